From an optimization exercise on the open Yosys and OpenROAD flow, aimed at small area and a short achievable clock period; shortcuts taken in it are not production practice. Where RTL was checked, it was by simulation tests only, not by an equivalence proof against the original. Order is by start time. A run may have started before the one above it ended, and the first run may already hold edits. Some runs may be left out. An edit can pass the tests and still lose a function that they never use. For runs 2, 3 and 15 to 19, only the layout was checked, not whether the RTL still works. Power and IR drop assume default switching activity.

**config.mk**
```make
export PLATFORM = sky130hd
export DESIGN_NAME = ldpc_check_node
export DESIGN_NICKNAME = ldpc_check_node
export VERILOG_FILES = /design/flow/design.v
export SDC_FILE = /design/flow/constraint.sdc
export NUM_CORES = 4
export LEC_CHECK = 0
export CAP_MARGIN = 20
export CORE_MARGIN = 2
export CORE_UTILIZATION = 40
export SLEW_MARGIN = 20
```
**constraint.sdc**
```tcl
create_clock -name core_clock -period 4.0 [get_ports {i_clock}]
set_input_delay 0.8000 -clock core_clock [delete_from_list [all_inputs] [get_ports {i_clock}]]
set_output_delay 0.8000 -clock core_clock [all_outputs]
set_load 0.01 [all_outputs]
```
**design.v**
```verilog
`default_nettype none
package ldpc_types_pkg;
    typedef logic signed [8-1:0] llr_t;
    typedef logic [8-1:0] mag_t;
    typedef logic [6-1:0] loc_t;
    typedef struct packed {
        llr_t a0;
        llr_t a1;
        llr_t a2;
        llr_t a3;
        llr_t a4;
        llr_t a5;
    } llr_row_t;
    typedef mag_t [7:0] mag_vec_t;
endpackage
`default_nettype wire
`default_nettype none
package ldpc_axil_pkg;
    typedef logic [31:0] axil_addr_t;
    typedef logic [31:0] axil_data_t;
    typedef logic [1:0]  axil_resp_t;
    localparam axil_resp_t AXIL_OKAY   = 2'd0;
    localparam axil_resp_t AXIL_SLVERR = 2'd2;
    typedef struct packed {
        axil_addr_t awaddr;
        logic       awvalid;
        axil_data_t wdata;
        logic [3:0] wstrb;
        logic       wvalid;
        logic       bready;
        axil_addr_t araddr;
        logic       arvalid;
        logic       rready;
    } axil_req_t;
    typedef struct packed {
        logic       awready;
        logic       wready;
        logic       bvalid;
        axil_resp_t bresp;
        logic       arready;
        logic       rvalid;
        axil_data_t rdata;
        axil_resp_t rresp;
    } axil_rsp_t;
endpackage
`default_nettype wire
`timescale 1ns/10ps
`default_nettype none
module ldpc_minimum #(
    parameter int WIDTH = 8
) (
    input  wire logic                  i_clock,
    input  wire logic                  i_reset,
    input  wire logic [7:0][WIDTH-1:0] i_in_data,
    output      logic [WIDTH-1:0]      o_out_data,
    output      logic [7:0]            o_min_location
);
logic [WIDTH-1:0] val_l1 [4];
logic [7:0]       loc_l1 [4];
logic [WIDTH-1:0] val_l2 [2];
logic [7:0]       loc_l2 [2];
logic [3:0]       odd_l1;
logic [1:0]       odd_l2;
logic             odd_l3;
always_comb begin
    for (int k = 0; k < 4; k++) begin
        odd_l1[k] = i_in_data[2*k+1] < i_in_data[2*k];
    end
    for (int k = 0; k < 2; k++) begin
        odd_l2[k] = val_l1[2*k+1] < val_l1[2*k];
    end
    odd_l3 = val_l2[1] < val_l2[0];
end
always_ff @(posedge i_clock) begin
    for (int k = 0; k < 4; k++) begin
        val_l1[k] <= odd_l1[k] ? i_in_data[2*k+1] : i_in_data[2*k];
    end
    for (int k = 0; k < 2; k++) begin
        val_l2[k] <= odd_l2[k] ? val_l1[2*k+1] : val_l1[2*k];
    end
    o_out_data <= odd_l3 ? val_l2[1] : val_l2[0];
end
always_ff @(posedge i_clock) begin
    if (i_reset) begin
        for (int k = 0; k < 4; k++) begin
            loc_l1[k] <= '0;
        end
        for (int k = 0; k < 2; k++) begin
            loc_l2[k] <= '0;
        end
        o_min_location <= '0;
    end else begin
        for (int k = 0; k < 4; k++) begin
            loc_l1[k] <= 8'b1 << (2*k + odd_l1[k]);
        end
        for (int k = 0; k < 2; k++) begin
            loc_l2[k] <= odd_l2[k] ? loc_l1[2*k+1] : loc_l1[2*k];
        end
        o_min_location <= odd_l3 ? loc_l2[1] : loc_l2[0];
    end
end
endmodule
`default_nettype wire
`timescale 1ns/10ps
`default_nettype none
module ldpc_minsigner (
    input  wire logic                     i_clock,
    input  wire logic                     i_reset,
    input  wire ldpc_types_pkg::llr_row_t i_row,
    input  wire logic                     i_valid,
    input  wire ldpc_types_pkg::mag_t     i_offset,
    output      ldpc_types_pkg::llr_row_t o_row,
    output      logic                     o_valid
);
ldpc_types_pkg::llr_t                    in_llr [6];
ldpc_types_pkg::mag_t [6-1:0] mag_s [3+1];
logic [6-1:0]                 sign_s [11];
ldpc_types_pkg::mag_vec_t                first_in;
ldpc_types_pkg::mag_t                    first_min_s3;
logic [7:0]                              first_loc_s3;
ldpc_types_pkg::mag_t [6-1:0] excl_s4;
ldpc_types_pkg::mag_t                    first_min_s [4:11];
ldpc_types_pkg::loc_t                    loc_s [4:11];
ldpc_types_pkg::mag_vec_t                second_in;
ldpc_types_pkg::mag_t                    second_min_s7;
ldpc_types_pkg::mag_t                    second_min_s [8:11];
logic                                    par_lo_s9;
logic                                    par_hi_s9;
logic                                    parity_s10;
logic [6-1:0]                 out_sign_s11;
ldpc_types_pkg::mag_t                    sel_mag [6];
ldpc_types_pkg::mag_t                    cor_mag [6];
ldpc_types_pkg::llr_t                    out_llr [6];
logic [13-2:0]                 valid_sr;
assign in_llr[0] = i_row.a0;
assign in_llr[1] = i_row.a1;
assign in_llr[2] = i_row.a2;
assign in_llr[3] = i_row.a3;
assign in_llr[4] = i_row.a4;
assign in_llr[5] = i_row.a5;
always_ff @(posedge i_clock) begin
    for (int i = 0; i < 6; i++) begin
        mag_s[0][i]  <= in_llr[i][8-1] ? ldpc_types_pkg::mag_t'(-in_llr[i])
                                                  : ldpc_types_pkg::mag_t'(in_llr[i]);
        sign_s[0][i] <= in_llr[i][8-1];
    end
    for (int k = 1; k <= 3; k++) begin
        mag_s[k] <= mag_s[k-1];
    end
    for (int k = 1; k < 11; k++) begin
        sign_s[k] <= sign_s[k-1];
    end
end
assign first_in = {{(2*8){1'b1}}, mag_s[0]};
ldpc_minimum #(
    .WIDTH (8)
) u_first_min (
    .i_clock        (i_clock),
    .i_reset        (i_reset),
    .i_in_data      (first_in),
    .o_out_data     (first_min_s3),
    .o_min_location (first_loc_s3)
);
always_ff @(posedge i_clock) begin
    for (int i = 0; i < 6; i++) begin
        excl_s4[i] <= first_loc_s3[i] ? mag_s[3][i] - first_min_s3 - 1'b1
                                      : mag_s[3][i];
    end
    first_min_s[4] <= first_min_s3;
    loc_s[4]       <= first_loc_s3[6-1:0];
    for (int k = 5; k <= 11; k++) begin
        first_min_s[k] <= first_min_s[k-1];
        loc_s[k]       <= loc_s[k-1];
    end
end
assign second_in = {{(2*8){1'b1}}, excl_s4};
ldpc_minimum #(
    .WIDTH (8)
) u_second_min (
    .i_clock        (i_clock),
    .i_reset        (i_reset),
    .i_in_data      (second_in),
    .o_out_data     (second_min_s7),
    .o_min_location ()
);
always_ff @(posedge i_clock) begin
    second_min_s[8] <= second_min_s7;
    for (int k = 9; k <= 11; k++) begin
        second_min_s[k] <= second_min_s[k-1];
    end
    par_lo_s9    <= ^sign_s[8][2:0];
    par_hi_s9    <= ^sign_s[8][5:3];
    parity_s10   <= par_lo_s9 ^ par_hi_s9;
    out_sign_s11 <= {6{parity_s10}} ^ sign_s[10];
end
always_comb begin
    for (int i = 0; i < 6; i++) begin
        sel_mag[i] = loc_s[11][i] ? second_min_s[11] : first_min_s[11];
        cor_mag[i] = (sel_mag[i] > i_offset) ? sel_mag[i] - i_offset : '0;
        out_llr[i] = out_sign_s11[i] ? -ldpc_types_pkg::llr_t'(cor_mag[i])
                                     : ldpc_types_pkg::llr_t'(cor_mag[i]);
    end
end
always_ff @(posedge i_clock) begin
    o_row.a0 <= out_llr[0];
    o_row.a1 <= out_llr[1];
    o_row.a2 <= out_llr[2];
    o_row.a3 <= out_llr[3];
    o_row.a4 <= out_llr[4];
    o_row.a5 <= out_llr[5];
end
always_ff @(posedge i_clock) begin
    if (i_reset) begin
        valid_sr <= '0;
        o_valid  <= 1'b0;
    end else begin
        valid_sr <= {valid_sr[13-3:0], i_valid};
        o_valid  <= valid_sr[13-2];
    end
end
endmodule
`default_nettype wire
`timescale 1ns/10ps
`default_nettype none
module ldpc_ctrl_regs (
    input  wire logic                     i_clock,
    input  wire logic                     i_reset,
    input  wire ldpc_axil_pkg::axil_req_t i_axil,
    output      ldpc_axil_pkg::axil_rsp_t o_axil,
    input  wire logic                     i_row_done,
    output      ldpc_types_pkg::mag_t     o_offset
);
typedef enum logic {IDLE, RESP} resp_state_t;
resp_state_t               wr_state;
resp_state_t               rd_state;
logic                      aw_ready;
logic                      ar_ready;
logic                      b_valid;
logic                      r_valid;
ldpc_axil_pkg::axil_resp_t b_resp;
ldpc_axil_pkg::axil_resp_t r_resp;
ldpc_axil_pkg::axil_data_t r_data;
ldpc_axil_pkg::axil_data_t row_count;
ldpc_types_pkg::mag_t      offset;
always_ff @(posedge i_clock) begin
    if (i_reset) begin
        wr_state <= IDLE;
        aw_ready <= 1'b0;
        b_valid  <= 1'b0;
        b_resp   <= ldpc_axil_pkg::AXIL_OKAY;
        offset   <= '0;
    end else begin
        case (wr_state)
            IDLE: begin
                if (aw_ready) begin
                    aw_ready <= 1'b0;
                    b_valid  <= 1'b1;
                    wr_state <= RESP;
                    if (i_axil.awaddr == 32'h0000_0000) begin
                        b_resp <= ldpc_axil_pkg::AXIL_OKAY;
                        if (i_axil.wstrb[0]) begin
                            offset <= i_axil.wdata[8-1:0];
                        end
                    end else begin
                        b_resp <= ldpc_axil_pkg::AXIL_SLVERR;
                    end
                end else if (i_axil.awvalid && i_axil.wvalid) begin
                    aw_ready <= 1'b1;
                end
            end
            RESP: begin
                if (i_axil.bready) begin
                    b_valid  <= 1'b0;
                    wr_state <= IDLE;
                end
            end
        endcase
    end
end
always_ff @(posedge i_clock) begin
    if (i_reset) begin
        rd_state <= IDLE;
        ar_ready <= 1'b0;
        r_valid  <= 1'b0;
        r_resp   <= ldpc_axil_pkg::AXIL_OKAY;
        r_data   <= '0;
    end else begin
        case (rd_state)
            IDLE: begin
                if (ar_ready) begin
                    ar_ready <= 1'b0;
                    r_valid  <= 1'b1;
                    rd_state <= RESP;
                    r_resp   <= ldpc_axil_pkg::AXIL_OKAY;
                    case (i_axil.araddr)
                        32'h0000_0000: r_data <= ldpc_axil_pkg::axil_data_t'(offset);
                        32'h0000_0004:   r_data <= row_count;
                        default: begin
                            r_data <= '0;
                            r_resp <= ldpc_axil_pkg::AXIL_SLVERR;
                        end
                    endcase
                end else if (i_axil.arvalid) begin
                    ar_ready <= 1'b1;
                end
            end
            RESP: begin
                if (i_axil.rready) begin
                    r_valid  <= 1'b0;
                    rd_state <= IDLE;
                end
            end
        endcase
    end
end
always_ff @(posedge i_clock) begin
    if (i_reset) begin
        row_count <= '0;
    end else if (i_row_done) begin
        row_count <= row_count + 1'b1;
    end
end
always_comb begin
    o_axil.awready = aw_ready;
    o_axil.wready  = aw_ready;
    o_axil.bvalid  = b_valid;
    o_axil.bresp   = b_resp;
    o_axil.arready = ar_ready;
    o_axil.rvalid  = r_valid;
    o_axil.rdata   = r_data;
    o_axil.rresp   = r_resp;
end
assign o_offset = offset;
endmodule
`default_nettype wire
`timescale 1ns/10ps
`default_nettype none
module ldpc_check_node (
    input  wire logic        i_clock,
    input  wire logic        i_reset,
    input  wire logic [47:0] i_row,
    input  wire logic        i_valid,
    output      logic [47:0] o_row,
    output      logic        o_valid,
    input  wire logic [31:0] s_axil_awaddr,
    input  wire logic        s_axil_awvalid,
    output      logic        s_axil_awready,
    input  wire logic [31:0] s_axil_wdata,
    input  wire logic [3:0]  s_axil_wstrb,
    input  wire logic        s_axil_wvalid,
    output      logic        s_axil_wready,
    output      logic        s_axil_bvalid,
    output      logic [1:0]  s_axil_bresp,
    input  wire logic        s_axil_bready,
    input  wire logic [31:0] s_axil_araddr,
    input  wire logic        s_axil_arvalid,
    output      logic        s_axil_arready,
    output      logic        s_axil_rvalid,
    output      logic [31:0] s_axil_rdata,
    output      logic [1:0]  s_axil_rresp,
    input  wire logic        s_axil_rready
);
ldpc_types_pkg::mag_t     offset;
ldpc_types_pkg::llr_row_t row_in;
ldpc_types_pkg::llr_row_t row_out;
ldpc_axil_pkg::axil_req_t axil_req;
ldpc_axil_pkg::axil_rsp_t axil_rsp;
assign row_in = i_row;
assign o_row  = row_out;
always_comb begin
    axil_req.awaddr  = s_axil_awaddr;
    axil_req.awvalid = s_axil_awvalid;
    axil_req.wdata   = s_axil_wdata;
    axil_req.wstrb   = s_axil_wstrb;
    axil_req.wvalid  = s_axil_wvalid;
    axil_req.bready  = s_axil_bready;
    axil_req.araddr  = s_axil_araddr;
    axil_req.arvalid = s_axil_arvalid;
    axil_req.rready  = s_axil_rready;
end
assign s_axil_awready = axil_rsp.awready;
assign s_axil_wready  = axil_rsp.wready;
assign s_axil_bvalid  = axil_rsp.bvalid;
assign s_axil_bresp   = axil_rsp.bresp;
assign s_axil_arready = axil_rsp.arready;
assign s_axil_rvalid  = axil_rsp.rvalid;
assign s_axil_rdata   = axil_rsp.rdata;
assign s_axil_rresp   = axil_rsp.rresp;
ldpc_ctrl_regs u_ctrl_regs (
    .i_clock    (i_clock),
    .i_reset    (i_reset),
    .i_axil     (axil_req),
    .o_axil     (axil_rsp),
    .i_row_done (o_valid),
    .o_offset   (offset)
);
ldpc_minsigner u_minsigner (
    .i_clock  (i_clock),
    .i_reset  (i_reset),
    .i_row    (row_in),
    .i_valid  (i_valid),
    .i_offset (offset),
    .o_row    (row_out),
    .o_valid  (o_valid)
);
endmodule
`default_nettype wire
```
**run.sh**
```bash
#!/bin/bash
# synth_recipe.tcl (not shown) runs the flow's synth.tcl, then flattens the netlist and writes it again
# the make line also repeats each setting of config.mk as NAME=value (left out here)
make -C /OpenROAD-flow-scripts/flow DESIGN_CONFIG=/design/flow/config.mk WORK_HOME=/design/flow/orfs CLKGATE_MAP_FILE= SYNTH_SCRIPT=/design/flow/synth_recipe.tcl finish
```
==> run notes, run 1 <==
Max_cap viols - 0
Share of layout cells above drive strength 1 - 13.0%
Final Non-Filler Cells - 3418
Buf/Inv on CP - 0
Antenna viol nets, final - 0
First-pass GRT wire length - 81100 µm
Outcome - timing/DRC/antenna clean
Hold Buf Count CTS - 0
CP endpoint kind - flop
Synth Cell Area - 25800 µm²
Worst EP arrival - 3870 ps
DRC violations left - 0
Final Setup Violations - 0
Setup crit start kind - flop
Routed wire per std cell - 14.6 µm
Routed Wire Length - 50100 µm
Antenna violations before repair - 3
Setup Fix Bufs, Post-CTS - 0
CTS tree - built
Final #Nets - 2848
Cts repair resizes - 0
Setup CP Type - reg2reg
Pint - 16700 µW
Max VDD drop - 0.367 mV
Syn avg cell area - 11.5 µm²
Slowest CP cell - dfxtp_1
RSZ-0062 raised after global routing - no
Seq cells post-synth - 714
Ys Warns - 17
Height of the die - 258 µm
Synth unique cells - 70
CTS max path bufs - 3
Critical Path RT - 4490 ps
Top FF cell, synth - dfxtp_1
Hold path start - u_minsigner.u_second_min.val_l1[2][7]$_DFF_P_
Detailed Routing Iterations Pass 1 - 6
Port Buf Inserts - 216
Normalized max-slew margin - 34.9%
Clock latency (worst-skew pair) - 610 ps
Dpl cells - 3286
Vias per inst - 4.67
Static leakage - 0.0131 µW
Seq/Total Area, Yosys - 55.5%
Placed cell area - 28800 µm²
Final Skew - 30.4 ps
Mapped Cells - 2250
Psw - 7500 µW
Register area - 14300 µm²
# fillers - 5676
CP max stage delay - 530 ps
Placeable Area - 64100 µm²
Tmin final - 3380 ps
Total negative slack - 0 ps
GPL Wtd Cong - 0.830
Logic pwr share - 32.5%
Switching Share - 31.0%
Fin. Hold Viols - 0
Starting Density - 40.2%
Seq pwr share - 38.7%
R2r startpoint - u_minsigner.loc_s[11][1]$_DFF_P_
Io pins - 246
Grt ovf - 0
Tcrit/Tclk final - 84.5%
Root Buffer - clkbuf_16
Post-synth ARST share - 0%
Fin area - 31400 µm²
CP Cell Sequence - mux2_2 > ha_1 > nor2b_1 > o21ai_0 > a21oi_1 > o31ai_2 > or2_2 > ha_1 > nand2_1 > o21ai_0 > a211oi_1 > a21o_1
Worst min path class - reg2reg
First DRT Iteration DRCs - 591
Area growth syn-to-layout - 21.8%
Tot GR Track Use - 15.1%
Pwr dens - 771 nW/µm²
Die W - 258 µm
DR vias - 15967
Pins Over Slew Limit - 0
Slew @ Worst Pin - 973 ps
Clock-pin slew on the worst setup and hold paths - 60 ps
Critical Path Source - u_minsigner.loc_s[11][1]$_DFF_P_
H-tree levels - 3
DP HPWL - 37800 µm
Area of the multi-input gates - 10800 µm²
Rows - 93
CP delay by family, top - compound AO/OA/AOI/OAI gates
F_max - 296 MHz
Area of the die - 66500 µm²
Vias in the first global route - 16146
Num CTS Buffers - 74
Post-synth EDFFs - 0
Sinks on Clock Net - 714
Clock network power share - 28.8%
Largest net degree at the start of global routing - 55
Maximum fanout along the worst path - 8
[state kept, by name (all words and copies together) (netlist names), 32 cells and up]
register                  flops
u_ctrl_regs.r_data           32
u_minsigner.loc_s            48
u_minsigner.second_min_s     32
u_minsigner.mag_s           192
u_minsigner.sign_s           66
u_ctrl_regs.row_count        32
u_minsigner.excl_s4          48
u_minsigner.o_row            48
u_minsigner.first_min_s      64
[final timing paths]
kind	slack, ps	end	cells after the start
worst min-delay path	300	u_minsigner.u_second_min.val_l2[1][7]$_DFF_P_	0
worst max register to register	620	u_minsigner.o_row[36]$_DFF_P_	12
worst max-delay path	620	u_minsigner.o_row[36]$_DFF_P_	12
worst min register to register	300	u_minsigner.u_second_min.val_l2[1][7]$_DFF_P_	0
[stage by stage]
step                      power [µW]  utilization, %  hold WS [ps]  worst slack [ps]
after floorplan                15200               -           310               958
after CTS                      24500            48.9           302               639
after detailed placement       17400            45.0           312               689
after global routing           25800            48.9           306               280
final                          24200            48.9           302               621
after global placement         17200            45.0           310               787
[power groups by stage]
stage               Clock (µW)  Combinational [µW]  Sequential [µW]
floorplan                    0                5880             9310
global placement             0                7680             9520
detailed placement           0                7880             9550
CTS                       7170                7940             9400
global route              7470                8830             9540
finish                    6960                7870             9370
[cell usage in the layout (no fill, tap or decap), types with 9 or more instances in the layout]
cell type,count
a21o_1,35
a21oi_1,88
a22o_1,24
clkbuf_1,13
clkbuf_16,75
clkbuf_8,9
clkdlybuf4s50_1,215
clkinv_2,11
dfxtp_1,714
fa_1,12
ha_1,173
inv_1,132
mux2_2,152
mux2i_1,35
nand2_1,84
nand2b_1,31
nand3_1,22
nand4_1,20
nor2_1,146
nor2b_1,47
nor3_1,51
nor3b_1,9
nor4_1,16
o21a_1,27
o21ai_0,83
o31ai_1,14
o41ai_4,9
or2_2,27
xnor2_1,91
xor2_1,60
[layout make-up]
type | instances | share of cell area, %
clock inverters | 32 | 1.52
repair buffers | 223 | 7.04
clock buffers | 97 | 6.53
diodes | 3 | 0.0239
well taps | 855 | 3.41
inverters | 132 | 1.58
flip-flops and latches | 714 | 45.6
multi-input cells | 1362 | 34.4
[synth_stat cells (14+ instances only)]
cell,n,share of area [%]
a21o_1,35,1.0
a21oi_1,88,1.7
a22o_1,24,0.82
clkbuf_1,30,0.44
dfxtp_1,714,55
ha_1,173,8.4
inv_1,132,1.9
mux2_2,152,6.6
mux2i_1,35,1.4
nand2_1,84,1.2
nand2b_1,31,0.75
nand3_1,22,0.43
nand4_1,20,0.49
nor2_1,146,2.1
nor2b_1,47,1.1
nor3_1,51,0.99
nor4_1,16,0.39
o21a_1,27,0.79
o21ai_0,83,1.6
o31ai_1,14,0.41
or2_2,27,0.66
xnor2_1,91,3.1
xor2_1,60,2.0
[cells by family after synthesis]
| logic type | share of synthesized area [%] |
|---|---|
| flops | 55.5 |
| simple gates | 10.3 |
| compound gates | 9.08 |
| mux | 8.00 |
| fa+ha+maj | 9.33 |
| buf+inv | 2.73 |
| xor+xnor | 5.13 |
| other cells | 0.0146 |
[worst register-to-register path, delay by kind of cell, from the launching register on]
family | cells | cell delay [ps]
simple gates | 3 | 460
fa+ha+maj | 2 | 570
compound gates | 6 | 1320
flops | 1 | 530
mux | 1 | 390
[routing by layer]
| layer | part of all wire, % | track usage [%] |
|---|---|---|
| met5 | 0 | 0 |
| met4 | 3.4 | 6.98 |
| met3 | 3.3 | 2.72 |
| met2 | 49 | 26.3 |
| met1 | 45 | 18.1 |
==> run 2, diff against run 1 <==
==> design.v (replaced) <==
`default_nettype none
package ldpc_types_pkg;
    typedef logic signed [8-1:0] llr_t;
    typedef logic [8-1:0] mag_t;
    typedef logic [6-1:0] loc_t;
    typedef struct packed {
        llr_t a0;
        llr_t a1;
        llr_t a2;
        llr_t a3;
        llr_t a4;
        llr_t a5;
    } llr_row_t;
    typedef mag_t [7:0] mag_vec_t;
endpackage
`default_nettype wire
`default_nettype none
package ldpc_axil_pkg;
    typedef logic [31:0] axil_addr_t;
    typedef logic [31:0] axil_data_t;
    typedef logic [1:0]  axil_resp_t;
    localparam axil_resp_t AXIL_OKAY   = 2'd0;
    localparam axil_resp_t AXIL_SLVERR = 2'd2;
    typedef struct packed {
        axil_addr_t awaddr;
        logic       awvalid;
        axil_data_t wdata;
        logic [3:0] wstrb;
        logic       wvalid;
        logic       bready;
        axil_addr_t araddr;
        logic       arvalid;
        logic       rready;
    } axil_req_t;
    typedef struct packed {
        logic       awready;
        logic       wready;
        logic       bvalid;
        axil_resp_t bresp;
        logic       arready;
        logic       rvalid;
        axil_data_t rdata;
        axil_resp_t rresp;
    } axil_rsp_t;
endpackage
`default_nettype wire
`timescale 1ns/10ps
`default_nettype none
module ldpc_minsigner (
    input  wire logic        i_clock,
    input  wire logic        i_reset,
    input  wire logic [47:0] i_row,
    input  wire logic        i_valid,
    input  wire logic [7:0]  i_offset,
    output      logic [47:0] o_row,
    output      logic        o_valid
);
logic [7:0]  key_in [6];
logic        lt_in  [6][6];    
always_comb begin
    for (int i = 0; i < 6; i++) begin
        key_in[i] = {i_row[(5-i)*8 +: 7] ^ {7{i_row[(5-i)*8+7]}}, i_row[(5-i)*8+7]};
    end
    for (int j = 0; j < 6; j++) begin
        for (int k = 0; k < 6; k++) begin
            lt_in[j][k] = (j > k) ? (key_in[j] < key_in[k]) : 1'b0;
        end
    end
end
logic [7:0]  key_s1 [6];
logic        lt_s1  [6][6];
always_ff @(posedge i_clock) begin
    for (int i = 0; i < 6; i++) begin
        key_s1[i] <= key_in[i];
    end
    for (int j = 1; j < 6; j++) begin
        for (int k = 0; k < j; k++) begin
            lt_s1[j][k] <= lt_in[j][k];
        end
    end
end
logic [5:0]  beats  [6];
logic [5:0]  is_min;
logic [5:0]  is_sec;
logic [7:0]  min1_key;
logic [7:0]  min2_key;
logic        parity;
always_comb begin
    for (int j = 0; j < 6; j++) begin
        for (int k = 0; k < 6; k++) begin
            if (j == k)     beats[j][k] = 1'b1;
            else if (j > k) beats[j][k] = lt_s1[j][k];
            else            beats[j][k] = ~lt_s1[k][j];
        end
    end
    for (int j = 0; j < 6; j++) begin
        is_min[j] = &beats[j];
        is_sec[j] = 1'b0;
        for (int k = 0; k < 6; k++) begin
            if (k != j) begin
                is_sec[j] = is_sec[j] | (&(beats[j] | (6'b1 << k)) & ~beats[j][k]);
            end
        end
    end
    min1_key = '0;
    min2_key = '0;
    parity   = 1'b0;
    for (int j = 0; j < 6; j++) begin
        min1_key = min1_key | ({8{is_min[j]}} & key_s1[j]);
        min2_key = min2_key | ({8{is_sec[j]}} & key_s1[j]);
        parity   = parity ^ key_s1[j][0];
    end
end
logic [7:0]  mag1_s2;
logic [7:0]  mag2_s2;
logic [5:0]  loc_s2;
logic [5:0]  sign_s2;
always_ff @(posedge i_clock) begin
    mag1_s2 <= {1'b0, min1_key[7:1]} + {7'b0, min1_key[0]};
    mag2_s2 <= {1'b0, min2_key[7:1]} + {7'b0, min2_key[0]};
    loc_s2  <= is_min;
    for (int i = 0; i < 6; i++) begin
        sign_s2[i] <= parity ^ key_s1[i][0];
    end
end
logic [8:0]  dif1;
logic [8:0]  dif2;
logic [7:0]  pos1;
logic [7:0]  pos2;
logic [7:0]  neg1;
logic [7:0]  neg2;
logic [47:0] row_out;
always_comb begin
    dif1 = {1'b0, mag1_s2} - {1'b0, i_offset};
    dif2 = {1'b0, mag2_s2} - {1'b0, i_offset};
    pos1 = dif1[8] ? 8'd0 : dif1[7:0];
    pos2 = dif2[8] ? 8'd0 : dif2[7:0];
    neg1 = dif1[8] ? 8'd0 : i_offset - mag1_s2;
    neg2 = dif2[8] ? 8'd0 : i_offset - mag2_s2;
    for (int i = 0; i < 6; i++) begin
        row_out[(5-i)*8 +: 8] = loc_s2[i] ? (sign_s2[i] ? neg2 : pos2)
                                          : (sign_s2[i] ? neg1 : pos1);
    end
end
always_ff @(posedge i_clock) begin
    o_row <= row_out;
end
logic [1:0]  valid_sr;
always_ff @(posedge i_clock) begin
    if (i_reset) begin
        valid_sr <= '0;
        o_valid  <= 1'b0;
    end else begin
        valid_sr <= {valid_sr[0], i_valid};
        o_valid  <= valid_sr[1];
    end
end
endmodule
`default_nettype wire
`timescale 1ns/10ps
`default_nettype none
module ldpc_ctrl_regs (
    input  wire logic        i_clock,
    input  wire logic        i_reset,
    input  wire logic [31:0] i_awaddr,
    input  wire logic        i_awvalid,
    output      logic        o_awready,
    input  wire logic [31:0] i_wdata,
    input  wire logic [3:0]  i_wstrb,
    input  wire logic        i_wvalid,
    output      logic        o_wready,
    output      logic        o_bvalid,
    output      logic [1:0]  o_bresp,
    input  wire logic        i_bready,
    input  wire logic [31:0] i_araddr,
    input  wire logic        i_arvalid,
    output      logic        o_arready,
    output      logic        o_rvalid,
    output      logic [31:0] o_rdata,
    output      logic [1:0]  o_rresp,
    input  wire logic        i_rready,
    input  wire logic        i_row_done,
    output      logic [7:0]  o_offset
);
logic        aw_ready;
logic        ar_ready;
logic        b_valid;
logic        r_valid;
logic        b_err;
logic        r_err;
logic [31:0] r_data;
logic [31:0] row_count;
logic [7:0]  offset;
always_ff @(posedge i_clock) begin
    if (i_reset) begin
        aw_ready <= 1'b0;
        b_valid  <= 1'b0;
        offset   <= '0;
    end else begin
        aw_ready <= 1'b0;
        if (aw_ready) begin
            b_valid <= 1'b1;
            if (i_awaddr == 32'h0000_0000 && i_wstrb[0]) begin
                offset <= i_wdata[7:0];
            end
        end else if (b_valid) begin
            if (i_bready) begin
                b_valid <= 1'b0;
            end
        end else if (i_awvalid && i_wvalid) begin
            aw_ready <= 1'b1;
        end
    end
end
always_ff @(posedge i_clock) begin
    if (aw_ready) begin
        b_err <= i_awaddr != 32'h0000_0000;
    end
end
always_ff @(posedge i_clock) begin
    if (i_reset) begin
        ar_ready <= 1'b0;
        r_valid  <= 1'b0;
    end else begin
        ar_ready <= 1'b0;
        if (ar_ready) begin
            r_valid <= 1'b1;
        end else if (r_valid) begin
            if (i_rready) begin
                r_valid <= 1'b0;
            end
        end else if (i_arvalid) begin
            ar_ready <= 1'b1;
        end
    end
end
always_ff @(posedge i_clock) begin
    if (ar_ready) begin
        r_err <= 1'b0;
        case (i_araddr)
            32'h0000_0000: r_data <= {24'b0, offset};
            32'h0000_0004:   r_data <= row_count;
            default: begin
                r_data <= '0;
                r_err  <= 1'b1;
            end
        endcase
    end
end
always_ff @(posedge i_clock) begin
    if (i_reset) begin
        row_count <= '0;
    end else if (i_row_done) begin
        row_count <= row_count + 1'b1;
    end
end
assign o_awready = aw_ready;
assign o_wready  = aw_ready;
assign o_bvalid  = b_valid;
assign o_bresp   = {b_err, 1'b0};
assign o_arready = ar_ready;
assign o_rvalid  = r_valid;
assign o_rdata   = r_data;
assign o_rresp   = {r_err, 1'b0};
assign o_offset  = offset;
endmodule
`default_nettype wire
`timescale 1ns/10ps
`default_nettype none
module ldpc_check_node (
    input  wire logic        i_clock,
    input  wire logic        i_reset,
    input  wire logic [47:0] i_row,
    input  wire logic        i_valid,
    output      logic [47:0] o_row,
    output      logic        o_valid,
    input  wire logic [31:0] s_axil_awaddr,
    input  wire logic        s_axil_awvalid,
    output      logic        s_axil_awready,
    input  wire logic [31:0] s_axil_wdata,
    input  wire logic [3:0]  s_axil_wstrb,
    input  wire logic        s_axil_wvalid,
    output      logic        s_axil_wready,
    output      logic        s_axil_bvalid,
    output      logic [1:0]  s_axil_bresp,
    input  wire logic        s_axil_bready,
    input  wire logic [31:0] s_axil_araddr,
    input  wire logic        s_axil_arvalid,
    output      logic        s_axil_arready,
    output      logic        s_axil_rvalid,
    output      logic [31:0] s_axil_rdata,
    output      logic [1:0]  s_axil_rresp,
    input  wire logic        s_axil_rready
);
logic [7:0] offset;
ldpc_ctrl_regs u_ctrl_regs (
    .i_clock    (i_clock),
    .i_reset    (i_reset),
    .i_awaddr   (s_axil_awaddr),
    .i_awvalid  (s_axil_awvalid),
    .o_awready  (s_axil_awready),
    .i_wdata    (s_axil_wdata),
    .i_wstrb    (s_axil_wstrb),
    .i_wvalid   (s_axil_wvalid),
    .o_wready   (s_axil_wready),
    .o_bvalid   (s_axil_bvalid),
    .o_bresp    (s_axil_bresp),
    .i_bready   (s_axil_bready),
    .i_araddr   (s_axil_araddr),
    .i_arvalid  (s_axil_arvalid),
    .o_arready  (s_axil_arready),
    .o_rvalid   (s_axil_rvalid),
    .o_rdata    (s_axil_rdata),
    .o_rresp    (s_axil_rresp),
    .i_rready   (s_axil_rready),
    .i_row_done (o_valid),
    .o_offset   (offset)
);
ldpc_minsigner u_minsigner (
    .i_clock  (i_clock),
    .i_reset  (i_reset),
    .i_row    (i_row),
    .i_valid  (i_valid),
    .i_offset (offset),
    .o_row    (o_row),
    .o_valid  (o_valid)
);
endmodule
`default_nettype wire
==> run notes, run 2 <==
Static leakage - 0.00706 µW
Pwr dens - 562 nW/µm²
Seq pwr share - 33.0%
Top FF cell, synth - dfxtp_1
Share of the synthesized area in the top cell type - 27.6%
Height of the die - 188 µm
Post-synth top cells - 186 x dfxtp_1, 140 x ha_1, 94 x nor2_1
RSZ-0062 raised after global routing - no
CTS tree - built
First-pass GRT wire length - 56700 µm
Placed cell area - 16000 µm²
CP Cell Sequence - ha_1 > inv_1 > fa_1 > a21o_1 > a211o_1 > a21oi_2 > o2bb2ai_1 > or2_2 > mux2i_1 > mux4_2
Area of the die - 35200 µm²
Final #Nets - 1875
Commonest non-fill, non-tap cells in the layout - 216 x clkdlybuf4s50_1, 186 x dfxtp_1, 140 x ha_1, 94 x nor2_1, 81 x inv_1
Routed Wire Length - 36100 µm
Largest family of logic cells by synthesized area - simple AND/OR/NAND/NOR gates
Synth Cell Area - 13500 µm²
Die W - 188 µm
Share of layout cells above drive strength 1 - 6.97%
Final Setup Violations - 0
Port Buf Inserts - 216
Tot GR Track Use - 20.1%
Outcome - timing/DRC/antenna clean
Fin area - 16800 µm²
Sinks on Clock Net - 220
Area growth syn-to-layout - 24.6%
Post-synthesis compound-gate area fraction - 14.5%
CP delay by family, top - compound AO/OA/AOI/OAI gates
Seq cells post-synth - 220
Vias per inst - 5.18
Normalized max-slew margin - 41.4%
Vias in the first global route - 10578
Max VDD drop - 0.321 mV
Post-synth EDFFs - 34
GPL Wtd Cong - 0.938
Tmin final - 3400 ps
Tcrit/Tclk final - 85.0%
Max_cap viols - 0
Switching Share - 36.0%
Antenna viol nets, final - 0
Simple-gate share of the synthesized area - 15.3%
Final Skew - 11.5 ps
Rows - 67
Maximum fanout along the worst path - 11
Area leader, netlist - dfxtp_1
CP endpoint kind - flop
Logic pwr share - 44.1%
Clock-pin slew on the worst setup and hold paths - 60 ps
Area share of fa/ha/maj cells after synthesis - 13.6%
Worst min path class - reg2reg
Clock latency (worst-skew pair) - 520 ps
Xor-xnor portion of the synthesized cell area - 8.44%
Buf/Inv on CP - 1
Largest net degree at the start of global routing - 48
Post-synthesis mux area share - 8.21%
Grt ovf - 0
Fin. Hold Viols - 0
DR vias - 10584
Pins Over Slew Limit - 0
Most common cell after layout, fill and taps aside - clkdlybuf4s50_1
Starting Density - 40.4%
Slowest CP cell - fa_1
Setup Fix Bufs, Post-CTS - 0
CTS max path bufs - 3
Setup crit start kind - flop
Worst EP arrival - 3780 ps
Hold Buf Count CTS - 0
Slew @ Worst Pin - 872 ps
DRC violations left - 0
Setup CP Type - reg2reg
Cts repair resizes - 0
First DRT Iteration DRCs - 681
Placeable Area - 33400 µm²
Root Buffer - clkbuf_16
Post-synth ARST share - 0%
Seq/Total Area, Yosys - 35.2%
Detailed Routing Iterations Pass 1 - 5
Critical Path RT - 4390 ps
Top cells by area, synth - dfxtp_1 28%, ha_1 13%, edfxtp_1 7.6%, xor2_1 5.1%, a21o_1 4.0%
Mapped Cells - 1382
Psw - 3400 µW
Routed wire per std cell - 17.7 µm
Num CTS Buffers - 24
Antenna violations before repair - 1
# fillers - 3148
Synth unique cells - 77
DP HPWL - 28300 µm
Ys Warns - 7
Io pins - 246
H-tree levels - 1
Most common cell in the netlist - dfxtp_1
CP max stage delay - 490 ps
Pint - 6030 µW
Clock network power share - 22.9%
F_max - 294 MHz
Total negative slack - 0 ps
Biggest regs - u_minsigner.key_s1: 48 flops, u_minsigner.o_row: 48 flops
Syn avg cell area - 9.75 µm²
[run 2: worst paths after layout]
check	from	end	slack [ps]	depth (start not counted)
max reg2reg	u_ctrl_regs.offset[0]$_SDFFE_PP0P_	u_minsigner.o_row[45]$_DFF_P_	600	10
max	u_ctrl_regs.offset[0]$_SDFFE_PP0P_	u_minsigner.o_row[45]$_DFF_P_	600	10
min	u_minsigner.valid_sr[1]$_SDFF_PP0_	u_minsigner.o_valid$_SDFF_PP0_	430	1
min reg2reg	u_minsigner.valid_sr[1]$_SDFF_PP0_	u_minsigner.o_valid$_SDFF_PP0_	430	1
[run 2: power by group through the flow]
stage | Clock [µW] | Sequential (µW) | Combinational (µW)
floorplan | 0 | 2940 | 3040
global placement | 0 | 3150 | 4060
detailed placement | 0 | 3160 | 4140
CTS | 2220 | 3110 | 4160
global route | 2300 | 3170 | 4570
finish | 2160 | 3110 | 4160
[run 2: kinds of logic (layout without fill, tap and decap cells)]
| logic type | count (synthesis) | after routing |
|---|---|---|
| multiplexers | 79 | 79 |
| flip-flops | 220 | 220 |
| XOR/XNOR | 129 | 129 |
| AND/OR/NAND/NOR | 387 | 387 |
| other | 1 | 3 |
| AO/OA/AOI/OAI | 274 | 274 |
| buffers and inverters | 148 | 358 |
| adder cells (fa/ha/maj) | 144 | 144 |
[run 2: per-stage QoR]
stage	hold WS, ps	total power, µW	setup slack, ps	instances	utilization (%)
floorplan	414	5980	1220	1383	-
global placement	423	7210	613	1997	47.9
detailed placement	420	7300	577	1997	47.9
CTS	437	9490	600	2041	50.3
global route	468	10000	422	2042	50.3
finish	434	9430	601	2042	50.3
[run 2: per-layer routing]
layer	up-vias	GRT usage [%]	routed length, µm
met1	4886	24.8	15600
met4	0	7.60	1320
met3	80	2.43	1470
met2	283	36.0	17700
met5	-	0	0
li1	5335	-	-
[run 2: worst reg2reg max path, stage by stage (launching register included)]
cell and delay, ps:
dfxtp_1 470, ha_1 190, inv_1 60, fa_1 490
a21o_1 230, a211o_1 310, a21oi_2 220, o2bb2ai_1 420
or2_2 250, mux2i_1 130, mux4_2 490
[run 2: layout make-up]
cell class,count,area (µm²),share of cell area [%]
multi-input cells,1015,8100,48.2
clock inverters,15,153,0.909
clock buffers,29,639,3.81
flip-flops and latches,220,4740,28.3
repair buffers,232,2280,13.6
inverters,82,308,1.83
well taps,448,561,3.34
diodes,1,2.50,0.0149
==> run 3, diff against run 2 <==
--- a/config.mk
+++ b/config.mk
@@ -8,4 +8,5 @@
 export CAP_MARGIN = 20
 export CORE_MARGIN = 2
 export CORE_UTILIZATION = 40
+export SETUP_SLACK_MARGIN = 2.0
 export SLEW_MARGIN = 20
==> run notes, run 3 <==
Outcome - timing/DRC/antenna clean
# diodes - 0
Normalized max-slew margin - 41.5%
Rows - 67
Hold path start - i_row[39]
Worst min path class - in2reg
RSZ-0062 raised after global routing - yes
First DRT Iteration DRCs - 565
Routed Wire Length - 40700 µm
Height of the die - 188 µm
Grt ovf - 0
Top FF cell, synth - dfxtp_1
Final Setup Violations - 0
Seq cells post-synth - 220
Maximum fanout along the worst path - 6
CP endpoint kind - flop
Area leader, netlist - dfxtp_1
Area of the die - 35200 µm²
Hold path depth - 1
Total negative slack - 0 ps
Syn avg cell area - 9.75 µm²
Antenna violations before repair - 0
Slowest CP cell - mux4_2
Pins Over Slew Limit - 0
Placeable Area - 33400 µm²
Setup crit start kind - flop
Largest net degree at the start of global routing - 48
Detailed Routing Iterations Pass 1 - 5
CP max stage delay - 470 ps
Final Skew - 11.9 ps
Most common cell in the netlist - dfxtp_1
Ys Warns - 7
Area growth syn-to-layout - 47.6%
Fin. Hold Viols - 0
Share of layout cells above drive strength 1 - 31.4%
Clock-pin slew on the worst setup and hold paths - 60 ps
FF-to-FF path depth - 10
Finished Core Util - 59.6%
Seq/Total Area, Yosys - 35.2%
DP HPWL - 29100 µm
First-pass GRT wire length - 62100 µm
Synth Cell Area - 13500 µm²
Setup CP Type - reg2reg
Pre-CTS setup slack - 540 ps
Dpl cells - 1994
Die W - 188 µm
Critical Path RT - 4390 ps
Fin area - 19900 µm²
Synth unique cells - 77
GPL Wtd Cong - 0.898
Pwr dens - 554 nW/µm²
Starting Density - 40.4%
Post-synth ARST share - 0%
Num CTS Buffers - 23
Clock latency (worst-skew pair) - 520 ps
Top cells by area, synth - dfxtp_1 28%, ha_1 13%, edfxtp_1 7.6%, xor2_1 5.1%, a21o_1 4.0%
Tmin final - 2650 ps
Max_cap viols - 0
DRC violations left - 0
Worst r2r dst - u_minsigner.o_row[5]$_DFF_P_
Sinks on Clock Net - 220
Mapped Cells - 1382
Tcrit/Tclk final - 66.4%
Biggest regs - u_minsigner.key_s1: 48 flops, u_minsigner.o_row: 48 flops
Worst EP arrival - 3050 ps
Max VDD drop - 0.357 mV
CP Cell Sequence - ha_4 > inv_2 > fa_2 > a21o_1 > a211o_1 > a21oi_4 > o2bb2ai_4 > or2b_4 > mux2i_4 > mux4_2
Antenna viol nets, final - 0
Post-synth top cells - 186 x dfxtp_1, 140 x ha_1, 94 x nor2_1
Routed wire per std cell - 18.7 µm
Final #Nets - 2008
R2r startpoint - u_ctrl_regs.offset[0]$_SDFFE_PP0P_
H-tree levels - 1
DR vias - 11541
Tot GR Track Use - 22.0%
F_max - 377 MHz
PnR worst setup slack - 1350 ps
Io pins - 246
Share of the synthesized area in the top cell type - 27.6%
Slew @ Worst Pin - 877 ps
Root Buffer - clkbuf_16
Hold Path Sink - u_minsigner.key_s1[1][0]$_DFF_P_
Static leakage - 0.00853 µW
Post-synth EDFFs - 34
Port Buf Inserts - 216
Vias per inst - 5.31
R2r setup slk - 1350 ps
Vias in the first global route - 11416
Most common cell after layout, fill and taps aside - dfxtp_1
CTS max path bufs - 3
Commonest non-fill, non-tap cells in the layout - 161 x dfxtp_1, 103 x ha_1, 101 x buf_4, 78 x nor2_1, 71 x a21o_1
Final Non-Filler Cells - 2173
CTS tree - built
Placed cell area - 16300 µm²
-- run 3: cell counts after synthesis --
No cell type changed its count.
-- run 3: worst max path at each step --
stage | endpoint | startpoint | slack, ps | depth (start not counted)
after floorplan | u_minsigner.o_row[13]$_DFF_P_ | u_ctrl_regs.offset[0]$_SDFFE_PP0P_ | 1470 | 10
after global placement | u_minsigner.lt_s1[27]$_DFF_P_ | i_row[23] | 550 | 9
after detailed placement | u_minsigner.lt_s1[33]$_DFF_P_ | i_row[23] | 540 | 9
after CTS | u_minsigner.o_row[37]$_DFF_P_ | u_ctrl_regs.offset[0]$_SDFFE_PP0P_ | 1350 | 10
after global routing | u_minsigner.o_row[31]$_DFF_P_ | u_ctrl_regs.offset[2]$_SDFFE_PP0P_ | 1270 | 8
final | u_minsigner.o_row[5]$_DFF_P_ | u_ctrl_regs.offset[0]$_SDFFE_PP0P_ | 1350 | 10
-- run 3: final cells by class --
class / instances / area, µm²
inverter: 82 / 318
clock inverter: 10 / 144
tap: 448 / 561
timing repair buffer: 364 / 3400
fill: 2864 / 13500
multi-input combinational: 1017 / 9950
sequential: 220 / 4820
clock buffer: 32 / 682
-- run 3: what timing repair did --
| action | in CTS | in global routing |
|---|---|---|
| setup endpoints to repair | 218 | 146 |
| pin swaps | 104 | 141 |
| cloned | 2 | 1 |
| hold buffers | 0 | 0 |
| gates resized for setup | 440 | 226 |
| setup buffers | 71 | 63 |
-- run 3: per-layer routing --
layer	global-route usage [%]	share of wire, %	vias to the layer above
met4	8.81	4.0	0
met1	27.1	41	5468
met3	2.56	4.9	93
met2	39.1	50	370
met5	0	0	-
li1	-	-	5610
-- run 3: kinds of logic (layout without fill, tap and decap cells) --
family,after synthesis,count (layout),share of synthesized area (%)
flip-flops,220,220,35.2
adder cells (fa/ha/maj),144,144,13.6
other,1,2,0.0278
buffers and inverters,148,488,4.74
XOR/XNOR,129,129,8.44
AO/OA/AOI/OAI,274,276,14.5
AND/OR/NAND/NOR,387,387,15.3
multiplexers,79,79,8.21
-- run 3: through the flow --
stage               power [µW]  hold slack (ps)
floorplan                 6160              414
global placement          7390              417
detailed placement        7470              421
CTS                      10400              426
global route             11600              399
finish                   11000              412
-- run 3: where the power goes --
| part | leakage, µW | switching [µW] | total, µW | internal [µW] |
|---|---|---|---|---|
| registers | 0.00188 | 469 | 3130 | 2660 |
| logic | 0.00625 | 2690 | 5620 | 2930 |
| clock network | 0.000407 | 878 | 2270 | 1400 |
-- run 3: worst max-delay path: cells and delay by family (launching register included) --
kind | cells | cell delay, ps
compound gates | 4 | 880
fa+ha+maj | 2 | 470
buf+inv | 1 | 40
flops | 1 | 390
mux | 2 | 560
simple gates | 1 | 190
==> run 4, diff against run 3 <==
--- a/design.v
+++ b/design.v
@@ -51,10 +51,16 @@
     input  wire logic        i_reset,
     input  wire logic [47:0] i_row,
     input  wire logic        i_valid,
-    input  wire logic [7:0]  i_offset,
+    input  wire logic [8:0]  i_neg_offset,
     output      logic [47:0] o_row,
     output      logic        o_valid
 );
+function automatic less8(input [7:0] a, input [7:0] b);
+    less8 = 1'b0;
+    for (int i = 0; i < 8; i++) begin
+        less8 = (~a[i] & b[i]) | ((~a[i] | b[i]) & less8);
+    end
+endfunction
 logic [7:0]  key_in [6];
 logic        lt_in  [6][6];    
 always_comb begin
@@ -63,7 +69,7 @@
     end
     for (int j = 0; j < 6; j++) begin
         for (int k = 0; k < 6; k++) begin
-            lt_in[j][k] = (j > k) ? (key_in[j] < key_in[k]) : 1'b0;
+            lt_in[j][k] = (j > k) ? less8(key_in[j], key_in[k]) : 1'b0;
         end
     end
 end
@@ -111,13 +117,13 @@
         parity   = parity ^ key_s1[j][0];
     end
 end
-logic [7:0]  mag1_s2;
-logic [7:0]  mag2_s2;
+logic [7:0]  key1_s2;
+logic [7:0]  key2_s2;
 logic [5:0]  loc_s2;
 logic [5:0]  sign_s2;
 always_ff @(posedge i_clock) begin
-    mag1_s2 <= {1'b0, min1_key[7:1]} + {7'b0, min1_key[0]};
-    mag2_s2 <= {1'b0, min2_key[7:1]} + {7'b0, min2_key[0]};
+    key1_s2 <= min1_key;
+    key2_s2 <= min2_key;
     loc_s2  <= is_min;
     for (int i = 0; i < 6; i++) begin
         sign_s2[i] <= parity ^ key_s1[i][0];
@@ -125,34 +131,42 @@
 end
 logic [8:0]  dif1;
 logic [8:0]  dif2;
-logic [7:0]  pos1;
-logic [7:0]  pos2;
+logic [7:0]  cor1_s3;
+logic [7:0]  cor2_s3;
+logic [5:0]  loc_s3;
+logic [5:0]  sign_s3;
+always_comb begin
+    dif1 = {2'b0, key1_s2[7:1]} + i_neg_offset + {8'b0, key1_s2[0]};
+    dif2 = {2'b0, key2_s2[7:1]} + i_neg_offset + {8'b0, key2_s2[0]};
+end
+always_ff @(posedge i_clock) begin
+    cor1_s3 <= dif1[8] ? 8'd0 : dif1[7:0];
+    cor2_s3 <= dif2[8] ? 8'd0 : dif2[7:0];
+    loc_s3  <= loc_s2;
+    sign_s3 <= sign_s2;
+end
 logic [7:0]  neg1;
 logic [7:0]  neg2;
 logic [47:0] row_out;
 always_comb begin
-    dif1 = {1'b0, mag1_s2} - {1'b0, i_offset};
-    dif2 = {1'b0, mag2_s2} - {1'b0, i_offset};
-    pos1 = dif1[8] ? 8'd0 : dif1[7:0];
-    pos2 = dif2[8] ? 8'd0 : dif2[7:0];
-    neg1 = dif1[8] ? 8'd0 : i_offset - mag1_s2;
-    neg2 = dif2[8] ? 8'd0 : i_offset - mag2_s2;
+    neg1 = -cor1_s3;
+    neg2 = -cor2_s3;
     for (int i = 0; i < 6; i++) begin
-        row_out[(5-i)*8 +: 8] = loc_s2[i] ? (sign_s2[i] ? neg2 : pos2)
-                                          : (sign_s2[i] ? neg1 : pos1);
+        row_out[(5-i)*8 +: 8] = loc_s3[i] ? (sign_s3[i] ? neg2 : cor2_s3)
+                                          : (sign_s3[i] ? neg1 : cor1_s3);
     end
 end
 always_ff @(posedge i_clock) begin
     o_row <= row_out;
 end
-logic [1:0]  valid_sr;
+logic [2:0]  valid_sr;
 always_ff @(posedge i_clock) begin
     if (i_reset) begin
         valid_sr <= '0;
         o_valid  <= 1'b0;
     end else begin
-        valid_sr <= {valid_sr[0], i_valid};
-        o_valid  <= valid_sr[1];
+        valid_sr <= {valid_sr[1:0], i_valid};
+        o_valid  <= valid_sr[2];
     end
 end
 endmodule
@@ -180,7 +194,7 @@
     output      logic [1:0]  o_rresp,
     input  wire logic        i_rready,
     input  wire logic        i_row_done,
-    output      logic [7:0]  o_offset
+    output      logic [8:0]  o_neg_offset
 );
 logic        aw_ready;
 logic        ar_ready;
@@ -190,18 +204,20 @@
 logic        r_err;
 logic [31:0] r_data;
 logic [31:0] row_count;
-logic [7:0]  offset;
+logic [7:0]  neg_offset;     
+logic [7:0]  wr_neg;
+assign wr_neg = -i_wdata[7:0];
 always_ff @(posedge i_clock) begin
     if (i_reset) begin
         aw_ready <= 1'b0;
         b_valid  <= 1'b0;
-        offset   <= '0;
+        neg_offset <= '0;
     end else begin
         aw_ready <= 1'b0;
         if (aw_ready) begin
             b_valid <= 1'b1;
             if (i_awaddr == 32'h0000_0000 && i_wstrb[0]) begin
-                offset <= i_wdata[7:0];
+                neg_offset <= wr_neg;
             end
         end else if (b_valid) begin
             if (i_bready) begin
@@ -238,7 +254,7 @@
     if (ar_ready) begin
         r_err <= 1'b0;
         case (i_araddr)
-            32'h0000_0000: r_data <= {24'b0, offset};
+            32'h0000_0000: r_data <= {24'b0, -neg_offset};
             32'h0000_0004:   r_data <= row_count;
             default: begin
                 r_data <= '0;
@@ -262,7 +278,7 @@
 assign o_rvalid  = r_valid;
 assign o_rdata   = r_data;
 assign o_rresp   = {r_err, 1'b0};
-assign o_offset  = offset;
+assign o_neg_offset = {|neg_offset, neg_offset};
 endmodule
 `default_nettype wire
 `timescale 1ns/10ps
@@ -292,7 +308,7 @@
     output      logic [1:0]  s_axil_rresp,
     input  wire logic        s_axil_rready
 );
-logic [7:0] offset;
+logic [8:0] neg_offset;
 ldpc_ctrl_regs u_ctrl_regs (
     .i_clock    (i_clock),
     .i_reset    (i_reset),
@@ -314,14 +330,14 @@
     .o_rresp    (s_axil_rresp),
     .i_rready   (s_axil_rready),
     .i_row_done (o_valid),
-    .o_offset   (offset)
+    .o_neg_offset (neg_offset)
 );
 ldpc_minsigner u_minsigner (
     .i_clock  (i_clock),
     .i_reset  (i_reset),
     .i_row    (i_row),
     .i_valid  (i_valid),
-    .i_offset (offset),
+    .i_neg_offset (neg_offset),
     .o_row    (o_row),
     .o_valid  (o_valid)
 );
--- a/config.mk
+++ b/config.mk
@@ -8,5 +8,4 @@
 export CAP_MARGIN = 20
 export CORE_MARGIN = 2
 export CORE_UTILIZATION = 40
-export SETUP_SLACK_MARGIN = 2.0
 export SLEW_MARGIN = 20
==> run notes, run 4 <==
Ys Warns - 7
CTS max path bufs - 3
Share of layout cells above drive strength 1 - 8.92%
Clock latency (worst-skew pair) - 520 ps
Setup crit start kind - input pin
Slowest CP cell - clkdlybuf4s50_1
Fin area - 15500 µm²
DRC violations left - 0
Routed Wire Length - 30700 µm
Root Buffer - clkbuf_16
Setup Fix Bufs, Post-CTS - 0
# fillers - 2782
Most common cell in the netlist - dfxtp_1
Fin. Hold Viols - 0
FF-to-FF path depth - 11
Synth Cell Area - 12100 µm²
CP endpoint kind - flop
Syn avg cell area - 9.64 µm²
Normalized max-slew margin - 25.7%
DP HPWL - 23400 µm
Max_cap viols - 0
Critical Path RT - 4400 ps
First-pass GRT wire length - 49900 µm
Register area - 5330 µm²
DR vias - 9902
Starting Density - 40.7%
Setup CP Type - in2reg
R2r setup slk - 1360 ps
Post-synth ARST share - 0%
CP delay by family, top - buffers and inverters
Post-synth EDFFs - 34
Vias in the first global route - 9662
Grt ovf - 0
Antenna viol nets, final - 0
Maximum fanout along the worst path - 12
Final Setup Violations - 0
CP Capture Point - u_minsigner.lt_s1[27]$_DFF_P_
Total negative slack - 0 ps
Worst min path class - reg2reg
Seq/Total Area, Yosys - 44.2%
Cts repair resizes - 0
Port Buf Inserts - 216
Area growth syn-to-layout - 29.0%
Detailed Routing Iterations Pass 1 - 7
CTS tree - built
Height of the die - 178 µm
R2r startpoint - u_ctrl_regs.neg_offset[0]$_SDFFE_PP0P_
Dpl cells - 1826
Top cells by area, synth - dfxtp_1 36%, edfxtp_1 8.5%, mux4_2 5.6%, xnor2_1 5.2%, a22oi_1 4.2%
Synth unique cells - 72
Mapped Cells - 1250
H-tree levels - 1
GPL Wtd Cong - 0.861
CP Cell Sequence - clkdlybuf4s50_1 > buf_4 > or2_2 > a21oi_1 > o31ai_1 > a221o_1 > o311ai_1 > maj3_1 > maj3_1
Final Skew - 20.7 ps
Top FF cell, synth - dfxtp_1
Largest net degree at the start of global routing - 49
Placed cell area - 14700 µm²
Buf/Inv on CP - 2
Area of the die - 31500 µm²
Max VDD drop - 0.273 mV
Outcome - timing/DRC/antenna clean
Crit. path cell count - 9
Sinks on Clock Net - 249
Placeable Area - 29600 µm²
Worst EP arrival - 3450 ps
Most common cell after layout, fill and taps aside - clkdlybuf4s50_1
Area of the multi-input gates - 6190 µm²
Rows - 63
Area leader, netlist - dfxtp_1
Final Non-Filler Cells - 1870
Antenna violations before repair - 0
Biggest regs - u_minsigner.key_s1: 48 flops, u_minsigner.o_row: 48 flops
Pwr dens - 541 nW/µm²
Post-synth top cells - 215 x dfxtp_1, 104 x nor2_1, 82 x nand2_1
Vias per inst - 5.30
Die W - 178 µm
Pins Over Slew Limit - 0
# diodes - 0
First DRT Iteration DRCs - 974
Commonest non-fill, non-tap cells in the layout - 216 x clkdlybuf4s50_1, 215 x dfxtp_1, 104 x nor2_1, 82 x nand2_1, 71 x xnor2_1
Routed wire per std cell - 16.4 µm
Num CTS Buffers - 25
RSZ-0062 raised after global routing - no
Slew @ Worst Pin - 1100 ps
Worst r2r dst - u_minsigner.cor1_s3[3]$_SDFF_PP0_
Tot GR Track Use - 19.4%
Hold Buf Count CTS - 0
Seq cells post-synth - 249
Io pins - 246
Final #Nets - 1640
Critical Path Source - i_row[15]
Static leakage - 0.00586 µW
Tcrit/Tclk final - 76.5%
F_max - 327 MHz
Share of the synthesized area in the top cell type - 35.7%
Clock-pin slew on the worst setup and hold paths - 60 ps
CP max stage delay - 710 ps
Tmin final - 3060 ps
Cell mode on critical path - maj3_1
==> run 4: cell count changes in the layout (fill, tap and decap cells not counted), sizes merged, moves of 27 or more <==
cell and delta:
dfxtp +29, o21ai +43, clkdlybuf4s15 -37, clkdlybuf4s50 +161, a22oi +40, dlygate4sd2 -69
mux2i -27, ha -123, a21o -68, buf -142
==> run 4: final cells by class <==
| type | count | area share [%] |
|---|---|---|
| clock inverter | 10 | 0.765 |
| multi-input combinational | 871 | 39.9 |
| sequential | 249 | 34.3 |
| tap | 390 | 3.14 |
| inverter | 67 | 1.62 |
| timing repair buffer | 249 | 15.5 |
| clock buffer | 34 | 4.84 |
==> run 4: cell families after synthesis <==
| logic type | synth area share [%] |
|---|---|
| other | 0.0311 |
| buffers and inverters | 4.50 |
| adder cells (fa/ha/maj) | 3.63 |
| AND/OR/NAND/NOR | 15.7 |
| AO/OA/AOI/OAI | 15.4 |
| XOR/XNOR | 9.63 |
| multiplexers | 6.94 |
| flip-flops | 44.2 |
==> run 4: worst reg2reg max path: stages (launching register included) <==
cell	delay [ps]
dfxtp_1	400
inv_1	170
fa_1	470
inv_1	90
fa_1	210
a21o_1	130
a21oi_1	90
o21bai_1	170
a21oi_1	110
nand2b_1	160
a31o_2	300
nor3_1	240
==> run 4: routing by layer <==
layer	track usage, %	routed length [µm]	up-vias
met1	25.4	13700	4614
met3	2.19	1420	66
li1	-	-	4918
met5	0	0	-
met2	32.9	14700	304
met4	6.86	903	0
==> run 4: worst min-delay path by stage <==
stage,start,endpoint,slack (ps),cells after the start
floorplan,u_minsigner.loc_s2[0]$_DFF_P_,u_minsigner.loc_s3[0]$_DFF_P_,310,0
global placement,u_minsigner.loc_s2[2]$_DFF_P_,u_minsigner.loc_s3[2]$_DFF_P_,310,0
detailed placement,u_minsigner.loc_s2[2]$_DFF_P_,u_minsigner.loc_s3[2]$_DFF_P_,310,0
CTS,u_minsigner.sign_s2[4]$_DFF_P_,u_minsigner.sign_s3[4]$_DFF_P_,330,0
global route,u_minsigner.sign_s2[4]$_DFF_P_,u_minsigner.sign_s3[4]$_DFF_P_,330,0
finish,u_minsigner.sign_s2[4]$_DFF_P_,u_minsigner.sign_s3[4]$_DFF_P_,320,0
==> run 4: report_power, final <==
group          internal [µW]  switching (µW)
clock network           1450             940
registers               3010             421
logic                   1390            1200
total                   5860            2560
==> run 4: through the flow <==
step / hold slack, ps / utilization, % / power [µW] / worst slack [ps]
2_1_floorplan: 310 / - / 5030 / 1380
3_3_place_gp: 314 / 49.5 / 6030 / 437
3_5_place_dp: 313 / 49.5 / 6070 / 394
4_1_cts: 326 / 52.4 / 8480 / 946
5_1_grt: 329 / 52.4 / 8900 / 798
6_report: 324 / 52.4 / 8410 / 942
==> run 5, diff against run 4 <==
==> flow/run.sh (new file) <==
#!/bin/bash
# Standard layout, with plain buffers on the ports instead of the delay cell
# that buffer_ports picks by default.
cp standard.sh standard_sh.txt
cp config.mk config_mk.txt
export BUFFER_PORTS_ARGS="-buffer_cell sky130_fd_sc_hd__buf_2"
bash standard.sh > standard.log 2>&1
==> standard.sh (new file) <==
#!/bin/bash
# synth_recipe.tcl (not shown) runs the flow's synth.tcl, then flattens the netlist and writes it again
# the make line also repeats each setting of config.mk as NAME=value (left out here)
make -C /OpenROAD-flow-scripts/flow DESIGN_CONFIG=/design/flow/config.mk WORK_HOME=/design/flow/orfs CLKGATE_MAP_FILE= SYNTH_SCRIPT=/design/flow/synth_recipe.tcl "${@:-finish}"
removed: run.sh
==> run notes, run 5 <==
Final #Nets - 1615
Vias per inst - 5.29
Worst EP arrival - 3120 ps
Routed Wire Length - 29400 µm
Height of the die - 178 µm
Commonest non-fill, non-tap cells in the layout - 216 x buf_2, 215 x dfxtp_1, 104 x nor2_1, 82 x nand2_1, 71 x xnor2_1
Pint - 5650 µW
Area growth syn-to-layout - 18.7%
Area of the die - 31500 µm²
Seq pwr share - 41.8%
Synth Cell Area - 12100 µm²
Die W - 178 µm
Clock-pin slew on the worst setup and hold paths - 60 ps
Setup CP Type - in2reg
Critical Path RT - 4390 ps
H-tree levels - 1
Port Buf Inserts - 216
Static leakage - 0.00583 µW
Post-synth top cells - 215 x dfxtp_1, 104 x nor2_1, 82 x nand2_1
DRC violations left - 0
Tmin final - 2730 ps
Clock latency (worst-skew pair) - 520 ps
Cts repair resizes - 0
Share of layout cells above drive strength 1 - 22.2%
Total negative slack - 0 ps
Pins Over Slew Limit - 0
Worst min path class - reg2reg
Normalized max-slew margin - 24.7%
Rows - 63
Finished Core Util - 48.2%
Max VDD drop - 0.292 mV
DP HPWL - 22400 µm
Seq cells post-synth - 249
Maximum fanout along the worst path - 25
Mapped Cells - 1250
Most common cell in the netlist - dfxtp_1
Slew @ Worst Pin - 1120 ps
CP endpoint kind - flop
First-pass GRT wire length - 47900 µm
RSZ-0062 raised after global routing - no
GPL Wtd Cong - 0.877
Post-synth EDFFs - 34
Logic pwr share - 27.9%
Antenna viol nets, final - 0
First DRT Iteration DRCs - 923
Syn avg cell area - 9.64 µm²
Area leader, netlist - dfxtp_1
Biggest regs - u_minsigner.key_s1: 48 flops, u_minsigner.o_row: 48 flops
Largest net degree at the start of global routing - 49
Share of the synthesized area in the top cell type - 35.7%
Outcome - timing/DRC/antenna clean
CTS tree - built
Clock network power share - 30.3%
Grt ovf - 0
# diodes - 0
Final Skew - 10.4 ps
Antenna violations before repair - 0
Pwr dens - 572 nW/µm²
Tot GR Track Use - 18.6%
Vias in the first global route - 9333
Synth unique cells - 72
DR vias - 9765
Switching Share - 30.9%
Hold Buf Count CTS - 0
Ys Warns - 7
Seq/Total Area, Yosys - 44.2%
Post-synth ARST share - 0%
Max_cap viols - 0
Io pins - 246
Detailed Routing Iterations Pass 1 - 5
Final Setup Violations - 0
Psw - 2530 µW
Top FF cell, synth - dfxtp_1
Most common cell after layout, fill and taps aside - buf_2
CTS max path bufs - 3
Starting Density - 40.7%
Tcrit/Tclk final - 68.2%
Placeable Area - 29600 µm²
F_max - 366 MHz
Setup Fix Bufs, Post-CTS - 0
Sinks on Clock Net - 249
Routed wire per std cell - 15.9 µm
Fin. Hold Viols - 0
Root Buffer - clkbuf_16
Top cells by area, synth - dfxtp_1 36%, edfxtp_1 8.5%, mux4_2 5.6%, xnor2_1 5.2%, a22oi_1 4.2%
Setup crit start kind - input pin
Fin Hold WS - 326 ps
Num CTS Buffers - 26
[run 5: metal layers]
layer  up-vias  GRT usage, %  share of wire, %
met1      4539          25.0                46
li1       4875             -                 -
met4         0          5.16               1.8
met3        40          2.31               5.0
met5         -             0                 0
met2       311          31.3                47
[run 5: area by class of cell]
type | count | area (µm²)
inverters | 67 | 251
flip-flops and latches | 249 | 5330
well taps | 390 | 488
clock inverters | 16 | 195
multi-input cells | 871 | 6190
fillers | 2808 | 15300
repair buffers | 223 | 1130
clock buffers | 31 | 711
[run 5: power by group through the flow]
stage	sequential (µW)	combinational (µW)	clock, µW
final	3420	2280	2480
after global routing	3470	2550	2650
after CTS	3420	2280	2540
after detailed placement	3470	2270	0
after global placement	3460	2240	0
after floorplan	3350	1680	0
[run 5: worst max-delay path, stage by stage]
cell	delay [ps]
buf_2	410
inv_1	240
and3_1	230
o31ai_1	320
a221o_1	200
o311ai_1	130
maj3_1	390
maj3_1	370
[run 5: final timing paths]
| path | start | to | slack [ps] | cells past startpoint |
|---|---|---|---|---|
| worst max-delay path | i_row[15] | u_minsigner.lt_s1[27]$_DFF_P_ | 1270 | 8 |
| worst min-delay path | u_minsigner.loc_s2[0]$_DFF_P_ | u_minsigner.loc_s3[0]$_DFF_P_ | 330 | 0 |
| worst max register to register | u_ctrl_regs.neg_offset[0]$_SDFFE_PP0P_ | u_minsigner.cor2_s3[3]$_SDFF_PP0_ | 1360 | 11 |
| worst min register to register | u_minsigner.loc_s2[0]$_DFF_P_ | u_minsigner.loc_s3[0]$_DFF_P_ | 330 | 0 |
[run 5: through the flow]
step	cells	area, µm²	worst slack, ps	power [µW]
2_1_floorplan	1251	12100	1380	5030
3_3_place_gp	1800	13400	788	5700
3_5_place_dp	1800	13400	745	5740
4_1_cts	1847	14300	1280	8230
5_1_grt	1847	14300	1110	8680
6_report	1847	14300	1270	8170
[run 5: kinds of logic after synthesis]
kind of cell | after synthesis | share of synthesized area (%)
buf+inv | 131 | 4.50
compound gates | 279 | 15.4
simple gates | 380 | 15.7
xor+xnor | 129 | 9.63
flops | 249 | 44.2
mux | 46 | 6.94
other cells | 1 | 0.0311
fa+ha+maj | 35 | 3.63
==> run 6, diff against run 5 <==
==> flow/run.sh (replaced) <==
#!/bin/bash
# Standard layout, with plain buffers on the ports instead of the delay cell
# that buffer_ports picks by default.
export BUFFER_PORTS_ARGS="-buffer_cell sky130_fd_sc_hd__buf_2"
bash standard.sh > standard.log 2>&1
--- a/config.mk
+++ b/config.mk
@@ -8,4 +8,5 @@
 export CAP_MARGIN = 20
 export CORE_MARGIN = 2
 export CORE_UTILIZATION = 40
+export SETUP_SLACK_MARGIN = 1.9
 export SLEW_MARGIN = 20
==> run notes, run 6 <==
Placeable Area - 29600 µm²
Largest net degree at the start of global routing - 49
PnR worst setup slack - 1820 ps
Commonest non-fill, non-tap cells in the layout - 213 x dfxtp_1, 201 x buf_2, 93 x nor2_1, 81 x nand2_1, 66 x a22oi_1
Tot GR Track Use - 19.4%
Most common cell after layout, fill and taps aside - dfxtp_1
Outcome - timing/DRC/antenna clean
DRC violations left - 0
Height of the die - 178 µm
Vias in the first global route - 9768
Die W - 178 µm
Mapped Cells - 1250
Maximum fanout along the worst path - 5
Syn avg cell area - 9.64 µm²
Top cells by area, synth - dfxtp_1 36%, edfxtp_1 8.5%, mux4_2 5.6%, xnor2_1 5.2%, a22oi_1 4.2%
Share of the synthesized area in the top cell type - 35.7%
Pwr dens - 531 nW/µm²
Tcrit/Tclk final - 54.6%
Final Setup Violations - 0
Pint - 5700 µW
Starting Density - 40.7%
Pre-CTS setup slack - 908 ps
Routed wire per std cell - 16.6 µm
# diodes - 0
Post-synth top cells - 215 x dfxtp_1, 104 x nor2_1, 82 x nand2_1
H-tree levels - 1
Critical Path RT - 4400 ps
Normalized max-slew margin - 28.4%
CP endpoint kind - flop
Seq pwr share - 41.2%
Antenna violations before repair - 0
CTS max path bufs - 3
Antenna viol nets, final - 0
Fin. Hold Viols - 0
Area of the multi-input gates - 6870 µm²
Io pins - 246
Grt ovf - 0
Area of the die - 31500 µm²
Post-synth EDFFs - 34
Rows - 63
Logic pwr share - 30.2%
Setup CP Type - in2reg
Static leakage - 0.00640 µW
Share of layout cells above drive strength 1 - 30.7%
Switching Share - 31.4%
Register area - 5330 µm²
Clock-pin slew on the worst setup and hold paths - 60 ps
Ys Warns - 7
Area leader, netlist - dfxtp_1
Post-synth ARST share - 0%
Psw - 2600 µW
Root Buffer - clkbuf_16
Seq/Total Area, Yosys - 44.2%
Sinks on Clock Net - 249
Clock network power share - 28.6%
Max_cap viols - 0
Port Buf Inserts - 216
Detailed Routing Iterations Pass 1 - 5
Max VDD drop - 0.287 mV
Pins Over Slew Limit - 0
Setup crit start kind - input pin
First DRT Iteration DRCs - 823
Slew @ Worst Pin - 1070 ps
First-pass GRT wire length - 49800 µm
Num CTS Buffers - 25
Total negative slack - 0 ps
# fillers - 2693
Fin Hold WS - 323 ps
Vias per inst - 5.38
CTS tree - built
Final #Nets - 1667
F_max - 458 MHz
Biggest regs - u_minsigner.key_s1: 48 flops, u_minsigner.o_row: 48 flops
Seq cells post-synth - 249
Area growth syn-to-layout - 29.8%
Top FF cell, synth - dfxtp_1
Clock latency (worst-skew pair) - 520 ps
RSZ-0062 raised after global routing - yes
DP HPWL - 22900 µm
Synth Cell Area - 12100 µm²
Routed Wire Length - 31500 µm
Synth unique cells - 72
DR vias - 10201
Final Skew - 10.3 ps
Most common cell in the netlist - dfxtp_1
Tmin final - 2180 ps
Worst EP arrival - 2580 ps
GPL Wtd Cong - 0.892
Worst min path class - reg2reg
[run 6: cell counts after synthesis]
No cell type changed its count.
[run 6: power groups by stage]
stage	clock network (µW)	logic (µW)	registers, µW
after floorplan	0	1730	3350
after global placement	0	2300	3460
after detailed placement	0	2330	3480
after CTS	2440	2440	3420
after global routing	2540	2750	3490
final	2370	2510	3420
[run 6: kinds of logic (layout without fill, tap and decap cells)]
kind of cell,count (synthesis),count (layout),share of synthesized area [%]
adder cells (fa/ha/maj),35,35,3.63
flip-flops,249,249,44.2
buffers and inverters,131,386,4.50
AND/OR/NAND/NOR,380,381,15.7
other,1,2,0.0311
multiplexers,46,46,6.94
AO/OA/AOI/OAI,279,279,15.4
XOR/XNOR,129,129,9.63
[run 6: layout make-up]
class / count / area share (%)
Multi-Input combinational cell: 872 / 43.9
Sequential cell: 249 / 34.1
Timing Repair Buffer: 275 / 11.7
Clock buffer: 33 / 4.71
Tap cell: 390 / 3.12
Inverter: 67 / 1.67
Clock inverter: 11 / 0.792
[run 6: critical path, stage by stage]
cell and delay, ps:
buf_16 130, nor2b_4 140, nor2b_4 120, a221o_1 270
a222oi_1 340, o22ai_1 170, maj3_2 320, maj3_2 280
[run 6: what timing repair did]
action | 4_1_cts | 5_1_grt
resized for setup | 78 | 52
cloned | 3 | 2
pin swaps | 44 | 39
setup buffers | 33 | 17
hold buffers | 0 | 0
setup endpoints to repair | 54 | 48
[run 6: final timing paths]
path	start	endpoint	slack, ps	depth (start not counted)
worst max register to register	u_ctrl_regs.neg_offset[0]$_SDFFE_PP0P_	u_minsigner.cor1_s3[5]$_SDFF_PP0_	1840	11
worst min register to register	u_minsigner.loc_s2[2]$_DFF_P_	u_minsigner.loc_s3[2]$_DFF_P_	320	0
worst min-delay path	u_minsigner.loc_s2[2]$_DFF_P_	u_minsigner.loc_s3[2]$_DFF_P_	320	0
worst max-delay path	i_row[47]	u_minsigner.lt_s1[6]$_DFF_P_	1820	8
[run 6: layer usage]
layer	global-route usage, %	part of all wire [%]
met3	2.53	6.0
met4	6.35	2.9
met5	0	0
met2	33.6	48
met1	24.9	43
[run 6: through the flow]
stage	area (µm²)	std cells	util [%]	power (µW)
4_1_cts	15200	1878	51.3	8300
3_3_place_gp	13700	1798	46.1	5760
3_5_place_dp	13700	1798	46.1	5810
2_1_floorplan	12500	1251	-	5080
5_1_grt	15600	1897	52.8	8780
6_report	15600	1897	52.8	8300
==> run 7, diff against run 6 <==
==> flow/run.sh (replaced) <==
#!/bin/bash
# Standard layout, with plain buffers on the ports instead of the delay cell
# that buffer_ports picks by default.
export BUFFER_PORTS_ARGS="-buffer_cell sky130_fd_sc_hd__buf_1"
bash standard.sh > standard.log 2>&1
--- a/config.mk
+++ b/config.mk
@@ -8,5 +8,7 @@
 export CAP_MARGIN = 20
 export CORE_MARGIN = 2
 export CORE_UTILIZATION = 40
-export SETUP_SLACK_MARGIN = 1.9
+export CTS_CLUSTER_DIAMETER = 80
+export CTS_CLUSTER_SIZE = 24
+export SETUP_SLACK_MARGIN = 2.1
 export SLEW_MARGIN = 20
==> run notes, run 7 <==
Commonest non-fill, non-tap cells in the layout - 199 x dfxtp_1, 193 x buf_1, 92 x nor2_1, 92 x buf_4, 78 x nand2_1
Detailed Routing Iterations Pass 1 - 7
Grt ovf - 0
Setup crit start kind - input pin
Top cells by area, synth - dfxtp_1 36%, edfxtp_1 8.5%, mux4_2 5.6%, xnor2_1 5.2%, a22oi_1 4.2%
First DRT Iteration DRCs - 996
Ys Warns - 7
Tcrit/Tclk final - 56.6%
Area growth syn-to-layout - 32.6%
Vias in the first global route - 9773
Clock latency (worst-skew pair) - 480 ps
DP HPWL - 22400 µm
Setup CP Type - in2reg
Mapped Cells - 1250
GPL Wtd Cong - 0.849
Clock-pin slew on the worst setup and hold paths - 80 ps
Top FF cell, synth - dfxtp_1
Num CTS Buffers - 14
CTS max path bufs - 3
Pwr dens - 475 nW/µm²
Final Skew - 11.1 ps
Placeable Area - 29600 µm²
Antenna violations before repair - 0
Seq/Total Area, Yosys - 44.2%
Static leakage - 0.00601 µW
Largest net degree at the start of global routing - 49
Pins Over Slew Limit - 0
Seq cells post-synth - 249
Port Buf Inserts - 216
Routed Wire Length - 32000 µm
Worst EP arrival - 2630 ps
Final #Nets - 1721
Starting Density - 40.7%
Most common cell in the netlist - dfxtp_1
Maximum fanout along the worst path - 14
Most common cell after layout, fill and taps aside - dfxtp_1
Normalized max-slew margin - 34.5%
DR vias - 10448
CP endpoint kind - flop
# diodes - 0
Area leader, netlist - dfxtp_1
H-tree levels - 1
Io pins - 246
Critical Path RT - 4360 ps
CTS tree - built
Max VDD drop - 0.229 mV
Final Non-Filler Cells - 1938
Share of the synthesized area in the top cell type - 35.7%
Height of the die - 178 µm
Post-synth EDFFs - 34
Total power - 7590 µW
Syn avg cell area - 9.64 µm²
Fin area - 16000 µm²
DRC violations left - 0
Antenna viol nets, final - 0
Post-synth ARST share - 0%
Final Setup Violations - 0
Tot GR Track Use - 19.2%
# fillers - 2663
Fin. Hold Viols - 0
Dpl cells - 1806
RSZ-0062 raised after global routing - yes
Placed cell area - 13500 µm²
Max_cap viols - 0
Total negative slack - 0 ps
First-pass GRT wire length - 49500 µm
Area of the die - 31500 µm²
F_max - 442 MHz
Vias per inst - 5.39
Worst min path class - reg2reg
Synth unique cells - 72
Root Buffer - clkbuf_16
Routed wire per std cell - 16.5 µm
Outcome - timing/DRC/antenna clean
Rows - 63
Die W - 178 µm
Sinks on Clock Net - 249
Biggest regs - u_minsigner.key_s1: 48 flops, u_minsigner.o_row: 48 flops
Post-synth top cells - 215 x dfxtp_1, 104 x nor2_1, 82 x nand2_1
Synth Cell Area - 12100 µm²
Share of layout cells above drive strength 1 - 25.5%
Slew @ Worst Pin - 983 ps
Tmin final - 2260 ps
==> run 7: changes by cell type in the layout (fill, tap and decap cells not counted), sizes merged <==
cell,before,now
buf,272,331
bufbuf,1,0
bufinv,2,0
clkbuf,35,26
clkinv,5,2
clkinvlp,1,2
inv,70,64
nor2,106,108
==> run 7: critical path, stage by stage <==
cell	delay (ps)
buf_12	140
nor2b_4	200
nor2b_1	60
a221o_1	270
a222oi_1	360
o22ai_1	180
maj3_2	320
maj3_2	290
==> run 7: final cells by class <==
class | count | area (µm²) | share of cell area (%)
clock inverter | 1 | 16.3 | 0.102
timing repair buffer | 338 | 2150 | 13.5
multi-input combinational | 874 | 7300 | 45.7
tap | 390 | 488 | 3.05
sequential | 249 | 5350 | 33.5
inverter | 67 | 275 | 1.72
clock buffer | 19 | 400 | 2.51
==> run 7: repair_timing <==
item / CTS / global route
cloned: 4 / 3
setup buffers: 65 / 40
resized for setup: 172 / 108
pin swaps: 65 / 66
hold buffers: 0 / 0
endpoints found under the setup margin: 93 / 98
==> run 7: metrics by stage <==
step	hold slack [ps]	util, %	worst slack [ps]
2_1_floorplan	310	-	1520
3_3_place_gp	313	45.7	700
3_5_place_dp	312	45.7	689
4_1_cts	332	51.4	1800
5_1_grt	336	53.9	1720
6_report	331	53.9	1740
==> run 7: metal layers <==
layer	vias to the layer above	track usage (%)	share of wire, %
li1	5088	-	-
met3	57	1.91	5.2
met2	370	33.0	49
met1	4933	25.2	43
met5	-	0	0
met4	0	6.63	2.5
==> run 7: power breakdown <==
part / switching [µW] / internal [µW]
sequential: 438 / 3010
clock: 767 / 710
combinational: 1350 / 1310
total: 2560 / 5040
==> run 7: kinds of logic (layout without fill, tap and decap cells) <==
kind of cell | Yosys count | count (layout) | share of synthesized area (%)
simple gates | 380 | 383 | 15.7
fa+ha+maj | 35 | 35 | 3.63
xor+xnor | 129 | 129 | 9.63
compound gates | 279 | 279 | 15.4
flops | 249 | 249 | 44.2
mux | 46 | 46 | 6.94
buf+inv | 131 | 425 | 4.50
other cells | 1 | 2 | 0.0311
==> run 7: worst paths after layout <==
check                                    startpoint                                 to  slack (ps)  cells past startpoint
max                                       i_row[39]       u_minsigner.lt_s1[6]$_DFF_P_        1740                      8
min reg2reg          u_minsigner.sign_s2[2]$_DFF_P_     u_minsigner.sign_s3[2]$_DFF_P_         330                      0
max reg2reg  u_ctrl_regs.neg_offset[0]$_SDFFE_PP0P_  u_minsigner.cor1_s3[3]$_SDFF_PP0_        1810                     11
min                  u_minsigner.sign_s2[2]$_DFF_P_     u_minsigner.sign_s3[2]$_DFF_P_         330                      0
==> run 8, diff against run 7 <==
--- a/config.mk
+++ b/config.mk
@@ -7,8 +7,9 @@
 export LEC_CHECK = 0
 export CAP_MARGIN = 20
 export CORE_MARGIN = 2
-export CORE_UTILIZATION = 40
-export CTS_CLUSTER_DIAMETER = 80
-export CTS_CLUSTER_SIZE = 24
-export SETUP_SLACK_MARGIN = 2.1
+export CORE_UTILIZATION = 55
+export CTS_BUF_LIST = sky130_fd_sc_hd__clkbuf_8
+export CTS_CLUSTER_DIAMETER = 60
+export CTS_CLUSTER_SIZE = 16
+export SETUP_SLACK_MARGIN = 2.3
 export SLEW_MARGIN = 20
==> run notes, run 8 <==
Hold Buf Count CTS - 0
RSZ-0062 raised after global routing - yes
Top FF cell, synth - dfxtp_1
# fillers - 1447
Fin. Hold Viols - 0
GPL Wtd Cong - 0.912
Routed wire per std cell - 18.2 µm
Area of the die - 23100 µm²
Port Buf Inserts - 216
CTS tree - built
Tmin final - 2250 ps
Post-synth ARST share - 0%
Clock latency (worst-skew pair) - 520 ps
Starting Density - 55.6%
CTS max path bufs - 3
Sinks on Clock Net - 249
Top cells by area, synth - dfxtp_1 36%, edfxtp_1 8.5%, mux4_2 5.6%, xnor2_1 5.2%, a22oi_1 4.2%
Most common cell in the netlist - dfxtp_1
Setup CP Type - reg2reg
Vias per inst - 5.83
CP endpoint kind - flop
First DRT Iteration DRCs - 753
Clock-pin slew on the worst setup and hold paths - 100 ps
Outcome - timing/DRC/antenna clean
Synth unique cells - 72
Tot GR Track Use - 26.9%
Ys Warns - 7
F_max - 444 MHz
Area leader, netlist - dfxtp_1
# diodes - 0
Syn avg cell area - 9.64 µm²
Num CTS Buffers - 19
Final Non-Filler Cells - 1849
Largest net degree at the start of global routing - 49
Grt ovf - 0
Io pins - 246
Slew @ Worst Pin - 994 ps
CP Cell Sequence - inv_6 > fa_2 > inv_2 > fa_2 > a21o_1 > a21oi_2 > o21bai_1 > a21oi_2 > nand2b_4 > a31o_4 > nor3_2
Pins Over Slew Limit - 0
Rows - 54
Worst EP arrival - 2690 ps
Share of layout cells above drive strength 1 - 36.7%
H-tree levels - 1
Post-synth EDFFs - 34
Finished Core Util - 76.2%
Biggest regs - u_minsigner.key_s1: 48 flops, u_minsigner.o_row: 48 flops
Static leakage - 0.00652 µW
Dpl cells - 1694
Fin Hold WS - 333 ps
Antenna violations before repair - 0
Setup crit start kind - flop
DR vias - 10775
Maximum fanout along the worst path - 7
CP max stage delay - 380 ps
Die W - 152 µm
Placeable Area - 21700 µm²
Pre-CTS setup slack - 703 ps
Max VDD drop - 0.201 mV
Root Buffer - clkbuf_8
DRC violations left - 0
Total negative slack - 0 ps
DP HPWL - 21900 µm
Pwr dens - 464 nW/µm²
PnR worst setup slack - 1750 ps
Final Skew - 19.7 ps
Buf/Inv on CP - 2
Share of the synthesized area in the top cell type - 35.7%
Most common cell after layout, fill and taps aside - dfxtp_1
Post-synth top cells - 215 x dfxtp_1, 104 x nor2_1, 82 x nand2_1
Vias in the first global route - 10482
Area growth syn-to-layout - 37.1%
Height of the die - 152 µm
Routed Wire Length - 33600 µm
Slowest CP cell - dfxtp_4
Tcrit/Tclk final - 56.4%
Antenna viol nets, final - 0
Seq cells post-synth - 249
Seq/Total Area, Yosys - 44.2%
Critical Path RT - 4440 ps
CP delay by family, top - compound AO/OA/AOI/OAI gates
Worst min path class - reg2reg
Final Setup Violations - 0
Final #Nets - 1741
Normalized max-slew margin - 33.7%
Commonest non-fill, non-tap cells in the layout - 160 x dfxtp_1, 107 x buf_1, 106 x buf_4, 88 x nor2_1, 74 x nand2_1
Synth Cell Area - 12100 µm²
Max_cap viols - 0
Detailed Routing Iterations Pass 1 - 6
Mapped Cells - 1250
First-pass GRT wire length - 51900 µm
-- run 8: cell counts after synthesis --
No cell type changed its count.
-- run 8: where the power goes --
group	switching, µW	internal (µW)	leakage, µW
Combinational	1390	1530	0.00420
Sequential	453	3030	0.00213
Clock	746	522	0.000185
-- run 8: kinds of logic (layout without fill, tap and decap cells) --
logic type,after synthesis,in the layout,share of synthesized area (%)
xor gates and xnor gates,129,129,9.63
muxes,46,46,6.94
and+or+nand+nor,380,383,15.7
adders and majority gates,35,35,3.63
AOI/OAI and AO/OA,279,279,15.4
buffers and inverters,131,446,4.50
other,1,2,0.0311
DFF,249,249,44.2
-- run 8: what timing repair did --
| action | CTS | global route |
|---|---|---|
| resized for setup | 304 | 184 |
| pin swaps | 93 | 91 |
| setup buffers | 88 | 36 |
| cloned | 5 | 0 |
| setup endpoints to repair | 213 | 208 |
-- run 8: worst paths after layout --
| check | start | depth (start not counted) | endpoint | slack (ps) |
|---|---|---|---|---|
| setup / recovery | u_ctrl_regs.neg_offset[0]$_SDFFE_PP0P_ | 11 | u_minsigner.cor2_s3[3]$_SDFF_PP0_ | 1750 |
| hold / removal | u_minsigner.loc_s2[0]$_DFF_P_ | 0 | u_minsigner.loc_s3[0]$_DFF_P_ | 330 |
| setup reg to reg | u_ctrl_regs.neg_offset[0]$_SDFFE_PP0P_ | 11 | u_minsigner.cor2_s3[3]$_SDFF_PP0_ | 1750 |
| hold reg to reg | u_minsigner.loc_s2[0]$_DFF_P_ | 0 | u_minsigner.loc_s3[0]$_DFF_P_ | 330 |
-- run 8: area by class of cell --
class,count,area [µm²],share of cell area (%)
Timing Repair Buffer,353,2560,15.5
Multi-Input combinational cell,874,7580,45.9
Clock inverter,6,48.8,0.295
Inverter,67,269,1.63
Tap cell,280,350,2.12
Clock buffer,20,275,1.67
Sequential cell,249,5440,32.9
-- run 8: worst reg2reg max path, delay by kind of cell (launching register included) --
kind            cells  cell delay, ps
compound gates      5             800
fa+ha+maj           2             550
buf+inv             2             110
flops               1             380
simple gates        2             360
-- run 8: stage by stage --
stage	power, µW	cell area, µm²
global route	8090	16500
global placement	5700	13400
finish	7670	16500
floorplan	5110	12600
CTS	7450	15600
detailed placement	5740	13400
-- run 8: routing by layer --
layer  part of all wire [%]  global-route usage [%]  wire, µm  vias to the layer above
li1                       -                       -         -                     5120
met3                    6.1                    2.74      2040                      112
met1                     39                    32.7     12900                     5036
met2                     51                    49.5     17200                      507
met4                    4.0                    10.0      1330                        0
met5                      0                       0         0                        -
==> run 9, diff against run 8 <==
--- a/config.mk
+++ b/config.mk
@@ -11,5 +11,5 @@
 export CTS_BUF_LIST = sky130_fd_sc_hd__clkbuf_8
 export CTS_CLUSTER_DIAMETER = 60
 export CTS_CLUSTER_SIZE = 16
-export SETUP_SLACK_MARGIN = 2.3
+export SETUP_SLACK_MARGIN = 1.9
 export SLEW_MARGIN = 20
==> run notes, run 9 <==
Num CTS Buffers - 19
Synth unique cells - 72
Setup CP Type - reg2reg
Post-synth EDFFs - 34
Seq/Total Area, Yosys - 44.2%
Fin. Hold Viols - 0
Hold path start - u_minsigner.loc_s2[3]$_DFF_P_
CP endpoint kind - flop
Area of the die - 23100 µm²
Outcome - timing/DRC/antenna clean
Buf/Inv on CP - 7
Area growth syn-to-layout - 22.1%
Total negative slack - 0 ps
Syn avg cell area - 9.64 µm²
Mapped Cells - 1250
Seq cells post-synth - 249
Pre-CTS setup slack - 608 ps
Grt ovf - 0
DRC violations left - 0
CP Cell Sequence - inv_1 > fa_2 > inv_2 > fa_2 > a21o_1 > a21oi_2 > buf_4 > buf_4 > buf_4 > buf_4 > buf_4 > xnor2_1 > nor2_2
Slew @ Worst Pin - 1080 ps
CP delay by family, top - buffers and inverters
Routed Wire Length - 30300 µm
Sinks on Clock Net - 249
DR vias - 10075
Top cells by area, synth - dfxtp_1 36%, edfxtp_1 8.5%, mux4_2 5.6%, xnor2_1 5.2%, a22oi_1 4.2%
Critical Path RT - 4420 ps
Io pins - 246
Share of layout cells above drive strength 1 - 17.3%
CTS max path bufs - 3
Hold Path Sink - u_minsigner.loc_s3[3]$_DFF_P_
Port Buf Inserts - 216
Post-synth ARST share - 0%
Final Skew - 19.3 ps
Tot GR Track Use - 25.3%
Final Setup Violations - 0
R2r startpoint - u_minsigner.key1_s2[1]$_DFF_P_
Static leakage - 0.00557 µW
Tcrit/Tclk final - 54.7%
Antenna violations before repair - 1
Commonest non-fill, non-tap cells in the layout - 212 x dfxtp_1, 195 x buf_1, 94 x nor2_1, 81 x nand2_1, 67 x buf_4
Max_cap viols - 0
Pins Over Slew Limit - 0
Worst min path class - reg2reg
Tmin final - 2190 ps
Ys Warns - 7
Cell mode on critical path - buf_4
Height of the die - 152 µm
Placeable Area - 21700 µm²
FF-to-FF path depth - 13
F_max - 457 MHz
Area leader, netlist - dfxtp_1
Post-synth top cells - 215 x dfxtp_1, 104 x nor2_1, 82 x nand2_1
Worst EP arrival - 2610 ps
Routed wire per std cell - 16.9 µm
GPL Wtd Cong - 0.910
Starting Density - 55.6%
Max VDD drop - 0.224 mV
Vias in the first global route - 9876
Root Buffer - clkbuf_8
Most common cell after layout, fill and taps aside - dfxtp_1
Die W - 152 µm
Share of the synthesized area in the top cell type - 35.7%
First DRT Iteration DRCs - 573
Vias per inst - 5.64
H-tree levels - 1
Clock-pin slew on the worst setup and hold paths - 100 ps
Synth Cell Area - 12100 µm²
Most common cell in the netlist - dfxtp_1
RSZ-0062 raised after global routing - yes
CP max stage delay - 400 ps
Maximum fanout along the worst path - 2
Biggest regs - u_minsigner.key_s1: 48 flops, u_minsigner.o_row: 48 flops
Finished Core Util - 67.8%
First-pass GRT wire length - 49200 µm
Top FF cell, synth - dfxtp_1
Pwr dens - 482 nW/µm²
Antenna viol nets, final - 0
Hold Buf Count CTS - 0
Rows - 54
PnR worst setup slack - 1810 ps
DP HPWL - 22100 µm
Setup crit start kind - flop
Hold path depth - 0
Largest net degree at the start of global routing - 49
Worst r2r dst - u_minsigner.cor1_s3[4]$_SDFF_PP0_
R2r setup slk - 1810 ps
Detailed Routing Iterations Pass 1 - 6
Slowest CP cell - fa_2
Normalized max-slew margin - 27.7%
Clock latency (worst-skew pair) - 520 ps
Final #Nets - 1676
CTS tree - built
-- run 9: changes by cell type in the layout (fill, tap and decap cells not counted), sizes merged --
cell / previous run / this run
clkbuf: 56 / 25
diode: 0 / 1
buf: 316 / 285
clkinvlp: 1 / 0
clkinv: 1 / 0
bufbuf: 1 / 0
inv: 70 / 73
nor2: 108 / 106
-- run 9: worst reg2reg max path, cell delays in order, from the launching register on --
cell     delay (ps)
dfxtp_2         330
inv_1            50
fa_2            400
inv_2            70
fa_2            200
a21o_1          130
a21oi_2          60
buf_4           120
buf_4           120
buf_4           120
buf_4           120
buf_4           130
xnor2_1         160
nor2_2           60
-- run 9: metrics by stage --
stage / area [µm²] / cells / power [µW] / hold WS, ps
after global routing: 14700 / 1786 / 7520 / 340
after CTS: 14400 / 1771 / 7080 / 327
after global placement: 13400 / 1699 / 5680 / 313
after floorplan: 12500 / 1251 / 5080 / 310
final: 14700 / 1786 / 7100 / 330
after detailed placement: 13400 / 1699 / 5720 / 312
-- run 9: layout make-up --
class	instances	area, µm²
antenna	1	2.50
clock buffer	20	275
clock inverter	7	52.6
fill	1738	6970
inverter	67	264
multi-input combinational	872	6820
sequential	249	5330
tap	280	350
timing repair buffer	290	1620
-- run 9: how the worst max path moves through the flow --
stage                                        end  slack [ps]                                   start  cells past startpoint
2_1_floorplan       u_minsigner.lt_s1[6]$_DFF_P_        1520                               i_row[47]                      8
3_3_place_gp       u_minsigner.lt_s1[18]$_DFF_P_         660                               i_row[23]                      9
3_5_place_dp       u_minsigner.lt_s1[18]$_DFF_P_         610                               i_row[23]                      9
4_1_cts             u_minsigner.lt_s1[6]$_DFF_P_        1820                               i_row[47]                      7
5_1_grt        u_minsigner.cor1_s3[3]$_SDFF_PP0_        1710  u_ctrl_regs.neg_offset[0]$_SDFFE_PP0P_                     11
6_report       u_minsigner.cor1_s3[4]$_SDFF_PP0_        1810          u_minsigner.key1_s2[1]$_DFF_P_                     13
-- run 9: per-layer routing --
| metal | global-route usage, % | vias up | part of all wire [%] |
|---|---|---|---|
| met2 | 45.4 | 360 | 50 |
| met4 | 7.88 | 0 | 2.7 |
| met3 | 2.68 | 55 | 5.0 |
| met1 | 32.2 | 4668 | 43 |
| met5 | 0 | - | 0 |
| li1 | - | 4992 | - |
-- run 9: logic make-up (layout without fill, tap and decap cells) --
logic type / Yosys count / count (layout) / share of synthesized area [%]
multiplexers: 46 / 46 / 6.94
adder cells (fa/ha/maj): 35 / 35 / 3.63
AND/OR/NAND/NOR: 380 / 381 / 15.7
buffers and inverters: 131 / 384 / 4.50
flip-flops: 249 / 249 / 44.2
XOR/XNOR: 129 / 129 / 9.63
AO/OA/AOI/OAI: 279 / 279 / 15.4
other: 1 / 3 / 0.0311
-- run 9: repair_timing --
item / 4_1_cts / 5_1_grt
setup endpoints to repair: 54 / 75
gates cloned: 1 / 1
resized for setup: 92 / 58
pin swaps: 44 / 48
hold endpoints to repair: 0 / 0
setup buffers: 44 / 13
-- run 9: power by group --
| group | switching (µW) | internal (µW) | leakage [µW] |
|---|---|---|---|
| logic | 1240 | 1180 | 0.00327 |
| registers | 407 | 3010 | 0.00211 |
| clock network | 746 | 523 | 0.000190 |
| total | 2390 | 4710 | 0.00557 |
==> run 10, diff against run 9 <==
--- a/config.mk
+++ b/config.mk
@@ -5,11 +5,11 @@
 export SDC_FILE = /design/flow/constraint.sdc
 export NUM_CORES = 4
 export LEC_CHECK = 0
+export ABC_AREA = 1
 export CAP_MARGIN = 20
 export CORE_MARGIN = 2
 export CORE_UTILIZATION = 55
 export CTS_BUF_LIST = sky130_fd_sc_hd__clkbuf_8
 export CTS_CLUSTER_DIAMETER = 60
 export CTS_CLUSTER_SIZE = 16
-export SETUP_SLACK_MARGIN = 1.9
 export SLEW_MARGIN = 20
==> run notes, run 10 <==
Outcome - timing/DRC/antenna clean
Share of layout cells above drive strength 1 - 3.35%
Normalized max-slew margin - 26.6%
Height of the die - 156 µm
Post-synth ARST share - 0%
F_max - 432 MHz
Routed wire per std cell - 13.7 µm
Worst min path class - reg2reg
Area leader, netlist - dfxtp_1
Die W - 156 µm
Antenna violations before repair - 0
Critical Path RT - 4440 ps
Worst r2r dst - u_minsigner.cor1_s3[6]$_SDFF_PP0_
Total power - 7030 µW
Tcrit/Tclk final - 57.9%
Clock-pin slew on the worst setup and hold paths - 90 ps
Share of the synthesized area in the top cell type - 33.7%
Pins Over Slew Limit - 0
R2r startpoint - u_ctrl_regs.neg_offset[0]$_SDFFE_PP0P_
Commonest non-fill, non-tap cells in the layout - 458 x nand2_1, 281 x inv_1, 216 x buf_1, 215 x dfxtp_1, 208 x nor2_1
Most common cell in the netlist - nand2_1
Root Buffer - clkbuf_8
Hold Buf Count CTS - 0
Clock latency (worst-skew pair) - 530 ps
Largest net degree at the start of global routing - 37
# fillers - 2133
Io pins - 246
Seq cells post-synth - 249
Tmin final - 2320 ps
DRC violations left - 0
RSZ-0062 raised after global routing - no
Synth unique cells - 45
Antenna viol nets, final - 0
Seq/Total Area, Yosys - 41.7%
Biggest regs - u_minsigner.key_s1: 48 flops, u_minsigner.o_row: 48 flops
Hold path depth - 0
Port Buf Inserts - 216
Setup crit start kind - input pin
Vias in the first global route - 11206
Setup Fix Bufs, Post-CTS - 0
Area of the die - 24400 µm²
Total negative slack - 0 ps
Post-synth top cells - 458 x nand2_1, 275 x inv_1, 215 x dfxtp_1
Max_cap viols - 0
Fin. Hold Viols - 0
Slew @ Worst Pin - 1100 ps
Maximum fanout along the worst path - 9
Static leakage - 0.00642 µW
CTS tree - built
FF-to-FF path depth - 12
Worst EP arrival - 2750 ps
Final Setup Violations - 0
Sinks on Clock Net - 249
Synth Cell Area - 12800 µm²
Most common cell after layout, fill and taps aside - nand2_1
Pwr dens - 495 nW/µm²
Rows - 55
Routed Wire Length - 31800 µm
DP HPWL - 24800 µm
Max VDD drop - 0.240 mV
DR vias - 11974
Final Skew - 15.6 ps
GPL Wtd Cong - 0.919
Placeable Area - 22700 µm²
# diodes - 0
Post-synth EDFFs - 34
Detailed Routing Iterations Pass 1 - 7
R2r setup slk - 1760 ps
Hold path start - u_minsigner.sign_s2[3]$_DFF_P_
Tot GR Track Use - 26.0%
Top cells by area, synth - dfxtp_1 34%, nand2_1 13%, inv_1 8.1%, edfxtp_1 8.0%, nor2_1 6.1%
Mapped Cells - 1813
Final #Nets - 2199
Top FF cell, synth - dfxtp_1
Starting Density - 56.2%
CTS max path bufs - 3
CP endpoint kind - flop
First-pass GRT wire length - 52500 µm
Grt ovf - 0
Setup CP Type - in2reg
Ys Warns - 7
H-tree levels - 1
Num CTS Buffers - 21
Area growth syn-to-layout - 11.3%
Vias per inst - 5.17
Cts repair resizes - 0
First DRT Iteration DRCs - 764
Hold Path Sink - u_minsigner.sign_s3[3]$_DFF_P_
Syn avg cell area - 7.04 µm²
[run 10: changes by cell type in the layout (fill, tap and decap cells not counted), sizes merged, moves of 55 or more]
cell and change:
nand2 +376, inv +213, o22ai +61, nand3 +55
buf -59, nor2 +104, o21ai +95, a22oi -67
[run 10: where the power goes]
group	leakage (µW)	switching (µW)	internal [µW]	total, µW
sequential	0.00210	320	3020	3340
clock	0.000224	790	590	1380
combinational	0.00410	1510	794	2310
total	0.00642	2620	4400	7030
[run 10: layout make-up]
cell class | count | area (µm²) | share of cell area, %
inverter | 286 | 1070 | 7.56
multi-input combinational | 1238 | 6160 | 43.4
clock buffer | 22 | 303 | 2.13
timing repair buffer | 226 | 886 | 6.24
clock inverter | 11 | 95.1 | 0.670
sequential | 249 | 5330 | 37.5
tap | 285 | 357 | 2.51
[run 10: logic make-up after synthesis]
logic type               count (synthesis)  share of synthesized area, %
XOR/XNOR                                68                          5.55
other                                    1                        0.0294
flip-flops                             249                          41.7
AND/OR/NAND/NOR                        815                          26.0
buffers and inverters                  327                          10.0
AO/OA/AOI/OAI                          332                          14.4
adder cells (fa/ha/maj)                 21                          2.29
[run 10: layer usage]
layer / GRT usage (%) / part of all wire [%] / up-vias
met2: 46.9 / 49 / 372
met4: 10.1 / 3.2 / 0
met1: 32.4 / 43 / 5310
li1: - / - / 6219
met3: 2.05 / 5.0 / 73
met5: 0 / 0 / -
[run 10: worst max-delay path by stage]
stage | startpoint | end | slack, ps | depth (start not counted)
floorplan | s_axil_araddr[10] | u_ctrl_regs.r_data[2]$_DFFE_PP_ | 2010 | 7
global placement | i_row[7] | u_minsigner.lt_s1[31]$_DFF_P_ | 1130 | 9
detailed placement | i_row[7] | u_minsigner.lt_s1[31]$_DFF_P_ | 1130 | 9
CTS | u_ctrl_regs.ar_ready$_SDFF_PP0_ | s_axil_arready | 1700 | 2
global route | i_row[7] | u_minsigner.lt_s1[30]$_DFF_P_ | 1500 | 12
finish | i_row[7] | u_minsigner.lt_s1[31]$_DFF_P_ | 1680 | 9
[run 10: critical path, stage by stage]
cell      delay, ps
buf_1           460
buf_4           280
xor2_1          540
o22ai_1         160
o21bai_1        220
nand2_1         100
nand2_1          70
nand2_1          60
nand2_1          50
[run 10: through the flow]
step           setup slack [ps]  utilization [%]  cells  hold slack (ps)  cell area, µm²
2_1_floorplan              2010                -   1814              310           12800
3_3_place_gp               1130             60.8   2284              311           13800
3_5_place_dp               1130             60.8   2284              312           13800
4_1_cts                    1700             62.5   2317              332           14200
5_1_grt                    1500             62.5   2317              338           14200
6_report                   1680             62.5   2317              329           14200
==> run 11, diff against run 10 <==
--- a/config.mk
+++ b/config.mk
@@ -12,4 +12,5 @@
 export CTS_BUF_LIST = sky130_fd_sc_hd__clkbuf_8
 export CTS_CLUSTER_DIAMETER = 60
 export CTS_CLUSTER_SIZE = 16
+export SETUP_SLACK_MARGIN = 1.8
 export SLEW_MARGIN = 20
==> run notes, run 11 <==
Num CTS Buffers - 21
Clock latency (worst-skew pair) - 530 ps
Routed wire per std cell - 13.7 µm
Vias per inst - 5.16
Vias in the first global route - 11201
First DRT Iteration DRCs - 667
Setup CP Type - reg2out
R2r startpoint - u_ctrl_regs.neg_offset[0]$_SDFFE_PP0P_
Ys Warns - 7
Port Buf Inserts - 216
Clock-pin slew on the worst setup and hold paths - 90 ps
Largest net degree at the start of global routing - 37
Final #Nets - 2201
Post-synth top cells - 458 x nand2_1, 275 x inv_1, 215 x dfxtp_1
Critical Path RT - 3200 ps
Seq/Total Area, Yosys - 41.7%
First-pass GRT wire length - 52500 µm
DR vias - 11971
Worst EP arrival - 1260 ps
Biggest regs - u_minsigner.key_s1: 48 flops, u_minsigner.o_row: 48 flops
Top cells by area, synth - dfxtp_1 34%, nand2_1 13%, inv_1 8.1%, edfxtp_1 8.0%, nor2_1 6.1%
Hold Buf Count CTS - 0
CTS tree - built
Routed Wire Length - 31800 µm
Fin. Hold Viols - 0
Most common cell in the netlist - nand2_1
Register area - 5330 µm²
Psw - 2620 µW
Tot GR Track Use - 26.0%
Placeable Area - 22700 µm²
Outcome - timing/DRC/antenna clean
Detailed Routing Iterations Pass 1 - 6
Final Setup Violations - 0
Logic pwr share - 32.9%
Die W - 156 µm
Tmin final - 2060 ps
R2r setup slk - 1950 ps
Post-synth ARST share - 0%
Area of the multi-input gates - 6190 µm²
Antenna viol nets, final - 0
Commonest non-fill, non-tap cells in the layout - 457 x nand2_1, 277 x inv_1, 213 x dfxtp_1, 211 x buf_1, 208 x nor2_1
Hold Path Sink - u_minsigner.sign_s3[3]$_DFF_P_
Root Buffer - clkbuf_8
Hold path depth - 0
Static leakage - 0.00645 µW
Normalized max-slew margin - 30.6%
Clock network power share - 19.6%
DP HPWL - 24800 µm
Slew @ Worst Pin - 1030 ps
Io pins - 246
Max VDD drop - 0.241 mV
Synth unique cells - 45
DRC violations left - 0
Area leader, netlist - dfxtp_1
H-tree levels - 1
Synth Cell Area - 12800 µm²
Hold path start - u_minsigner.sign_s2[3]$_DFF_P_
# diodes - 0
Tcrit/Tclk final - 51.4%
Area of the die - 24400 µm²
Worst min path class - reg2reg
Worst r2r dst - u_minsigner.cor1_s3[0]$_SDFF_PP0_
Rows - 55
Grt ovf - 0
Share of the synthesized area in the top cell type - 33.7%
Antenna violations before repair - 0
CTS max path bufs - 3
Height of the die - 156 µm
Most common cell after layout, fill and taps aside - nand2_1
Sinks on Clock Net - 249
F_max - 486 MHz
Final Skew - 14.8 ps
Share of layout cells above drive strength 1 - 4.28%
Seq pwr share - 47.5%
Max_cap viols - 0
Syn avg cell area - 7.04 µm²
Area growth syn-to-layout - 11.9%
Maximum fanout along the worst path - 18
FF-to-FF path depth - 11
Mapped Cells - 1813
Pins Over Slew Limit - 0
Pint - 4410 µW
GPL Wtd Cong - 0.919
CP endpoint kind - output port
Seq cells post-synth - 249
Post-synth EDFFs - 34
# fillers - 2122
Pwr dens - 492 nW/µm²
Starting Density - 56.2%
Fin area - 14300 µm²
RSZ-0062 raised after global routing - yes
Setup crit start kind - flop
Switching Share - 37.3%
Placed cell area - 13800 µm²
Total negative slack - 0 ps
Top FF cell, synth - dfxtp_1
-- run 11: cell types whose count changed in the layout (fill, tap and decap cells not counted), moves of 2 or more --
| cell | before | now |
|---|---|---|
| inv_1 | 281 | 277 |
| clkbuf_2 | 0 | 4 |
| inv_2 | 3 | 7 |
| fa_2 | 0 | 2 |
| dfxtp_2 | 0 | 2 |
| fa_1 | 4 | 2 |
| dfxtp_1 | 215 | 213 |
| buf_1 | 216 | 211 |
-- run 11: timing repair --
item                                    CTS  global route
setup buffers                             0             1
gates resized for setup                   6            16
cloned                                    0             1
endpoints found under the setup margin    9            20
pin swaps                                 0             1
-- run 11: power by group through the flow --
| stage | clock [µW] | combinational [µW] | sequential [µW] |
|---|---|---|---|
| after floorplan | 0 | 1530 | 3400 |
| after global placement | 0 | 2260 | 3380 |
| after detailed placement | 0 | 2290 | 3400 |
| after CTS | 1420 | 2300 | 3340 |
| after global routing | 1520 | 2640 | 3400 |
| final | 1380 | 2310 | 3340 |
-- run 11: through the flow --
step           worst slack [ps]  hold WS, ps  instances  util [%]  power, µW
2_1_floorplan              2010          310       1814         -       4930
3_3_place_gp               1130          311       2284      60.8       5640
3_5_place_dp               1130          312       2284      60.8       5690
4_1_cts                    1790          332       2317      62.6       7070
5_1_grt                    1780          338       2319      62.9       7560
6_report                   1940          331       2319      62.9       7030
-- run 11: area by class of cell --
cell class | count | area share (%)
clock inverter | 11 | 0.666
inverter | 286 | 7.52
timing repair buffer | 228 | 6.60
tap | 285 | 2.50
clock buffer | 22 | 2.12
sequential | 249 | 37.3
multi-input combinational | 1238 | 43.3
-- run 11: worst max-delay path by stage --
| stage | start | end | slack [ps] | cells after the start |
|---|---|---|---|---|
| global route | u_ctrl_regs.neg_offset[0]$_SDFFE_PP0P_ | u_minsigner.cor1_s3[6]$_SDFF_PP0_ | 1780 | 12 |
| detailed placement | i_row[7] | u_minsigner.lt_s1[31]$_DFF_P_ | 1130 | 9 |
| floorplan | s_axil_araddr[10] | u_ctrl_regs.r_data[2]$_DFFE_PP_ | 2010 | 7 |
| finish | u_ctrl_regs.ar_ready$_SDFF_PP0_ | s_axil_arready | 1940 | 2 |
| CTS | u_ctrl_regs.ar_ready$_SDFF_PP0_ | s_axil_arready | 1790 | 2 |
| global placement | i_row[7] | u_minsigner.lt_s1[31]$_DFF_P_ | 1130 | 9 |
-- run 11: worst max-delay path: stages (launching register included) --
cell and delay (ps):
dfxtp_2 390, buf_12 170, buf_1 160
-- run 11: cells by family after synthesis --
group,synth area share [%]
AO/OA/AOI/OAI,14.4
XOR/XNOR,5.55
adder cells (fa/ha/maj),2.29
buffers and inverters,10.0
flip-flops,41.7
other,0.0294
AND/OR/NAND/NOR,26.0
-- run 11: layer usage --
layer / vias up / wire length (µm) / track usage, %
met5: - / 0 / 0
met4: 0 / 992 / 10.1
met3: 72 / 1650 / 2.05
met2: 388 / 15600 / 46.9
met1: 5281 / 13600 / 32.3
li1: 6230 / - / -
==> run 12, diff against run 11 <==
--- a/config.mk
+++ b/config.mk
@@ -12,5 +12,5 @@
 export CTS_BUF_LIST = sky130_fd_sc_hd__clkbuf_8
 export CTS_CLUSTER_DIAMETER = 60
 export CTS_CLUSTER_SIZE = 16
-export SETUP_SLACK_MARGIN = 1.8
+export SETUP_SLACK_MARGIN = 2.3
 export SLEW_MARGIN = 20
==> run notes, run 12 <==
Top cells by area, synth - dfxtp_1 34%, nand2_1 13%, inv_1 8.1%, edfxtp_1 8.0%, nor2_1 6.1%
Clock latency (worst-skew pair) - 540 ps
Antenna violations before repair - 0
Share of layout cells above drive strength 1 - 18.2%
F_max - 528 MHz
Sinks on Clock Net - 249
Pre-CTS setup slack - 1300 ps
Detailed Routing Iterations Pass 1 - 5
Grt ovf - 0
Syn avg cell area - 7.04 µm²
Seq pwr share - 44.8%
R2r startpoint - u_ctrl_regs.neg_offset[0]$_SDFFE_PP0P_
Ys Warns - 7
DP HPWL - 25000 µm
Post-synth EDFFs - 34
GPL Wtd Cong - 0.952
Tmin final - 1890 ps
Die W - 156 µm
Pint - 4750 µW
CP delay by family, top - simple AND/OR/NAND/NOR gates
PnR worst setup slack - 2110 ps
Logic pwr share - 37.5%
Max_cap viols - 0
Buf/Inv on CP - 6
CTS tree - built
First DRT Iteration DRCs - 775
Normalized max-slew margin - 56.0%
Clock network power share - 17.8%
First-pass GRT wire length - 54100 µm
DRC violations left - 0
Critical Path RT - 4490 ps
Num CTS Buffers - 21
Setup CP Type - reg2reg
Seq cells post-synth - 249
CP Capture Point - u_minsigner.cor2_s3[0]$_SDFF_PP0_
Most common cell after layout, fill and taps aside - nand2_1
Worst EP arrival - 2380 ps
Setup crit start kind - flop
DR vias - 12398
CP max stage delay - 350 ps
CP endpoint kind - flop
CP Cell Sequence - inv_4 > buf_4 > buf_4 > ha_4 > nand2_4 > nor2_4 > nand4_1 > nor2_2 > inv_2 > nand2_4 > inv_2 > or2_4 > inv_2
Antenna viol nets, final - 0
Port Buf Inserts - 216
R2r setup slk - 2110 ps
H-tree levels - 1
RSZ-0062 raised after global routing - yes
Worst r2r dst - u_minsigner.cor2_s3[0]$_SDFF_PP0_
Crit. path cell count - 13
Io pins - 246
Routed wire per std cell - 14.5 µm
Clock-pin slew on the worst setup and hold paths - 100 ps
Outcome - timing/DRC/antenna clean
Tcrit/Tclk final - 47.3%
Starting Density - 56.2%
Vias per inst - 5.27
Area leader, netlist - dfxtp_1
Maximum fanout along the worst path - 4
# diodes - 0
Tot GR Track Use - 27.0%
Routed Wire Length - 34100 µm
Worst min path class - reg2reg
Slew @ Worst Pin - 655 ps
Critical Path Source - u_ctrl_regs.neg_offset[0]$_SDFFE_PP0P_
Post-synth top cells - 458 x nand2_1, 275 x inv_1, 215 x dfxtp_1
Final #Nets - 2235
Static leakage - 0.00716 µW
Slowest CP cell - dfxtp_2
Final Skew - 13.6 ps
Cell mode on critical path - inv_2
Biggest regs - u_minsigner.key_s1: 48 flops, u_minsigner.o_row: 48 flops
Post-synth ARST share - 0%
Placeable Area - 22700 µm²
Switching Share - 37.7%
Max VDD drop - 0.316 mV
Commonest non-fill, non-tap cells in the layout - 427 x nand2_1, 253 x inv_1, 193 x nor2_1, 182 x dfxtp_1, 137 x o21ai_0
Area of the die - 24400 µm²
Seq/Total Area, Yosys - 41.7%
Total negative slack - 0 ps
Height of the die - 156 µm
Synth unique cells - 45
Largest net degree at the start of global routing - 33
Most common cell in the netlist - nand2_1
Final Setup Violations - 0
Top FF cell, synth - dfxtp_1
CTS max path bufs - 3
Synth Cell Area - 12800 µm²
Fin. Hold Viols - 0
Psw - 2880 µW
Root Buffer - clkbuf_8
Mapped Cells - 1813
Pins Over Slew Limit - 0
Share of the synthesized area in the top cell type - 33.7%
Rows - 55
Pwr dens - 484 nW/µm²
# fillers - 1991
Vias in the first global route - 11367
Area growth syn-to-layout - 23.5%
FF-to-FF path depth - 13
## run 12: cell counts after synthesis
Identical to the previous run, type by type.
## run 12: stage by stage
step	hold slack (ps)	std cells	utilization (%)	area, µm²	total power (µW)
after floorplan	310	1814	-	13200	4980
after global placement	310	2282	62.1	14100	5710
after detailed placement	312	2282	62.1	14100	5760
after CTS	326	2341	66.3	15100	7350
after global routing	337	2354	69.4	15800	8110
final	328	2354	69.4	15800	7630
## run 12: logic make-up after synthesis
family / share of synthesized area (%)
buffers and inverters: 10.0
and+or+nand+nor: 26.0
AOI/OAI and AO/OA: 14.4
other: 0.0294
xor gates and xnor gates: 5.55
adders and majority gates: 2.29
DFF: 41.7
## run 12: cell type report
type                       instances  area, µm²  area share (%)
multi-input combinational       1238       7000            44.4
sequential                       249       5370            34.1
timing repair buffer             262       1530            9.70
inverter                         286       1110            7.07
tap                              285        357            2.26
clock buffer                      22        303            1.92
clock inverter                    12       78.8           0.500
## run 12: metal layers
layer | track usage [%] | vias to the layer above | wire [µm]
met4 | 9.65 | 0 | 1150
li1 | - | 6286 | -
met5 | 0 | - | 0
met1 | 33.2 | 5583 | 13900
met2 | 49.2 | 438 | 17200
met3 | 2.69 | 91 | 1870
## run 12: worst min-delay path by stage
stage / startpoint / endpoint / slack, ps / cells after the start
CTS: u_minsigner.sign_s2[3]$_DFF_P_ / u_minsigner.sign_s3[3]$_DFF_P_ / 330 / 0
finish: u_minsigner.loc_s2[0]$_DFF_P_ / u_minsigner.loc_s3[0]$_DFF_P_ / 330 / 0
global placement: u_minsigner.sign_s2[1]$_DFF_P_ / u_minsigner.sign_s3[1]$_DFF_P_ / 310 / 0
floorplan: u_minsigner.loc_s2[0]$_DFF_P_ / u_minsigner.loc_s3[0]$_DFF_P_ / 310 / 0
global route: u_minsigner.loc_s2[0]$_DFF_P_ / u_minsigner.loc_s3[0]$_DFF_P_ / 340 / 0
detailed placement: u_minsigner.sign_s2[2]$_DFF_P_ / u_minsigner.sign_s3[2]$_DFF_P_ / 310 / 0
## run 12: power by group through the flow
stage	clock network (µW)	logic [µW]	registers, µW
floorplan	0	1580	3400
global placement	0	2310	3390
detailed placement	0	2350	3410
CTS	1390	2610	3350
global route	1480	3160	3470
finish	1350	2860	3410
## run 12: timing repair
item | in CTS | in global routing
setup buffers | 25 | 12
gates resized for setup | 130 | 174
hold buffers | 0 | 0
pin swaps | 14 | 21
endpoints found under the setup margin | 150 | 212
cloned | 0 | 1
==> run 13, diff against run 12 <==
--- a/config.mk
+++ b/config.mk
@@ -8,9 +8,9 @@
 export ABC_AREA = 1
 export CAP_MARGIN = 20
 export CORE_MARGIN = 2
-export CORE_UTILIZATION = 55
-export CTS_BUF_LIST = sky130_fd_sc_hd__clkbuf_8
+export CORE_UTILIZATION = 45
+export CTS_BUF_LIST = sky130_fd_sc_hd__clkbuf_16
 export CTS_CLUSTER_DIAMETER = 60
-export CTS_CLUSTER_SIZE = 16
-export SETUP_SLACK_MARGIN = 2.3
+export CTS_CLUSTER_SIZE = 20
+export SETUP_SLACK_MARGIN = 2.1
 export SLEW_MARGIN = 20
==> run notes, run 13 <==
Vias per inst - 5.01
Seq pwr share - 42.7%
Worst EP arrival - 1100 ps
Mapped Cells - 1813
# diodes - 0
Area of the die - 29700 µm²
Biggest regs - u_minsigner.key_s1: 48 flops, u_minsigner.o_row: 48 flops
Setup crit start kind - flop
CTS tree - built
Critical Path RT - 3200 ps
Detailed Routing Iterations Pass 1 - 5
Ys Warns - 7
Syn avg cell area - 7.04 µm²
Pins Over Slew Limit - 0
Rows - 61
DP HPWL - 26400 µm
Fin. Hold Viols - 0
Pwr dens - 519 nW/µm²
Logic pwr share - 30.7%
Normalized max-slew margin - 41.1%
Vias in the first global route - 11147
Seq cells post-synth - 249
H-tree levels - 1
Largest net degree at the start of global routing - 31
Max_cap viols - 0
DR vias - 12193
Total power - 7850 µW
Final Setup Violations - 0
Final Skew - 25.2 ps
Routed Wire Length - 34300 µm
Psw - 2860 µW
F_max - 526 MHz
Clock network power share - 26.5%
Routed wire per std cell - 14.1 µm
Area leader, netlist - dfxtp_1
RSZ-0062 raised after global routing - yes
Switching Share - 36.5%
Clock latency (worst-skew pair) - 520 ps
Static leakage - 0.00674 µW
Num CTS Buffers - 22
Most common cell in the netlist - nand2_1
Final #Nets - 2217
Clock-pin slew on the worst setup and hold paths - 70 ps
Max VDD drop - 0.292 mV
First DRT Iteration DRCs - 840
Synth Cell Area - 12800 µm²
Fin Hold WS - 319 ps
Tmin final - 1900 ps
CP endpoint kind - output port
Tcrit/Tclk final - 47.5%
Placeable Area - 27900 µm²
Post-synth EDFFs - 34
Height of the die - 172 µm
Area growth syn-to-layout - 18.5%
Synth unique cells - 45
Total negative slack - 0 ps
# fillers - 2780
Setup CP Type - reg2out
Die W - 172 µm
Outcome - timing/DRC/antenna clean
Antenna violations before repair - 0
Post-synth ARST share - 0%
Sinks on Clock Net - 249
Grt ovf - 0
GPL Wtd Cong - 0.931
Share of the synthesized area in the top cell type - 33.7%
Slew @ Worst Pin - 877 ps
Tot GR Track Use - 22.8%
Top cells by area, synth - dfxtp_1 34%, nand2_1 13%, inv_1 8.1%, edfxtp_1 8.0%, nor2_1 6.1%
Commonest non-fill, non-tap cells in the layout - 445 x nand2_1, 266 x inv_1, 211 x buf_1, 208 x dfxtp_1, 201 x nor2_1
Seq/Total Area, Yosys - 41.7%
Hold Buf Count CTS - 0
Port Buf Inserts - 216
Pint - 4990 µW
Post-synth top cells - 458 x nand2_1, 275 x inv_1, 215 x dfxtp_1
Io pins - 246
Final Non-Filler Cells - 2434
Dpl cells - 2378
Share of layout cells above drive strength 1 - 7.78%
Top FF cell, synth - dfxtp_1
Worst min path class - reg2reg
First-pass GRT wire length - 54800 µm
DRC violations left - 0
Starting Density - 45.8%
Root Buffer - clkbuf_16
Antenna viol nets, final - 0
Maximum fanout along the worst path - 2
CTS max path bufs - 3
Most common cell after layout, fill and taps aside - nand2_1
run 13: cells by family (layout without fill, tap and decap cells):
family / Yosys count / after routing / synth area share (%)
adder cells (fa/ha/maj): 21 / 21 / 2.29
XOR/XNOR: 68 / 68 / 5.55
buffers and inverters: 327 / 569 / 10.0
AO/OA/AOI/OAI: 332 / 332 / 14.4
flip-flops: 249 / 249 / 41.7
AND/OR/NAND/NOR: 815 / 815 / 26.0
other: 1 / 2 / 0.0294
run 13: through the flow:
stage                     util [%]  area [µm²]  setup slack [ps]
after floorplan                  -       12800              2110
after global placement        50.0       13900              1170
after detailed placement      50.0       13900              1100
after CTS                     53.4       14900              2070
after global routing          54.3       15100              2050
final                         54.3       15100              2100
run 13: worst paths after layout:
kind / endpoint / depth (start not counted) / slack, ps / start
min: u_minsigner.loc_s3[0]$_DFF_P_ / 0 / 320 / u_minsigner.loc_s2[0]$_DFF_P_
min reg2reg: u_minsigner.loc_s3[0]$_DFF_P_ / 0 / 320 / u_minsigner.loc_s2[0]$_DFF_P_
max reg2reg: u_minsigner.cor2_s3[0]$_SDFF_PP0_ / 12 / 2120 / u_ctrl_regs.neg_offset[0]$_SDFFE_PP0P_
max: s_axil_arready / 2 / 2100 / u_ctrl_regs.ar_ready$_SDFF_PP0_
run 13: power by group through the flow:
stage / logic [µW] / clock network [µW] / registers (µW)
5_1_grt: 2730 / 2250 / 3410
2_1_floorplan: 1530 / 0 / 3400
4_1_cts: 2370 / 2140 / 3350
3_5_place_dp: 2320 / 0 / 3410
6_report: 2410 / 2080 / 3360
3_3_place_gp: 2290 / 0 / 3390
run 13: timing repair:
item	CTS	global route
pin swaps	9	11
setup endpoints to repair	71	79
cloned	1	0
setup buffers	12	3
resized for setup	32	57
run 13: worst max-delay path, cell delays in order (launching register included):
cell and delay, ps:
dfxtp_4 350, buf_12 120, buf_6 110
run 13: layout make-up:
class / count / area [µm²] / share of cell area (%)
sequential: 249 / 5340 / 35.3
tap: 378 / 473 / 3.13
multi-input combinational: 1238 / 6410 / 42.4
clock buffer: 24 / 601 / 3.97
clock inverter: 16 / 119 / 0.786
inverter: 286 / 1080 / 7.17
timing repair buffer: 243 / 1100 / 7.27
run 13: per-layer routing:
layer | wire [µm] | vias up | GRT usage (%)
li1 | - | 6275 | -
met1 | 14900 | 5469 | 29.0
met2 | 16800 | 377 | 40.8
met3 | 1720 | 72 | 2.29
met4 | 864 | 0 | 6.91
met5 | 0 | - | 0
==> run 14, diff against run 13 <==
--- a/config.mk
+++ b/config.mk
@@ -8,9 +8,9 @@
 export ABC_AREA = 1
 export CAP_MARGIN = 20
 export CORE_MARGIN = 2
-export CORE_UTILIZATION = 45
-export CTS_BUF_LIST = sky130_fd_sc_hd__clkbuf_16
+export CORE_UTILIZATION = 55
+export CTS_BUF_LIST = sky130_fd_sc_hd__clkbuf_8
 export CTS_CLUSTER_DIAMETER = 60
-export CTS_CLUSTER_SIZE = 20
+export CTS_CLUSTER_SIZE = 16
 export SETUP_SLACK_MARGIN = 2.1
 export SLEW_MARGIN = 20
==> run notes, run 14 <==
H-tree levels - 1
Hold path depth - 0
Final Setup Violations - 0
Tmin final - 1920 ps
Largest net degree at the start of global routing - 33
Synth Cell Area - 12800 µm²
Num CTS Buffers - 22
Routed Wire Length - 32800 µm
Tcrit/Tclk final - 48.1%
Vias per inst - 5.21
Final Skew - 16.8 ps
Height of the die - 156 µm
Hold path start - u_minsigner.loc_s2[2]$_DFF_P_
Worst EP arrival - 1120 ps
GPL Wtd Cong - 0.909
Die W - 156 µm
# diodes - 0
CTS tree - built
Seq cells post-synth - 249
Critical Path Source - u_ctrl_regs.ar_ready$_SDFF_PP0_
Clock-pin slew on the worst setup and hold paths - 100 ps
Maximum fanout along the worst path - 2
Starting Density - 56.2%
Setup CP Type - reg2out
Area of the die - 24400 µm²
Mapped Cells - 1813
Post-synth EDFFs - 34
Share of the synthesized area in the top cell type - 33.7%
Total negative slack - 0 ps
Max_cap viols - 0
Commonest non-fill, non-tap cells in the layout - 450 x nand2_1, 267 x inv_1, 209 x dfxtp_1, 201 x nor2_1, 194 x buf_1
Top FF cell, synth - dfxtp_1
Slew @ Worst Pin - 997 ps
Fin. Hold Viols - 0
R2r startpoint - u_ctrl_regs.neg_offset[0]$_SDFFE_PP0P_
Biggest regs - u_minsigner.key_s1: 48 flops, u_minsigner.o_row: 48 flops
Setup crit start kind - flop
Placeable Area - 22700 µm²
Vias in the first global route - 10987
Slowest CP cell - dfxtp_2
Critical Path RT - 3200 ps
Most common cell in the netlist - nand2_1
Io pins - 246
Post-synth top cells - 458 x nand2_1, 275 x inv_1, 215 x dfxtp_1
Max VDD drop - 0.339 mV
DR vias - 12187
Normalized max-slew margin - 33.0%
Share of layout cells above drive strength 1 - 8.43%
DRC violations left - 0
Seq pwr share - 46.0%
Logic pwr share - 33.0%
Antenna violations before repair - 0
Syn avg cell area - 7.04 µm²
CTS max path bufs - 3
Dpl cells - 2284
Sinks on Clock Net - 249
First DRT Iteration DRCs - 829
RSZ-0062 raised after global routing - yes
Static leakage - 0.00667 µW
Clock latency (worst-skew pair) - 540 ps
Outcome - timing/DRC/antenna clean
First-pass GRT wire length - 52700 µm
Final Non-Filler Cells - 2337
Post-synth ARST share - 0%
Final #Nets - 2216
Rows - 55
CP endpoint kind - output port
Root Buffer - clkbuf_8
Switching Share - 37.3%
Worst min path class - reg2reg
Pint - 4580 µW
CP Cell Sequence - buf_12 > buf_6
Detailed Routing Iterations Pass 1 - 6
Psw - 2730 µW
Routed wire per std cell - 14.0 µm
DP HPWL - 25000 µm
CP max stage delay - 350 ps
FF-to-FF path depth - 11
Port Buf Inserts - 216
Tot GR Track Use - 26.3%
F_max - 520 MHz
Top cells by area, synth - dfxtp_1 34%, nand2_1 13%, inv_1 8.1%, edfxtp_1 8.0%, nor2_1 6.1%
Area leader, netlist - dfxtp_1
Synth unique cells - 45
Area growth syn-to-layout - 15.5%
Seq/Total Area, Yosys - 41.7%
Grt ovf - 0
Hold Buf Count CTS - 0
Most common cell after layout, fill and taps aside - nand2_1
Antenna viol nets, final - 0
Ys Warns - 7
Pins Over Slew Limit - 0
Pwr dens - 496 nW/µm²
Clock network power share - 21.1%
# fillers - 2118
==> run 14: changes by cell type in the layout (fill, tap and decap cells not counted), sizes merged <==
cell	previous run	this run
bufinv	0	2
clkbuf	26	37
inv	287	283
clkinv	13	12
buf	240	228
==> run 14: metal layers <==
metal	GRT usage, %	up-vias	part of all wire, %
met5	0	-	0
met4	8.74	0	2.4
met3	2.27	68	5.8
met2	46.7	418	49
met1	33.7	5447	43
li1	-	6254	-
==> run 14: worst paths after layout <==
path | end | slack, ps
max | s_axil_arready | 2080
min | u_minsigner.loc_s3[2]$_DFF_P_ | 330
max reg2reg | u_minsigner.cor1_s3[0]$_SDFF_PP0_ | 2130
min reg2reg | u_minsigner.loc_s3[2]$_DFF_P_ | 330
==> run 14: critical path, delay by kind of cell (launching register included) <==
kind                   cells  cell delay [ps]
buffers and inverters      2              230
flip-flops                 1              350
==> run 14: final cells by class <==
class	instances	area (µm²)	share of cell area (%)
Clock buffer	24	330	2.24
Multi-Input combinational cell	1238	6400	43.4
Clock inverter	13	135	0.917
Timing Repair Buffer	242	1100	7.44
Inverter	286	1080	7.35
Sequential cell	249	5340	36.2
Tap cell	285	357	2.42
==> run 14: cell families after synthesis <==
logic type                 synth area share [%]
adders and majority gates                  2.29
and+or+nand+nor                            26.0
xor gates and xnor gates                   5.55
DFF                                        41.7
buffers and inverters                      10.0
other                                    0.0294
AOI/OAI and AO/OA                          14.4
==> run 14: repair_timing <==
item / 4_1_cts / 5_1_grt
endpoints found under the setup margin: 43 / 73
resized for setup: 37 / 61
pin swaps: 10 / 13
cloned: 1 / 0
setup buffers: 10 / 5
==> run 14: through the flow <==
step,hold WS [ps],power (µW),area (µm²),setup slack [ps],util (%)
after CTS,335,7260,14500,2020,63.8
after floorplan,310,4930,12800,2110,-
after global placement,311,5650,13800,1240,60.8
after global routing,334,7790,14700,2010,64.9
after detailed placement,312,5700,13800,1200,60.8
final,334,7310,14700,2080,64.9
==> run 14: power by group through the flow <==
stage          Clock, µW  Sequential, µW  Combinational, µW
2_1_floorplan          0            3400               1530
5_1_grt             1680            3410               2710
3_3_place_gp           0            3380               2260
6_report            1540            3360               2410
3_5_place_dp           0            3400               2300
4_1_cts             1580            3340               2340
==> run 15, diff against run 14 <==
--- a/design.v
+++ b/design.v
@@ -101,12 +101,9 @@
     end
     for (int j = 0; j < 6; j++) begin
         is_min[j] = &beats[j];
-        is_sec[j] = 1'b0;
-        for (int k = 0; k < 6; k++) begin
-            if (k != j) begin
-                is_sec[j] = is_sec[j] | (&(beats[j] | (6'b1 << k)) & ~beats[j][k]);
-            end
-        end
+    end
+    for (int j = 0; j < 6; j++) begin
+        is_sec[j] = ~is_min[j] & (&(beats[j] | is_min));
     end
     min1_key = '0;
     min2_key = '0;
==> flow/run.sh (replaced) <==
#!/bin/bash
# Standard layout (standard.sh, all of ORFS's output in standard.log) with:
#  - plain buf_1 cells on the ports instead of the clkdlybuf4s50 delay cell that
#    buffer_ports picks by default (the resizer upsizes them where timing needs it),
#  - CTS without dummy loads.
export BUFFER_PORTS_ARGS="-buffer_cell sky130_fd_sc_hd__buf_1"
export CTS_ARGS="-sink_clustering_enable -repair_clock_nets -sink_clustering_size 16 -sink_clustering_max_diameter 60 -buf_list sky130_fd_sc_hd__clkbuf_8 -dont_use_dummy_load"
bash standard.sh > standard.log 2>&1
==> run notes, run 15 <==
Maximum fanout along the worst path - 7
Share of the synthesized area in the top cell type - 33.9%
Buf/Inv on CP - 2
Tmin final - 1950 ps
Post-synth ARST share - 0%
Clock-pin slew on the worst setup and hold paths - 90 ps
Largest net degree at the start of global routing - 32
Switching Share - 38.8%
Post-synth top cells - 357 x nand2_1, 215 x dfxtp_1, 209 x inv_1
Normalized max-slew margin - 54.4%
Synth Cell Area - 12700 µm²
Synth unique cells - 56
CP max stage delay - 360 ps
Logic pwr share - 35.9%
Sinks on Clock Net - 249
Total power - 7190 µW
Post-synthesis compound-gate area fraction - 13.9%
F_max - 513 MHz
Final Skew - 42.0 ps
Critical Path RT - 3200 ps
Pint - 4400 µW
Total negative slack - 0 ps
Largest family of logic cells by synthesized area - simple AND/OR/NAND/NOR gates
Clock latency (worst-skew pair) - 560 ps
Seq pwr share - 46.5%
Setup CP Type - reg2out
Max_cap viols - 0
# diodes - 0
Starting Density - 56.1%
Crit. path cell count - 2
# fillers - 2069
Root Buffer - clkbuf_8
RSZ-0062 raised after global routing - yes
Most common cell after layout, fill and taps aside - nand2_1
Routed wire per std cell - 15.7 µm
Io pins - 246
Pins Over Slew Limit - 0
Slew @ Worst Pin - 677 ps
Outcome - timing/DRC/antenna clean
R2r setup slk - 2110 ps
Top cells by area, synth - dfxtp_1 34%, nand2_1 11%, edfxtp_1 8.0%, inv_1 6.2%, nor2_1 6.0%
Xor-xnor portion of the synthesized cell area - 6.05%
CTS max path bufs - 3
Area of the multi-input gates - 6660 µm²
CTS tree - built
Max VDD drop - 0.287 mV
Detailed Routing Iterations Pass 1 - 5
Top FF cell, synth - dfxtp_1
Commonest non-fill, non-tap cells in the layout - 351 x nand2_1, 203 x dfxtp_1, 199 x inv_1, 195 x nor2_1, 194 x buf_1
Placed cell area - 13800 µm²
Hold Buf Count CTS - 0
H-tree levels - 1
Fin area - 14800 µm²
DR vias - 12168
Die W - 156 µm
DRC violations left - 0
Pwr dens - 486 nW/µm²
Final #Nets - 2134
Antenna viol nets, final - 0
Fin. Hold Viols - 0
Fin Hold WS - 317 ps
Grt ovf - 0
CP delay by family, top - flip-flops
Rows - 55
Area leader, netlist - dfxtp_1
CP Cell Sequence - buf_12 > buf_6
Clock network power share - 17.6%
Simple-gate share of the synthesized area - 27.0%
Syn avg cell area - 7.40 µm²
Vias in the first global route - 10973
First DRT Iteration DRCs - 830
Setup crit start kind - flop
Share of layout cells above drive strength 1 - 12.4%
Num CTS Buffers - 23
Post-synth EDFFs - 34
Port Buf Inserts - 216
Hold path depth - 0
Area share of fa/ha/maj cells after synthesis - 2.30%
Slowest CP cell - dfxtp_4
Routed Wire Length - 35200 µm
Final Setup Violations - 0
Register area - 5350 µm²
Antenna violations before repair - 0
Worst EP arrival - 1150 ps
Tcrit/Tclk final - 48.8%
DP HPWL - 26200 µm
Most common cell in the netlist - nand2_1
Placeable Area - 22600 µm²
Area growth syn-to-layout - 16.4%
Mapped Cells - 1718
Area of the die - 24300 µm²
Tot GR Track Use - 27.8%
Static leakage - 0.00641 µW
Height of the die - 156 µm
Ys Warns - 7
Seq/Total Area, Yosys - 41.9%
Worst min path class - reg2reg
CP endpoint kind - output port
Post-synthesis mux area share - 0%
FF-to-FF path depth - 12
GPL Wtd Cong - 0.925
Vias per inst - 5.43
Psw - 2790 µW
First-pass GRT wire length - 54400 µm
Biggest regs - u_minsigner.key_s1: 48 flops, u_minsigner.o_row: 48 flops
Seq cells post-synth - 249
==> run 15: cell types whose count changed in the layout (fill, tap and decap cells not counted), moves of 10 or more <==
| cell | delta |
|---|---|
| buf_4 | +15 |
| inv_1 | -68 |
| o21ai_1 | +18 |
| o22ai_1 | -14 |
| xnor2_2 | +13 |
| inv_2 | +11 |
| nor3_1 | +13 |
| nand3_1 | +29 |
| a21oi_1 | -17 |
| nand2_1 | -99 |
| nor2_2 | +10 |
| o21ai_0 | -27 |
==> run 15: cell type report <==
cell class / instances / area share [%]
repair buffers: 258 / 8.25
clock buffers: 23 / 2.14
multi-input cells: 1193 / 45.0
inverters: 232 / 6.04
flip-flops and latches: 249 / 36.2
well taps: 285 / 2.41
==> run 15: logic make-up (layout without fill, tap and decap cells) <==
kind of cell,after synthesis,after routing
other,1,2
adder cells (fa/ha/maj),21,21
buffers and inverters,277,513
AND/OR/NAND/NOR,790,790
flip-flops,249,249
AO/OA/AOI/OAI,311,311
XOR/XNOR,69,69
==> run 15: per-stage QoR <==
step           setup slack (ps)  std cells  utilization [%]
6_report                   2050       2240             65.4
2_1_floorplan              2000       1719                -
4_1_cts                    1910       2217             63.4
5_1_grt                    1920       2240             65.4
3_5_place_dp               1320       2182             61.0
3_3_place_gp               1350       2182             61.0
==> run 15: power groups by stage <==
stage	logic [µW]	clock network, µW	registers [µW]
5_1_grt	2830	1390	3390
2_1_floorplan	1550	0	3370
3_3_place_gp	2350	0	3370
6_report	2580	1270	3340
3_5_place_dp	2380	0	3380
4_1_cts	2440	1310	3330
==> run 15: worst reg2reg max path, delay by kind of cell, from the launching register on <==
kind	cells	cell delay [ps]
compound gates	4	380
fa+ha+maj	2	600
buf+inv	2	120
flops	1	330
simple gates	4	380
==> run 15: what timing repair did <==
item | CTS | global route
pin swaps | 7 | 19
endpoints found under the setup margin | 49 | 95
gates resized for setup | 41 | 82
setup buffers | 11 | 23
cloned | 1 | 0
==> run 15: path summary, 6_finish.rpt <==
| kind | start | end |
|---|---|---|
| setup / recovery | u_ctrl_regs.ar_ready$_SDFF_PP0_ | s_axil_arready |
| hold / removal | u_minsigner.sign_s2[0]$_DFF_P_ | u_minsigner.sign_s3[0]$_DFF_P_ |
| setup reg to reg | u_minsigner.key2_s2[0]$_DFF_P_ | u_minsigner.cor2_s3[7]$_SDFF_PP0_ |
| hold reg to reg | u_minsigner.sign_s2[0]$_DFF_P_ | u_minsigner.sign_s3[0]$_DFF_P_ |
==> run 15: layer usage <==
layer  wire, µm  GRT usage, %  up-vias
li1           -             -     6101
met1      14200          34.0     5491
met2      17600          49.6      502
met3       2360          3.31       74
met4       1030          11.6        0
met5          0             0        -
==> run 16, diff against run 15 <==
==> flow/run.sh (replaced) <==
#!/bin/bash
# Standard layout (standard.sh, all of ORFS's output in standard.log) with:
#  - plain buf_1 cells on the ports instead of the clkdlybuf4s50 delay cell that
#    buffer_ports picks by default (the resizer upsizes them where timing needs it),
#  - CTS without dummy loads.
export BUFFER_PORTS_ARGS="-buffer_cell sky130_fd_sc_hd__buf_1"
export CTS_ARGS="-sink_clustering_enable -repair_clock_nets -sink_clustering_size 32 -sink_clustering_max_diameter 100 -buf_list sky130_fd_sc_hd__clkbuf_16 -dont_use_dummy_load"
bash standard.sh > standard.log 2>&1
--- a/config.mk
+++ b/config.mk
@@ -9,8 +9,5 @@
 export CAP_MARGIN = 20
 export CORE_MARGIN = 2
 export CORE_UTILIZATION = 55
-export CTS_BUF_LIST = sky130_fd_sc_hd__clkbuf_8
-export CTS_CLUSTER_DIAMETER = 60
-export CTS_CLUSTER_SIZE = 16
 export SETUP_SLACK_MARGIN = 2.1
 export SLEW_MARGIN = 20
==> run notes, run 16 <==
Final Non-Filler Cells - 2221
Static leakage - 0.00630 µW
CP endpoint kind - flop
Max VDD drop - 0.270 mV
Outcome - timing/DRC/antenna clean
WL met3 - 2190 µm
Pre-CTS setup slack - 1320 ps
Die W - 156 µm
Simple-gate share of the synthesized area - 27.0%
CTS max path bufs - 3
Register area - 5350 µm²
Area growth syn-to-layout - 16.1%
DR vias - 12062
CTS tree - built
Xor-xnor portion of the synthesized cell area - 6.05%
Pins Over Slew Limit - 0
Placeable Area - 22600 µm²
Synth Cell Area - 12700 µm²
Area of the multi-input gates - 6750 µm²
Routed Wire Length - 34800 µm
Seq/Total Area, Yosys - 41.9%
GPL Wtd Cong - 0.925
Top cells by area, synth - dfxtp_1 34%, nand2_1 11%, edfxtp_1 8.0%, inv_1 6.2%, nor2_1 6.0%
# diodes - 0
Max_cap viols - 0
PnR worst setup slack - 2090 ps
Post-synth top cells - 357 x nand2_1, 215 x dfxtp_1, 209 x inv_1
First-pass GRT wire length - 53700 µm
H-tree levels - 1
Vias per inst - 5.43
Commonest non-fill, non-tap cells in the layout - 351 x nand2_1, 213 x buf_1, 204 x dfxtp_1, 199 x inv_1, 196 x nor2_1
Post-synth ARST share - 0%
Post-synth EDFFs - 34
DRC violations left - 0
Fin. Hold Viols - 0
Synth unique cells - 56
Biggest regs - u_minsigner.key_s1: 48 flops, u_minsigner.o_row: 48 flops
Dpl cells - 2182
Ys Warns - 7
F_max - 522 MHz
RSZ-0062 raised after global routing - yes
Slew @ Worst Pin - 684 ps
Final Skew - 23.6 ps
First DRT Iteration DRCs - 887
Detailed Routing Iterations Pass 1 - 6
Clock latency (worst-skew pair) - 480 ps
Met2 wire len - 17500 µm
Mapped Cells - 1718
Hold path start - u_minsigner.loc_s2[3]$_DFF_P_
Worst min path class - reg2reg
Setup crit start kind - flop
R2r setup slk - 2090 ps
Starting Density - 56.1%
Share of layout cells above drive strength 1 - 10.6%
Setup CP Type - reg2reg
Normalized max-slew margin - 54.0%
Antenna violations before repair - 0
Rows - 55
Grt ovf - 0
Critical Path RT - 4410 ps
Total negative slack - 0 ps
Tot GR Track Use - 27.3%
Area of the die - 24300 µm²
Post-synthesis compound-gate area fraction - 13.9%
Largest family of logic cells by synthesized area - simple AND/OR/NAND/NOR gates
Share of the synthesized area in the top cell type - 33.9%
Seq cells post-synth - 249
Pwr dens - 486 nW/µm²
Area share of fa/ha/maj cells after synthesis - 2.30%
Hold path depth - 0
Port Buf Inserts - 216
Final #Nets - 2115
Num CTS Buffers - 11
Io pins - 246
Most common cell after layout, fill and taps aside - nand2_1
Hold Path Sink - u_minsigner.loc_s3[3]$_DFF_P_
Worst EP arrival - 2320 ps
DP HPWL - 26200 µm
Tmin final - 1910 ps
Largest net degree at the start of global routing - 33
Final Setup Violations - 0
Top FF cell, synth - dfxtp_1
Most common cell in the netlist - nand2_1
FF-to-FF path depth - 12
Maximum fanout along the worst path - 3
Clock-pin slew on the worst setup and hold paths - 120 ps
R2r startpoint - u_ctrl_regs.neg_offset[0]$_SDFFE_PP0P_
# fillers - 2055
Syn avg cell area - 7.40 µm²
WL met1 - 14200 µm
Vias in the first global route - 10901
Height of the die - 156 µm
Area leader, netlist - dfxtp_1
Max Used Layer - met4
Post-synthesis mux area share - 0%
Worst r2r dst - u_minsigner.cor2_s3[7]$_SDFF_PP0_
Antenna viol nets, final - 0
Root Buffer - clkbuf_16
Sinks on Clock Net - 249
Routed wire per std cell - 15.7 µm
Tcrit/Tclk final - 47.9%
[run 16: cell count changes in the layout (fill, tap and decap cells not counted), sizes merged]
cell,change
nor2,+1
buf,+7
clkbuf,-27
inv,+1
clkinv,-1
[run 16: worst max-delay path, stage by stage (launching register included)]
cell,delay [ps]
dfxtp_2,370
inv_4,50
fa_2,330
inv_2,80
fa_2,220
nand3_2,100
nand2_2,90
a21oi_1,60
o21bai_1,190
nand2_1,100
nand2_1,70
a21oi_1,50
a21oi_1,120
[run 16: worst max-delay path by stage]
| stage | startpoint | end | slack, ps | cells past startpoint |
|---|---|---|---|---|
| finish | u_ctrl_regs.neg_offset[0]$_SDFFE_PP0P_ | u_minsigner.cor2_s3[7]$_SDFF_PP0_ | 2090 | 12 |
| global route | u_ctrl_regs.neg_offset[0]$_SDFFE_PP0P_ | u_minsigner.cor2_s3[7]$_SDFF_PP0_ | 1920 | 12 |
| CTS | u_ctrl_regs.neg_offset[0]$_SDFFE_PP0P_ | u_minsigner.cor2_s3[5]$_SDFF_PP0_ | 2090 | 12 |
| detailed placement | i_row[15] | u_minsigner.lt_s1[24]$_DFF_P_ | 1320 | 10 |
| global placement | i_row[15] | u_minsigner.lt_s1[25]$_DFF_P_ | 1350 | 12 |
| floorplan | s_axil_araddr[3] | u_ctrl_regs.r_data[23]$_DFFE_PP_ | 2000 | 8 |
[run 16: what timing repair did]
action | in CTS | in global routing
setup buffers | 8 | 18
hold buffers | 0 | 0
cloned | 1 | 1
resized for setup | 47 | 67
endpoints found under the hold margin | 0 | 0
endpoints found under the setup margin | 57 | 88
pin swaps | 8 | 18
[run 16: area by class of cell]
| cell class | instances | area share, % |
|---|---|---|
| timing repair buffer | 250 | 7.72 |
| clock buffer | 11 | 1.87 |
| sequential | 249 | 36.2 |
| inverter | 232 | 6.07 |
| tap | 285 | 2.42 |
| multi-input combinational | 1194 | 45.7 |
[run 16: cell families (layout without fill, tap and decap cells)]
logic type,Yosys count,in the layout
AOI/OAI and AO/OA,311,311
xor gates and xnor gates,69,69
adders and majority gates,21,21
buffers and inverters,277,493
DFF,249,249
other,1,2
and+or+nand+nor,790,791
[run 16: power breakdown]
part	internal, µW	total (µW)	switching (µW)
Clock	500	1210	711
Sequential	3000	3340	340
Combinational	899	2620	1720
Total	4400	7170	2770
[run 16: through the flow]
| step | total power [µW] | util (%) | hold WS [ps] | cell area, µm² |
|---|---|---|---|---|
| finish | 7170 | 65.2 | 320 | 14800 |
| global route | 7580 | 65.2 | 326 | 14800 |
| CTS | 7010 | 63.3 | 324 | 14300 |
| detailed placement | 5760 | 61.0 | 312 | 13800 |
| global placement | 5730 | 61.0 | 312 | 13800 |
| floorplan | 4920 | - | 310 | 12800 |
[run 16: per-layer routing]
| metal | up-vias | GRT usage [%] |
|---|---|---|
| met2 | 469 | 49.0 |
| met4 | 0 | 10.5 |
| met5 | - | 0 |
| met1 | 5436 | 33.8 |
| met3 | 77 | 2.83 |
| li1 | 6080 | - |
==> run 17, diff against run 16 <==
--- a/design.v
+++ b/design.v
@@ -53,7 +53,8 @@
     input  wire logic        i_valid,
     input  wire logic [8:0]  i_neg_offset,
     output      logic [47:0] o_row,
-    output      logic        o_valid
+    output      logic        o_valid,
+    output      logic        o_done_early
 );
 function automatic less8(input [7:0] a, input [7:0] b);
     less8 = 1'b0;
@@ -166,6 +167,7 @@
         o_valid  <= valid_sr[2];
     end
 end
+assign o_done_early = valid_sr[2];
 endmodule
 `default_nettype wire
 `timescale 1ns/10ps
@@ -197,61 +199,69 @@
 logic        ar_ready;
 logic        b_valid;
 logic        r_valid;
+logic        r_open;        
 logic        b_err;
 logic        r_err;
+logic        off_wr;        
 logic [31:0] r_data;
 logic [31:0] row_count;
-logic [7:0]  neg_offset;     
+logic [7:0]  neg_offset;    
 logic [7:0]  wr_neg;
+logic [7:0]  rd_off;
+logic        aw_take;
+logic        ar_take;
 assign wr_neg = -i_wdata[7:0];
+assign rd_off = -neg_offset;
+assign aw_take = ~aw_ready & ~b_valid & i_awvalid & i_wvalid;
 always_ff @(posedge i_clock) begin
     if (i_reset) begin
         aw_ready <= 1'b0;
+        off_wr   <= 1'b0;
         b_valid  <= 1'b0;
-        neg_offset <= '0;
     end else begin
-        aw_ready <= 1'b0;
+        aw_ready <= aw_take;
+        off_wr   <= aw_take && i_awaddr == 32'h0000_0000 && i_wstrb[0];
         if (aw_ready) begin
             b_valid <= 1'b1;
-            if (i_awaddr == 32'h0000_0000 && i_wstrb[0]) begin
-                neg_offset <= wr_neg;
-            end
-        end else if (b_valid) begin
-            if (i_bready) begin
-                b_valid <= 1'b0;
-            end
-        end else if (i_awvalid && i_wvalid) begin
-            aw_ready <= 1'b1;
+        end else if (i_bready) begin
+            b_valid <= 1'b0;
         end
     end
 end
 always_ff @(posedge i_clock) begin
-    if (aw_ready) begin
+    if (i_reset) begin
+        neg_offset <= '0;
+    end else if (off_wr) begin
+        neg_offset <= wr_neg;
+    end
+end
+always_ff @(posedge i_clock) begin
+    if (~b_valid) begin
         b_err <= i_awaddr != 32'h0000_0000;
     end
 end
+assign ar_take = ~ar_ready & ~r_valid & i_arvalid;
 always_ff @(posedge i_clock) begin
     if (i_reset) begin
         ar_ready <= 1'b0;
         r_valid  <= 1'b0;
+        r_open   <= 1'b1;
     end else begin
-        ar_ready <= 1'b0;
+        ar_ready <= ar_take;
         if (ar_ready) begin
             r_valid <= 1'b1;
-        end else if (r_valid) begin
-            if (i_rready) begin
-                r_valid <= 1'b0;
-            end
-        end else if (i_arvalid) begin
-            ar_ready <= 1'b1;
+            r_open  <= 1'b0;
+        end else if (i_rready) begin
+            r_valid <= 1'b0;
+            r_open  <= 1'b1;
         end
     end
 end
 always_ff @(posedge i_clock) begin
-    if (ar_ready) begin
+    if (r_open) begin
         r_err <= 1'b0;
         case (i_araddr)
-            32'h0000_0000: r_data <= {24'b0, -neg_offset};
+            32'h0000_0000: r_data <= {24'b0, rd_off};
             32'h0000_0004:   r_data <= row_count;
             default: begin
                 r_data <= '0;
@@ -306,6 +316,7 @@
     input  wire logic        s_axil_rready
 );
 logic [8:0] neg_offset;
+logic       row_done;
 ldpc_ctrl_regs u_ctrl_regs (
     .i_clock    (i_clock),
     .i_reset    (i_reset),
@@ -326,7 +337,7 @@
     .o_rdata    (s_axil_rdata),
     .o_rresp    (s_axil_rresp),
     .i_rready   (s_axil_rready),
-    .i_row_done (o_valid),
+    .i_row_done (row_done),
     .o_neg_offset (neg_offset)
 );
 ldpc_minsigner u_minsigner (
@@ -336,7 +347,8 @@
     .i_valid  (i_valid),
     .i_neg_offset (neg_offset),
     .o_row    (o_row),
-    .o_valid  (o_valid)
+    .o_valid  (o_valid),
+    .o_done_early (row_done)
 );
 endmodule
 `default_nettype wire
==> flow/run.sh (replaced) <==
#!/bin/bash
# Standard layout (standard.sh, all of ORFS's output in standard.log) with:
#  - plain buf_1 cells on the ports instead of the clkdlybuf4s50 delay cell that
#    buffer_ports picks by default (the resizer upsizes them where timing needs it),
#  - CTS without dummy loads.
export BUFFER_PORTS_ARGS="-buffer_cell sky130_fd_sc_hd__buf_1"
export CTS_ARGS="-sink_clustering_enable -repair_clock_nets -sink_clustering_size 16 -sink_clustering_max_diameter 60 -buf_list sky130_fd_sc_hd__clkbuf_8 -dont_use_dummy_load"
bash standard.sh > standard.log 2>&1
--- a/config.mk
+++ b/config.mk
@@ -9,5 +9,8 @@
 export CAP_MARGIN = 20
 export CORE_MARGIN = 2
 export CORE_UTILIZATION = 55
+export CTS_BUF_LIST = sky130_fd_sc_hd__clkbuf_8
+export CTS_CLUSTER_DIAMETER = 60
+export CTS_CLUSTER_SIZE = 16
 export SETUP_SLACK_MARGIN = 2.1
 export SLEW_MARGIN = 20
==> run notes, run 17 <==
Outcome - timing/DRC/antenna clean
Worst EP arrival - 2480 ps
Mapped Cells - 1683
R2r startpoint - u_ctrl_regs.neg_offset[0]$_SDFFE_PP0P_
First-pass GRT wire length - 53900 µm
FF-to-FF path depth - 14
Post-synth EDFFs - 34
DRC violations left - 0
Area leader, netlist - dfxtp_1
Maximum fanout along the worst path - 2
Synth Cell Area - 12500 µm²
Max_cap viols - 0
Tot GR Track Use - 27.4%
Grt ovf - 0
RSZ-0062 raised after global routing - yes
Static leakage - 0.00633 µW
Top cells by area, synth - dfxtp_1 35%, nand2_1 9.9%, edfxtp_1 8.2%, inv_1 6.4%, nor2_1 6.2%
CP max stage delay - 370 ps
Share of layout cells above drive strength 1 - 11.4%
Share of the synthesized area in the top cell type - 34.7%
Placeable Area - 22500 µm²
Post-synth top cells - 331 x nand2_1, 217 x dfxtp_1, 214 x inv_1
Top FF cell, synth - dfxtp_1
GPL Wtd Cong - 0.908
Antenna viol nets, final - 0
Seq cells post-synth - 251
Area growth syn-to-layout - 17.0%
Vias per inst - 5.44
CP delay by family, top - buffers and inverters
Tmin final - 2060 ps
Critical Path RT - 4420 ps
Most common cell in the netlist - nand2_1
Pins Over Slew Limit - 0
Seq/Total Area, Yosys - 42.9%
Setup crit start kind - flop
Io pins - 246
F_max - 484 MHz
Pwr dens - 476 nW/µm²
Biggest regs - u_minsigner.key_s1: 48 flops, u_minsigner.o_row: 48 flops
CP endpoint kind - flop
Hold Path Sink - u_minsigner.sign_s3[0]$_DFF_P_
CTS tree - built
Height of the die - 155 µm
Final #Nets - 2098
Critical Path Source - u_ctrl_regs.neg_offset[0]$_SDFFE_PP0P_
Slowest CP cell - dfxtp_4
Antenna violations before repair - 0
Starting Density - 55.6%
CTS max path bufs - 3
Routed Wire Length - 33500 µm
Detailed Routing Iterations Pass 1 - 6
Routed wire per std cell - 15.2 µm
Hold path depth - 0
Max VDD drop - 0.331 mV
Area of the die - 24000 µm²
Num CTS Buffers - 21
Final Setup Violations - 0
Hold Buf Count CTS - 0
Synth unique cells - 51
H-tree levels - 1
Dpl cells - 2151
Most common cell after layout, fill and taps aside - nand2_1
R2r setup slk - 1940 ps
Sinks on Clock Net - 251
Fin. Hold Viols - 0
Final Skew - 53.2 ps
Final Non-Filler Cells - 2204
CP Cell Sequence - inv_4 > fa_2 > inv_2 > fa_2 > nand3_2 > nand3_2 > nand2_2 > buf_6 > buf_4 > buf_4 > buf_4 > buf_6 > nand3_2 > inv_1
Worst min path class - reg2reg
Ys Warns - 7
Vias in the first global route - 11248
Port Buf Inserts - 216
Normalized max-slew margin - 51.5%
Rows - 55
First DRT Iteration DRCs - 864
Syn avg cell area - 7.44 µm²
Tcrit/Tclk final - 51.6%
Buf/Inv on CP - 8
Worst r2r dst - u_minsigner.cor1_s3[4]$_SDFF_PP0_
Hold path start - u_minsigner.sign_s2[0]$_DFF_P_
Clock latency (worst-skew pair) - 530 ps
Commonest non-fill, non-tap cells in the layout - 319 x nand2_1, 209 x dfxtp_1, 207 x buf_1, 199 x inv_1, 195 x nor2_1
Root Buffer - clkbuf_8
Slew @ Worst Pin - 726 ps
Die W - 155 µm
Setup CP Type - reg2reg
# diodes - 0
Total negative slack - 0 ps
Largest net degree at the start of global routing - 31
DR vias - 11979
DP HPWL - 25300 µm
Clock-pin slew on the worst setup and hold paths - 90 ps
Post-synth ARST share - 0%
[run 17: cell count changes in the layout (fill, tap and decap cells not counted), sizes merged, moves of 4 or more]
cell,before,now
nand2,359,332
clkbuf,13,26
nor3,45,33
xor2,28,37
nor2,218,211
o22ai,74,79
buf,247,251
[run 17: stage by stage]
stage          total power (µW)  instance area [µm²]  util, %  worst slack (ps)  hold WS, ps
3_3_place_gp               5630                13600     60.5              1250          310
4_1_cts                    6900                14200     63.3              1940          333
5_1_grt                    7400                14600     65.1              1850          342
2_1_floorplan              4910                12600        -              2060          310
3_5_place_dp               5670                13600     60.5              1240          312
6_report                   6980                14600     65.1              1940          332
[run 17: cell families (layout without fill, tap and decap cells)]
logic type                 count (synthesis)  after routing  share of synthesized area [%]
and+or+nand+nor                          753            753                           25.9
AOI/OAI and AO/OA                        310            310                           14.1
buffers and inverters                    271            506                           8.51
DFF                                      251            251                           42.9
xor gates and xnor gates                  76             76                           6.28
adders and majority gates                 21             21                           2.34
other                                      1              2                         0.0300
[run 17: what timing repair did]
action,4_1_cts,5_1_grt
endpoints found under the hold margin,0,0
pin swaps,15,30
resized for setup,46,84
setup endpoints to repair,43,74
setup buffers,19,13
gates cloned,0,0
[run 17: worst reg2reg max path, cell delays in order (launching register included)]
cell     delay, ps
dfxtp_4        370
inv_4           40
fa_2           370
inv_2           70
fa_2           210
nand3_2         80
nand3_2         80
nand2_2         70
buf_6          110
buf_4          110
buf_4          120
buf_4          130
buf_6          100
nand3_2         70
inv_1           40
[run 17: worst max-delay path by stage]
stage | slack, ps | to | depth (start not counted)
floorplan | 2060 | u_ctrl_regs.r_data[10]$_DFFE_PP_ | 7
global placement | 1250 | u_minsigner.lt_s1[20]$_DFF_P_ | 8
detailed placement | 1240 | u_minsigner.lt_s1[20]$_DFF_P_ | 8
CTS | 1940 | u_minsigner.cor1_s3[1]$_SDFF_PP0_ | 14
global route | 1850 | u_minsigner.cor1_s3[2]$_SDFF_PP0_ | 14
finish | 1940 | u_minsigner.cor1_s3[4]$_SDFF_PP0_ | 14
[run 17: cell type report]
| type | count | area (µm²) |
|---|---|---|
| clock buffers | 21 | 289 |
| fillers | 2096 | 7860 |
| multi-input cells | 1162 | 6600 |
| well taps | 285 | 357 |
| flip-flops and latches | 251 | 5380 |
| repair buffers | 256 | 1150 |
| inverters | 229 | 873 |
[run 17: where the power goes]
| part | internal (µW) | total [µW] | switching, µW | leakage (µW) |
|---|---|---|---|---|
| combinational | 831 | 2440 | 1600 | 0.00398 |
| clock | 471 | 1200 | 734 | 0.000151 |
| sequential | 3020 | 3340 | 318 | 0.00220 |
[run 17: per-layer routing]
metal	wire length, µm	vias up	global-route usage [%]
li1	-	5989	-
met3	2020	120	2.98
met2	16400	494	48.7
met1	13700	5376	33.3
met4	1370	0	12.9
met5	0	-	0
==> run 18, diff against run 17 <==
--- a/design.v
+++ b/design.v
@@ -46,6 +46,39 @@
 `default_nettype wire
 `timescale 1ns/10ps
 `default_nettype none
+module ldpc_add #(
+    parameter int WIDTH = 4
+) (
+    input  wire logic [WIDTH-1:0] i_a,
+    input  wire logic [WIDTH-1:0] i_b,
+    input  wire logic             i_carry,
+    output      logic [WIDTH-1:0] o_sum,
+    output      logic             o_carry
+);
+logic [WIDTH:0] gen;
+logic [WIDTH:0] pro;
+logic [WIDTH:0] gen_n;
+logic [WIDTH:0] pro_n;
+always_comb begin
+    gen = {i_a & i_b, i_carry};
+    pro = {i_a | i_b, 1'b0};
+    for (int d = 1; d <= WIDTH; d = d * 2) begin
+        gen_n = gen;
+        pro_n = pro;
+        for (int i = d; i <= WIDTH; i++) begin
+            gen_n[i] = gen[i] | (pro[i] & gen[i-d]);
+            pro_n[i] = pro[i] & pro[i-d];
+        end
+        gen = gen_n;
+        pro = pro_n;
+    end
+end
+assign o_sum   = i_a ^ (i_b ^ gen[WIDTH-1:0]);
+assign o_carry = gen[WIDTH];
+endmodule
+`default_nettype wire
+`timescale 1ns/10ps
+`default_nettype none
 module ldpc_minsigner (
     input  wire logic        i_clock,
     input  wire logic        i_reset,
@@ -115,31 +148,67 @@
         parity   = parity ^ key_s1[j][0];
     end
 end
-logic [7:0]  key1_s2;
-logic [7:0]  key2_s2;
+logic [4:0]  lo1;
+logic [4:0]  lo2;
+logic [4:0]  lo1_s2;           
+logic [4:0]  lo2_s2;
+logic [2:0]  hi1_s2;           
+logic [2:0]  hi2_s2;
+logic [4:0]  noff_hi_s2;       
 logic [5:0]  loc_s2;
 logic [5:0]  sign_s2;
+ldpc_add #(.WIDTH(4)) u_lo1 (
+    .i_a     (min1_key[4:1]),
+    .i_b     (i_neg_offset[3:0]),
+    .i_carry (min1_key[0]),
+    .o_sum   (lo1[3:0]),
+    .o_carry (lo1[4])
+);
+ldpc_add #(.WIDTH(4)) u_lo2 (
+    .i_a     (min2_key[4:1]),
+    .i_b     (i_neg_offset[3:0]),
+    .i_carry (min2_key[0]),
+    .o_sum   (lo2[3:0]),
+    .o_carry (lo2[4])
+);
 always_ff @(posedge i_clock) begin
-    key1_s2 <= min1_key;
-    key2_s2 <= min2_key;
-    loc_s2  <= is_min;
+    lo1_s2     <= lo1;
+    lo2_s2     <= lo2;
+    hi1_s2     <= min1_key[7:5];
+    hi2_s2     <= min2_key[7:5];
+    noff_hi_s2 <= i_neg_offset[8:4];
+    loc_s2     <= is_min;
     for (int i = 0; i < 6; i++) begin
         sign_s2[i] <= parity ^ key_s1[i][0];
     end
 end
-logic [8:0]  dif1;
-logic [8:0]  dif2;
+logic [4:0]  hi1;
+logic [4:0]  hi2;
 logic [7:0]  cor1_s3;
 logic [7:0]  cor2_s3;
 logic [5:0]  loc_s3;
 logic [5:0]  sign_s3;
-always_comb begin
-    dif1 = {2'b0, key1_s2[7:1]} + i_neg_offset + {8'b0, key1_s2[0]};
-    dif2 = {2'b0, key2_s2[7:1]} + i_neg_offset + {8'b0, key2_s2[0]};
-end
+logic        hi1_carry;
+logic        hi2_carry;
+ldpc_add #(.WIDTH(4)) u_hi1 (
+    .i_a     ({1'b0, hi1_s2}),
+    .i_b     (noff_hi_s2[3:0]),
+    .i_carry (lo1_s2[4]),
+    .o_sum   (hi1[3:0]),
+    .o_carry (hi1_carry)
+);
+ldpc_add #(.WIDTH(4)) u_hi2 (
+    .i_a     ({1'b0, hi2_s2}),
+    .i_b     (noff_hi_s2[3:0]),
+    .i_carry (lo2_s2[4]),
+    .o_sum   (hi2[3:0]),
+    .o_carry (hi2_carry)
+);
+assign hi1[4] = noff_hi_s2[4] & ~hi1_carry;
+assign hi2[4] = noff_hi_s2[4] & ~hi2_carry;
 always_ff @(posedge i_clock) begin
-    cor1_s3 <= dif1[8] ? 8'd0 : dif1[7:0];
-    cor2_s3 <= dif2[8] ? 8'd0 : dif2[7:0];
+    cor1_s3 <= hi1[4] ? 8'd0 : {hi1[3:0], lo1_s2[3:0]};
+    cor2_s3 <= hi2[4] ? 8'd0 : {hi2[3:0], lo2_s2[3:0]};
     loc_s3  <= loc_s2;
     sign_s3 <= sign_s2;
 end
==> run notes, run 18 <==
CTS tree - built
Top cells by area, synth - dfxtp_1 35%, nand2_1 8.1%, edfxtp_1 8.0%, o21ai_0 6.8%, inv_1 6.6%
Share of the synthesized area in the top cell type - 34.9%
Vias per inst - 5.50
Top FF cell, synth - dfxtp_1
Static leakage - 0.00663 µW
Synth Cell Area - 12700 µm²
Tot GR Track Use - 28.1%
Placed cell area - 14000 µm²
Setup CP Type - reg2reg
Tmin final - 2090 ps
Num CTS Buffers - 23
Slowest CP cell - dfxtp_4
# fillers - 1895
Vias in the first global route - 11045
DRC violations left - 0
Die W - 156 µm
Pwr dens - 484 nW/µm²
DR vias - 12369
Grt ovf - 0
DP HPWL - 26600 µm
Rows - 55
Routed wire per std cell - 16.2 µm
Clock-pin slew on the worst setup and hold paths - 80 ps
Area of the die - 24400 µm²
Fin. Hold Viols - 0
Seq/Total Area, Yosys - 43.0%
Max VDD drop - 0.291 mV
Antenna violations before repair - 0
Critical Path RT - 4420 ps
Post-synth ARST share - 0%
Area growth syn-to-layout - 24.0%
Fin area - 15800 µm²
Fin Hold WS - 331 ps
Synth unique cells - 59
F_max - 478 MHz
GPL Wtd Cong - 0.960
Normalized max-slew margin - 58.9%
Port Buf Inserts - 216
Io pins - 246
Final Non-Filler Cells - 2247
Worst EP arrival - 2510 ps
Height of the die - 156 µm
Largest net degree at the start of global routing - 34
CP Cell Sequence - nor2_4 > nand2_1 > nand2_1 > nand2_4 > inv_1 > nand3_4 > nor2_4 > a21oi_4 > nand2_2 > fa_2 > nand2_1 > nand3_1 > nand3_1 > nand2_1 > inv_1
Setup crit start kind - flop
Biggest regs - u_minsigner.key_s1: 48 flops, u_minsigner.o_row: 48 flops
Sinks on Clock Net - 256
# diodes - 0
Clock latency (worst-skew pair) - 550 ps
Pins Over Slew Limit - 0
H-tree levels - 1
Worst min path class - reg2reg
Antenna viol nets, final - 0
CTS max path bufs - 3
Ys Warns - 8
Commonest non-fill, non-tap cells in the layout - 247 x nand2_1, 204 x inv_1, 198 x dfxtp_1, 187 x buf_1, 186 x nor2_1
Seq cells post-synth - 256
Hold Buf Count CTS - 0
Mapped Cells - 1692
Root Buffer - clkbuf_8
Final #Nets - 2129
Post-synth top cells - 275 x nand2_1, 225 x inv_1, 222 x dfxtp_1
Maximum fanout along the worst path - 4
Dpl cells - 2158
Outcome - timing/DRC/antenna clean
Placeable Area - 22600 µm²
CP max stage delay - 380 ps
Post-synth EDFFs - 34
CP endpoint kind - flop
RSZ-0062 raised after global routing - yes
Detailed Routing Iterations Pass 1 - 5
Tcrit/Tclk final - 52.3%
Syn avg cell area - 7.52 µm²
Routed Wire Length - 36400 µm
Max_cap viols - 0
Share of layout cells above drive strength 1 - 19.2%
Final Setup Violations - 0
Most common cell after layout, fill and taps aside - nand2_1
Starting Density - 56.2%
First-pass GRT wire length - 55300 µm
Cell mode on critical path - nand2_1
First DRT Iteration DRCs - 926
Final Skew - 70.1 ps
Slew @ Worst Pin - 616 ps
Most common cell in the netlist - nand2_1
Total negative slack - 0 ps
Area leader, netlist - dfxtp_1
run 18: cell types whose count changed in the layout (fill, tap and decap cells not counted), sizes merged, moves of 12 or more:
cell / before / now
nand2: 332 / 283
o21ai: 145 / 190
nand3: 118 / 91
clkbuf: 26 / 48
a21oi: 55 / 76
inv: 225 / 242
xnor2: 39 / 55
buf: 251 / 264
ha: 17 / 5
run 18: cells by family after synthesis:
family	Yosys count	synth area share (%)
AO/OA/AOI/OAI	380	16.9
XOR/XNOR	83	6.57
adder cells (fa/ha/maj)	9	1.12
buffers and inverters	292	9.09
flip-flops	256	43.0
other	1	0.0295
AND/OR/NAND/NOR	671	23.4
run 18: report_power, final:
part           switching (µW)  internal (µW)
sequential                368           3100
clock                     788            513
combinational            1780           1090
run 18: per-stage QoR:
step           total power, µW  setup slack, ps  util [%]
4_1_cts                   7400             1930      65.6
3_5_place_dp              5960             1190      61.6
6_report                  7640             1910      69.7
2_1_floorplan             5180             1930         -
5_1_grt                   8120             1760      69.7
3_3_place_gp              5910             1160      61.6
run 18: per-layer routing:
metal | wire length, µm | vias up | track usage (%)
met4 | 1070 | 0 | 9.57
met1 | 15800 | 5612 | 38.7
met2 | 17000 | 546 | 46.5
li1 | - | 6125 | -
met3 | 2490 | 86 | 2.97
met5 | 0 | - | 0
run 18: critical path, delay by kind of cell, from the launching register on:
kind / cells / cell delay, ps
compound gates: 1 / 90
fa+ha+maj: 1 / 240
buf+inv: 2 / 150
flops: 1 / 380
simple gates: 11 / 1140
run 18: repair_timing:
| action | in CTS | in global routing |
|---|---|---|
| hold endpoints to repair | 0 | 0 |
| pin swaps | 30 | 55 |
| gates resized for setup | 89 | 185 |
| endpoints found under the setup margin | 75 | 129 |
| setup buffers | 33 | 31 |
| gates cloned | 0 | 2 |
run 18: area by class of cell:
cell class,count,area (µm²),area share (%)
timing repair buffer,289,1510,9.58
inverter,247,968,6.14
clock buffer,23,317,2.01
tap,285,357,2.26
sequential,256,5520,35.0
multi-input combinational,1147,7110,45.0
run 18: final timing paths:
path,from,to,slack [ps],cells past startpoint
worst max-delay path,u_minsigner.lt_s1[24]$_DFF_P_,u_minsigner.lo2_s2[3]$_DFF_P_,1910,15
worst min-delay path,u_minsigner.loc_s2[5]$_DFF_P_,u_minsigner.loc_s3[5]$_DFF_P_,330,0
worst max register to register,u_minsigner.lt_s1[24]$_DFF_P_,u_minsigner.lo2_s2[3]$_DFF_P_,1910,15
worst min register to register,u_minsigner.loc_s2[5]$_DFF_P_,u_minsigner.loc_s3[5]$_DFF_P_,330,0
==> run 19, diff against run 18 <==
--- a/design.v
+++ b/design.v
@@ -124,6 +124,9 @@
 logic [5:0]  is_sec;
 logic [7:0]  min1_key;
 logic [7:0]  min2_key;
+logic [4:0]  lo_key [6];       
+logic [4:0]  min1_lo;
+logic [4:0]  min2_lo;
 logic        parity;
 always_comb begin
     for (int j = 0; j < 6; j++) begin
@@ -141,15 +144,26 @@
     end
     min1_key = '0;
     min2_key = '0;
+    min1_lo  = '0;
+    min2_lo  = '0;
     parity   = 1'b0;
     for (int j = 0; j < 6; j++) begin
         min1_key = min1_key | ({8{is_min[j]}} & key_s1[j]);
         min2_key = min2_key | ({8{is_sec[j]}} & key_s1[j]);
+        min1_lo  = min1_lo  | ({5{is_min[j]}} & lo_key[j]);
+        min2_lo  = min2_lo  | ({5{is_sec[j]}} & lo_key[j]);
         parity   = parity ^ key_s1[j][0];
     end
 end
-logic [4:0]  lo1;
-logic [4:0]  lo2;
+for (genvar j = 0; j < 6; j++) begin : g_lo
+    ldpc_add #(.WIDTH(4)) u_lo (
+        .i_a     (key_s1[j][4:1]),
+        .i_b     (i_neg_offset[3:0]),
+        .i_carry (key_s1[j][0]),
+        .o_sum   (lo_key[j][3:0]),
+        .o_carry (lo_key[j][4])
+    );
+end
 logic [4:0]  lo1_s2;           
 logic [4:0]  lo2_s2;
 logic [2:0]  hi1_s2;           
@@ -157,23 +171,9 @@
 logic [4:0]  noff_hi_s2;       
 logic [5:0]  loc_s2;
 logic [5:0]  sign_s2;
-ldpc_add #(.WIDTH(4)) u_lo1 (
-    .i_a     (min1_key[4:1]),
-    .i_b     (i_neg_offset[3:0]),
-    .i_carry (min1_key[0]),
-    .o_sum   (lo1[3:0]),
-    .o_carry (lo1[4])
-);
-ldpc_add #(.WIDTH(4)) u_lo2 (
-    .i_a     (min2_key[4:1]),
-    .i_b     (i_neg_offset[3:0]),
-    .i_carry (min2_key[0]),
-    .o_sum   (lo2[3:0]),
-    .o_carry (lo2[4])
-);
 always_ff @(posedge i_clock) begin
-    lo1_s2     <= lo1;
-    lo2_s2     <= lo2;
+    lo1_s2     <= min1_lo;
+    lo2_s2     <= min2_lo;
     hi1_s2     <= min1_key[7:5];
     hi2_s2     <= min2_key[7:5];
     noff_hi_s2 <= i_neg_offset[8:4];
==> run notes, run 19 <==
Mapped Cells - 1947
Most common cell after layout, fill and taps aside - nand2_1
Simple-gate share of the synthesized area - 26.6%
Slew @ Worst Pin - 766 ps
F_max - 527 MHz
Total negative slack - 0 ps
Rows - 57
Io pins - 246
Switching Share - 37.8%
Largest net degree at the start of global routing - 35
Post-synthesis mux area share - 0%
Most common cell in the netlist - nand2_1
Setup CP Type - reg2reg
GPL Wtd Cong - 0.939
CTS tree - built
Tot GR Track Use - 27.5%
Max VDD drop - 0.332 mV
Critical Path RT - 4480 ps
FF-to-FF path depth - 8
Vias per inst - 5.27
First-pass GRT wire length - 58800 µm
Clock latency (worst-skew pair) - 530 ps
Final #Nets - 2326
Worst EP arrival - 2380 ps
Area leader, netlist - dfxtp_1
H-tree levels - 1
Final Setup Violations - 0
Static leakage - 0.00687 µW
Share of the synthesized area in the top cell type - 32.5%
# diodes - 0
R2r startpoint - u_ctrl_regs.neg_offset[0]$_SDFFE_PP0P_
Seq pwr share - 48.2%
Seq/Total Area, Yosys - 39.9%
DRC violations left - 0
Xor-xnor portion of the synthesized cell area - 7.49%
Worst min path class - reg2reg
Maximum fanout along the worst path - 8
Pwr dens - 448 nW/µm²
Commonest non-fill, non-tap cells in the layout - 419 x nand2_1, 268 x inv_1, 248 x nor2_1, 214 x dfxtp_1, 199 x buf_1
CP Capture Point - u_minsigner.lo2_s2[1]$_DFF_P_
Starting Density - 56.1%
Area of the die - 26200 µm²
RSZ-0062 raised after global routing - yes
Sinks on Clock Net - 256
Outcome - timing/DRC/antenna clean
DP HPWL - 28300 µm
Routed wire per std cell - 14.8 µm
Critical Path Source - u_ctrl_regs.neg_offset[0]$_SDFFE_PP0P_
Antenna viol nets, final - 0
Post-synthesis compound-gate area fraction - 14.2%
DR vias - 13075
# fillers - 2259
Final Skew - 40.8 ps
CP endpoint kind - flop
Height of the die - 162 µm
Area share of fa/ha/maj cells after synthesis - 1.63%
Normalized max-slew margin - 48.6%
Top FF cell, synth - dfxtp_1
Fin. Hold Viols - 0
Logic pwr share - 34.0%
Finished Core Util - 63.6%
Post-synth top cells - 422 x nand2_1, 269 x inv_1, 255 x nor2_1
Root Buffer - clkbuf_8
Routed Wire Length - 36800 µm
Tmin final - 1900 ps
Seq cells post-synth - 256
Share of layout cells above drive strength 1 - 8.21%
Synth Cell Area - 13700 µm²
First DRT Iteration DRCs - 1120
Antenna violations before repair - 0
Tcrit/Tclk final - 47.5%
Psw - 2630 µW
Ys Warns - 14
Post-synth EDFFs - 34
CTS max path bufs - 3
R2r setup slk - 2100 ps
Num CTS Buffers - 22
Vias in the first global route - 11997
Grt ovf - 0
Top cells by area, synth - dfxtp_1 32%, nand2_1 12%, edfxtp_1 7.5%, inv_1 7.4%, nor2_1 7.0%
Die W - 162 µm
Detailed Routing Iterations Pass 1 - 6
Pint - 4320 µW
Clock network power share - 17.8%
Area growth syn-to-layout - 13.2%
Placeable Area - 24400 µm²
Synth unique cells - 49
Max_cap viols - 0
Clock-pin slew on the worst setup and hold paths - 90 ps
Post-synth ARST share - 0%
Port Buf Inserts - 216
Pins Over Slew Limit - 0
Biggest regs - u_minsigner.key_s1: 48 flops, u_minsigner.o_row: 48 flops
Largest family of logic cells by synthesized area - simple AND/OR/NAND/NOR gates
Setup crit start kind - flop
Worst r2r dst - u_minsigner.lo2_s2[1]$_DFF_P_
Syn avg cell area - 7.03 µm²
run 19: cell types whose count changed after synthesis, sizes merged, moves of 6 or more:
cell    change
inv        +50
xor2       +21
xnor2       -7
o221ai      -7
nand2     +140
nor2       +45
buf         +6
o21ai      -14
nand3      +17
nor4       -10
nand4       +6
o22ai       +8
nor3        -6
run 19: how the worst min path moves through the flow:
stage	from	end	slack, ps	depth (start not counted)
final	u_minsigner.loc_s2[3]$_DFF_P_	u_minsigner.loc_s3[3]$_DFF_P_	290	0
after global routing	u_minsigner.loc_s2[3]$_DFF_P_	u_minsigner.loc_s3[3]$_DFF_P_	290	0
after CTS	u_minsigner.loc_s2[3]$_DFF_P_	u_minsigner.loc_s3[3]$_DFF_P_	290	0
after detailed placement	u_minsigner.loc_s2[2]$_DFF_P_	u_minsigner.loc_s3[2]$_DFF_P_	310	0
after global placement	u_minsigner.loc_s2[4]$_DFF_P_	u_minsigner.loc_s3[4]$_DFF_P_	310	0
after floorplan	u_minsigner.loc_s2[0]$_DFF_P_	u_minsigner.loc_s3[0]$_DFF_P_	310	0
run 19: critical path, stage by stage (launching register included):
cell and delay, ps:
dfxtp_4 400, buf_4 150, fa_1 460, xnor2_1 180
xor2_1 380, nand3_1 130, nand2_1 70, nor2_1 40
nand2_1 50
run 19: final cells by class:
| cell class | instances | area (µm²) | share of cell area [%] |
|---|---|---|---|
| Tap cell | 324 | 405 | 2.62 |
| Clock buffer | 22 | 303 | 1.95 |
| Inverter | 297 | 1120 | 7.22 |
| Timing Repair Buffer | 240 | 1020 | 6.59 |
| Multi-Input combinational cell | 1340 | 7170 | 46.3 |
| Sequential cell | 256 | 5480 | 35.4 |
run 19: timing repair:
action | in CTS | in global routing
setup buffers | 4 | 11
cloned | 0 | 0
hold buffers | 0 | 0
endpoints found under the hold margin | 0 | 0
resized for setup | 15 | 69
setup endpoints to repair | 32 | 58
pin swaps | 1 | 12
run 19: per-layer routing:
layer | part of all wire (%) | track usage [%]
met1 | 42 | 33.7
met2 | 49 | 50.0
met3 | 6.0 | 2.63
met4 | 3.3 | 10.3
met5 | 0 | 0
run 19: through the flow:
| stage | setup WS [ps] | total power (µW) | hold WS [ps] | area [µm²] | instances |
|---|---|---|---|---|---|
| after floorplan | 2100 | 4870 | 310 | 13700 | 1948 |
| after global placement | 1230 | 5560 | 313 | 14700 | 2442 |
| after detailed placement | 1210 | 5620 | 312 | 14700 | 2442 |
| after CTS | 2070 | 6860 | 292 | 15100 | 2468 |
| after global routing | 2010 | 7400 | 294 | 15500 | 2479 |
| final | 2100 | 6950 | 288 | 15500 | 2479 |
run 19: kinds of logic after synthesis:
family,Yosys count
AO/OA/AOI/OAI,353
XOR/XNOR,97
adder cells (fa/ha/maj),13
buffers and inverters,352
flip-flops,256
other,1
AND/OR/NAND/NOR,875
run 19: power by group through the flow:
| stage | Combinational, µW | Clock, µW | Sequential, µW |
|---|---|---|---|
| 2_1_floorplan | 1500 | 0 | 3370 |
| 3_3_place_gp | 2180 | 0 | 3380 |
| 3_5_place_dp | 2230 | 0 | 3390 |
| 4_1_cts | 2240 | 1280 | 3330 |
| 5_1_grt | 2610 | 1390 | 3390 |
| 6_report | 2360 | 1240 | 3350 |
==> run 20, diff against run 19 <==
--- a/design.v
+++ b/design.v
@@ -124,9 +124,6 @@
 logic [5:0]  is_sec;
 logic [7:0]  min1_key;
 logic [7:0]  min2_key;
-logic [4:0]  lo_key [6];       
-logic [4:0]  min1_lo;
-logic [4:0]  min2_lo;
 logic        parity;
 always_comb begin
     for (int j = 0; j < 6; j++) begin
@@ -144,71 +141,50 @@
     end
     min1_key = '0;
     min2_key = '0;
-    min1_lo  = '0;
-    min2_lo  = '0;
     parity   = 1'b0;
     for (int j = 0; j < 6; j++) begin
         min1_key = min1_key | ({8{is_min[j]}} & key_s1[j]);
         min2_key = min2_key | ({8{is_sec[j]}} & key_s1[j]);
-        min1_lo  = min1_lo  | ({5{is_min[j]}} & lo_key[j]);
-        min2_lo  = min2_lo  | ({5{is_sec[j]}} & lo_key[j]);
         parity   = parity ^ key_s1[j][0];
     end
 end
-for (genvar j = 0; j < 6; j++) begin : g_lo
-    ldpc_add #(.WIDTH(4)) u_lo (
-        .i_a     (key_s1[j][4:1]),
-        .i_b     (i_neg_offset[3:0]),
-        .i_carry (key_s1[j][0]),
-        .o_sum   (lo_key[j][3:0]),
-        .o_carry (lo_key[j][4])
-    );
-end
-logic [4:0]  lo1_s2;           
-logic [4:0]  lo2_s2;
-logic [2:0]  hi1_s2;           
-logic [2:0]  hi2_s2;
-logic [4:0]  noff_hi_s2;       
+logic [7:0]  key1_s2;
+logic [7:0]  key2_s2;
 logic [5:0]  loc_s2;
 logic [5:0]  sign_s2;
 always_ff @(posedge i_clock) begin
-    lo1_s2     <= min1_lo;
-    lo2_s2     <= min2_lo;
-    hi1_s2     <= min1_key[7:5];
-    hi2_s2     <= min2_key[7:5];
-    noff_hi_s2 <= i_neg_offset[8:4];
-    loc_s2     <= is_min;
+    key1_s2 <= min1_key;
+    key2_s2 <= min2_key;
+    loc_s2  <= is_min;
     for (int i = 0; i < 6; i++) begin
         sign_s2[i] <= parity ^ key_s1[i][0];
     end
 end
-logic [4:0]  hi1;
-logic [4:0]  hi2;
 logic [7:0]  cor1_s3;
 logic [7:0]  cor2_s3;
 logic [5:0]  loc_s3;
 logic [5:0]  sign_s3;
-logic        hi1_carry;
-logic        hi2_carry;
-ldpc_add #(.WIDTH(4)) u_hi1 (
-    .i_a     ({1'b0, hi1_s2}),
-    .i_b     (noff_hi_s2[3:0]),
-    .i_carry (lo1_s2[4]),
-    .o_sum   (hi1[3:0]),
-    .o_carry (hi1_carry)
+logic [7:0]  sum1;
+logic [7:0]  sum2;
+logic        carry1;
+logic        carry2;
+ldpc_add #(.WIDTH(8)) u_add1 (
+    .i_a     ({1'b0, key1_s2[7:1]}),
+    .i_b     (i_neg_offset[7:0]),
+    .i_carry (key1_s2[0]),
+    .o_sum   (sum1),
+    .o_carry (carry1)
 );
-ldpc_add #(.WIDTH(4)) u_hi2 (
-    .i_a     ({1'b0, hi2_s2}),
-    .i_b     (noff_hi_s2[3:0]),
-    .i_carry (lo2_s2[4]),
-    .o_sum   (hi2[3:0]),
-    .o_carry (hi2_carry)
+ldpc_add #(.WIDTH(8)) u_add2 (
+    .i_a     ({1'b0, key2_s2[7:1]}),
+    .i_b     (i_neg_offset[7:0]),
+    .i_carry (key2_s2[0]),
+    .o_sum   (sum2),
+    .o_carry (carry2)
 );
-assign hi1[4] = noff_hi_s2[4] & ~hi1_carry;
-assign hi2[4] = noff_hi_s2[4] & ~hi2_carry;
 always_ff @(posedge i_clock) begin
-    cor1_s3 <= hi1[4] ? 8'd0 : {hi1[3:0], lo1_s2[3:0]};
-    cor2_s3 <= hi2[4] ? 8'd0 : {hi2[3:0], lo2_s2[3:0]};
+    cor1_s3 <= (i_neg_offset[8] & ~carry1) ? 8'd0 : sum1;
+    cor2_s3 <= (i_neg_offset[8] & ~carry2) ? 8'd0 : sum2;
     loc_s3  <= loc_s2;
     sign_s3 <= sign_s2;
 end
==> flow/run.sh (replaced) <==
#!/bin/bash
# Standard layout (standard.sh, all of ORFS's output in standard.log) with:
#  - the standard flow's synthesis script, ABC mapping with flow/abc_map.script (flow/synth.tcl),
#  - plain buf_1 cells on the ports instead of the clkdlybuf4s50 delay cell that
#    buffer_ports picks by default (the resizer upsizes them where timing needs it),
#  - CTS without dummy loads.
export FLOW_ABC_SCRIPT=$PWD/flow/abc_map.script
export FLOW_SYNTH_TCL=$PWD/synth_recipe.tcl
export BUFFER_PORTS_ARGS="-buffer_cell sky130_fd_sc_hd__buf_1"
export CTS_ARGS="-sink_clustering_enable -repair_clock_nets -sink_clustering_size 16 -sink_clustering_max_diameter 60 -buf_list sky130_fd_sc_hd__clkbuf_8 -dont_use_dummy_load"
bash standard.sh SYNTH_SCRIPT=$PWD/flow/synth.tcl finish > standard.log 2>&1
==> flow/abc_map.script (new file) <==
strash
dch
map
topo
stime -c
buffer -c
upsize -c
dnsize -c
==> flow/synth.tcl (new file) <==
# The standard flow's synthesis script (synth_recipe.tcl, sourced unchanged) with one
# change: ABC maps the logic with abc_map.script (plain "map", which keeps
# the delay-oriented mapping of ORFS's area script without its -B 0.9 bias)
proc abc {args} {
  set i [lsearch $args -script]
  if {$i >= 0} {
    set args [lreplace $args [expr {$i + 1}] [expr {$i + 1}] $::env(FLOW_ABC_SCRIPT)]
  }
  puts "abc with $::env(FLOW_ABC_SCRIPT)"
  yosys abc {*}$args
}
source $::env(FLOW_SYNTH_TCL)
==> run notes, run 20 <==
Setup crit start kind - flop
Commonest non-fill, non-tap cells in the layout - 220 x nand2_1, 205 x buf_1, 204 x dfxtp_1, 182 x nor2_1, 154 x inv_1
First-pass GRT wire length - 56500 µm
CTS max path bufs - 3
Antenna violations before repair - 0
Share of layout cells above drive strength 1 - 11.4%
Normalized max-slew margin - 51.4%
Pre-CTS setup slack - 1040 ps
Port Buf Inserts - 216
Seq/Total Area, Yosys - 43.2%
Synth unique cells - 63
Num CTS Buffers - 20
Worst r2r dst - u_minsigner.key2_s2[0]$_DFF_P_
Outcome - timing/DRC/antenna clean
# fillers - 1973
Sinks on Clock Net - 251
Area growth syn-to-layout - 15.4%
Syn avg cell area - 7.61 µm²
Area leader, netlist - dfxtp_1
Fin area - 14300 µm²
Slowest CP cell - edfxtp_1
R2r setup slk - 2150 ps
First DRT Iteration DRCs - 1081
Seq cells post-synth - 251
Pins Over Slew Limit - 0
# diodes - 0
CP delay by family, top - flip-flops
Worst min path class - reg2reg
Maximum fanout along the worst path - 1
Static leakage - 0.00552 µW
Routed Wire Length - 35700 µm
H-tree levels - 1
Max VDD drop - 0.229 mV
Mapped Cells - 1631
Hold path start - u_minsigner.sign_s2[0]$_DFF_P_
Post-synth ARST share - 0%
CP Cell Sequence - clkbuf_2
Clock-pin slew on the worst setup and hold paths - 90 ps
Post-synth top cells - 237 x nand2_1, 217 x dfxtp_1, 189 x nor2_1
Placed cell area - 13500 µm²
Io pins - 246
Biggest regs - u_minsigner.key_s1: 48 flops, u_minsigner.o_row: 48 flops
DRC violations left - 0
Routed wire per std cell - 16.9 µm
Tmin final - 1940 ps
Hold Path Sink - u_minsigner.sign_s3[0]$_DFF_P_
Height of the die - 154 µm
Critical Path RT - 3200 ps
Detailed Routing Iterations Pass 1 - 6
Total negative slack - 0 ps
Final Skew - 49.5 ps
Vias in the first global route - 11340
Final #Nets - 1992
Final Setup Violations - 0
PnR worst setup slack - 2060 ps
Most common cell after layout, fill and taps aside - nand2_1
R2r startpoint - u_minsigner.lt_s1[27]$_DFF_P_
Hold path depth - 0
DR vias - 12290
Hold Buf Count CTS - 0
Slew @ Worst Pin - 728 ps
Tot GR Track Use - 29.1%
Max_cap viols - 0
Final Non-Filler Cells - 2107
Synth Cell Area - 12400 µm²
Dpl cells - 2072
Pwr dens - 450 nW/µm²
Rows - 54
Placeable Area - 22000 µm²
Buf/Inv on CP - 1
Ys Warns - 8
CTS tree - built
Tcrit/Tclk final - 48.4%
Top cells by area, synth - dfxtp_1 35%, edfxtp_1 8.2%, nand2_1 7.2%, nor2_1 5.7%, o21ai_0 5.6%
CP max stage delay - 430 ps
Largest net degree at the start of global routing - 26
CP endpoint kind - output port
Most common cell in the netlist - nand2_1
Fin. Hold Viols - 0
Grt ovf - 0
Share of the synthesized area in the top cell type - 35.0%
Starting Density - 56.5%
Post-synth EDFFs - 34
Root Buffer - clkbuf_8
FF-to-FF path depth - 8
Die W - 154 µm
Setup CP Type - reg2out
Worst EP arrival - 1140 ps
DP HPWL - 26400 µm
GPL Wtd Cong - 0.920
Vias per inst - 5.83
F_max - 517 MHz
Top FF cell, synth - dfxtp_1
RSZ-0062 raised after global routing - yes
Antenna viol nets, final - 0
Area of the die - 23800 µm²
Clock latency (worst-skew pair) - 520 ps
## run 20: cell count changes in the layout (fill, tap and decap cells not counted), moves of 35 or more
cell,previous run,this run
inv_1,268,154
a21oi_1,67,107
a22oi_1,0,35
nor2_1,248,182
nand3_1,107,64
nand2_1,419,220
## run 20: repair_timing
action                                  CTS  global route
pin swaps                                 7             9
endpoints found under the setup margin   73            91
resized for setup                        36            62
cloned                                    2             0
setup buffers                             6             7
## run 20: worst max path at each step
stage                                                      start  slack, ps                                      to  cells past startpoint
after global placement                                 i_row[23]       1060           u_minsigner.lt_s1[20]$_DFF_P_                      9
final                            u_ctrl_regs.r_data[5]$_DFFE_PP_       2060                         s_axil_rdata[5]                      1
after CTS                        u_ctrl_regs.r_data[5]$_DFFE_PP_       2050                         s_axil_rdata[5]                      1
after global routing      u_ctrl_regs.row_count[14]$_SDFFE_PP0P_       2010  u_ctrl_regs.row_count[27]$_SDFFE_PP0P_                      7
after detailed placement                               i_row[23]       1040           u_minsigner.lt_s1[20]$_DFF_P_                      9
after floorplan                                 s_axil_araddr[8]       1900         u_ctrl_regs.r_data[2]$_DFFE_PP_                      5
## run 20: layer usage
metal,routed length (µm),track usage [%]
met1,14800,36.2
met2,17400,51.1
met3,2270,3.53
met4,1240,12.3
met5,0,0
## run 20: stage by stage
stage | util, % | hold slack (ps) | total power (µW)
2_1_floorplan | - | 310 | 4550
3_5_place_dp | 61.6 | 312 | 5180
4_1_cts | 63.9 | 330 | 6390
5_1_grt | 65.2 | 331 | 6810
3_3_place_gp | 61.6 | 312 | 5140
6_report | 65.2 | 330 | 6450
## run 20: cells by family after synthesis
logic type / count (synthesis) / synth area share [%]
other cells: 1 / 0.0302
xor+xnor: 45 / 3.18
fa+ha+maj: 7 / 0.827
buf+inv: 240 / 7.65
compound gates: 433 / 20.8
simple gates: 654 / 24.3
flops: 251 / 43.2
## run 20: final cells by class
| type | instances | area, µm² | share of cell area, % |
|---|---|---|---|
| clock buffers | 20 | 275 | 1.92 |
| inverters | 177 | 676 | 4.72 |
| multi-input cells | 1143 | 6630 | 46.3 |
| flip-flops and latches | 251 | 5390 | 37.6 |
| well taps | 280 | 350 | 2.45 |
| repair buffers | 236 | 1000 | 6.99 |
## run 20: where the power goes
part	leakage (µW)	switching, µW	internal (µW)
sequential	0.00219	297	2960
clock	0.000144	751	449
combinational	0.00318	1290	700
total	0.00552	2340	4110
==> run 21, diff against run 20 <==
==> flow/run.sh (replaced) <==
#!/bin/bash
# Standard layout (standard.sh, all of ORFS's output in standard.log) with:
#  - plain buf_1 cells on the ports instead of the clkdlybuf4s50 delay cell that
#    buffer_ports picks by default (the resizer upsizes them where timing needs it),
#  - CTS without dummy loads.
export BUFFER_PORTS_ARGS="-buffer_cell sky130_fd_sc_hd__buf_1"
export CTS_ARGS="-sink_clustering_enable -repair_clock_nets -sink_clustering_size 16 -sink_clustering_max_diameter 60 -buf_list sky130_fd_sc_hd__clkbuf_8 -dont_use_dummy_load"
bash standard.sh > standard.log 2>&1
--- a/config.mk
+++ b/config.mk
@@ -12,5 +12,5 @@
 export CTS_BUF_LIST = sky130_fd_sc_hd__clkbuf_8
 export CTS_CLUSTER_DIAMETER = 60
 export CTS_CLUSTER_SIZE = 16
-export SETUP_SLACK_MARGIN = 2.1
+export SETUP_SLACK_MARGIN = 2.25
 export SLEW_MARGIN = 20
removed: flow/abc_map.script
removed: flow/synth.tcl
==> run notes, run 21 <==
Outcome - timing/DRC/antenna clean
Seq cells post-synth - 251
# diodes - 0
Post-synthesis mux area share - 0%
Setup CP Type - reg2out
Commonest non-fill, non-tap cells in the layout - 372 x nand2_1, 194 x inv_1, 167 x nor2_1, 164 x dfxtp_1, 126 x o21ai_0
Area of the die - 24900 µm²
Fin. Hold Viols - 0
Pre-CTS setup slack - 1240 ps
Xor-xnor portion of the synthesized cell area - 7.14%
Height of the die - 158 µm
CP Cell Sequence - clkbuf_2
Worst min path class - reg2reg
# fillers - 1974
Rows - 56
Static leakage - 0.00709 µW
Detailed Routing Iterations Pass 1 - 5
Post-synth EDFFs - 34
Total negative slack - 0 ps
RSZ-0062 raised after global routing - yes
Placeable Area - 23300 µm²
Synth unique cells - 62
Top cells by area, synth - dfxtp_1 33%, nand2_1 11%, edfxtp_1 7.9%, inv_1 6.1%, o21ai_0 5.1%
CTS max path bufs - 3
Antenna violations before repair - 0
Biggest regs - u_minsigner.key_s1: 48 flops, u_minsigner.o_row: 48 flops
Simple-gate share of the synthesized area - 28.1%
Tot GR Track Use - 26.9%
H-tree levels - 1
Clock-pin slew on the worst setup and hold paths - 100 ps
DP HPWL - 26700 µm
Finished Core Util - 67.9%
Slowest CP cell - edfxtp_1
Share of layout cells above drive strength 1 - 21.0%
Worst EP arrival - 1130 ps
Grt ovf - 0
Area share of fa/ha/maj cells after synthesis - 0.789%
Sinks on Clock Net - 251
Clock latency (worst-skew pair) - 520 ps
Antenna viol nets, final - 0
Buf/Inv on CP - 1
Post-synth top cells - 384 x nand2_1, 217 x dfxtp_1, 211 x inv_1
Synth Cell Area - 13000 µm²
GPL Wtd Cong - 0.909
Root Buffer - clkbuf_8
Syn avg cell area - 7.50 µm²
CP endpoint kind - output port
Die W - 158 µm
Critical Path RT - 3200 ps
Pins Over Slew Limit - 0
Hold Buf Count CTS - 0
Vias in the first global route - 11156
Final Setup Violations - 0
Routed wire per std cell - 15.3 µm
First-pass GRT wire length - 53900 µm
Vias per inst - 5.34
Final Skew - 31.2 ps
Most common cell in the netlist - nand2_1
Ys Warns - 8
Final #Nets - 2148
CP max stage delay - 440 ps
Starting Density - 55.7%
DR vias - 12284
First DRT Iteration DRCs - 680
CTS tree - built
PnR worst setup slack - 2070 ps
Max VDD drop - 0.311 mV
Normalized max-slew margin - 62.9%
DRC violations left - 0
Top FF cell, synth - dfxtp_1
Tmin final - 1930 ps
Area growth syn-to-layout - 21.9%
Largest net degree at the start of global routing - 30
Maximum fanout along the worst path - 1
Max_cap viols - 0
Slew @ Worst Pin - 553 ps
Port Buf Inserts - 216
Seq/Total Area, Yosys - 41.3%
Setup crit start kind - flop
F_max - 517 MHz
CP delay by family, top - flip-flops
Area leader, netlist - dfxtp_1
Mapped Cells - 1732
Share of the synthesized area in the top cell type - 33.4%
Largest family of logic cells by synthesized area - simple AND/OR/NAND/NOR gates
Post-synth ARST share - 0%
Most common cell after layout, fill and taps aside - nand2_1
Post-synthesis compound-gate area fraction - 13.9%
Num CTS Buffers - 20
Routed Wire Length - 35200 µm
Tcrit/Tclk final - 48.3%
Pwr dens - 469 nW/µm²
Io pins - 246
[run 21: changes by cell type after synthesis, moves of 10 or more]
cell,before,now
a21oi_1,113,49
a22oi_1,35,0
clkbuf_1,36,21
inv_1,167,211
inv_2,5,15
nand2_1,237,384
nand3_1,69,96
nand4_1,36,23
nor2_1,189,174
nor2_4,2,16
o21ai_1,3,13
o221ai_1,15,0
or2_2,31,5
xor2_1,22,33
[run 21: power breakdown]
group	switching, µW	internal (µW)	leakage, µW
combinational	1670	1160	0.00474
sequential	366	3050	0.00221
clock	731	449	0.000144
total	2770	4660	0.00709
[run 21: final cells by class]
class                   instances  area (µm²)  share of cell area (%)
multi-input cells            1204        7200                    45.4
flip-flops and latches        251        5450                    34.4
clock buffers                  20         275                    1.74
well taps                     319         399                    2.52
inverters                     230         893                    5.64
repair buffers                278        1640                    10.3
[run 21: logic make-up after synthesis]
logic type               Yosys count
AND/OR/NAND/NOR                  796
flip-flops                       251
adder cells (fa/ha/maj)            7
AO/OA/AOI/OAI                    314
buffers and inverters            278
XOR/XNOR                          85
other                              1
[run 21: timing repair]
action	CTS	global route
endpoints found under the setup margin	176	178
resized for setup	118	169
pin swaps	16	33
setup buffers	23	28
gates cloned	0	1
[run 21: metrics by stage]
step	cells	instance area [µm²]	hold slack, ps	power [µW]
floorplan	1733	13400	310	5020
global placement	2230	14300	312	5750
detailed placement	2230	14300	312	5790
CTS	2273	15100	334	7140
global route	2302	15800	341	7920
finish	2302	15800	333	7430
[run 21: worst paths after layout]
kind	from	endpoint	slack, ps	cells past startpoint
setup / recovery	u_ctrl_regs.r_data[6]$_DFFE_PP_	s_axil_rdata[6]	2070	1
hold / removal	u_minsigner.sign_s2[4]$_DFF_P_	u_minsigner.sign_s3[4]$_DFF_P_	330	0
setup reg to reg	u_minsigner.cor2_s3[1]$_SDFF_PP0_	u_minsigner.o_row[38]$_DFF_P_	2260	8
hold reg to reg	u_minsigner.sign_s2[4]$_DFF_P_	u_minsigner.sign_s3[4]$_DFF_P_	330	0
[run 21: routing by layer]
layer | track usage (%) | share of wire [%] | vias to the layer above
li1 | - | - | 6166
met1 | 31.2 | 39 | 5553
met2 | 49.6 | 51 | 455
met3 | 2.33 | 4.8 | 110
met4 | 13.2 | 4.5 | 0
met5 | 0 | 0 | -
==> run 22, diff against run 21 <==
--- a/config.mk
+++ b/config.mk
@@ -12,5 +12,5 @@
 export CTS_BUF_LIST = sky130_fd_sc_hd__clkbuf_8
 export CTS_CLUSTER_DIAMETER = 60
 export CTS_CLUSTER_SIZE = 16
-export SETUP_SLACK_MARGIN = 2.25
+export SETUP_SLACK_MARGIN = 2.1
 export SLEW_MARGIN = 20
==> run notes, run 22 <==
Outcome - timing/DRC/antenna clean
Fin Hold WS - 318 ps
Mapped Cells - 1732
Routed Wire Length - 34100 µm
F_max - 535 MHz
Pwr dens - 475 nW/µm²
Worst EP arrival - 1070 ps
Final #Nets - 2113
Worst min path class - reg2reg
Clock latency (worst-skew pair) - 540 ps
CP endpoint kind - output port
CP Cell Sequence - clkbuf_2
Syn avg cell area - 7.50 µm²
Area leader, netlist - dfxtp_1
Simple-gate share of the synthesized area - 28.1%
DR vias - 11975
Slew @ Worst Pin - 823 ps
Height of the die - 158 µm
Detailed Routing Iterations Pass 1 - 5
Seq/Total Area, Yosys - 41.3%
RSZ-0062 raised after global routing - yes
Xor-xnor portion of the synthesized cell area - 7.14%
Routed wire per std cell - 15.1 µm
CTS max path bufs - 3
Post-synthesis mux area share - 0%
Biggest regs - u_minsigner.key_s1: 48 flops, u_minsigner.o_row: 48 flops
Rows - 56
Synth Cell Area - 13000 µm²
Area of the die - 24900 µm²
Critical Path RT - 3200 ps
Post-synth ARST share - 0%
Tcrit/Tclk final - 46.7%
Clock-pin slew on the worst setup and hold paths - 90 ps
Area share of fa/ha/maj cells after synthesis - 0.789%
Vias per inst - 5.28
Root Buffer - clkbuf_8
Area of the multi-input gates - 6850 µm²
Maximum fanout along the worst path - 1
H-tree levels - 1
Static leakage - 0.00655 µW
Die W - 158 µm
Seq cells post-synth - 251
Largest net degree at the start of global routing - 35
Top FF cell, synth - dfxtp_1
Worst r2r dst - u_minsigner.key2_s2[7]$_DFF_P_
GPL Wtd Cong - 0.901
Io pins - 246
Ys Warns - 8
Most common cell after layout, fill and taps aside - nand2_1
Share of layout cells above drive strength 1 - 11.7%
Max_cap viols - 0
Final Setup Violations - 0
Critical Path Source - u_ctrl_regs.r_data[8]$_DFFE_PP_
Share of the synthesized area in the top cell type - 33.4%
First-pass GRT wire length - 53500 µm
DRC violations left - 0
Vias in the first global route - 10865
Num CTS Buffers - 23
Buf/Inv on CP - 1
Slowest CP cell - edfxtp_1
# diodes - 0
Grt ovf - 0
Synth unique cells - 62
Dpl cells - 2232
Register area - 5380 µm²
Final Skew - 38.4 ps
Antenna violations before repair - 0
Pins Over Slew Limit - 0
Hold Path Sink - u_minsigner.loc_s3[2]$_DFF_P_
CTS tree - built
Max VDD drop - 0.256 mV
Crit. path cell count - 1
Fin. Hold Viols - 0
Tot GR Track Use - 26.8%
Area growth syn-to-layout - 14.4%
Port Buf Inserts - 216
FF-to-FF path depth - 8
Hold Buf Count CTS - 0
Antenna viol nets, final - 0
Largest family of logic cells by synthesized area - simple AND/OR/NAND/NOR gates
Hold path start - u_minsigner.loc_s2[2]$_DFF_P_
Post-synthesis compound-gate area fraction - 13.9%
Setup crit start kind - flop
Placeable Area - 23300 µm²
# fillers - 2168
Most common cell in the netlist - nand2_1
Sinks on Clock Net - 251
R2r setup slk - 2190 ps
R2r startpoint - u_minsigner.lt_s1[25]$_DFF_P_
Top cells by area, synth - dfxtp_1 33%, nand2_1 11%, edfxtp_1 7.9%, inv_1 6.1%, o21ai_0 5.1%
CP delay by family, top - flip-flops
Hold path depth - 0
Final Non-Filler Cells - 2267
Post-synth top cells - 384 x nand2_1, 217 x dfxtp_1, 211 x inv_1
DP HPWL - 26600 µm
Starting Density - 55.7%
Total negative slack - 0 ps
First DRT Iteration DRCs - 714
Tmin final - 1870 ps
Commonest non-fill, non-tap cells in the layout - 383 x nand2_1, 211 x dfxtp_1, 209 x inv_1, 181 x buf_1, 172 x nor2_1
CP max stage delay - 390 ps
Post-synth EDFFs - 34
Normalized max-slew margin - 44.7%
Setup CP Type - reg2out
run 22: cell type report:
class | count | share of cell area, %
multi-input cells | 1204 | 46.0
flip-flops and latches | 251 | 36.1
repair buffers | 240 | 7.12
inverters | 230 | 5.89
well taps | 319 | 2.68
clock buffers | 23 | 2.13
run 22: power breakdown:
| part | switching, µW | leakage, µW | internal (µW) |
|---|---|---|---|
| registers | 340 | 0.00220 | 3020 |
| logic | 1580 | 0.00418 | 855 |
| clock network | 746 | 0.000165 | 513 |
| total | 2670 | 0.00655 | 4390 |
run 22: how the worst max path moves through the flow:
stage	end	slack (ps)
floorplan	u_ctrl_regs.r_data[24]$_DFFE_PP_	1990
finish	s_axil_rdata[8]	2130
CTS	s_axil_rdata[8]	2090
global placement	u_minsigner.lt_s1[13]$_DFF_P_	1140
detailed placement	u_minsigner.lt_s1[13]$_DFF_P_	1140
global route	s_axil_rdata[8]	2060
run 22: what timing repair did:
action,CTS,global route
pin swaps,7,7
setup buffers,5,7
setup endpoints to repair,46,90
resized for setup,29,71
run 22: cells by family after synthesis:
group | after synthesis
AND/OR/NAND/NOR | 796
AO/OA/AOI/OAI | 314
buffers and inverters | 278
flip-flops | 251
XOR/XNOR | 85
adder cells (fa/ha/maj) | 7
other | 1
run 22: layer usage:
layer / global-route usage [%] / share of wire (%) / vias to the layer above
li1: - / - / 6090
met1: 31.9 / 41 / 5378
met2: 49.0 / 51 / 426
met3: 3.07 / 5.3 / 81
met4: 10.4 / 3.4 / 0
met5: 0 / 0 / -
run 22: metrics by stage:
step,power [µW],cell area (µm²),setup WS [ps],utilization (%)
after floorplan,4990,13100,1990,-
after detailed placement,5750,14100,1140,60.5
after CTS,7040,14600,2090,62.5
after global placement,5730,14100,1140,60.5
after global routing,7530,14900,2060,63.7
final,7060,14900,2130,63.7
==> run 23, diff against run 22 <==
--- a/config.mk
+++ b/config.mk
@@ -8,7 +8,7 @@
 export ABC_AREA = 1
 export CAP_MARGIN = 20
 export CORE_MARGIN = 2
-export CORE_UTILIZATION = 55
+export CORE_UTILIZATION = 65
 export CTS_BUF_LIST = sky130_fd_sc_hd__clkbuf_8
 export CTS_CLUSTER_DIAMETER = 60
 export CTS_CLUSTER_SIZE = 16
==> run notes, run 23 <==
Biggest regs - u_minsigner.key_s1: 48 flops, u_minsigner.o_row: 48 flops
Antenna violations before repair - 0
Seq cells post-synth - 251
Final #Nets - 2120
CTS max path bufs - 3
Top cells by area, synth - dfxtp_1 33%, nand2_1 11%, edfxtp_1 7.9%, inv_1 6.1%, o21ai_0 5.1%
First DRT Iteration DRCs - 1046
Critical Path RT - 3200 ps
First-pass GRT wire length - 54200 µm
Synth Cell Area - 13000 µm²
Fin. Hold Viols - 0
Antenna viol nets, final - 0
CP delay by family, top - flip-flops
CP endpoint kind - output port
Final Setup Violations - 0
Outcome - timing/DRC/antenna clean
R2r setup slk - 2170 ps
DRC violations left - 0
Die W - 145 µm
Vias per inst - 5.59
CP Cell Sequence - clkbuf_2
# diodes - 0
Sinks on Clock Net - 251
Vias in the first global route - 11380
Hold path start - u_minsigner.sign_s2[0]$_DFF_P_
Height of the die - 145 µm
Normalized max-slew margin - 46.9%
Finished Core Util - 75.7%
Maximum fanout along the worst path - 1
F_max - 534 MHz
H-tree levels - 1
Tmin final - 1870 ps
Num CTS Buffers - 20
Most common cell after layout, fill and taps aside - nand2_1
Area growth syn-to-layout - 13.8%
Buf/Inv on CP - 1
Rows - 51
Most common cell in the netlist - nand2_1
Routed Wire Length - 33900 µm
Share of the synthesized area in the top cell type - 33.4%
Area of the multi-input gates - 6810 µm²
Seq/Total Area, Yosys - 41.3%
Io pins - 246
Total negative slack - 0 ps
Tcrit/Tclk final - 46.9%
Final Skew - 43.5 ps
Worst r2r dst - u_minsigner.key2_s2[1]$_DFF_P_
Commonest non-fill, non-tap cells in the layout - 382 x nand2_1, 210 x inv_1, 204 x buf_1, 203 x dfxtp_1, 171 x nor2_1
Pins Over Slew Limit - 0
RSZ-0062 raised after global routing - yes
Root Buffer - clkbuf_8
Setup crit start kind - flop
Pwr dens - 476 nW/µm²
CP max stage delay - 390 ps
Clock-pin slew on the worst setup and hold paths - 110 ps
Synth unique cells - 62
Starting Density - 66.6%
Placeable Area - 19500 µm²
Fin area - 14800 µm²
CTS tree - built
Max_cap viols - 0
Syn avg cell area - 7.50 µm²
DR vias - 12416
Tot GR Track Use - 30.6%
Hold Buf Count CTS - 0
Hold path depth - 0
Mapped Cells - 1732
# fillers - 1538
Area of the die - 21100 µm²
Largest net degree at the start of global routing - 32
R2r startpoint - u_minsigner.lt_s1[34]$_DFF_P_
Max VDD drop - 0.249 mV
Post-synth EDFFs - 34
Share of layout cells above drive strength 1 - 11.2%
GPL Wtd Cong - 0.933
Placed cell area - 14000 µm²
Post-synth top cells - 384 x nand2_1, 217 x dfxtp_1, 211 x inv_1
Area leader, netlist - dfxtp_1
Register area - 5390 µm²
Ys Warns - 8
Slew @ Worst Pin - 796 ps
Clock latency (worst-skew pair) - 540 ps
Worst EP arrival - 1070 ps
Top FF cell, synth - dfxtp_1
Slowest CP cell - edfxtp_1
Detailed Routing Iterations Pass 1 - 6
Static leakage - 0.00649 µW
Setup CP Type - reg2out
Fin Hold WS - 326 ps
DP HPWL - 25700 µm
Port Buf Inserts - 216
Hold Path Sink - u_minsigner.sign_s3[0]$_DFF_P_
Worst min path class - reg2reg
Routed wire per std cell - 15.3 µm
Grt ovf - 0
Post-synth ARST share - 0%
FF-to-FF path depth - 9
==> run 23: changes by cell type in the layout (fill, tap and decap cells not counted), sizes merged <==
cell      change
clkbuf       -25
clkinv        +1
clkinvlp      -1
buf          +32
==> run 23: area by class of cell <==
type	count	area share [%]
Timing Repair Buffer	250	7.47
Clock buffer	20	1.86
Multi-Input combinational cell	1204	46.1
Inverter	230	5.92
Tap cell	265	2.24
Sequential cell	251	36.4
==> run 23: worst max-delay path by stage <==
stage               slack, ps  cells past startpoint                       startpoint                          endpoint
global placement         1330                     13                        i_row[39]     u_minsigner.lt_s1[25]$_DFF_P_
finish                   2130                      1      u_ctrl_regs.b_err$_DFFE_PN_                   s_axil_bresp[1]
global route             2060                     10                        i_row[15]     u_minsigner.lt_s1[27]$_DFF_P_
detailed placement       1330                     10                        i_row[23]     u_minsigner.lt_s1[18]$_DFF_P_
CTS                      2100                      1  u_ctrl_regs.ar_ready$_SDFF_PP0_                    s_axil_arready
floorplan                1990                      7                 s_axil_araddr[3]  u_ctrl_regs.r_data[24]$_DFFE_PP_
==> run 23: timing repair <==
item	4_1_cts	5_1_grt
cloned	0	0
gates resized for setup	23	55
endpoints found under the setup margin	47	58
setup buffers	11	14
pin swaps	8	12
==> run 23: kinds of logic (layout without fill, tap and decap cells) <==
family / after synthesis / count (layout) / synth area share [%]
AOI/OAI and AO/OA: 314 / 314 / 13.9
xor gates and xnor gates: 85 / 85 / 7.14
adders and majority gates: 7 / 7 / 0.789
buffers and inverters: 278 / 500 / 8.78
DFF: 251 / 251 / 41.3
other: 1 / 2 / 0.0289
and+or+nand+nor: 796 / 796 / 28.1
==> run 23: power by group <==
| group | internal (µW) | switching, µW | leakage (µW) | total [µW] |
|---|---|---|---|---|
| clock | 449 | 739 | 0.000144 | 1190 |
| combinational | 866 | 1610 | 0.00415 | 2470 |
| sequential | 3030 | 346 | 0.00220 | 3370 |
==> run 23: per-layer routing <==
metal,wire [µm],track usage [%],part of all wire [%]
met1,12900,36.7,38
met4,1310,13.1,3.8
met5,0,0,0
met2,17300,55.8,51
met3,2430,3.29,7.1
==> run 23: stage by stage <==
stage | worst slack, ps | std cells | power (µW)
2_1_floorplan | 1990 | 1733 | 4990
3_3_place_gp | 1330 | 2175 | 5660
3_5_place_dp | 1330 | 2175 | 5730
4_1_cts | 2100 | 2206 | 6920
5_1_grt | 2060 | 2220 | 7450
6_report | 2130 | 2220 | 7030
==> run 24, diff against run 23 <==
--- a/config.mk
+++ b/config.mk
@@ -8,9 +8,9 @@
 export ABC_AREA = 1
 export CAP_MARGIN = 20
 export CORE_MARGIN = 2
-export CORE_UTILIZATION = 65
+export CORE_UTILIZATION = 55
 export CTS_BUF_LIST = sky130_fd_sc_hd__clkbuf_8
 export CTS_CLUSTER_DIAMETER = 60
 export CTS_CLUSTER_SIZE = 16
-export SETUP_SLACK_MARGIN = 2.1
+export SETUP_SLACK_MARGIN = 2.0
 export SLEW_MARGIN = 20
==> run notes, run 24 <==
Most common cell in the netlist - nand2_1
Critical Path RT - 4480 ps
Ys Warns - 8
# diodes - 0
Routed wire per std cell - 15.0 µm
Maximum fanout along the worst path - 7
Clock latency (worst-skew pair) - 540 ps
Starting Density - 55.7%
Routed Wire Length - 33800 µm
R2r setup slk - 2070 ps
Post-synth top cells - 384 x nand2_1, 217 x dfxtp_1, 211 x inv_1
Cell mode on critical path - nand2_1
Most common cell after layout, fill and taps aside - nand2_1
F_max - 517 MHz
First-pass GRT wire length - 53700 µm
Normalized max-slew margin - 45.8%
Height of the die - 158 µm
Top FF cell, synth - dfxtp_1
Total power - 6960 µW
Clock-pin slew on the worst setup and hold paths - 90 ps
Seq cells post-synth - 251
DR vias - 11957
GPL Wtd Cong - 0.919
Vias per inst - 5.30
Slew @ Worst Pin - 812 ps
Final Setup Violations - 0
Area of the multi-input gates - 6710 µm²
Setup CP Type - reg2reg
Tmin final - 1930 ps
Root Buffer - clkbuf_8
Rows - 56
Tcrit/Tclk final - 48.4%
Pre-CTS setup slack - 1160 ps
Antenna violations before repair - 0
Area of the die - 24900 µm²
Share of the synthesized area in the top cell type - 33.4%
Final #Nets - 2103
Max_cap viols - 0
Num CTS Buffers - 20
Grt ovf - 0
Area growth syn-to-layout - 12.2%
Seq/Total Area, Yosys - 41.3%
Top cells by area, synth - dfxtp_1 33%, nand2_1 11%, edfxtp_1 7.9%, inv_1 6.1%, o21ai_0 5.1%
Biggest regs - u_minsigner.key_s1: 48 flops, u_minsigner.o_row: 48 flops
Tot GR Track Use - 26.8%
Die W - 158 µm
DRC violations left - 0
Io pins - 246
Fin. Hold Viols - 0
CP Cell Sequence - nand4_1 > nor2_4 > inv_2 > nand2_1 > o211ai_1 > buf_4 > nor3_1 > nor2_1 > nand2_1
Slowest CP cell - dfxtp_1
Setup crit start kind - flop
Post-synth ARST share - 0%
Vias in the first global route - 10914
Syn avg cell area - 7.50 µm²
PnR worst setup slack - 2070 ps
DP HPWL - 26500 µm
Mapped Cells - 1732
Port Buf Inserts - 216
Total negative slack - 0 ps
Largest net degree at the start of global routing - 30
Pwr dens - 477 nW/µm²
Area leader, netlist - dfxtp_1
Final Skew - 37.0 ps
Outcome - timing/DRC/antenna clean
H-tree levels - 1
RSZ-0062 raised after global routing - yes
CP max stage delay - 430 ps
Antenna viol nets, final - 0
Worst min path class - reg2reg
Sinks on Clock Net - 251
First DRT Iteration DRCs - 715
Synth Cell Area - 13000 µm²
Register area - 5370 µm²
Detailed Routing Iterations Pass 1 - 5
Share of layout cells above drive strength 1 - 8.93%
Synth unique cells - 62
CTS tree - built
Worst EP arrival - 2410 ps
Post-synth EDFFs - 34
Static leakage - 0.00636 µW
Hold Buf Count CTS - 0
CP endpoint kind - flop
Pins Over Slew Limit - 0
CTS max path bufs - 3
# fillers - 2183
Max VDD drop - 0.245 mV
Commonest non-fill, non-tap cells in the layout - 384 x nand2_1, 216 x dfxtp_1, 210 x inv_1, 210 x buf_1, 172 x nor2_1
Placeable Area - 23300 µm²
## run 24: cells by family (layout without fill, tap and decap cells)
kind of cell	Yosys count	after routing	synth area share (%)
compound gates	314	314	13.9
xor+xnor	85	85	7.14
fa+ha+maj	7	7	0.789
buf+inv	278	483	8.78
flops	251	251	41.3
other cells	1	2	0.0289
simple gates	796	796	28.1
## run 24: through the flow
stage / hold WS [ps] / util (%) / instances / cell area, µm²
3_5_place_dp: 312 / 60.2 / 2230 / 14000
4_1_cts: 334 / 61.8 / 2253 / 14400
3_3_place_gp: 312 / 60.2 / 2230 / 14000
2_1_floorplan: 310 / - / 1733 / 13000
5_1_grt: 341 / 62.5 / 2257 / 14600
6_report: 333 / 62.5 / 2257 / 14600
## run 24: final cells by class
cell class	instances	share of cell area, %
inverter	230	6.00
tap	319	2.74
timing repair buffer	233	6.51
multi-input combinational	1204	46.0
clock buffer	20	1.89
sequential	251	36.8
## run 24: path summary, 6_finish.rpt
check                                                    from                             end  depth (start not counted)
worst min-delay path            u_minsigner.loc_s2[4]$_DFF_P_   u_minsigner.loc_s3[4]$_DFF_P_                          0
worst max-delay path            u_minsigner.lt_s1[34]$_DFF_P_  u_minsigner.key2_s2[1]$_DFF_P_                          9
worst max register to register  u_minsigner.lt_s1[34]$_DFF_P_  u_minsigner.key2_s2[1]$_DFF_P_                          9
worst min register to register  u_minsigner.loc_s2[4]$_DFF_P_   u_minsigner.loc_s3[4]$_DFF_P_                          0
## run 24: critical path: cells and delay by family (launching register included)
kind	cells	cell delay, ps
AO/OA/AOI/OAI	1	140
buffers and inverters	2	360
flip-flops	1	430
AND/OR/NAND/NOR	6	950
## run 24: power breakdown
part | switching [µW] | leakage, µW | internal (µW)
Sequential | 334 | 0.00220 | 3020
Combinational | 1570 | 0.00402 | 837
Clock | 742 | 0.000144 | 449
## run 24: layer usage
metal / share of wire, % / global-route usage (%) / vias up
met3: 5.5 / 3.23 / 107
met2: 50 / 48.4 / 407
li1: - / - / 6067
met1: 40 / 31.9 / 5376
met5: 0 / 0 / -
met4: 4.2 / 11.9 / 0
## run 24: timing repair
item	in CTS	in global routing
setup endpoints to repair	36	33
setup buffers	3	4
pin swaps	2	5
resized for setup	23	24
==> run 25, diff against run 24 <==
--- a/config.mk
+++ b/config.mk
@@ -8,9 +8,10 @@
 export ABC_AREA = 1
 export CAP_MARGIN = 20
 export CORE_MARGIN = 2
-export CORE_UTILIZATION = 55
+export CORE_UTILIZATION = 45
 export CTS_BUF_LIST = sky130_fd_sc_hd__clkbuf_8
 export CTS_CLUSTER_DIAMETER = 60
 export CTS_CLUSTER_SIZE = 16
-export SETUP_SLACK_MARGIN = 2.0
+export PLACE_DENSITY = 0.75
+export SETUP_SLACK_MARGIN = 2.1
 export SLEW_MARGIN = 20
==> run notes, run 25 <==
Outcome - timing/DRC/antenna clean
Vias in the first global route - 11675
Detailed Routing Iterations Pass 1 - 5
Max VDD drop - 0.255 mV
Fin. Hold Viols - 0
Io pins - 246
F_max - 506 MHz
Area leader, netlist - dfxtp_1
Post-synth EDFFs - 34
GPL Wtd Cong - 0.919
Tmin final - 1970 ps
Final #Nets - 2113
Biggest regs - u_minsigner.key_s1: 48 flops, u_minsigner.o_row: 48 flops
First-pass GRT wire length - 56600 µm
Port Buf Inserts - 216
Vias per inst - 5.26
Final Non-Filler Cells - 2332
Total negative slack - 0 ps
Worst min path class - reg2reg
Final Skew - 50.7 ps
H-tree levels - 1
CP delay by family, top - compound AO/OA/AOI/OAI gates
DRC violations left - 0
Rows - 62
Grt ovf - 0
Hold path start - u_minsigner.loc_s2[3]$_DFF_P_
Synth unique cells - 62
DP HPWL - 26900 µm
Most common cell in the netlist - nand2_1
Mapped Cells - 1732
Pins Over Slew Limit - 0
Die W - 174 µm
Most common cell after layout, fill and taps aside - nand2_1
Synth Cell Area - 13000 µm²
Worst EP arrival - 2350 ps
Top FF cell, synth - dfxtp_1
Seq/Total Area, Yosys - 41.3%
RSZ-0062 raised after global routing - yes
PnR worst setup slack - 2030 ps
Slew @ Worst Pin - 809 ps
First DRT Iteration DRCs - 941
Final Setup Violations - 0
Setup CP Type - reg2reg
CTS tree - built
CTS max path bufs - 3
Maximum fanout along the worst path - 10
Static leakage - 0.00651 µW
R2r startpoint - u_minsigner.lt_s1[25]$_DFF_P_
CP max stage delay - 550 ps
Max_cap viols - 0
Post-synth top cells - 384 x nand2_1, 217 x dfxtp_1, 211 x inv_1
Routed wire per std cell - 15.0 µm
DR vias - 12277
Routed Wire Length - 34900 µm
Buf/Inv on CP - 1
Height of the die - 174 µm
Dpl cells - 2292
Tcrit/Tclk final - 49.4%
Ys Warns - 8
Area of the die - 30300 µm²
Num CTS Buffers - 21
Top cells by area, synth - dfxtp_1 33%, nand2_1 11%, edfxtp_1 7.9%, inv_1 6.1%, o21ai_0 5.1%
Tot GR Track Use - 22.4%
Sinks on Clock Net - 251
Hold Path Sink - u_minsigner.loc_s3[3]$_DFF_P_
Antenna viol nets, final - 0
Syn avg cell area - 7.50 µm²
Largest net degree at the start of global routing - 34
Normalized max-slew margin - 45.7%
Commonest non-fill, non-tap cells in the layout - 383 x nand2_1, 208 x inv_1, 206 x dfxtp_1, 194 x buf_1, 169 x nor2_1
Antenna violations before repair - 0
Critical Path RT - 4380 ps
R2r setup slk - 2030 ps
Area growth syn-to-layout - 14.9%
Share of layout cells above drive strength 1 - 11.5%
Fin Hold WS - 311 ps
Setup crit start kind - flop
Seq cells post-synth - 251
Clock-pin slew on the worst setup and hold paths - 80 ps
Worst r2r dst - u_minsigner.key2_s2[7]$_DFF_P_
Pre-CTS setup slack - 1200 ps
Root Buffer - clkbuf_8
CP endpoint kind - flop
Placeable Area - 28500 µm²
Hold path depth - 0
# diodes - 0
Pwr dens - 471 nW/µm²
Crit. path cell count - 7
CP Cell Sequence - nor2_1 > and3_2 > o211ai_1 > nor2_2 > buf_4 > a21oi_1 > nand3_1
Share of the synthesized area in the top cell type - 33.4%
Post-synth ARST share - 0%
FF-to-FF path depth - 7
Slowest CP cell - o211ai_1
Clock latency (worst-skew pair) - 550 ps
Starting Density - 45.5%
-- run 25: cell counts after synthesis --
No cell type changed its count.
-- run 25: timing repair --
action	in CTS	in global routing
hold buffers	0	0
gates resized for setup	41	57
pin swaps	2	19
setup buffers	4	15
setup endpoints to repair	51	63
-- run 25: cell type report --
cell class                 instances  area [µm²]
timing repair buffer             242        1060
inverter                         230         877
tap                              384         480
sequential                       251        5380
multi-input combinational       1204        6840
clock buffer                      21         289
fill                            2759       13600
-- run 25: worst max path at each step --
stage	from	end	slack (ps)
after global routing	u_minsigner.lt_s1[32]$_DFF_P_	u_minsigner.key2_s2[7]$_DFF_P_	2020
after global placement	i_row[31]	u_minsigner.lt_s1[13]$_DFF_P_	1200
after CTS	u_minsigner.lt_s1[25]$_DFF_P_	u_minsigner.key2_s2[7]$_DFF_P_	2010
after detailed placement	i_row[31]	u_minsigner.lt_s1[13]$_DFF_P_	1200
after floorplan	s_axil_araddr[3]	u_ctrl_regs.r_data[24]$_DFFE_PP_	1990
final	u_minsigner.lt_s1[25]$_DFF_P_	u_minsigner.key2_s2[7]$_DFF_P_	2030
-- run 25: metrics by stage --
stage          area [µm²]  util (%)  power [µW]
2_1_floorplan       13100         -        4990
3_3_place_gp        14200      49.6        5670
3_5_place_dp        14200      49.6        5740
4_1_cts             14600      51.2        6970
5_1_grt             14900      52.3        7480
6_report            14900      52.3        7030
-- run 25: logic make-up after synthesis --
family | after synthesis | synth area share, %
simple gates | 796 | 28.1
buf+inv | 278 | 8.78
flops | 251 | 41.3
other cells | 1 | 0.0289
compound gates | 314 | 13.9
fa+ha+maj | 7 | 0.789
xor+xnor | 85 | 7.14
-- run 25: per-layer routing --
metal,part of all wire [%],track usage (%),vias up
met5,0,0,-
met2,47,39.5,580
met4,3.0,7.74,0
li1,-,-,6076
met3,6.7,2.58,89
met1,43,28.5,5532
-- run 25: report_power, final --
group	switching [µW]	leakage (µW)	internal, µW	total, µW
Sequential	343	0.00220	3030	3370
Clock	745	0.000151	470	1220
Combinational	1590	0.00416	848	2440
Total	2680	0.00651	4340	7030
==> run 26, diff against run 25 <==
==> flow/run.sh (replaced) <==
#!/bin/bash
# Standard layout (standard.sh, all of ORFS's output in standard.log) with:
#  - the standard flow's synthesis script, ABC mapping with flow/abc_map.script (flow/synth.tcl),
#  - plain buf_1 cells on the ports instead of the clkdlybuf4s50 delay cell that
#    buffer_ports picks by default (the resizer upsizes them where timing needs it),
#  - CTS without dummy loads.
export FLOW_ABC_SCRIPT=$PWD/flow/abc_map.script
export FLOW_SYNTH_TCL=$PWD/synth_recipe.tcl
export BUFFER_PORTS_ARGS="-buffer_cell sky130_fd_sc_hd__buf_1"
export CTS_ARGS="-sink_clustering_enable -repair_clock_nets -sink_clustering_size 16 -sink_clustering_max_diameter 60 -buf_list sky130_fd_sc_hd__clkbuf_8 -dont_use_dummy_load"
bash standard.sh SYNTH_SCRIPT=$PWD/flow/synth.tcl finish > standard.log 2>&1
==> flow/abc_map.script (new file) <==
strash
&get -n
&dch
&nf
&put
topo
stime -c
buffer -c
upsize -c
dnsize -c
==> flow/synth.tcl (new file) <==
# The standard flow's synthesis script (synth_recipe.tcl, sourced unchanged) with one
# change: ABC maps the logic with abc_map.script (plain "map", which keeps
# the delay-oriented mapping of ORFS's area script without its -B 0.9 bias)
proc abc {args} {
  set i [lsearch $args -script]
  if {$i >= 0} {
    set args [lreplace $args [expr {$i + 1}] [expr {$i + 1}] $::env(FLOW_ABC_SCRIPT)]
  }
  puts "abc with $::env(FLOW_ABC_SCRIPT)"
  yosys abc {*}$args
}
source $::env(FLOW_SYNTH_TCL)
--- a/config.mk
+++ b/config.mk
@@ -8,10 +8,9 @@
 export ABC_AREA = 1
 export CAP_MARGIN = 20
 export CORE_MARGIN = 2
-export CORE_UTILIZATION = 45
+export CORE_UTILIZATION = 55
 export CTS_BUF_LIST = sky130_fd_sc_hd__clkbuf_8
 export CTS_CLUSTER_DIAMETER = 60
 export CTS_CLUSTER_SIZE = 16
-export PLACE_DENSITY = 0.75
 export SETUP_SLACK_MARGIN = 2.1
 export SLEW_MARGIN = 20
==> run notes, run 26 <==
Top cells by area, synth - dfxtp_1 38%, edfxtp_1 8.8%, mux4_2 8.2%, xnor2_1 4.6%, a222oi_1 3.1%
Finished Core Util - 70.0%
R2r startpoint - u_ctrl_regs.neg_offset[2]$_SDFFE_PP0P_
Share of layout cells above drive strength 1 - 23.0%
F_max - 508 MHz
Tot GR Track Use - 25.1%
Max_cap viols - 0
Top FF cell, synth - dfxtp_1
Syn avg cell area - 10.2 µm²
Setup CP Type - reg2reg
DR vias - 9610
Pins Over Slew Limit - 0
DRC violations left - 0
Normalized max-slew margin - 35.8%
Mapped Cells - 1137
Outcome - timing/DRC/antenna clean
Io pins - 246
Routed wire per std cell - 17.4 µm
Pwr dens - 474 nW/µm²
Post-synth top cells - 217 x dfxtp_1, 90 x nor2_1, 85 x nand2_1
Root Buffer - clkbuf_8
Clock latency (worst-skew pair) - 530 ps
Sinks on Clock Net - 251
Share of the synthesized area in the top cell type - 37.6%
R2r setup slk - 2030 ps
Vias in the first global route - 9039
Detailed Routing Iterations Pass 1 - 7
Total negative slack - 0 ps
Synth Cell Area - 11500 µm²
Hold path start - u_minsigner.sign_s2[3]$_DFF_P_
Final Setup Violations - 0
Final Skew - 59.8 ps
Port Buf Inserts - 216
DP HPWL - 20800 µm
Ys Warns - 8
Hold path depth - 0
Vias per inst - 5.81
Seq/Total Area, Yosys - 46.5%
Starting Density - 55.5%
Die W - 149 µm
Commonest non-fill, non-tap cells in the layout - 207 x buf_1, 198 x dfxtp_1, 84 x nand2_1, 83 x nor2_1, 54 x buf_4
Routed Wire Length - 28800 µm
Hold Path Sink - u_minsigner.sign_s3[3]$_DFF_P_
Worst min path class - reg2reg
Height of the die - 149 µm
Tmin final - 1970 ps
Area leader, netlist - dfxtp_1
Setup crit start kind - flop
First-pass GRT wire length - 45100 µm
Final Non-Filler Cells - 1653
PnR worst setup slack - 2030 ps
Max VDD drop - 0.206 mV
Most common cell in the netlist - dfxtp_1
Pre-CTS setup slack - 1070 ps
Largest net degree at the start of global routing - 50
Rows - 53
Worst EP arrival - 2260 ps
GPL Wtd Cong - 0.902
Post-synth ARST share - 0%
FF-to-FF path depth - 5
Synth unique cells - 71
First DRT Iteration DRCs - 737
Tcrit/Tclk final - 49.2%
H-tree levels - 1
Critical Path RT - 4290 ps
Clock-pin slew on the worst setup and hold paths - 100 ps
Worst r2r dst - u_ctrl_regs.r_data[7]$_DFFE_PP_
Final #Nets - 1543
Area growth syn-to-layout - 26.2%
Grt ovf - 0
RSZ-0062 raised after global routing - yes
CTS max path bufs - 3
Static leakage - 0.00544 µW
Antenna viol nets, final - 0
Slew @ Worst Pin - 963 ps
Placeable Area - 20800 µm²
Maximum fanout along the worst path - 2
# diodes - 0
Post-synth EDFFs - 34
Most common cell after layout, fill and taps aside - buf_1
CP endpoint kind - flop
Num CTS Buffers - 20
Dpl cells - 1576
Total power - 6920 µW
Seq cells post-synth - 251
CTS tree - built
Biggest regs - u_minsigner.key_s1: 48 flops, u_minsigner.o_row: 48 flops
Area of the die - 22200 µm²
Antenna violations before repair - 0
Fin. Hold Viols - 0
[run 26: cell count changes in the layout (fill, tap and decap cells not counted), moves of 17 or more]
cell	change
a222oi_1	+36
and2_1	+31
nand3_1	-89
o21ai_0	-106
nand2_1	-299
nor2_1	-86
buf_4	+30
nor2b_1	+24
a22oi_1	+22
o22ai_1	-36
mux4_2	+42
inv_1	-171
xnor2_4	+17
[run 26: metal layers]
layer / share of wire [%] / up-vias / global-route usage (%)
met1: 41 / 4523 / 31.5
met3: 5.6 / 58 / 2.87
met4: 2.7 / 0 / 8.71
li1: - / 4652 / -
met2: 51 / 377 / 44.7
met5: 0 / - / 0
[run 26: report_power, final]
part	switching (µW)	internal [µW]
logic	1160	1210
clock network	741	450
registers	352	3010
total	2250	4660
[run 26: through the flow]
| step | hold slack (ps) | area [µm²] |
|---|---|---|
| floorplan | 310 | 12100 |
| global placement | 312 | 12900 |
| detailed placement | 312 | 12900 |
| CTS | 330 | 14000 |
| global route | 342 | 14600 |
| finish | 327 | 14600 |
[run 26: how the worst max path moves through the flow]
stage / start / to / depth (start not counted)
floorplan: i_row[39] / u_minsigner.lt_s1[6]$_DFF_P_ / 7
global placement: i_row[15] / u_minsigner.lt_s1[26]$_DFF_P_ / 9
detailed placement: i_row[7] / u_minsigner.lt_s1[34]$_DFF_P_ / 7
CTS: i_row[15] / u_minsigner.lt_s1[34]$_DFF_P_ / 8
global route: u_minsigner.lt_s1[19]$_DFF_P_ / u_minsigner.key2_s2[5]$_DFF_P_ / 7
finish: u_ctrl_regs.neg_offset[2]$_SDFFE_PP0P_ / u_ctrl_regs.r_data[7]$_DFFE_PP_ / 5
[run 26: area by class of cell]
cell class / count / area, µm²
clock buffers: 20 / 275
repair buffers: 283 / 1550
multi-input cells: 769 / 6780
fillers: 1560 / 6240
flip-flops and latches: 251 / 5410
inverters: 55 / 216
well taps: 275 / 344
[run 26: repair_timing]
action | CTS | global route
hold endpoints to repair | 0 | 0
setup buffers | 29 | 26
setup endpoints to repair | 60 | 96
pin swaps | 36 | 32
gates resized for setup | 117 | 76
cloned | 2 | 0
hold buffers | 0 | 0
[run 26: critical path, cell delays in order (launching register included)]
cell     delay (ps)
dfxtp_4         370
nor3_4          180
or3b_1          370
or2_1           220
or3_1           310
a32o_2          290
[run 26: kinds of logic after synthesis]
kind of cell | synth area share, %
compound gates | 15.5
xor+xnor | 7.09
fa+ha+maj | 2.02
buf+inv | 4.37
flops | 46.5
mux | 8.36
other cells | 0.0325
simple gates | 16.2
==> run 27, diff against run 26 <==
==> flow/abc_map.script (replaced) <==
strash
ifraig
dch -f
map
topo
stime -c
buffer -c
upsize -c
dnsize -c
==> run notes, run 27 <==
Starting Density - 56.5%
Io pins - 246
# diodes - 0
Seq/Total Area, Yosys - 43.2%
Placeable Area - 22000 µm²
Critical Path Source - i_row[7]
Rows - 54
Top cells by area, synth - dfxtp_1 35%, nand2_1 8.6%, edfxtp_1 8.2%, a21oi_1 5.3%, o21ai_0 5.0%
F_max - 532 MHz
Area growth syn-to-layout - 14.2%
CP endpoint kind - flop
CTS max path bufs - 3
R2r setup slk - 2140 ps
Hold path depth - 0
Synth Cell Area - 12400 µm²
H-tree levels - 1
Normalized max-slew margin - 55.0%
Syn avg cell area - 7.60 µm²
Ys Warns - 8
Synth unique cells - 62
Hold path start - u_minsigner.sign_s2[0]$_DFF_P_
Max_cap viols - 0
PnR worst setup slack - 2120 ps
Top FF cell, synth - dfxtp_1
Post-synthesis compound-gate area fraction - 20.8%
Outcome - timing/DRC/antenna clean
DRC violations left - 0
Area of the multi-input gates - 6450 µm²
Detailed Routing Iterations Pass 1 - 6
Routed Wire Length - 33600 µm
Hold Path Sink - u_minsigner.sign_s3[0]$_DFF_P_
Sinks on Clock Net - 251
Setup crit start kind - input pin
Clock latency (worst-skew pair) - 530 ps
Post-synth top cells - 283 x nand2_1, 217 x dfxtp_1, 154 x inv_1
Grt ovf - 0
Tcrit/Tclk final - 47.0%
Placed cell area - 13400 µm²
Antenna viol nets, final - 0
GPL Wtd Cong - 0.944
Num CTS Buffers - 21
Maximum fanout along the worst path - 15
Clock-pin slew on the worst setup and hold paths - 90 ps
Max VDD drop - 0.293 mV
Routed wire per std cell - 15.9 µm
Simple-gate share of the synthesized area - 24.4%
CTS tree - built
Critical Path RT - 4450 ps
# fillers - 1977
Biggest regs - u_minsigner.key_s1: 48 flops, u_minsigner.o_row: 48 flops
DR vias - 12061
Total power - 6210 µW
Worst EP arrival - 2340 ps
Worst r2r dst - u_minsigner.cor2_s3[5]$_SDFF_PP0_
Area leader, netlist - dfxtp_1
R2r startpoint - u_minsigner.key2_s2[1]$_DFF_P_
Tot GR Track Use - 27.4%
Mapped Cells - 1633
Post-synth EDFFs - 34
Post-synth ARST share - 0%
Pre-CTS setup slack - 1070 ps
Vias per inst - 5.70
Final #Nets - 2000
Port Buf Inserts - 216
RSZ-0062 raised after global routing - yes
Total negative slack - 0 ps
Commonest non-fill, non-tap cells in the layout - 272 x nand2_1, 209 x dfxtp_1, 203 x buf_1, 146 x nor2_1, 144 x inv_1
Register area - 5380 µm²
Fin area - 14200 µm²
Fin. Hold Viols - 0
Pins Over Slew Limit - 0
DP HPWL - 25500 µm
Share of the synthesized area in the top cell type - 35.0%
Final Skew - 28.4 ps
Static leakage - 0.00567 µW
Area share of fa/ha/maj cells after synthesis - 0.827%
Largest family of logic cells by synthesized area - simple AND/OR/NAND/NOR gates
Seq cells post-synth - 251
Vias in the first global route - 11127
Setup CP Type - in2reg
First DRT Iteration DRCs - 802
Worst min path class - reg2reg
Xor-xnor portion of the synthesized cell area - 3.31%
Most common cell after layout, fill and taps aside - nand2_1
Height of the die - 154 µm
Root Buffer - clkbuf_8
FF-to-FF path depth - 9
Antenna violations before repair - 0
Area of the die - 23800 µm²
Post-synthesis mux area share - 0%
First-pass GRT wire length - 54100 µm
Pwr dens - 438 nW/µm²
Largest net degree at the start of global routing - 33
Final Setup Violations - 0
Share of layout cells above drive strength 1 - 9.97%
Tmin final - 1880 ps
Finished Core Util - 64.6%
Most common cell in the netlist - nand2_1
Slew @ Worst Pin - 674 ps
Die W - 154 µm
==> run 27: timing repair <==
| action | in CTS | in global routing |
|---|---|---|
| hold buffers | 0 | 0 |
| gates resized for setup | 35 | 77 |
| setup buffers | 7 | 14 |
| endpoints found under the setup margin | 44 | 65 |
| pin swaps | 5 | 16 |
==> run 27: per-stage QoR <==
stage	std cells	hold slack, ps
floorplan	1634	310
CTS	2101	300
global placement	2073	312
finish	2115	306
detailed placement	2073	312
global route	2115	299
==> run 27: worst max-delay path by stage <==
stage | to | slack (ps) | cells past startpoint
after floorplan | u_minsigner.lt_s1[18]$_DFF_P_ | 2050 | 8
after global placement | u_minsigner.lt_s1[24]$_DFF_P_ | 1110 | 8
after detailed placement | u_minsigner.lt_s1[24]$_DFF_P_ | 1070 | 8
after CTS | u_minsigner.cor2_s3[7]$_SDFF_PP0_ | 2050 | 9
after global routing | u_minsigner.cor2_s3[7]$_SDFF_PP0_ | 2030 | 8
final | u_minsigner.lt_s1[32]$_DFF_P_ | 2120 | 9
==> run 27: layer usage <==
| metal | up-vias | wire, µm | track usage, % |
|---|---|---|---|
| met3 | 101 | 1900 | 2.94 |
| met1 | 5491 | 13900 | 34.1 |
| met2 | 465 | 16500 | 48.7 |
| met4 | 0 | 1380 | 11.3 |
| met5 | - | 0 | 0 |
| li1 | 6004 | - | - |
==> run 27: logic make-up after synthesis <==
logic type / after synthesis
compound gates: 429
flops: 251
buf+inv: 227
simple gates: 672
xor+xnor: 46
fa+ha+maj: 7
other cells: 1
==> run 27: worst max-delay path, cell delays in order <==
cell	delay, ps
clkbuf_4	200
or2_2	310
nand2_1	200
inv_2	130
o22ai_1	160
a21oi_1	100
o21ai_1	190
o221ai_1	130
o21ai_0	100
==> run 27: area by class of cell <==
| cell class | instances | share of cell area [%] |
|---|---|---|
| Inverter | 164 | 4.45 |
| Multi-Input combinational cell | 1156 | 45.5 |
| Clock buffer | 21 | 2.04 |
| Sequential cell | 251 | 38.0 |
| Timing Repair Buffer | 243 | 7.55 |
| Tap cell | 280 | 2.47 |
==> run 27: power by group <==
part	internal, µW	leakage [µW]	switching, µW
sequential	2950	0.00219	216
combinational	607	0.00333	1230
clock	471	0.000151	733
==> run 28, diff against run 27 <==
==> flow/synth.tcl (replaced) <==
# The standard flow's synthesis script (synth_recipe.tcl, sourced unchanged) with one
# change: ABC maps the logic with abc_map.script (fraig, then the classic
# "map" mapper, with the same sizing steps as ORFS's own scripts) instead of
# ORFS's abc_area.script, which maps with "map -B 0.9". Registers are mapped
# before ABC runs and are untouched by it.
proc abc {args} {
  set i [lsearch $args -script]
  if {$i >= 0} {
    set args [lreplace $args [expr {$i + 1}] [expr {$i + 1}] $::env(FLOW_ABC_SCRIPT)]
  }
  puts "abc with $::env(FLOW_ABC_SCRIPT)"
  yosys abc {*}$args
}
source $::env(FLOW_SYNTH_TCL)
==> run notes, run 28 <==
Starting Density - 56.5%
Pint - 4030 µW
Post-synth ARST share - 0%
Fin. Hold Viols - 0
Routed wire per std cell - 15.9 µm
Critical Path RT - 4450 ps
Area leader, netlist - dfxtp_1
Synth Cell Area - 12400 µm²
Maximum fanout along the worst path - 15
Dpl cells - 2073
Pre-CTS setup slack - 1070 ps
Tot GR Track Use - 27.4%
RSZ-0062 raised after global routing - yes
Seq cells post-synth - 251
DP HPWL - 25500 µm
Vias per inst - 5.70
Sinks on Clock Net - 251
Final Non-Filler Cells - 2115
Final Skew - 28.4 ps
Biggest regs - u_minsigner.key_s1: 48 flops, u_minsigner.o_row: 48 flops
Normalized max-slew margin - 55.0%
Outcome - timing/DRC/antenna clean
Static leakage - 0.00567 µW
Tmin final - 1880 ps
PnR worst setup slack - 2120 ps
Grt ovf - 0
Vias in the first global route - 11127
Clock-pin slew on the worst setup and hold paths - 90 ps
Detailed Routing Iterations Pass 1 - 6
Setup CP Type - in2reg
Switching Share - 35.1%
Finished Core Util - 64.6%
Top FF cell, synth - dfxtp_1
Hold Buf Count CTS - 0
Antenna violations before repair - 0
Share of layout cells above drive strength 1 - 9.97%
Total negative slack - 0 ps
Largest net degree at the start of global routing - 33
DR vias - 12061
Logic pwr share - 29.6%
GPL Wtd Cong - 0.944
Height of the die - 154 µm
Pins Over Slew Limit - 0
Most common cell after layout, fill and taps aside - nand2_1
CP endpoint kind - flop
Post-synth top cells - 283 x nand2_1, 217 x dfxtp_1, 154 x inv_1
Share of the synthesized area in the top cell type - 35.0%
Syn avg cell area - 7.60 µm²
Tcrit/Tclk final - 47.0%
Post-synth EDFFs - 34
Most common cell in the netlist - nand2_1
Port Buf Inserts - 216
Die W - 154 µm
# fillers - 1977
Routed Wire Length - 33600 µm
Mapped Cells - 1633
Final Setup Violations - 0
Max_cap viols - 0
# diodes - 0
Commonest non-fill, non-tap cells in the layout - 272 x nand2_1, 209 x dfxtp_1, 203 x buf_1, 146 x nor2_1, 144 x inv_1
Worst EP arrival - 2340 ps
CTS max path bufs - 3
Num CTS Buffers - 21
First DRT Iteration DRCs - 802
Pwr dens - 438 nW/µm²
Slew @ Worst Pin - 674 ps
Placeable Area - 22000 µm²
Antenna viol nets, final - 0
Clock latency (worst-skew pair) - 530 ps
Worst min path class - reg2reg
Psw - 2180 µW
Final #Nets - 2000
Ys Warns - 8
Rows - 54
Seq/Total Area, Yosys - 43.2%
CTS tree - built
H-tree levels - 1
DRC violations left - 0
Synth unique cells - 62
First-pass GRT wire length - 54100 µm
Area of the die - 23800 µm²
Seq pwr share - 51.0%
Clock network power share - 19.4%
Area growth syn-to-layout - 14.2%
F_max - 532 MHz
Top cells by area, synth - dfxtp_1 35%, nand2_1 8.6%, edfxtp_1 8.2%, a21oi_1 5.3%, o21ai_0 5.0%
Root Buffer - clkbuf_8
Max VDD drop - 0.293 mV
Io pins - 246
Setup crit start kind - input pin
[run 28: cell counts after synthesis]
No cell type changed its count.
[run 28: cell type report]
cell class	count	area (µm²)	share of cell area [%]
Inverter	164	631	4.45
Timing Repair Buffer	243	1070	7.55
Clock buffer	21	289	2.04
Sequential cell	251	5380	38.0
Tap cell	280	350	2.47
Multi-Input combinational cell	1156	6450	45.5
[run 28: per-stage QoR]
stage,hold WS (ps),instance area [µm²],total power [µW]
finish,306,14200,6210
global route,299,14200,6590
CTS,300,13800,6160
detailed placement,312,13400,4970
global placement,312,13400,4940
floorplan,310,12500,4380
[run 28: power by group through the flow]
stage                     Sequential, µW  Combinational (µW)  Clock, µW
after floorplan                     3270                1100          0
after global placement              3210                1730          0
after detailed placement            3220                1750          0
after CTS                           3160                1760       1240
after global routing                3210                2050       1330
final                               3170                1840       1200
[run 28: cell families (layout without fill, tap and decap cells)]
| kind of cell | after synthesis | after routing | synth area share [%] |
|---|---|---|---|
| AO/OA/AOI/OAI | 429 | 429 | 20.8 |
| AND/OR/NAND/NOR | 672 | 672 | 24.4 |
| flip-flops | 251 | 251 | 43.2 |
| XOR/XNOR | 46 | 46 | 3.31 |
| other | 1 | 2 | 0.0302 |
| buffers and inverters | 227 | 428 | 7.40 |
| adder cells (fa/ha/maj) | 7 | 7 | 0.827 |
[run 28: final timing paths]
path	slack, ps	to	startpoint	cells after the start
hold reg to reg	310	u_minsigner.sign_s3[0]$_DFF_P_	u_minsigner.sign_s2[0]$_DFF_P_	0
setup / recovery	2120	u_minsigner.lt_s1[32]$_DFF_P_	i_row[7]	9
hold / removal	310	u_minsigner.sign_s3[0]$_DFF_P_	u_minsigner.sign_s2[0]$_DFF_P_	0
setup reg to reg	2140	u_minsigner.cor2_s3[5]$_SDFF_PP0_	u_minsigner.key2_s2[1]$_DFF_P_	9
[run 28: worst max-delay path: stages]
cell	delay, ps
clkbuf_4	200
or2_2	310
nand2_1	200
inv_2	130
o22ai_1	160
a21oi_1	100
o21ai_1	190
o221ai_1	130
o21ai_0	100
[run 28: routing by layer]
layer | part of all wire (%) | routed length, µm | global-route usage, % | vias to the layer above
li1 | - | - | - | 6004
met2 | 49 | 16500 | 48.7 | 465
met3 | 5.7 | 1900 | 2.94 | 101
met4 | 4.1 | 1380 | 11.3 | 0
met5 | 0 | 0 | 0 | -
met1 | 41 | 13900 | 34.1 | 5491
[run 28: what timing repair did]
item	CTS	global route
pin swaps	5	16
cloned	0	0
setup buffers	7	14
gates resized for setup	35	77
endpoints found under the setup margin	44	65
==> run 29, diff against run 28 <==
==> flow/abc_map.script (replaced) <==
strash
ifraig
dc2
dch -f
map
topo
stime -c
buffer -c
upsize -c
dnsize -c
--- a/flow/synth.tcl
+++ b/flow/synth.tcl
@@ -1,5 +1,5 @@
 # The standard flow's synthesis script (synth_recipe.tcl, sourced unchanged) with one
-# change: ABC maps the logic with abc_map.script (fraig, then the classic
+# change: ABC maps the logic with abc_map.script (fraig and dc2, then the classic
 # "map" mapper, with the same sizing steps as ORFS's own scripts) instead of
 # ORFS's abc_area.script, which maps with "map -B 0.9". Registers are mapped
 # before ABC runs and are untouched by it.
==> run notes, run 29 <==
Outcome - timing/DRC/antenna clean
Commonest non-fill, non-tap cells in the layout - 258 x nand2_1, 201 x dfxtp_1, 196 x buf_1, 158 x inv_1, 142 x a21oi_1
Ys Warns - 8
WL met1 - 14300 µm
Post-synthesis mux area share - 0%
Normalized max-slew margin - 57.6%
Placeable Area - 21800 µm²
Clock-pin slew on the worst setup and hold paths - 90 ps
GPL Wtd Cong - 0.941
Io pins - 246
CP max stage delay - 300 ps
Slew @ Worst Pin - 635 ps
Sinks on Clock Net - 251
Largest net degree at the start of global routing - 34
Seq cells post-synth - 251
Antenna violations before repair - 0
Met2 wire len - 15700 µm
First-pass GRT wire length - 52300 µm
Area share of fa/ha/maj cells after synthesis - 0.844%
Pins Over Slew Limit - 0
Max Used Layer - met4
Clock latency (worst-skew pair) - 540 ps
Largest family of logic cells by synthesized area - compound AO/OA/AOI/OAI gates
Area of the die - 23300 µm²
Post-synthesis compound-gate area fraction - 23.3%
Tmin final - 1890 ps
Starting Density - 55.9%
Slowest CP cell - or2_2
Mapped Cells - 1514
Setup CP Type - in2reg
Final #Nets - 1888
Vias in the first global route - 10546
Antenna viol nets, final - 0
# diodes - 0
CP endpoint kind - flop
CP delay by family, top - compound AO/OA/AOI/OAI gates
Pre-CTS setup slack - 1120 ps
Worst min path class - reg2reg
Die W - 153 µm
Grt ovf - 0
Fin area - 14100 µm²
Post-synth EDFFs - 34
DR vias - 11451
PnR worst setup slack - 2110 ps
Setup crit start kind - input pin
Final Skew - 37.2 ps
Most common cell in the netlist - nand2_1
H-tree levels - 1
Detailed Routing Iterations Pass 1 - 8
Height of the die - 153 µm
CTS max path bufs - 3
Final Setup Violations - 0
Most common cell after layout, fill and taps aside - nand2_1
First DRT Iteration DRCs - 777
Total power - 6570 µW
DRC violations left - 0
Worst EP arrival - 2290 ps
Num CTS Buffers - 21
Tot GR Track Use - 26.8%
Max VDD drop - 0.220 mV
Cell mode on critical path - a22oi_1
Tcrit/Tclk final - 47.3%
Port Buf Inserts - 216
Share of layout cells above drive strength 1 - 13.2%
Synth unique cells - 63
Post-synth ARST share - 0%
Total negative slack - 0 ps
Placed cell area - 13200 µm²
Maximum fanout along the worst path - 11
Synth Cell Area - 12200 µm²
Top FF cell, synth - dfxtp_1
Biggest regs - u_minsigner.key_s1: 48 flops, u_minsigner.o_row: 48 flops
Simple-gate share of the synthesized area - 19.5%
Critical Path RT - 4400 ps
Root Buffer - clkbuf_8
Buf/Inv on CP - 3
Post-synth top cells - 274 x nand2_1, 217 x dfxtp_1, 167 x inv_1
Fin. Hold Viols - 0
Rows - 54
Hold Buf Count CTS - 0
Max_cap viols - 0
F_max - 529 MHz
Pwr dens - 466 nW/µm²
Routed Wire Length - 33100 µm
WL met3 - 2360 µm
Routed wire per std cell - 16.5 µm
Top cells by area, synth - dfxtp_1 36%, nand2_1 8.5%, edfxtp_1 8.4%, a22oi_1 7.0%, a21oi_1 5.9%
Static leakage - 0.00569 µW
Vias per inst - 5.72
Area leader, netlist - dfxtp_1
Xor-xnor portion of the synthesized cell area - 4.33%
Share of the synthesized area in the top cell type - 35.7%
DP HPWL - 24800 µm
CP Cell Sequence - clkbuf_4 > inv_2 > or2_2 > nand2_2 > inv_1 > a22oi_1 > o21ai_1 > a22oi_1 > o22ai_1
Seq/Total Area, Yosys - 44.1%
RSZ-0062 raised after global routing - yes
Syn avg cell area - 8.03 µm²
# fillers - 1935
CTS tree - built
Area growth syn-to-layout - 15.8%
[run 29: cell count changes after synthesis, moves of 7 or more]
cell | previous run | this run
a21oi_1 | 131 | 143
a22oi_1 | 68 | 114
buf_2 | 13 | 6
inv_1 | 154 | 167
nand2_1 | 283 | 274
nand3_1 | 99 | 40
nand4_1 | 34 | 17
nor2_1 | 151 | 87
o2111ai_1 | 0 | 13
o21ai_0 | 124 | 57
o22ai_1 | 44 | 53
xnor2_1 | 11 | 21
xor2_1 | 34 | 24
[run 29: power by group]
group	leakage (µW)	internal [µW]	switching, µW
clock	0.000151	470	757
sequential	0.00220	2970	322
combinational	0.00334	747	1310
total	0.00569	4180	2390
[run 29: through the flow]
stage               hold WS [ps]  instances  utilization, %
floorplan                    310       1515               -
global placement             310       1957            60.5
detailed placement           312       1957            60.5
CTS                          333       1984            62.8
global route                 339       2003            64.7
finish                       332       2003            64.7
[run 29: logic make-up (layout without fill, tap and decap cells)]
kind of cell,Yosys count,in the layout
other,1,2
buffers and inverters,240,448
DFF,251,251
AOI/OAI and AO/OA,442,442
xor gates and xnor gates,51,51
adders and majority gates,7,7
and+or+nand+nor,522,522
[run 29: what timing repair did]
| action | 4_1_cts | 5_1_grt |
|---|---|---|
| hold endpoints to repair | 0 | 0 |
| pin swaps | 7 | 18 |
| setup buffers | 6 | 19 |
| resized for setup | 38 | 84 |
| endpoints found under the setup margin | 57 | 93 |
[run 29: layout make-up]
cell class,instances,area [µm²],share of cell area [%]
repair buffers,248,1120,7.99
inverters,179,694,4.93
multi-input cells,1024,6240,44.3
flip-flops and latches,251,5390,38.3
well taps,280,350,2.49
clock buffers,21,289,2.05
[run 29: final timing paths]
kind                                     start                            end  slack, ps  cells past startpoint
max reg2reg  u_minsigner.cor1_s3[2]$_SDFF_PP0_  u_minsigner.o_row[47]$_DFF_P_       2160                      6
min reg2reg      u_minsigner.loc_s2[5]$_DFF_P_  u_minsigner.loc_s3[5]$_DFF_P_        330                      0
max                                  i_row[31]  u_minsigner.lt_s1[13]$_DFF_P_       2110                      9
min              u_minsigner.loc_s2[5]$_DFF_P_  u_minsigner.loc_s3[5]$_DFF_P_        330                      0
[run 29: per-layer routing]
layer / vias up / GRT usage [%]
met5: - / 0
met4: 0 / 7.50
met3: 57 / 3.36
met2: 509 / 45.8
met1: 5217 / 36.0
li1: 5668 / -

-- afterwards: timing with drivers on the ports --
No port has a modelled driver above. Below, the same layouts with a new extraction and two added sets of constraints.
Step 1 sets driving cells, clkbuf_16 on the clock port and buf_2 on the other inputs (assumed; they add their load-dependent delay and slew).
Step 2 times the ports against the registers' clock, not the clock port: input delays grow and output delays shrink by t, the midpoint of the rising clock arrivals with the driver on.
Three values: ideal ports, drivers, drivers and shift; two values: the first two.
| run | shift t [ns] | setup WS [ns] | hold slack, ns | worst register clock-pin slew, ns | cell pins on the clock port's net |
|---|---|---|---|---|---|
| run 1 | 0.653 | 0.621 / 0.621 / 0.621 | 0.302 / 0.302 / 0.302 | 0.07 / 0.07 | 1 |
| run 2 | 0.564 | 0.601 / 0.601 / 0.573 | 0.434 / 0.434 / 0.434 | 0.06 / 0.06 | 1 |
| run 3 | 0.568 | 1.346 / 1.346 / 1.289 | 0.412 / 0.425 / 0.432 | 0.06 / 0.06 | 1 |
| run 4 | 0.553 | 0.942 / 0.967 / 0.413 | 0.324 / 0.324 / 0.324 | 0.06 / 0.06 | 1 |
| run 5 | 0.560 | 1.270 / 1.298 / 0.737 | 0.326 / 0.326 / 0.326 | 0.06 / 0.06 | 1 |
| run 6 | 0.556 | 1.817 / 1.712 / 1.155 | 0.323 / 0.323 / 0.323 | 0.07 / 0.07 | 1 |
| run 7 | 0.523 | 1.737 / 1.716 / 1.193 | 0.331 / 0.331 / 0.331 | 0.10 / 0.10 | 1 |
| run 8 | 0.548 | 1.746 / 1.746 / 1.227 | 0.333 / 0.333 / 0.333 | 0.10 / 0.10 | 1 |
| run 9 | 0.552 | 1.813 / 1.800 / 1.248 | 0.330 / 0.330 / 0.330 | 0.10 / 0.10 | 1 |
| run 10 | 0.550 | 1.684 / 1.692 / 1.141 | 0.329 / 0.329 / 0.329 | 0.10 / 0.10 | 1 |
| run 11 | 0.552 | 1.942 / 1.911 / 1.406 | 0.331 / 0.331 / 0.331 | 0.10 / 0.10 | 1 |
| run 12 | 0.578 | 2.106 / 2.084 / 1.784 | 0.328 / 0.328 / 0.328 | 0.10 / 0.10 | 1 |
| run 13 | 0.555 | 2.099 / 2.051 / 1.698 | 0.319 / 0.319 / 0.319 | 0.08 / 0.08 | 1 |
| run 14 | 0.567 | 2.077 / 2.044 / 1.637 | 0.334 / 0.334 / 0.334 | 0.10 / 0.10 | 1 |
| run 15 | 0.587 | 2.050 / 2.002 / 1.618 | 0.317 / 0.317 / 0.317 | 0.11 / 0.11 | 1 |
| run 16 | 0.518 | 2.085 / 2.074 / 1.705 | 0.320 / 0.320 / 0.320 | 0.12 / 0.12 | 1 |
| run 17 | 0.560 | 1.936 / 1.936 / 1.630 | 0.332 / 0.332 / 0.332 | 0.10 / 0.10 | 1 |
| run 18 | 0.566 | 1.908 / 1.908 / 1.584 | 0.331 / 0.331 / 0.331 | 0.10 / 0.10 | 1 |
| run 19 | 0.561 | 2.101 / 2.063 / 1.651 | 0.288 / 0.288 / 0.288 | 0.10 / 0.10 | 1 |
| run 20 | 0.555 | 2.064 / 2.020 / 1.573 | 0.330 / 0.330 / 0.330 | 0.10 / 0.10 | 1 |
| run 21 | 0.555 | 2.066 / 2.023 / 1.718 | 0.333 / 0.333 / 0.333 | 0.10 / 0.10 | 1 |
| run 22 | 0.571 | 2.131 / 2.084 / 1.611 | 0.318 / 0.318 / 0.318 | 0.10 / 0.10 | 1 |
| run 23 | 0.564 | 2.126 / 2.081 / 1.615 | 0.326 / 0.326 / 0.326 | 0.11 / 0.11 | 1 |
| run 24 | 0.569 | 2.065 / 2.049 / 1.563 | 0.333 / 0.333 / 0.333 | 0.10 / 0.10 | 1 |
| run 25 | 0.568 | 2.026 / 2.026 / 1.648 | 0.311 / 0.311 / 0.311 | 0.10 / 0.10 | 1 |
| run 26 | 0.546 | 2.031 / 2.031 / 1.527 | 0.327 / 0.327 / 0.327 | 0.10 / 0.10 | 1 |
| run 27 | 0.564 | 2.119 / 2.076 / 1.582 | 0.306 / 0.306 / 0.306 | 0.10 / 0.10 | 1 |
| run 28 | 0.564 | 2.119 / 2.076 / 1.582 | 0.306 / 0.306 / 0.306 | 0.10 / 0.10 | 1 |
| run 29 | 0.562 | 2.108 / 2.083 / 1.543 | 0.332 / 0.332 / 0.332 | 0.10 / 0.10 | 1 |
After both steps every run listed still meets setup and hold. For run 6, which loses most, drivers alone change the setup slack by -0.105 ns; drivers and shift together by -0.662 ns.
